From an optimization exercise on the open Yosys and OpenROAD flow, aimed at small area, a short achievable clock period and few clock cycles per item; shortcuts taken in it are not production practice. RTL that was checked went through simulation tests only; none was proved equivalent to the original. Runs are listed by start time; runs that overlapped did not see each other's results, and the first one shown may already differ from the original design. Some runs may be left out. An edit can pass the tests and still lose a function that they never use. No functional check of the RTL was part of runs 6 to 10, 18 and 20. Power figures rest on the tool's default switching activity, not on a simulated workload.

`design/flow/config.mk`:
```
export PLATFORM = sky130hd
export DESIGN_NAME = pattern_encoder
export DESIGN_NICKNAME = pattern_encoder
export VERILOG_FILES = /design/flow/design.v
export SDC_FILE = /design/flow/constraint.sdc
export NUM_CORES = 4
export LEC_CHECK = 0
export CAP_MARGIN = 20
export CORE_MARGIN = 2
export CORE_UTILIZATION = 40
export SLEW_MARGIN = 20
```
`design/flow/constraint.sdc`:
```
create_clock -name core_clock -period 7.0 [get_ports {clk}]
set_input_delay 1.4000 -clock core_clock [delete_from_list [all_inputs] [get_ports {clk}]]
set_output_delay 1.4000 -clock core_clock [all_outputs]
set_load 0.01 [all_outputs]
```
`design/flow/design.v`:
```
module pattern_encoder #(
    parameter int INDEX_WIDTH = 32,
    parameter int ADDR_WIDTH  = 48,
    parameter int DATA_WIDTH  = 64
) (
    input  logic                   clk,
    input  logic                   rst,
    input  logic                   start,
    input  logic [ADDR_WIDTH-1:0]  start_addr,
    input  logic                   index_push,
    input  logic [INDEX_WIDTH-1:0] row,
    input  logic [INDEX_WIDTH-1:0] col,
    output logic                   index_stall,
    input  logic                   finish,
    output logic                   wr_req,
    input  logic                   wr_stall,
    output logic [ADDR_WIDTH-1:0]  wr_addr,
    output logic [DATA_WIDTH-1:0]  wr_data,
    output logic                   done,
    output logic [ADDR_WIDTH-1:0]  word_count
);
    localparam int VW = INDEX_WIDTH + 1;
    localparam int LW = $clog2(VW + 1);
    localparam int BW = 2 * DATA_WIDTH;
    localparam int FW = $clog2(BW + 1);
    localparam int SH = $clog2(DATA_WIDTH / 8);
    typedef enum logic [2:0] {
        S_IDLE, S_RUN, S_COL2, S_FLUSH, S_DONE
    } state_t;
    state_t state_q, state_d;
    logic [BW-1:0]          buf_q, buf_d;
    logic [FW-1:0]          fill_q, fill_d;
    logic [INDEX_WIDTH-1:0] prow_q, prow_d;
    logic [VW-1:0]          pcol_q, pcol_d;
    logic [VW-1:0]          pend_q, pend_d;
    logic                   fin_q, fin_d;
    logic                   end_q, end_d;
    logic [ADDR_WIDTH-1:0]  base_q, base_d;
    logic [ADDR_WIDTH-1:0]  cnt_q, cnt_d;
    logic                   wr_req_q, wr_req_d;
    logic [ADDR_WIDTH-1:0]  wr_addr_q, wr_addr_d;
    logic [DATA_WIDTH-1:0]  wr_data_q, wr_data_d;
    logic          room, accept, row_up, bad;
    logic          emit_full, emit_part, emit;
    logic [VW-1:0] row_val, col_val, col_first;
    logic          app, app_t;
    logic [VW-1:0] app_v;
    function automatic logic [LW-1:0] bitlen(input logic [VW-1:0] v);
        logic [LW-1:0] n;
        n = '0;
        for (int i = 0; i < VW; i++)
            if (v[i]) n = LW'(i + 1);
        bitlen = n;
    endfunction
    function automatic logic [BW-1:0] mkcode(input logic t,
                                             input logic [VW-1:0] v);
        logic [BW-1:0] c;
        c = '0;
        c[0] = t;
        c[LW:1] = bitlen(v);
        c[LW+VW:LW+1] = v;
        mkcode = c;
    endfunction
    function automatic logic [FW-1:0] codelen(input logic [VW-1:0] v);
        codelen = FW'(LW + 1) + FW'(bitlen(v));
    endfunction
    assign room      = fill_q < FW'(DATA_WIDTH);
    assign accept    = (state_q == S_RUN) && room && index_push;
    assign row_up    = row > prow_q;
    assign row_val   = {1'b0, row} - {1'b0, prow_q};
    assign col_val   = {1'b0, col} - pcol_q;
    assign col_first = {1'b0, col} + VW'(1);
    assign emit_full = !room;
    assign emit_part = (state_q == S_FLUSH) && end_q
                    && (fill_q != '0) && room;
    assign emit      = (emit_full || emit_part) && !wr_stall;
    assign bad = 1'b0;
    always_ff @(posedge clk or posedge rst) begin
        if (rst) state_q <= S_IDLE;
        else     state_q <= state_d;
    end
    always_comb begin
        state_d = state_q;
        unique case (state_q)
            S_IDLE:  if (start) state_d = S_RUN;
            S_RUN: begin
                if (accept && !bad && row_up) state_d = S_COL2;
                else if (finish)              state_d = S_FLUSH;
            end
            S_COL2:  if (room) state_d = fin_q ? S_FLUSH : S_RUN;
            S_FLUSH: if (end_q && fill_q == '0) state_d = S_DONE;
            S_DONE:  state_d = S_IDLE;
            default: state_d = S_IDLE;
        endcase
    end
    always_comb begin
        index_stall = !rst && !((state_q == S_RUN) && room);
        done        = (state_q == S_DONE);
    end
    always_comb begin
        buf_d     = buf_q;
        fill_d    = fill_q;
        prow_d    = prow_q;
        pcol_d    = pcol_q;
        pend_d    = pend_q;
        fin_d     = fin_q;
        end_d     = end_q;
        base_d    = base_q;
        cnt_d     = cnt_q;
        wr_req_d  = 1'b0;
        wr_addr_d = wr_addr_q;
        wr_data_d = wr_data_q;
        app       = 1'b0;
        app_t     = 1'b0;
        app_v     = '0;
        unique case (state_q)
            S_IDLE: begin
                if (start) begin
                    buf_d  = '0;
                    fill_d = '0;
                    prow_d = '0;
                    pcol_d = '1;
                    fin_d  = 1'b0;
                    end_d  = 1'b0;
                    base_d = start_addr;
                    cnt_d  = '0;
                end
            end
            S_RUN: begin
                if (accept && !bad) begin
                    prow_d = row;
                    pcol_d = {1'b0, col};
                    app    = 1'b1;
                    if (row_up) begin
                        app_t  = 1'b1;
                        app_v  = row_val;
                        pend_d = col_first;
                        fin_d  = finish;
                    end else begin
                        app_v = col_val;
                    end
                end
            end
            S_COL2: begin
                if (room) begin
                    app   = 1'b1;
                    app_v = pend_q;
                end
            end
            S_FLUSH: begin
                if (!end_q && room) begin
                    app   = 1'b1;
                    app_t = 1'b1;
                    end_d = 1'b1;
                end
            end
            default: ;
        endcase
        if (app) begin
            buf_d  = buf_q | (mkcode(app_t, app_v) << fill_q);
            fill_d = fill_q + codelen(app_v);
        end
        if (emit) begin
            wr_req_d  = 1'b1;
            wr_data_d = buf_q[DATA_WIDTH-1:0];
            wr_addr_d = base_q + (cnt_q << SH);
            buf_d     = buf_q >> DATA_WIDTH;
            fill_d    = emit_full ? fill_q - FW'(DATA_WIDTH) : '0;
            cnt_d     = cnt_q + ADDR_WIDTH'(1);
        end
    end
    always_ff @(posedge clk or posedge rst) begin
        if (rst) begin
            buf_q     <= '0;
            fill_q    <= '0;
            prow_q    <= '0;
            pcol_q    <= '1;
            pend_q    <= '0;
            fin_q     <= 1'b0;
            end_q     <= 1'b0;
            base_q    <= '0;
            cnt_q     <= '0;
            wr_req_q  <= 1'b0;
            wr_addr_q <= '0;
            wr_data_q <= '0;
        end else begin
            buf_q     <= buf_d;
            fill_q    <= fill_d;
            prow_q    <= prow_d;
            pcol_q    <= pcol_d;
            pend_q    <= pend_d;
            fin_q     <= fin_d;
            end_q     <= end_d;
            base_q    <= base_d;
            cnt_q     <= cnt_d;
            wr_req_q  <= wr_req_d;
            wr_addr_q <= wr_addr_d;
            wr_data_q <= wr_data_d;
        end
    end
    assign wr_req     = wr_req_q;
    assign wr_addr    = wr_addr_q;
    assign wr_data    = wr_data_q;
    assign word_count = cnt_q;
endmodule
```
`design/flow/run.sh`:
```
#!/bin/bash
# synth_recipe.tcl (not shown) runs the flow's synth.tcl, then flattens the netlist and writes it again
# the make line also repeats each setting of config.mk as NAME=value (left out here)
make -C /OpenROAD-flow-scripts/flow DESIGN_CONFIG=/design/flow/config.mk WORK_HOME=/design/flow/orfs CLKGATE_MAP_FILE= SYNTH_SCRIPT=/design/flow/synth_recipe.tcl finish
```
==> notes.md, run 1 <==
die area: 73900 um2
Final Hold Vio Count: 0
GRT Util Overall: 26.3%
share of cells above drive strength 1: 12.0%
drt first pass iters: 6
count of different cell masters after synthesis: 111
synth cell count leaders: 732 x nand2_1, 415 x dfrtp_1, 253 x o21ai_0, 237 x nor2_1, 168 x a21oi_1
fmax: 156 MHz
Avg Inst Size Synth: 8.41 um2
post-DP HPWL: 74000 um
largest net degree at the start of global routing: 219
gr ovfl total: 0
Cells after Synth: 3412
FFs w/ async S/R, synth: 100%
Area contributors post-synth: dfrtp_1 36%, nand2_1 9.6%, ha_1 5.3%
Cell Pwr Density: 540 nW/um2
fin cells: 4781
antenna viol nets, final: 0
First DRT Iteration DRCs: 2530
Syn. warnings: 1
number of fill cells: 6884
CP Class: in2reg
fin crit share: 91.6%
Synth top area share: 36.2%
cell family with most CP delay: compound AO/OA/AOI/OAI gates
setup_tns: 0 ns
dpl cell area: 33800 um2
cts hold-fix bufs: 0
CP max-delay cell: mux2_2
initial antenna violation count: 2
number of global-route vias before repair: 25400
Hold WC Path Type: reg2reg
Leak: 16.6 nW
Nets: 4031
Clock Skew: 0.0332 ns
FF/Latch Area: 11300 um2
sequential element share of the synthesized area: 39.2%
DRC violations left: 0
outcome: finished clean
first-pass GRT wire length: 153000 um
RSZ-0062 raised after global routing: false
drt via density: 5.63
Slew HR: 27.9%
setup ws final: 0.591 ns
core area: 71200 um2
CP dominant cell by count: buf_4
Worst Path Max Fanout: 5
Max stage delay on crit path: 0.44 ns
number of enable flip-flop cells after synthesis: 0
final setup fails: 0
startpoint types: input pin
Yosys top cell by area: dfrtp_1
Reg clk slew, reported paths: 0.06 ns
CTS tree: built
CTS root buf: clkbuf_16
gpl congestion: 0.962
total CTS buffers: 52
Yosys reg bits: 448
post-layout minimum cycle time: 6.41 ns
final slew viol count: 0
via count: 26900
dominant synthesized flop cell: dfrtp_1
clk sinks: 448
most common cell in the synthesized netlist: nand2_1
area of the multi-input gates: 16300 um2
Hold Slack: 0.463 ns
Mapped Area: 28700 um2
worst-margin pin slew: 1.08 ns
max_cap viols: 0
WL per Instance: 20.7 um
Worst-Skew Late Latency: 0.63 ns
CTS Buffer Depth: 3
total wire length: 99100 um
Chip Width: 272 um
synth-to-layout area growth: 24.4%
finished layout cell area: 35700 um2
CP Capture Type: flip-flop
Setup WS pre-CTS: -0.174 ns
syn nets: 3656
Inst Count DP: 4683
io pins: 281
Max VDD drop: 342 uV
Initial Util: 40.3%
Rows: 98
PortBufs: 280
CP Data Required Time: 7.51 ns
die height: 272 um
CP bufs+invs: 7
Worst EP arrival: 6.92 ns
H-tree depth: 2
==> path summary, 6_finish.rpt <==
kind                       slack (ns)                         to  cells after the start                  start
max reg2reg                      1.37      fill_q[6]$_DFFE_PP0P_                     25  pcol_q[0]$_DFFE_PP1P_
min in group asynchronous        1.45          fin_q$_DFFE_PP0P_                      2                    rst
min                              0.46  wr_data_q[15]$_DFFE_PP0P_                      2  buf_q[15]$_DFFE_PP0P_
min reg2reg                      0.46  wr_data_q[15]$_DFFE_PP0P_                      2  buf_q[15]$_DFFE_PP0P_
max in group asynchronous        4.19   wr_data_q[9]$_DFFE_PP0P_                      3                    rst
max                              0.59      buf_q[31]$_DFFE_PP0P_                     25                 row[0]
==> metrics by stage <==
step / power [mW] / utilization [%]
3_3_place_gp: 16.0 / 47.4
5_1_grt: 20.6 / 50.1
3_5_place_dp: 16.1 / 47.4
6_report: 19.3 / 50.1
2_1_floorplan: 11.3 / -
4_1_cts: 19.2 / 50.1
==> layer usage <==
metal | part of all wire (%) | vias to the layer above | global-route usage, %
met1 | 45 | 12800 | 36.6
met2 | 44 | 927 | 40.4
met3 | 5.9 | 215 | 4.05
met5 | 0.013 | - | 0
met4 | 5.1 | 2 | 12.1
li1 | - | 13000 | -
==> layout by cell type (no fill, tap or decap), drive strengths merged, types with 43 or more instances in the layout <==
master	count
clkbuf	66
clkdlybuf4s50	280
nor3	60
nand3	95
mux2i	65
o21ai	276
a31oi	59
a21o	61
and3	81
dfrtp	415
nand2	732
nor2	237
o211ai	43
xnor2	53
xor2	53
o31ai	63
inv	108
a21oi	172
buf	225
ha	122
==> worst min-delay path, stage by stage, from the launching register on <==
cell     delay, ns
dfrtp_1       0.33
nand2_1       0.05
nand2_1       0.05
==> what timing repair did <==
action / CTS / global route
resized for setup: 0 / 1
endpoints found under the setup margin: 0 / 1
setup buffers: 0 / 0
==> layout make-up <==
type / instances / share of cell area, %
Multi-Input combinational cell: 2669 / 45.8
Sequential cell: 448 / 31.5
Timing Repair Buffer: 505 / 12.8
Clock buffer: 66 / 4.10
Tap cell: 950 / 3.33
Clock inverter: 31 / 1.26
Inverter: 111 / 1.18
Antenna cell: 1 / 0.00701
==> kinds of logic after synthesis <==
group,after synthesis,share of synthesized area [%]
adder cells (fa/ha/maj),126,5.60
AO/OA/AOI/OAI,975,23.0
multiplexers,94,3.56
flip-flops,448,39.2
AND/OR/NAND/NOR,1368,21.4
buffers and inverters,295,4.00
XOR/XNOR,106,3.24
==> where the power goes <==
group | total [mW] | switching [mW] | internal (mW)
Clock | 3.03 | 1.21 | 1.82
Sequential | 4.23 | 0.621 | 3.61
Combinational | 12.0 | 7.09 | 4.92
Total | 19.3 | 8.92 | 10.3
==> sequential cells by signal (all words and copies together), names as in the netlist, 32 cells and up <==
register and flops:
base_q 48, buf_q 128, cnt_q 48, pcol_q 33, pend_q 33, prow_q 32, wr_addr_q 48, wr_data_q 64
Testbench counts, summed over its fixed seeds: cycles 23,801, items 14,352.
==> run 2: changes to the inputs <==
==> design/flow/design.v (replaced) <==
module pattern_encoder #(
    parameter int INDEX_WIDTH = 32,
    parameter int ADDR_WIDTH  = 48,
    parameter int DATA_WIDTH  = 64
) (
    input  logic                   clk,
    input  logic                   rst,
    input  logic                   start,
    input  logic [ADDR_WIDTH-1:0]  start_addr,
    input  logic                   index_push,
    input  logic [INDEX_WIDTH-1:0] row,
    input  logic [INDEX_WIDTH-1:0] col,
    output logic                   index_stall,
    input  logic                   finish,
    output logic                   wr_req,
    input  logic                   wr_stall,
    output logic [ADDR_WIDTH-1:0]  wr_addr,
    output logic [DATA_WIDTH-1:0]  wr_data,
    output logic                   done,
    output logic [ADDR_WIDTH-1:0]  word_count
);
    localparam int IW = INDEX_WIDTH;
    localparam int VW = IW + 1;              
    localparam int LW = 6;                   
    localparam int CW = 2 * (1 + LW) + IW + VW;    
    localparam int GW = 8;                   
    localparam int BW = DATA_WIDTH - 1 + CW;       
    localparam int HW = 8;                   
    function automatic logic [LW-1:0] bitlen(input logic [VW-1:0] v);
        logic [LW-1:0] n;
        n = '0;
        for (int i = 0; i < VW; i++)
            if (v[i]) n = LW'(i + 1);
        bitlen = n;
    endfunction
    logic active_q;           
    logic first_q;            
    logic started_q;          
    logic          s0_v_q, s0_f_q;
    logic [IW-1:0] s0_row_q, s0_col_q;
    logic [IW-1:0] pr_q, pc_q;
    logic          s1_row_q, s1_col_q, s1_end_q;
    logic [IW-1:0] s1_vr_q;
    logic [LW-1:0] s1_wr_q, s1_sa_q;
    logic [VW-1:0] s1_vc_q;
    logic [LW-1:0] s1_wc_q;
    logic          s2_v_q, s2_end_q;
    logic [CW-1:0] s2_code_q;
    logic [6:0]    s2_len_q;
    logic [BW-1:0]         buf_q;
    logic [GW-1:0]         fill_q;
    logic                  fl_q;         
    logic                  wr_req_q, done_q;
    logic [ADDR_WIDTH-1:0] addr_q, cnt_q;
    logic adv1, adv2, pack, s1_v;
    logic take_pair, take_fin, s0_go;
    assign pack = s2_v_q && (fill_q[7:6] == 2'b00);
    assign adv2 = !s2_v_q || (fill_q[7:6] == 2'b00);
    assign s1_v = s1_row_q || s1_col_q;
    assign adv1 = !s1_v || adv2;
    assign s0_go = (s0_v_q || s0_f_q) && adv1;
    assign index_stall = s0_v_q && !adv1;
    assign take_pair   = index_push && !index_stall;
    assign take_fin    = finish && !index_stall;
    logic          row_up;
    logic [IW-1:0] vr;
    logic [VW-1:0] vc;
    logic [LW-1:0] wr, wc;
    logic          n1_row, n1_col, n1_end;
    assign row_up = s0_row_q != pr_q;
    assign vr     = s0_row_q - pr_q;
    assign vc     = (row_up || first_q) ? {1'b0, s0_col_q} + VW'(1)
                                        : {1'b0, s0_col_q - pc_q};
    assign wr     = bitlen({1'b0, vr});
    assign wc     = bitlen(vc);
    assign n1_row = s0_v_q ? row_up : s0_f_q;
    assign n1_col = s0_v_q;
    assign n1_end = !s0_v_q && s0_f_q;
    logic [CW-1:0] code1, code2, code;
    logic [6:0]    len;
    assign code1 = CW'({s1_vr_q, s1_wr_q, s1_row_q});
    assign code2 = s1_col_q ? CW'({s1_vc_q, s1_wc_q, 1'b0}) : '0;
    assign code  = code1 | (code2 << s1_sa_q);
    assign len   = 7'(s1_sa_q) + (s1_col_q ? 7'(s1_wc_q) + 7'd7 : 7'd0);
    logic [HW-1:0] h;
    logic          fl, wr_next, done_next;
    logic [GW-1:0] fill_next;
    logic [BW-1:0] base, app;
    assign h         = HW'(fill_q) + (pack ? HW'(s2_len_q) : '0);
    assign fl        = fl_q || (pack && s2_end_q);
    assign wr_next   = !wr_stall && ((h[7:6] != 2'b00) || (fl && h != '0));
    assign done_next = wr_next && fl && (h <= HW'(DATA_WIDTH));
    assign fill_next = !wr_next ? h
                     : (h[7:6] != 2'b00) ? {1'b0, h[7], h[5:0]} : '0;
    assign base      = wr_req_q ? (buf_q >> DATA_WIDTH) : buf_q;
    assign app       = pack ? (BW'(s2_code_q) << fill_q[5:0]) : '0;
    always_ff @(posedge clk or posedge rst) begin
        if (rst) begin
            active_q  <= 1'b0;
            first_q   <= 1'b0;
            started_q <= 1'b0;
            s0_v_q    <= 1'b0;
            s0_f_q    <= 1'b0;
            s1_row_q  <= 1'b0;
            s1_col_q  <= 1'b0;
            s1_end_q  <= 1'b0;
            s2_v_q    <= 1'b0;
            s2_end_q  <= 1'b0;
            fill_q    <= '0;
            fl_q      <= 1'b0;
            wr_req_q  <= 1'b0;
            done_q    <= 1'b0;
            cnt_q     <= '0;
            buf_q     <= '0;
        end else begin
            started_q <= start;
            if (start) begin
                active_q <= 1'b1;
                first_q  <= 1'b1;
                cnt_q    <= '0;
            end else begin
                if (done_next) active_q <= 1'b0;
                if (s0_go && s0_v_q) first_q <= 1'b0;
                if (wr_next) cnt_q <= cnt_q + ADDR_WIDTH'(1);
            end
            if (s0_go || !s0_v_q) s0_v_q <= take_pair;
            if (take_fin)                 s0_f_q <= 1'b1;
            else if (s0_go && !s0_v_q)    s0_f_q <= 1'b0;
            if (adv1) begin
                s1_row_q <= s0_go && n1_row;
                s1_col_q <= s0_go && n1_col;
                s1_end_q <= n1_end;
            end
            if (adv2) begin
                s2_v_q   <= s1_v;
                s2_end_q <= s1_end_q;
            end
            fill_q   <= fill_next;
            fl_q     <= fl && !done_next;
            wr_req_q <= wr_next;
            done_q   <= done_next;
            buf_q    <= base | app;
        end
    end
    always_ff @(posedge clk) begin
        if (start) begin
            s0_row_q <= '0;
        end else if (take_pair) begin
            s0_row_q <= row;
        end
        if (take_pair) s0_col_q <= col;
        if (started_q) begin
            pr_q <= s0_row_q;
        end else if (s0_go && s0_v_q) begin
            pr_q <= s0_row_q;
            pc_q <= s0_col_q;
        end
        if (adv1 && s0_go) begin
            s1_vr_q <= vr;
            s1_wr_q <= wr;
            s1_sa_q <= n1_row ? wr + LW'(7) : '0;
            s1_vc_q <= vc;
            s1_wc_q <= wc;
        end
        if (adv2 && s1_v) begin
            s2_code_q <= code;
            s2_len_q  <= len;
        end
        if (start)         addr_q <= start_addr;
        else if (wr_req_q) addr_q <= addr_q + ADDR_WIDTH'(DATA_WIDTH / 8);
    end
    assign wr_req     = wr_req_q;
    assign wr_addr    = addr_q;
    assign wr_data    = buf_q[DATA_WIDTH-1:0];
    assign done       = done_q;
    assign word_count = cnt_q;
endmodule
==> run 2 against run 1 <==
Still clean. Highest routed layer is now met4. Clock-buffer cell count increased by 22. Critical endpoint is now s1_sa_q[2]$_SDFFCE_PN0P_. Final area up 13%. Register-to-register slack improved by 1.2 ns. Largest cell class unchanged. Die area rose by 21%. Cell count up 2.8%. First-iteration DRC count shrank 8.8%. Utilization fell by 3.3 points.
==> notes.md, run 2 <==
io pins: 281 (unchanged)
Clock Skew: 0.0394 ns (+0.00618 ns)
Worst-Skew Late Latency: 0.63 ns (about the same)
DR WL met2: 46500 um (+6.3%)
r2r setup slk: 2.58 ns (+1.21 ns)
met1 wire length: 45400 um (+2.3%)
CTS root buf: clkbuf_16
total CTS buffers: 68 (+31%)
Synth top area share: 26.9% (-9.3 points)
final slew viol count: 0 (unchanged)
most common cell in the synthesized netlist: nand2_1
GRT Util Overall: 21.9% (-4.5 points)
die height: 299 um (+10%)
Mapped Area: 34800 um2 (+21%)
gpl congestion: 0.990 (+2.9%)
Syn. warnings: 1 (unchanged)
Worst Path Max Fanout: 5 (unchanged)
post-layout minimum cycle time: 4.42 ns (-1.99 ns)
Cells after Synth: 3578 (+4.9%)
dominant synthesized flop cell: edfxtp_1
post-layout util: 46.8% (-3.3 points)
post-DP HPWL: 75100 um (+1.5%)
DRC violations left: 0 (unchanged)
commonest non-fill, non-tap cell in the layout: nand2_1
cts hold-fix bufs: 0 (unchanged)
FF/Latch Area: 15300 um2 (+36%)
gr ovfl total: 0 (unchanged)
total wire length: 100000 um (+1.1%)
number of enable flip-flop cells after synthesis: 312 (+312)
Post-CTS Setup Bufs: 0 (unchanged)
CP Data Required Time: 7.35 ns (-0.16 ns)
Yosys top cell by area: edfxtp_1
CP Capture Type: flip-flop
max reg flops: 142 (+11%)
startpoint types: flip-flop
Area contributors post-synth: edfxtp_1 27%, dfrtp_1 15%, mux2i_1 6.0%
first-pass GRT wire length: 155000 um (+1.6%)
fin crit share: 63.1% (-28 points)
number of fill cells: 8308 (+21%)
Setup WS pre-CTS: 2.65 ns (+2.82 ns)
final setup fails: 0 (unchanged)
H-tree depth: 3 (+1)
worst-margin pin slew: 1.06 ns (-0.0203 ns)
die area: 89500 um2 (+21%)
setup_tns: 0 ns (unchanged)
number of global-route vias before repair: 26200 (+3.0%)
First DRT Iteration DRCs: 2308 (-8.8%)
Avg Inst Size Synth: 9.74 um2 (+16%)
Largest regs: buf_q (142), s2_code_q (79)
via count: 27500 (+2.2%)
area of the multi-input gates: 17900 um2 (+9.3%)
core area: 86500 um2 (+21%)
Nets: 3908 (-3.1%)
max_cap viols: 0 (unchanged)
WL per Instance: 20.4 um (-1.7%)
syn nets: 3780 (+3.4%)
Initial Util: 40.3% (about the same)
CP Class: reg2reg
drt via density: 5.60 (-0.57%)
Worst EP arrival: 4.77 ns (-2.15 ns)
Yosys reg bits: 554 (+24%)
Slew HR: 29.5% (+1.6 points)
drt first pass iters: 6 (unchanged)
fmax: 226 MHz (+45%)
antenna viol nets, final: 0 (unchanged)
most frequent cells in the layout: 465 x nand2_1, 312 x edfxtp_1, 300 x nor2_1, 279 x clkdlybuf4s50_1, 230 x o21ai_0
count of different cell masters after synthesis: 78 (-30%)
PortBufs: 280 (unchanged)
synth-to-layout area growth: 16.1%
Chip Width: 299 um (+10%)
Rows: 108 (+10%)
outcome: finished clean
FFs w/ async S/R, synth: 37.9% (-62 points)
clk sinks: 554 (+24%)
synth cell count leaders: 465 x nand2_1, 312 x edfxtp_1, 305 x nor2_1, 230 x o21ai_0
PostCTS Resize Cnt: 0 (unchanged)
Final Hold Vio Count: 0 (unchanged)
sequential element share of the synthesized area: 43.8% (+4.6 points)
setup ws final: 2.58 ns (+1.99 ns)
Top reg by flops: buf_q
CTS Buffer Depth: 3 (unchanged)
share of cells above drive strength 1: 8.70% (-3.3 points)
Reg clk slew, reported paths: 0.06 ns (about the same)
RSZ-0062 raised after global routing: false
largest net degree at the start of global routing: 119 (-46%)
initial antenna violation count: 2 (unchanged)
CTS tree: built
met3 wire length: 4230 um (-27%)
Hold WC Path Type: reg2reg
DR top layer: met4
[run 2: path summary, 6_finish.rpt]
| check | cells past startpoint | startpoint | to |
|---|---|---|---|
| min in group asynchronous | 2 | rst | cnt_q[14]$_DFFE_PP0P_ |
| worst min-delay path | 0 | s0_row_q[0]$_SDFFE_PP0P_ | pr_q[0]$_DFFE_PP_ |
| worst max register to register | 17 | s0_row_q[0]$_SDFFE_PP0P_ | s1_sa_q[2]$_SDFFCE_PN0P_ |
| worst max-delay path | 17 | s0_row_q[0]$_SDFFE_PP0P_ | s1_sa_q[2]$_SDFFCE_PN0P_ |
| worst min register to register | 0 | s0_row_q[0]$_SDFFE_PP0P_ | pr_q[0]$_DFFE_PP_ |
| max in group asynchronous | 3 | rst | fill_q[2]$_DFF_PP0_ |
[run 2: critical path: stages, from the launching register on]
cell and delay [ns]:
dfxtp_1 0.34, inv_1 0.05, ha_1 0.22, fa_1 0.41, nor2b_1 0.17, o211ai_1 0.22, a211o_1 0.35, a21oi_1 0.33
o21bai_1 0.10, a21boi_0 0.45, a2111oi_0 0.13, a221oi_1 0.38, o2111ai_1 0.19, a21oi_1 0.27, inv_1 0.08, ha_1 0.23
xnor2_1 0.16, nor2_1 0.06
[run 2: final cells by class]
cell class / count / share of cell area [%]
Multi-Input combinational cell: 2625 / 44.1
Clock inverter: 34 / 0.921
Tap cell: 1155 / 3.57
Timing Repair Buffer: 319 / 7.71
Inverter: 138 / 1.29
Sequential cell: 554 / 37.8
Antenna cell: 2 / 0.0124
Clock buffer: 88 / 4.59
[run 2: cells by family (layout without fill, tap and decap cells)]
family / Yosys count / in the layout / share of synthesized area, %
other: 0 / 2 / 0
AO/OA/AOI/OAI: 858 / 858 / 16.2
XOR/XNOR: 168 / 168 / 4.22
adder cells (fa/ha/maj): 84 / 84 / 3.10
buffers and inverters: 399 / 579 / 5.00
multiplexers: 342 / 342 / 12.4
flip-flops: 554 / 554 / 43.8
AND/OR/NAND/NOR: 1173 / 1173 / 15.2
[run 2: layer usage]
layer	GRT usage (%)	vias up
li1	-	13300
met1	30.1	13300
met2	35.0	745
met3	2.60	168
met4	9.31	0
met5	0	-
[run 2: metrics by stage]
step	area [um2]	std cells	hold WS [ns]
3_3_place_gp	38200	4790	0.442
6_report	40500	4915	0.462
2_1_floorplan	34800	3578	0.430
4_1_cts	40400	4912	0.461
3_5_place_dp	38200	4790	0.446
5_1_grt	40500	4915	0.477
Testbench counts for the RTL of run 2, summed over its fixed seeds: cycles 16,323, items 14,352.
Power of run 2 is not shown: the default activity estimate is doubtful for this run.
==> run 3: changes to the inputs <==
--- a/design/flow/design.v
+++ b/design/flow/design.v
@@ -45,7 +45,4 @@
     logic [VW-1:0] s1_vc_q;
     logic [LW-1:0] s1_wc_q;
-    logic          s2_v_q, s2_end_q;
-    logic [CW-1:0] s2_code_q;
-    logic [6:0]    s2_len_q;
     logic [BW-1:0]         buf_q;
     logic [GW-1:0]         fill_q;
@@ -53,10 +50,9 @@
     logic                  wr_req_q, done_q;
     logic [ADDR_WIDTH-1:0] addr_q, cnt_q;
-    logic adv1, adv2, pack, s1_v;
+    logic adv1, pack, s1_v;
     logic take_pair, take_fin, s0_go;
-    assign pack = s2_v_q && (fill_q[7:6] == 2'b00);
-    assign adv2 = !s2_v_q || (fill_q[7:6] == 2'b00);
     assign s1_v = s1_row_q || s1_col_q;
-    assign adv1 = !s1_v || adv2;
+    assign pack = s1_v && (fill_q[7:6] == 2'b00);
+    assign adv1 = !s1_v || (fill_q[7:6] == 2'b00);
     assign s0_go = (s0_v_q || s0_f_q) && adv1;
     assign index_stall = s0_v_q && !adv1;
@@ -77,16 +73,17 @@
     assign n1_col = s0_v_q;
     assign n1_end = !s0_v_q && s0_f_q;
-    logic [CW-1:0] code1, code2, code;
-    logic [6:0]    len;
-    assign code1 = CW'({s1_vr_q, s1_wr_q, s1_row_q});
-    assign code2 = s1_col_q ? CW'({s1_vc_q, s1_wc_q, 1'b0}) : '0;
-    assign code  = code1 | (code2 << s1_sa_q);
+    logic [IW+LW:0] code1;
+    logic [VW+LW:0] code2;
+    logic [6:0]     len, sh2;
+    assign code1 = {s1_vr_q, s1_wr_q, s1_row_q};
+    assign code2 = s1_col_q ? {s1_vc_q, s1_wc_q, 1'b0} : '0;
     assign len   = 7'(s1_sa_q) + (s1_col_q ? 7'(s1_wc_q) + 7'd7 : 7'd0);
+    assign sh2   = 7'(fill_q[5:0]) + 7'(s1_sa_q);
     logic [HW-1:0] h;
     logic          fl, wr_next, done_next;
     logic [GW-1:0] fill_next;
     logic [BW-1:0] base, app;
-    assign h         = HW'(fill_q) + (pack ? HW'(s2_len_q) : '0);
-    assign fl        = fl_q || (pack && s2_end_q);
+    assign h         = HW'(fill_q) + (pack ? HW'(len) : '0);
+    assign fl        = fl_q || (pack && s1_end_q);
     assign wr_next   = !wr_stall && ((h[7:6] != 2'b00) || (fl && h != '0));
     assign done_next = wr_next && fl && (h <= HW'(DATA_WIDTH));
@@ -94,5 +91,6 @@
                      : (h[7:6] != 2'b00) ? {1'b0, h[7], h[5:0]} : '0;
     assign base      = wr_req_q ? (buf_q >> DATA_WIDTH) : buf_q;
-    assign app       = pack ? (BW'(s2_code_q) << fill_q[5:0]) : '0;
+    assign app       = pack ? (BW'(code1) << fill_q[5:0]) | (BW'(code2) << sh2)
+                            : '0;
     always_ff @(posedge clk or posedge rst) begin
         if (rst) begin
@@ -105,6 +103,4 @@
             s1_col_q  <= 1'b0;
             s1_end_q  <= 1'b0;
-            s2_v_q    <= 1'b0;
-            s2_end_q  <= 1'b0;
             fill_q    <= '0;
             fl_q      <= 1'b0;
@@ -131,8 +127,4 @@
                 s1_col_q <= s0_go && n1_col;
                 s1_end_q <= n1_end;
-            end
-            if (adv2) begin
-                s2_v_q   <= s1_v;
-                s2_end_q <= s1_end_q;
             end
             fill_q   <= fill_next;
@@ -163,8 +155,4 @@
             s1_wc_q <= wc;
         end
-        if (adv2 && s1_v) begin
-            s2_code_q <= code;
-            s2_len_q  <= len;
-        end
         if (start)         addr_q <= start_addr;
         else if (wr_req_q) addr_q <= addr_q + ADDR_WIDTH'(DATA_WIDTH / 8);
==> run 3 against run 2 <==
Still clean. Worst setup slack worse by 0.19 ns. Wire length down 6.9%. Critical path depth up 5. Fmax down 4.2%. Utilization up 0.44 points. Cell count down 7.1%. Synthesized cell count down 6.1%. Clock-buffer cell count down 24. Clock skew down 0.017 ns. Register-to-register slack worse by 0.19 ns. Via count down 6.7%. Sequential share of layout area down 2.6 points.
==> notes.md, run 3 <==
Worst Path Max Fanout: 13 (+8)
cts hold-fix bufs: 0 (unchanged)
Slew HR: 16.9% (-13 points)
sequential element share of the synthesized area: 41.1% (-2.7 points)
max reg flops: 142 (unchanged)
CTS root buf: clkbuf_16
Nets: 3699 (-5.3%)
number of enable flip-flop cells after synthesis: 226 (-28%)
Mapped Area: 30700 um2 (-12%)
final slew viol count: 0 (unchanged)
antenna viol nets, final: 0 (unchanged)
Yosys reg bits: 466 (-16%)
Hold Path Depth: 0 (unchanged)
syn nets: 3567 (-5.6%)
Max stage delay on crit path: 0.44 ns (about the same)
DRC violations left: 0 (unchanged)
Avg Inst Size Synth: 9.15 um2 (-6.0%)
via count: 25700 (-6.7%)
setup_tns: 0 ns (unchanged)
Rows: 101 (-6.5%)
Reg2Reg Depth: 22 (+5)
GRT Util Overall: 23.1% (+1.2 points)
CP Class: reg2reg
CP Data Required Time: 7.45 ns (+0.10 ns)
CTS tree: built
startpoint types: flip-flop
Yosys top cell by area: edfxtp_1
Syn. warnings: 1 (unchanged)
most frequent cells in the layout: 384 x nand2_1, 281 x nor2_1, 279 x clkdlybuf4s50_1, 251 x o21ai_0, 226 x edfxtp_1
CP max-delay cell: edfxtp_1
dominant synthesized flop cell: edfxtp_1
die height: 281 um (-6.0%)
CP Capture Type: flip-flop
most common cell in the synthesized netlist: nand2_1
RSZ-0062 raised after global routing: false
initial antenna violation count: 2 (unchanged)
Top reg by flops: buf_q
outcome: finished clean
H-tree depth: 2 (-1)
total CTS buffers: 52 (-24%)
total wire length: 93200 um (-6.9%)
clk sinks: 466 (-16%)
Hold Slack: 0.472 ns (+0.00992 ns)
Initial Util: 40.4% (+0.12 points)
PortBufs: 280 (unchanged)
Area contributors post-synth: edfxtp_1 22%, dfrtp_1 17%, mux2i_1 5.3%
post-layout minimum cycle time: 4.61 ns (+0.192 ns)
io pins: 281 (unchanged)
Worst-Skew Late Latency: 0.61 ns (-0.02 ns)
max_cap viols: 0 (unchanged)
drt via density: 5.63 (+0.50%)
drt first pass iters: 5 (-1)
Hold WC Path Type: reg2reg
Post-CTS Setup Bufs: 0 (unchanged)
CP Cell Sequence: inv_1 -> ha_1 -> nor2b_1 -> ha_1 -> a21o_1 -> a21o_1 -> xnor2_1 -> nor2_1 -> ha_1 -> inv_1 -> nor2_1 -> nor2_1 -> xnor2_1 -> or4_1 -> or3_1 -> nand2b_1 -> a31oi_1 -> buf_4 -> and3_1 -> and3_1 -> xnor2_1 -> nor2_1
gr ovfl total: 0 (unchanged)
synth cell count leaders: 385 x nand2_1, 284 x nor2_1, 251 x o21ai_0, 226 x edfxtp_1, 222 x a21oi_1
Reg clk slew, reported paths: 0.06 ns (about the same)
count of different cell masters after synthesis: 96 (+23%)
die area: 79100 um2 (-12%)
PostCTS Resize Cnt: 0 (unchanged)
Cells after Synth: 3358 (-6.1%)
gpl congestion: 1.00 (+1.2%)
core area: 76100 um2 (-12%)
dpl cell area: 34100 um2 (-11%)
FFs w/ async S/R, synth: 44.6% (+6.7 points)
post-DP HPWL: 69300 um (-7.7%)
CTS Buffer Depth: 3 (unchanged)
synth-to-layout area growth: 16.9%
WL per Instance: 20.4 um (+0.28%)
CP dominant cell by count: nor2_1
Chip Width: 281 um (-6.0%)
fin crit share: 65.8% (+2.7 points)
finished layout cell area: 35900 um2 (-11%)
Worst EP arrival: 5.06 ns (+0.29 ns)
commonest non-fill, non-tap cell in the layout: nand2_1
Synth top area share: 22.1% (-4.8 points)
worst-margin pin slew: 1.23 ns (+0.176 ns)
fmax: 217 MHz (-4.2%)
final setup fails: 0 (unchanged)
share of cells above drive strength 1: 7.50% (-1.2 points)
largest net degree at the start of global routing: 166 (+39%)
First DRT Iteration DRCs: 2288 (-0.87%)
Clock Skew: 0.0220 ns (-0.0174 ns)
Largest regs: buf_q (142), addr_q (48), cnt_q (48)
number of global-route vias before repair: 24100 (-8.1%)
Final Hold Vio Count: 0 (unchanged)
first-pass GRT wire length: 144000 um (-7.1%)
==> run 3: cell type report <==
type / instances / area [um2]
fill: 7352 / 40100
antenna: 1 / 2.50
tap: 1030 / 1290
inverter: 174 / 657
timing repair buffer: 319 / 3130
multi-input combinational: 2477 / 16400
clock buffer: 64 / 1420
clock inverter: 33 / 379
sequential: 466 / 12600
==> run 3: final timing paths <==
check / startpoint / endpoint / slack [ns]
setup reg to reg: s1_wc_q[0]$_SDFFCE_PP1P_ / cnt_q[46]$_DFFE_PP0P_ / 2.39
min in group asynchronous: rst / cnt_q[9]$_DFFE_PP0P_ / 1.14
hold / removal: s0_row_q[30]$_SDFFE_PP0P_ / pr_q[30]$_DFFE_PP_ / 0.47
setup / recovery: s1_wc_q[0]$_SDFFCE_PP1P_ / cnt_q[46]$_DFFE_PP0P_ / 2.39
max in group asynchronous: rst / buf_q[51]$_DFF_PP0_ / 4.52
hold reg to reg: s0_row_q[30]$_SDFFE_PP0P_ / pr_q[30]$_DFFE_PP_ / 0.47
==> run 3: routing by layer <==
metal | vias up | track usage (%) | share of wire (%)
li1 | 12400 | - | -
met1 | 12200 | 33.7 | 46
met2 | 867 | 33.8 | 43
met3 | 188 | 3.79 | 6.2
met4 | 4 | 9.92 | 4.5
met5 | - | 0 | 0.024
==> run 3: logic make-up (layout without fill, tap and decap cells) <==
group | after synthesis | in the layout | synth area share, %
buffers and inverters | 415 | 590 | 5.91
and+or+nand+nor | 1097 | 1097 | 16.7
muxes | 230 | 230 | 9.19
xor gates and xnor gates | 185 | 185 | 5.33
adders and majority gates | 91 | 91 | 3.83
other | 0 | 1 | 0
AOI/OAI and AO/OA | 874 | 874 | 18.0
DFF | 466 | 466 | 41.1
==> run 3: stage by stage <==
step	worst slack [ns]	cells	util [%]
after floorplan	2.34	3358	-
final	2.39	4564	47.2
after global routing	1.88	4563	47.2
after detailed placement	2.37	4465	44.8
after global placement	2.49	4465	44.8
after CTS	2.35	4562	47.2
==> run 3: worst max-delay path: cells and delay by family, from the launching register on <==
family	cells	cell delay, ns
and+or+nand+nor	10	1.97
xor gates and xnor gates	3	0.35
buffers and inverters	3	0.36
adders and majority gates	3	0.87
AOI/OAI and AO/OA	3	0.47
DFF	1	0.44
Testbench counts for the RTL of run 3, summed over its fixed seeds: cycles 16,003, items 14,352.
Power of run 3 is not shown: the default activity estimate is doubtful for this run.
==> run 4: changes to the inputs <==
--- a/design/flow/config.mk
+++ b/design/flow/config.mk
@@ -9,3 +9,5 @@
 export CORE_MARGIN = 2
 export CORE_UTILIZATION = 40
+export CTS_BUF_LIST = sky130_fd_sc_hd__clkbuf_4 sky130_fd_sc_hd__clkbuf_8
+export SETUP_SLACK_MARGIN = 2.5
 export SLEW_MARGIN = 20
==> run 4 against run 3 <==
Clock-buffer cell count is 67 higher. Critical path depth is 3 lower. Clock skew is 0.025 ns higher. Register-to-register slack better by 0.32 ns. Die area stayed put. Critical path type unchanged. Non-clock buffer count is 14 higher. Via count is 1.5% higher. Critical endpoint is now cnt_q[47]$_DFFE_PP0P_. First-iteration DRC count is 1.2% higher. Final area is 1.3% higher. Sequential cell count stayed put. Cell count is 1.6% higher.
==> notes.md, run 4 <==
antenna viol nets, final: 0 (unchanged)
CTS Buffer Depth: 3 (unchanged)
number of fill cells: 7285 (-0.91%)
Largest regs: buf_q (142), addr_q (48), cnt_q (48)
max reg flops: 142 (unchanged)
Worst-Skew Late Latency: 0.71 ns (+0.10 ns)
core area: 76100 um2 (unchanged)
most common cell in the synthesized netlist: nand2_1
Final Hold Vio Count: 0 (unchanged)
Reg clk slew, reported paths: 0.07 ns (about the same)
Initial Util: 40.4% (unchanged)
syn nets: 3567 (unchanged)
die height: 281 um (unchanged)
die area: 79100 um2 (unchanged)
drt first pass iters: 6 (+1)
dominant synthesized flop cell: edfxtp_1
share of cells above drive strength 1: 10.5% (+3.0 points)
io pins: 281 (unchanged)
WL per Instance: 20.5 um (+0.27%)
startpoint types: flip-flop
number of global-route vias before repair: 24200 (+0.52%)
clk sinks: 466 (unchanged)
final setup fails: 0 (unchanged)
CTS tree: built
setup_tns: 0 ns (unchanged)
total wire length: 95000 um (+1.9%)
drt via density: 5.62 (-0.11%)
total CTS buffers: 86 (+65%)
Top reg by flops: buf_q
commonest non-fill, non-tap cell in the layout: nand2_1
Avg Inst Size Synth: 9.15 um2 (unchanged)
Rows: 101 (unchanged)
fmax: 233 MHz (+7.6%)
Worst Path Max Fanout: 8 (-5)
number of enable flip-flop cells after synthesis: 226 (unchanged)
first-pass GRT wire length: 145000 um (+0.62%)
Slew HR: 26.4% (+9.5 points)
CTS root buf: clkbuf_8
Yosys top cell by area: edfxtp_1
Clock Skew: 0.0471 ns (+0.0251 ns)
Syn. warnings: 1 (unchanged)
Worst EP arrival: 4.80 ns (-0.26 ns)
GRT Util Overall: 23.5% (+0.32 points)
H-tree depth: 3 (+1)
Yosys reg bits: 466 (unchanged)
Cells after Synth: 3358 (unchanged)
synth cell count leaders: 385 x nand2_1, 284 x nor2_1, 251 x o21ai_0, 226 x edfxtp_1, 222 x a21oi_1
max_cap viols: 0 (unchanged)
RSZ-0062 raised after global routing: true
Area contributors post-synth: edfxtp_1 22%, dfrtp_1 17%, mux2i_1 5.3%
fin crit share: 61.2% (-4.6 points)
Chip Width: 281 um (unchanged)
PortBufs: 280 (unchanged)
worst-margin pin slew: 1.09 ns (-0.142 ns)
final slew viol count: 0 (unchanged)
gr ovfl total: 0 (unchanged)
most frequent cells in the layout: 384 x nand2_1, 279 x clkdlybuf4s50_1, 278 x nor2_1, 247 x o21ai_0, 226 x edfxtp_1
via count: 26100 (+1.5%)
synth-to-layout area growth: 18.4%
CP Capture Type: flip-flop
CP Data Required Time: 7.52 ns (+0.07 ns)
Synth top area share: 22.1% (unchanged)
Nets: 3748 (+1.3%)
post-layout minimum cycle time: 4.28 ns (-0.324 ns)
gpl congestion: 0.989 (-1.3%)
FFs w/ async S/R, synth: 44.6% (unchanged)
post-DP HPWL: 69300 um (about the same)
First DRT Iteration DRCs: 2315 (+1.2%)
largest net degree at the start of global routing: 160 (-3.6%)
count of different cell masters after synthesis: 96 (unchanged)
sequential element share of the synthesized area: 41.1% (unchanged)
CP Class: reg2reg
Mapped Area: 30700 um2 (unchanged)
outcome: finished clean
Hold WC Path Type: reg2reg
DRC violations left: 0 (unchanged)
initial antenna violation count: 2 (unchanged)
==> run 4: cell counts after synthesis <==
No cell type changed its count.
==> run 4: worst paths after layout <==
check,startpoint,endpoint,slack [ns],cells after the start
max reg2reg,s1_wc_q[0]$_SDFFCE_PP1P_,cnt_q[47]$_DFFE_PP0P_,2.72,19
max in group asynchronous,rst,buf_q[121]$_DFF_PP0_,4.34,4
min in group asynchronous,rst,cnt_q[10]$_DFFE_PP0P_,1.15,2
min,s0_row_q[4]$_SDFFE_PP0P_,pr_q[4]$_DFFE_PP_,0.44,0
max,s1_wc_q[0]$_SDFFCE_PP1P_,cnt_q[47]$_DFFE_PP0P_,2.72,19
min reg2reg,s0_row_q[4]$_SDFFE_PP0P_,pr_q[4]$_DFFE_PP_,0.44,0
==> run 4: timing repair <==
item | in CTS | in global routing
setup endpoints to repair | 17 | 53
setup buffers | 0 | 14
pin swaps | 0 | 16
gates cloned | 0 | 2
hold buffers | 0 | 0
resized for setup | 3 | 40
==> run 4: kinds of logic after synthesis <==
kind of cell | share of synthesized area [%]
compound gates | 18.0
xor+xnor | 5.33
fa+ha+maj | 3.83
buf+inv | 5.91
flops | 41.1
mux | 9.19
simple gates | 16.7
==> run 4: worst max-delay path, cell delays in order (launching register included) <==
cell      delay, ns
edfxtp_1       0.45
buf_4          0.17
nor2b_1        0.13
ha_2           0.21
fa_1           0.41
and2_1         0.18
ha_1           0.28
a21o_1         0.17
a21oi_2        0.17
o21bai_1       0.10
a21oi_2        0.19
o21bai_1       0.11
a21oi_2        0.20
xor2_2         0.12
a31oi_4        0.28
buf_6          0.19
nand4_1        0.26
nor3_1         0.30
xnor2_1        0.14
nor2_1         0.05
==> run 4: per-layer routing <==
layer	wire length, um	track usage (%)
met1	43200	33.9
met2	41300	34.4
met3	6260	3.59
met4	4190	10.9
met5	13	0
==> run 4: cell type report <==
cell class	instances	area, um2	area share [%]
Antenna cell	2	5.00	0.0138
Clock buffer	131	1660	4.56
Clock inverter	24	327	0.897
Inverter	174	657	1.81
Multi-Input combinational cell	2478	16600	45.6
Sequential cell	466	12600	34.7
Tap cell	1030	1290	3.54
Timing Repair Buffer	333	3210	8.83
==> run 4: through the flow <==
step | util (%) | area (um2) | hold slack [ns] | cells | setup slack (ns)
final | 47.8 | 36400 | 0.444 | 4638 | 2.72
after global routing | 47.8 | 36400 | 0.446 | 4637 | 2.47
after CTS | 47.4 | 36100 | 0.453 | 4620 | 2.50
after detailed placement | 44.8 | 34100 | 0.445 | 4465 | 2.44
after global placement | 44.8 | 34100 | 0.438 | 4464 | 2.47
after floorplan | - | 30700 | 0.430 | 3358 | 2.87
Power of run 4 is not shown: the default activity estimate is doubtful for this run.
==> run 5: changes to the inputs <==
--- a/design/flow/config.mk
+++ b/design/flow/config.mk
@@ -9,5 +9,4 @@
 export CORE_MARGIN = 2
 export CORE_UTILIZATION = 40
-export CTS_BUF_LIST = sky130_fd_sc_hd__clkbuf_4 sky130_fd_sc_hd__clkbuf_8
-export SETUP_SLACK_MARGIN = 2.5
+export SETUP_SLACK_MARGIN = 3.5
 export SLEW_MARGIN = 20
==> run 5 against run 4 <==
Critical endpoint is now cnt_q[16]$_DFFE_PP0P_. Clock-buffer cell count decreased by 59. Critical path type unchanged. Critical path depth increased by 4. Register-to-register slack improved by 0.04 ns. Wire length increased by 7.0%. Fmax increased by 1.0%. Hold slack improved by 0.023 ns.
==> notes.md, run 5 <==
Largest regs: buf_q (142), addr_q (48), cnt_q (48)
Top reg by flops: buf_q
syn nets: 3567 (unchanged)
CP Class: reg2reg
worst-margin pin slew: 1.14 ns (+0.0451 ns)
Syn. warnings: 1 (unchanged)
Yosys reg bits: 466 (unchanged)
core area: 76100 um2 (unchanged)
Clock Skew: 0.0385 ns (-0.00861 ns)
antenna viol nets, final: 0 (unchanged)
most frequent cells in the layout: 345 x nand2_1, 279 x clkdlybuf4s50_1, 226 x nor2_1, 226 x edfxtp_1, 201 x dfrtp_1
commonest non-fill, non-tap cell in the layout: nand2_1
setup_tns: 0 ns (unchanged)
CTS tree: built
Avg Inst Size Synth: 9.15 um2 (unchanged)
Nets: 3938 (+5.1%)
fmax: 236 MHz (+1.0%)
RSZ-0062 raised after global routing: true
final setup fails: 0 (unchanged)
synth-to-layout area growth: 34.6%
gr ovfl total: 0 (unchanged)
sequential element share of the synthesized area: 41.1% (unchanged)
most common cell in the synthesized netlist: nand2_1
total wire length: 102000 um (+7.0%)
Synth top area share: 22.1% (unchanged)
die height: 281 um (unchanged)
Inst Count DP: 4464 (-0.022%)
Rows: 101 (unchanged)
Hold WC Path Type: reg2reg
Final Hold Vio Count: 0 (unchanged)
count of different cell masters after synthesis: 96 (unchanged)
Reg clk slew, reported paths: 0.07 ns (about the same)
PortBufs: 280 (unchanged)
max_cap viols: 0 (unchanged)
drt first pass iters: 6 (unchanged)
Mapped Area: 30700 um2 (unchanged)
gpl congestion: 0.985 (-0.36%)
clk sinks: 466 (unchanged)
Slew HR: 24.0% (-2.4 points)
share of cells above drive strength 1: 27.0% (+16 points)
CP Data Required Time: 7.53 ns (about the same)
total CTS buffers: 53 (-38%)
number of fill cells: 6825 (-6.3%)
WL per Instance: 21.2 um (+3.3%)
max reg flops: 142 (unchanged)
fin crit share: 60.6% (-0.62 points)
CTS root buf: clkbuf_16
post-DP HPWL: 69600 um (+0.39%)
Initial Util: 40.4% (unchanged)
drt via density: 5.72 (+1.7%)
Worst-Skew Late Latency: 0.64 ns (-0.07 ns)
final slew viol count: 0 (unchanged)
DRC violations left: 0 (unchanged)
number of global-route vias before repair: 25600 (+5.8%)
io pins: 281 (unchanged)
die area: 79100 um2 (unchanged)
Cells after Synth: 3358 (unchanged)
dominant synthesized flop cell: edfxtp_1
first-pass GRT wire length: 152000 um (+4.5%)
outcome: finished clean
via count: 27500 (+5.4%)
H-tree depth: 2 (-1)
Yosys top cell by area: edfxtp_1
CTS Buffer Depth: 3 (unchanged)
FF/Latch Area: 12700 um2 (about the same)
Chip Width: 281 um (unchanged)
Worst EP arrival: 4.77 ns (-0.03 ns)
largest net degree at the start of global routing: 165 (+3.1%)
area of the multi-input gates: 19700 um2 (+19%)
Worst Path Max Fanout: 6 (-2)
synth cell count leaders: 385 x nand2_1, 284 x nor2_1, 251 x o21ai_0, 226 x edfxtp_1, 222 x a21oi_1
initial antenna violation count: 2 (unchanged)
number of enable flip-flop cells after synthesis: 226 (unchanged)
First DRT Iteration DRCs: 2326 (+0.48%)
Area contributors post-synth: edfxtp_1 22%, dfrtp_1 17%, mux2i_1 5.3%
fin cells: 4804 (+3.6%)
post-layout minimum cycle time: 4.24 ns (-0.0431 ns)
FFs w/ async S/R, synth: 44.6% (unchanged)
startpoint types: flip-flop
GRT Util Overall: 24.4% (+0.92 points)
CP Capture Type: flip-flop
==> run 5: cell counts after synthesis <==
Identical to the previous run, type by type.
==> run 5: layout make-up <==
type,instances,share of cell area (%)
multi-input combinational,2479,47.6
clock buffer,72,3.65
timing repair buffer,555,12.9
sequential,466,30.6
antenna,2,0.0121
inverter,174,1.60
tap,1030,3.12
clock inverter,26,0.611
==> run 5: cell families after synthesis <==
| logic type | after synthesis | share of synthesized area [%] |
|---|---|---|
| AO/OA/AOI/OAI | 874 | 18.0 |
| XOR/XNOR | 185 | 5.33 |
| adder cells (fa/ha/maj) | 91 | 3.83 |
| buffers and inverters | 415 | 5.91 |
| flip-flops | 466 | 41.1 |
| multiplexers | 230 | 9.19 |
| AND/OR/NAND/NOR | 1097 | 16.7 |
==> run 5: repair_timing <==
action                                  CTS  global route
cloned                                    4             2
pin swaps                                91           199
endpoints found under the setup margin  217           210
hold buffers                              0             0
resized for setup                       329           454
setup buffers                           126           107
==> run 5: worst max-delay path: stages (launching register included) <==
cell and delay [ns]:
edfxtp_1 0.44, inv_2 0.10, ha_4 0.20, nor2b_4 0.14, buf_4 0.13, fa_2 0.41, and2_4 0.16, fa_2 0.37
a21oi_2 0.15, nor2_2 0.05, nor2_2 0.12, buf_4 0.13, buf_6 0.08, buf_6 0.09, o21bai_4 0.05, a21oi_2 0.17
xnor2_2 0.15, inv_2 0.07, a31oi_4 0.25, buf_6 0.19, buf_12 0.11, nand3_4 0.08, or3_4 0.40, a21oi_2 0.12
==> run 5: worst paths after layout <==
kind,cells past startpoint,slack [ns],from,endpoint
worst max-delay path,23,2.76,s1_wc_q[1]$_SDFFCE_PP0P_,cnt_q[16]$_DFFE_PP0P_
min in group asynchronous,2,1.16,rst,cnt_q[22]$_DFFE_PP0P_
worst min-delay path,0,0.47,s0_row_q[23]$_SDFFE_PP0P_,pr_q[23]$_DFFE_PP_
max in group asynchronous,3,4.40,rst,fill_q[1]$_DFF_PP0_
worst min register to register,0,0.47,s0_row_q[23]$_SDFFE_PP0P_,pr_q[23]$_DFFE_PP_
worst max register to register,23,2.76,s1_wc_q[1]$_SDFFCE_PP0P_,cnt_q[16]$_DFFE_PP0P_
==> run 5: routing by layer <==
layer | wire length, um | vias up | global-route usage [%] | share of wire, %
li1 | - | 12900 | - | -
met1 | 45100 | 13400 | 34.6 | 44
met2 | 45800 | 995 | 36.7 | 45
met3 | 6180 | 234 | 3.91 | 6.1
met4 | 4650 | 2 | 10.5 | 4.6
met5 | 16 | - | 0 | 0.016
==> run 5: stage by stage <==
stage | hold slack (ns) | instance area [um2] | worst slack [ns] | utilization (%)
2_1_floorplan | 0.430 | 31100 | 2.90 | -
3_3_place_gp | 0.458 | 34400 | 2.33 | 45.2
3_5_place_dp | 0.461 | 34400 | 2.24 | 45.2
4_1_cts | 0.475 | 38600 | 2.76 | 50.7
5_1_grt | 0.488 | 41400 | 2.53 | 54.4
6_report | 0.468 | 41400 | 2.76 | 54.4
Power of run 5 is left out: the tool's default activity adds up to more than one toggle a clock period on the data nets, which glitch-free logic cannot reach.
==> run 6: changes to the inputs <==
==> design/flow/design.v (replaced) <==
module pattern_encoder #(
    parameter int INDEX_WIDTH = 32,
    parameter int ADDR_WIDTH  = 48,
    parameter int DATA_WIDTH  = 64
) (
    input  logic                   clk,
    input  logic                   rst,
    input  logic                   start,
    input  logic [ADDR_WIDTH-1:0]  start_addr,
    input  logic                   index_push,
    input  logic [INDEX_WIDTH-1:0] row,
    input  logic [INDEX_WIDTH-1:0] col,
    output logic                   index_stall,
    input  logic                   finish,
    output logic                   wr_req,
    input  logic                   wr_stall,
    output logic [ADDR_WIDTH-1:0]  wr_addr,
    output logic [DATA_WIDTH-1:0]  wr_data,
    output logic                   done,
    output logic [ADDR_WIDTH-1:0]  word_count
);
    localparam int IW = INDEX_WIDTH;
    localparam int VW = IW + 1;              
    localparam int LW = 6;                   
    localparam int CW = 2 * (1 + LW) + IW + VW;    
    localparam int BW = DATA_WIDTH - 1 + CW;       
    localparam int FW = 8;                   
    function automatic logic [LW-1:0] bitlen(input logic [VW-1:0] v);
        logic [LW-1:0] n;
        n = '0;
        for (int i = 0; i < VW; i++)
            if (v[i]) n = LW'(i + 1);
        bitlen = n;
    endfunction
    logic          active_q;      
    logic          first_q;       
    logic [IW-1:0] lrow_q, lcol_q;    
    logic          s0_v_q, s0_f_q, s0_ru_q;
    logic [IW-1:0] s0_vr_q;
    logic [VW-1:0] s0_vc_q;
    logic          s1_v_q, s1_end_q;
    logic [CW-1:0] s1_code_q;
    logic [6:0]    s1_len_q;
    logic [BW-1:0]         buf_q;
    logic [FW-1:0]         fill_q;       
    logic                  fl_q;         
    logic                  wr_req_q, done_q;
    logic [ADDR_WIDTH-1:0] addr_q, cnt_q;
    logic room, pack, adv1, adv0, take_pair, take_fin;
    assign room  = fill_q[7:6] == 2'b00;
    assign pack  = s1_v_q && room;
    assign adv1  = !s1_v_q || room;
    assign adv0  = !(s0_v_q || s0_f_q) || adv1;
    assign index_stall = s0_v_q && !adv1;
    assign take_pair   = index_push && !index_stall;
    assign take_fin    = finish && !index_stall;
    logic          ru;
    logic [IW-1:0] vr;
    logic [VW-1:0] vc;
    assign ru = row != lrow_q;
    assign vr = row - lrow_q;
    assign vc = (ru || first_q) ? {1'b0, col} + VW'(1)
                                : {1'b0, col - lcol_q};
    logic          hasrow;
    logic [LW-1:0] wr, wc, sa;
    logic [6:0]    lc;
    logic [CW-1:0] code;
    assign hasrow = s0_v_q ? s0_ru_q : s0_f_q;
    assign wr     = bitlen({1'b0, s0_vr_q});
    assign wc     = bitlen(s0_vc_q);
    assign sa     = hasrow ? wr + LW'(7) : '0;
    assign lc     = s0_v_q ? 7'(wc) + 7'd7 : '0;
    assign code   = CW'({s0_vr_q, wr, hasrow})
                  | (CW'({s0_vc_q, wc, 1'b0}) << sa);
    logic [FW-1:0] h;
    logic          full, fl, wr_next, done_next;
    logic [FW-1:0] fill_next;
    logic [BW-1:0] base, app;
    assign h         = fill_q + (pack ? FW'(s1_len_q) : '0);
    assign full      = h[7:6] != 2'b00;
    assign fl        = fl_q || (pack && s1_end_q);
    assign wr_next   = !wr_stall && (full || (fl && h != '0));
    assign done_next = wr_next && fl && (h <= FW'(DATA_WIDTH));
    assign fill_next = !wr_next ? h : full ? {1'b0, h[7], h[5:0]} : '0;
    assign base      = wr_req_q ? (buf_q >> DATA_WIDTH) : buf_q;
    assign app       = pack ? (BW'(s1_code_q) << fill_q[5:0]) : '0;
    always_ff @(posedge clk or posedge rst) begin
        if (rst) begin
            active_q <= 1'b0;
            first_q  <= 1'b0;
            s0_v_q   <= 1'b0;
            s0_f_q   <= 1'b0;
            s1_v_q   <= 1'b0;
            s1_end_q <= 1'b0;
            fill_q   <= '0;
            fl_q     <= 1'b0;
            wr_req_q <= 1'b0;
            done_q   <= 1'b0;
            cnt_q    <= '0;
            buf_q    <= '0;
        end else begin
            if (start) begin
                active_q <= 1'b1;
                first_q  <= 1'b1;
                cnt_q    <= '0;
            end else begin
                if (done_next) active_q <= 1'b0;
                if (take_pair) first_q  <= 1'b0;
                if (wr_next)   cnt_q    <= cnt_q + ADDR_WIDTH'(1);
            end
            if (adv0) begin
                s0_v_q <= take_pair;
                s0_f_q <= take_fin || (s0_v_q && s0_f_q);
            end
            if (adv1) begin
                s1_v_q   <= s0_v_q || s0_f_q;
                s1_end_q <= !s0_v_q && s0_f_q;
            end
            fill_q   <= fill_next;
            fl_q     <= fl && !done_next;
            wr_req_q <= wr_next;
            done_q   <= done_next;
            buf_q    <= base | app;
        end
    end
    always_ff @(posedge clk) begin
        if (start) begin
            lrow_q <= '0;
        end else if (take_pair) begin
            lrow_q <= row;
        end
        if (take_pair) lcol_q <= col;
        if (adv0) begin
            s0_ru_q <= take_pair && ru;
            s0_vr_q <= take_pair ? vr : '0;
            s0_vc_q <= take_pair ? vc : '0;
        end
        if (adv1) begin
            s1_code_q <= code;
            s1_len_q  <= 7'(sa) + lc;
        end
        if (start)         addr_q <= start_addr;
        else if (wr_req_q) addr_q <= addr_q + ADDR_WIDTH'(DATA_WIDTH / 8);
    end
    assign wr_req     = wr_req_q;
    assign wr_addr    = addr_q;
    assign wr_data    = buf_q[DATA_WIDTH-1:0];
    assign done       = done_q;
    assign word_count = cnt_q;
endmodule
--- a/design/flow/config.mk
+++ b/design/flow/config.mk
@@ -9,4 +9,5 @@
 export CORE_MARGIN = 2
 export CORE_UTILIZATION = 40
-export SETUP_SLACK_MARGIN = 3.5
+export CTS_BUF_LIST = sky130_fd_sc_hd__clkbuf_4 sky130_fd_sc_hd__clkbuf_8
+export SETUP_SLACK_MARGIN = 2.5
 export SLEW_MARGIN = 20
==> run 6 against run 5 <==
Hold slack lost 0.014 ns. Clock-buffer cell count grew 52. Fmax fell by 3.0%. Largest cell class unchanged. Still clean on timing, DRC and antenna.
==> notes.md, run 6 <==
Top reg by flops: buf_q
gpl congestion: 0.997 (+1.2%)
io pins: 281 (unchanged)
initial antenna violation count: 1 (-1)
gr ovfl total: 0 (unchanged)
DRC violations left: 0 (unchanged)
share of cells above drive strength 1: 12.3% (-15 points)
GRT Util Overall: 24.0% (-0.41 points)
Avg Inst Size Synth: 9.53 um2 (+4.1%)
Rows: 104 (+3.0%)
commonest non-fill, non-tap cell in the layout: nand2_1
Worst Path Max Fanout: 20 (+14)
final setup fails: 0 (unchanged)
antenna viol nets, final: 0 (unchanged)
FFs w/ async S/R, synth: 43.8% (-0.81 points)
worst-margin pin slew: 1.04 ns (-0.0998 ns)
fin crit share: 62.5% (+1.9 points)
Clock Skew: 0.0563 ns (+0.0178 ns)
Synth top area share: 21.6% (-0.48 points)
post-layout minimum cycle time: 4.37 ns (+0.132 ns)
drt first pass iters: 6 (unchanged)
CTS Buffer Depth: 3 (unchanged)
PortBufs: 280 (unchanged)
total wire length: 102000 um (+0.47%)
synth-to-layout area growth: 17.3%
core area: 80200 um2 (+5.4%)
fmax: 229 MHz (-3.0%)
Reg clk slew, reported paths: 0.06 ns (about the same)
number of global-route vias before repair: 25200 (-1.6%)
dominant synthesized flop cell: edfxtp_1
drt via density: 5.78 (+0.98%)
max reg flops: 142 (unchanged)
most common cell in the synthesized netlist: nand2_1
Cells after Synth: 3387 (+0.86%)
cts hold-fix bufs: 0 (unchanged)
Largest regs: buf_q (142), s1_code_q (79)
Mapped Area: 32300 um2 (+5.0%)
H-tree depth: 3 (+1)
sequential element share of the synthesized area: 39.6% (-1.5 points)
WL per Instance: 21.9 um (+3.4%)
number of enable flip-flop cells after synthesis: 232 (+2.7%)
die height: 288 um (+2.4%)
Syn. warnings: 1 (unchanged)
total CTS buffers: 86 (+62%)
Worst-Skew Late Latency: 0.72 ns (+0.08 ns)
via count: 27000 (-1.8%)
CP Data Required Time: 7.38 ns (-0.15 ns)
Hold WC Path Type: reg2reg
post-DP HPWL: 75100 um (+7.9%)
CTS root buf: clkbuf_8
Nets: 3744 (-4.9%)
Yosys top cell by area: edfxtp_1
Area contributors post-synth: edfxtp_1 22%, dfrtp_1 16%, mux2i_1 7.1%
syn nets: 3589 (+0.62%)
Slew HR: 30.7% (+6.7 points)
CP Class: reg2reg
Yosys reg bits: 470 (+0.86%)
final slew viol count: 0 (unchanged)
First DRT Iteration DRCs: 2548 (+9.5%)
first-pass GRT wire length: 155000 um (+2.1%)
Final Hold Vio Count: 0 (unchanged)
synth cell count leaders: 398 x nand2_1, 308 x nor2_1, 232 x edfxtp_1, 229 x mux2i_1, 206 x dfrtp_1
Worst EP arrival: 4.75 ns (-0.02 ns)
outcome: finished clean
clk sinks: 470 (+0.86%)
setup_tns: 0 ns (unchanged)
most frequent cells in the layout: 396 x nand2_1, 303 x nor2_1, 279 x clkdlybuf4s50_1, 232 x edfxtp_1, 211 x mux2i_1
max_cap viols: 0 (unchanged)
count of different cell masters after synthesis: 77 (-20%)
die area: 83000 um2 (+4.9%)
largest net degree at the start of global routing: 128 (-22%)
Initial Util: 40.3% (-0.16 points)
RSZ-0062 raised after global routing: true
startpoint types: flip-flop
CP Capture Type: flip-flop
Chip Width: 288 um (+2.4%)
CTS tree: built
run 6: cells by family after synthesis:
logic type,count (synthesis),share of synthesized area (%)
mux,387,15.6
buf+inv,392,5.43
compound gates,790,16.1
fa+ha+maj,84,3.35
xor+xnor,166,4.51
flops,470,39.6
simple gates,1098,15.5
run 6: path summary, 6_finish.rpt:
path	start	endpoint	slack, ns	depth (start not counted)
max	s0_vr_q[13]$_SDFFCE_PN0P_	s1_code_q[18]$_DFFE_PP_	2.63	13
min	lrow_q[23]$_SDFFE_PP0P_	lrow_q[23]$_SDFFE_PP0P_	0.45	2
max reg2reg	s0_vr_q[13]$_SDFFCE_PN0P_	s1_code_q[18]$_DFFE_PP_	2.63	13
min reg2reg	lrow_q[23]$_SDFFE_PP0P_	lrow_q[23]$_SDFFE_PP0P_	0.45	2
max in group asynchronous	rst	buf_q[6]$_DFF_PP0_	4.55	3
min in group asynchronous	rst	buf_q[24]$_DFF_PP0_	1.23	2
run 6: stage by stage:
step / utilization, % / cells / setup slack [ns] / hold WS, ns / instance area (um2)
floorplan: - / 3387 / 2.77 / 0.436 / 32300
detailed placement: 44.3 / 4499 / 1.48 / 0.446 / 35500
global route: 47.2 / 4670 / 2.50 / 0.472 / 37800
global placement: 44.3 / 4499 / 1.57 / 0.442 / 35500
finish: 47.2 / 4670 / 2.63 / 0.454 / 37800
CTS: 46.9 / 4658 / 2.49 / 0.455 / 37600
run 6: final cells by class:
cell class	instances	area, um2
antenna	1	2.50
clock buffer	124	1560
clock inverter	31	360
fill	7740	42300
inverter	132	517
multi-input combinational	2526	18100
sequential	470	12800
tap	1060	1330
timing repair buffer	326	3240
run 6: timing repair:
action,in CTS,in global routing
setup buffers,3,9
pin swaps,1,1
gates resized for setup,28,38
hold endpoints to repair,0,0
endpoints found under the setup margin,79,72
gates cloned,1,1
run 6: critical path: stages, from the launching register on:
cell,delay [ns]
edfxtp_1,0.44
or3_1,0.40
or4_1,0.54
a21oi_4,0.21
o31ai_4,0.13
ha_1,0.39
nand2b_4,0.23
clkinv_8,0.16
mux4_2,0.57
buf_4,0.17
mux2i_4,0.18
mux2i_1,0.19
a21oi_2,0.26
o21bai_1,0.18
run 6: per-layer routing:
layer | routed length (um) | share of wire, % | GRT usage [%] | vias to the layer above
met5 | 0 | 0 | 0 | -
met4 | 4070 | 4.0 | 9.90 | 0
li1 | - | - | - | 12700
met1 | 45100 | 44 | 33.4 | 13100
met2 | 47000 | 46 | 37.2 | 977
met3 | 6000 | 5.9 | 3.70 | 210
Power of run 6 is not shown: the default activity estimate is doubtful for this run.
==> run 7: changes to the inputs <==
--- a/design/flow/config.mk
+++ b/design/flow/config.mk
@@ -9,5 +9,3 @@
 export CORE_MARGIN = 2
 export CORE_UTILIZATION = 40
-export CTS_BUF_LIST = sky130_fd_sc_hd__clkbuf_4 sky130_fd_sc_hd__clkbuf_8
-export SETUP_SLACK_MARGIN = 2.5
 export SLEW_MARGIN = 20
==> run 7 against run 6 <==
Utilization shrank 0.65 points. Synthesized area unchanged. Fmax is 12% lower. Synthesized cell count is the same. Critical path depth is 1 lower. Final area shrank 1.4%.
==> notes.md, run 7 <==
Setup crit start: s0_vr_q[17]$_SDFFCE_PN0P_
Synth top area share: 21.6% (unchanged)
Setup WS pre-CTS: 1.87 ns (+0.389 ns)
gr ovfl total: 0 (unchanged)
final slew viol count: 0 (unchanged)
CP Data Required Time: 7.31 ns (-0.07 ns)
Syn. warnings: 1 (unchanged)
post-layout minimum cycle time: 4.97 ns (+0.593 ns)
synth cell count leaders: 398 x nand2_1, 308 x nor2_1, 232 x edfxtp_1, 229 x mux2i_1, 206 x dfrtp_1
CP Class: reg2reg
Slew HR: 23.3% (-7.4 points)
Worst EP arrival: 5.27 ns (+0.52 ns)
CP Capture Type: flip-flop
Area contributors post-synth: edfxtp_1 22%, dfrtp_1 16%, mux2i_1 7.1%
worst-margin pin slew: 1.14 ns (+0.0982 ns)
drt via density: 5.77 (-0.13%)
dominant synthesized flop cell: edfxtp_1
cell family with most CP delay: simple AND/OR/NAND/NOR gates
most common cell in the synthesized netlist: nand2_1
Clock Skew: 0.0543 ns (-0.00195 ns)
Cells after Synth: 3387 (unchanged)
HP Start: lrow_q[10]$_SDFFE_PP0P_
count of different cell masters after synthesis: 77 (unchanged)
io pins: 281 (unchanged)
Nets: 3700 (-1.2%)
CTS Buffer Depth: 3 (unchanged)
synth-to-layout area growth: 15.7%
H-tree depth: 2 (-1)
Worst Path Max Fanout: 20 (unchanged)
max reg flops: 142 (unchanged)
Mapped Area: 32300 um2 (unchanged)
first-pass GRT wire length: 153000 um (-1.0%)
clk sinks: 470 (unchanged)
Initial Util: 40.3% (unchanged)
Worst-Skew Late Latency: 0.65 ns (-0.07 ns)
CTS root buf: clkbuf_16
CP Cell Sequence: or3_1 -> or4_1 -> a21oi_2 -> o31ai_2 -> ha_1 -> nand2b_1 -> buf_4 -> mux4_2 -> mux2_2 -> mux2i_1 -> or2_2 -> a21oi_1
CP bufs+invs: 1 (-1)
PostCTS Resize Cnt: 0 (-100%)
worst r2r src: s0_vr_q[17]$_SDFFCE_PN0P_
fin crit share: 71.0% (+8.5 points)
Largest regs: buf_q (142), s1_code_q (79)
drt first pass iters: 6 (unchanged)
largest net degree at the start of global routing: 126 (-1.6%)
syn nets: 3589 (unchanged)
Chip Width: 288 um (unchanged)
Final Hold Vio Count: 0 (unchanged)
gpl congestion: 0.997 (about the same)
sequential element share of the synthesized area: 39.6% (unchanged)
number of fill cells: 7747 (+0.090%)
FFs w/ async S/R, synth: 43.8% (unchanged)
Post-CTS Setup Bufs: 0 (-3)
post-DP HPWL: 75400 um (+0.33%)
Yosys top cell by area: edfxtp_1
GRT Util Overall: 23.6% (-0.35 points)
total CTS buffers: 56 (-35%)
First DRT Iteration DRCs: 2663 (+4.5%)
FF/Latch Area: 12800 um2 (unchanged)
PortBufs: 280 (unchanged)
cts hold-fix bufs: 0 (unchanged)
Top reg by flops: buf_q
CTS tree: built
antenna viol nets, final: 0 (unchanged)
initial antenna violation count: 4 (+3)
setup_tns: 0 ns (unchanged)
Reg clk slew, reported paths: 0.06 ns (about the same)
number of global-route vias before repair: 25000 (-0.47%)
core area: 80200 um2 (unchanged)
commonest non-fill, non-tap cell in the layout: nand2_1
Yosys reg bits: 470 (unchanged)
final setup fails: 0 (unchanged)
DRC violations left: 0 (unchanged)
Hold WC Path Type: reg2reg
startpoint types: flip-flop
Hold Slack: 0.453 ns (-0.000894 ns)
number of enable flip-flop cells after synthesis: 232 (unchanged)
area of the multi-input gates: 17800 um2 (-1.3%)
outcome: finished clean
most frequent cells in the layout: 397 x nand2_1, 306 x nor2_1, 279 x clkdlybuf4s50_1, 232 x edfxtp_1, 229 x mux2i_1
setup ws final: 2.03 ns (-0.593 ns)
Avg Inst Size Synth: 9.53 um2 (unchanged)
fmax: 201 MHz (-12%)
RSZ-0062 raised after global routing: false
max_cap viols: 0 (unchanged)
die area: 83000 um2 (unchanged)
Rows: 104 (unchanged)
Max stage delay on crit path: 0.57 ns (about the same)
via count: 26600 (-1.5%)
WL per Instance: 21.8 um (-0.20%)
share of cells above drive strength 1: 9.26% (-3.0 points)
total wire length: 101000 um (-1.5%)
CP max-delay cell: mux4_2
die height: 288 um (unchanged)
## run 7: logic make-up (layout without fill, tap and decap cells)
family / after synthesis / after routing / synth area share [%]
buffers and inverters: 392 / 548 / 5.43
muxes: 387 / 387 / 15.6
adders and majority gates: 84 / 84 / 3.35
and+or+nand+nor: 1098 / 1098 / 15.5
xor gates and xnor gates: 166 / 166 / 4.51
AOI/OAI and AO/OA: 790 / 790 / 16.1
other: 0 / 4 / 0
DFF: 470 / 470 / 39.6
## run 7: worst register-to-register path, delay by kind of cell (launching register included)
| kind | cells | cell delay (ns) |
|---|---|---|
| and+or+nand+nor | 4 | 1.56 |
| muxes | 3 | 1.36 |
| AOI/OAI and AO/OA | 3 | 0.49 |
| DFF | 1 | 0.47 |
| buffers and inverters | 1 | 0.41 |
| adders and majority gates | 1 | 0.37 |
## run 7: per-stage QoR
step / utilization (%) / instances / cell area, um2
after detailed placement: 44.3 / 4500 / 35500
after global routing: 46.6 / 4605 / 37300
after CTS: 46.6 / 4603 / 37300
after floorplan: - / 3387 / 32300
after global placement: 44.3 / 4500 / 35500
final: 46.6 / 4607 / 37300
## run 7: layout make-up
type,count,area share [%]
diodes,4,0.0268
clock buffers,71,4.05
clock inverters,32,0.828
inverters,132,1.34
multi-input cells,2525,47.8
flip-flops and latches,470,34.2
well taps,1060,3.55
repair buffers,313,8.20
## run 7: final timing paths
path	to	depth (start not counted)	slack [ns]
worst min-delay path	lrow_q[10]$_SDFFE_PP0P_	2	0.45
worst max register to register	s1_code_q[78]$_SDFFCE_PP0P_	12	2.03
max in group asynchronous	buf_q[101]$_DFF_PP0_	3	4.51
worst min register to register	lrow_q[10]$_SDFFE_PP0P_	2	0.45
min in group asynchronous	buf_q[17]$_DFF_PP0_	2	1.28
worst max-delay path	s1_code_q[78]$_SDFFCE_PP0P_	12	2.03
## run 7: per-layer routing
metal,track usage [%],wire (um)
met3,2.72,5630
met5,0,0
met1,33.0,44500
met4,8.95,3900
met2,37.6,46600
Power of run 7 is not shown: the default activity estimate is doubtful for this run.
==> run 8: changes to the inputs <==
--- a/design/flow/config.mk
+++ b/design/flow/config.mk
@@ -9,3 +9,4 @@
 export CORE_MARGIN = 2
 export CORE_UTILIZATION = 40
+export SETUP_SLACK_MARGIN = 4.0
 export SLEW_MARGIN = 20
==> run 8 against run 7 <==
Final area grew 19%. Utilization grew 9.1 points. Hold slack is essentially flat. Sequential share of layout area shrank 5.6 points. Synthesized area is the same. Cell count grew 7.3%.
==> notes.md, run 8 <==
Initial Util: 40.3% (unchanged)
post-layout util: 55.6% (+9.1 points)
post-layout minimum cycle time: 3.88 ns (-1.08 ns)
Mapped Area: 32300 um2 (unchanged)
simple-gate area share of the yosys netlist: 15.5% (unchanged)
die area: 83000 um2 (unchanged)
largest net degree at the start of global routing: 157 (+25%)
combinational family with the most area after synthesis: compound AO/OA/AOI/OAI gates
syn nets: 3589 (unchanged)
CP Data Required Time: 7.37 ns (+0.06 ns)
setup_tns: 0 ns (unchanged)
final slew viol count: 0 (unchanged)
CTS Buffer Depth: 3 (unchanged)
sequential element share of the synthesized area: 39.6% (unchanged)
Final Hold Vio Count: 0 (unchanged)
fin crit share: 55.5% (-15 points)
Worst-Skew Late Latency: 0.65 ns (about the same)
Compound-Gate Fraction of Synth Area: 16.1% (unchanged)
max reg flops: 142 (unchanged)
via count: 28800 (+8.3%)
FFs w/ async S/R, synth: 43.8% (unchanged)
count of different cell masters after synthesis: 77 (unchanged)
die height: 288 um (unchanged)
H-tree depth: 2 (unchanged)
ant diodes: 0 (-4)
Cells after Synth: 3387 (unchanged)
fmax: 258 MHz (+28%)
Yosys top cell by area: edfxtp_1
initial antenna violation count: 0 (-4)
total CTS buffers: 57 (+1.8%)
drt first pass iters: 6 (unchanged)
finished layout cell area: 44600 um2 (+19%)
worst-margin pin slew: 0.994 ns (-0.141 ns)
final setup fails: 0 (unchanged)
GRT Util Overall: 25.2% (+1.6 points)
Slew HR: 33.7% (+10 points)
area of the multi-input gates: 21700 um2 (+22%)
XOR/XNOR Fraction of Synth Area: 4.51% (unchanged)
Yosys reg bits: 470 (unchanged)
Nets: 4038 (+9.1%)
Reg clk slew, reported paths: 0.07 ns (about the same)
Largest regs: buf_q (142), s1_code_q (79)
synth cell count leaders: 398 x nand2_1, 308 x nor2_1, 232 x edfxtp_1, 229 x mux2i_1, 206 x dfrtp_1
setup ws final: 3.12 ns (+1.08 ns)
number of global-route vias before repair: 27300 (+9.2%)
Rows: 104 (unchanged)
Top reg by flops: buf_q
Avg Inst Size Synth: 9.53 um2 (unchanged)
share of cells above drive strength 1: 30.3% (+21 points)
Syn. warnings: 1 (unchanged)
startpoint types: flip-flop
DRC violations left: 0 (unchanged)
io pins: 281 (unchanged)
CTS tree: built
core area: 80200 um2 (unchanged)
CP Class: reg2reg
Adder-Cell Fraction of Synth Area: 3.35% (unchanged)
post-DP HPWL: 72000 um (-4.4%)
Chip Width: 288 um (unchanged)
gpl congestion: 1.00 (+0.55%)
CP Capture Type: flip-flop
gr ovfl total: 0 (unchanged)
outcome: finished clean
drt via density: 5.82 (+0.93%)
Worst Path Max Fanout: 7 (-65%)
number of enable flip-flop cells after synthesis: 232 (unchanged)
WL per Instance: 22.2 um (+1.8%)
most frequent cells in the layout: 381 x nand2_1, 274 x nor2_1, 235 x buf_4, 232 x edfxtp_1, 193 x dfrtp_1
Clock Skew: 0.0280 ns (-0.0263 ns)
antenna viol nets, final: 0 (unchanged)
RSZ-0062 raised after global routing: true
mux contribution to synthesized area: 15.6% (unchanged)
first-pass GRT wire length: 165000 um (+7.7%)
Synth top area share: 21.6% (unchanged)
commonest non-fill, non-tap cell in the layout: nand2_1
Setup WS pre-CTS: 2.11 ns (+0.242 ns)
dpl cell area: 36600 um2 (+3.1%)
First DRT Iteration DRCs: 2572 (-3.4%)
max_cap viols: 0 (unchanged)
cts hold-fix bufs: 0 (unchanged)
CTS root buf: clkbuf_16
number of fill cells: 6935 (-10%)
PortBufs: 280 (unchanged)
Worst EP arrival: 4.25 ns (-1.02 ns)
dominant synthesized flop cell: edfxtp_1
clk sinks: 470 (unchanged)
total wire length: 110000 um (+9.3%)
FF/Latch Area: 12800 um2 (about the same)
Area contributors post-synth: edfxtp_1 22%, dfrtp_1 16%, mux2i_1 7.1%
Hold WC Path Type: reg2reg
most common cell in the synthesized netlist: nand2_1
synth-to-layout area growth: 38.2%
-- run 8: through the flow --
| stage | cells | hold slack, ns |
|---|---|---|
| global placement | 4496 | 0.443 |
| floorplan | 3387 | 0.436 |
| CTS | 4836 | 0.455 |
| global route | 4944 | 0.469 |
| finish | 4944 | 0.453 |
| detailed placement | 4496 | 0.447 |
-- run 8: worst max-delay path: stages, from the launching register on --
cell and delay (ns):
edfxtp_1 0.41, or3_4 0.39, or4_4 0.43, a21oi_4 0.19, o31ai_4 0.11, ha_4 0.32, nand2b_4 0.22, mux4_2 0.58
mux2i_2 0.20, mux2_4 0.24, nor2_2 0.04, or4_1 0.47
-- run 8: cell families after synthesis --
kind of cell / after synthesis
xor+xnor: 166
simple gates: 1098
buf+inv: 392
flops: 470
fa+ha+maj: 84
mux: 387
compound gates: 790
-- run 8: cell type report --
class	count	area share (%)
clock buffers	71	3.50
clock inverters	36	0.744
inverters	132	1.29
multi-input cells	2536	48.7
flip-flops and latches	470	28.7
well taps	1060	2.98
repair buffers	634	14.0
repair inverters	5	0.132
-- run 8: repair_timing --
action,4_1_cts,5_1_grt
hold endpoints to repair,0,0
resized for setup,685,291
pin swaps,199,205
endpoints found under the setup margin,482,229
setup buffers,208,104
cloned,25,3
-- run 8: path summary, 6_finish.rpt --
| path | cells past startpoint | endpoint | slack, ns | startpoint |
|---|---|---|---|---|
| setup / recovery | 11 | s1_code_q[38]$_DFFE_PP_ | 3.12 | s0_vr_q[17]$_SDFFCE_PN0P_ |
| hold / removal | 2 | lrow_q[2]$_SDFFE_PP0P_ | 0.45 | lrow_q[2]$_SDFFE_PP0P_ |
| setup reg to reg | 11 | s1_code_q[38]$_DFFE_PP_ | 3.12 | s0_vr_q[17]$_SDFFCE_PN0P_ |
| hold reg to reg | 2 | lrow_q[2]$_SDFFE_PP0P_ | 0.45 | lrow_q[2]$_SDFFE_PP0P_ |
| max in group asynchronous | 4 | buf_q[106]$_DFF_PP0_ | 4.30 | rst |
| min in group asynchronous | 3 | cnt_q[39]$_DFFE_PP0P_ | 1.33 | rst |
-- run 8: layer usage --
metal,GRT usage [%],part of all wire (%)
met1,34.0,42
met2,40.8,47
met3,3.64,6.3
met5,0,0
met4,10.2,4.5
Power of run 8 is not shown: the default activity estimate is doubtful for this run.
==> run 9: changes to the inputs <==
--- a/design/flow/config.mk
+++ b/design/flow/config.mk
@@ -9,4 +9,4 @@
 export CORE_MARGIN = 2
 export CORE_UTILIZATION = 40
-export SETUP_SLACK_MARGIN = 4.0
+export SETUP_SLACK_MARGIN = 3.3
 export SLEW_MARGIN = 20
==> run 9 against run 8 <==
Non-clock buffer count down 233. Clock skew grew 0.0094 ns. Cell count shrank 4.8%. Die area is the same. Global-route usage down 0.53 points.
==> notes.md, run 9 <==
outcome: finished clean
Slew HR: 30.3% (-3.4 points)
worst r2r src: s0_vr_q[17]$_SDFFCE_PN0P_
Reg2Reg Depth: 12 (+1)
worst-margin pin slew: 1.05 ns (+0.0509 ns)
Yosys top cell by area: edfxtp_1
Mapped Area: 32300 um2 (unchanged)
PortBufs: 280 (unchanged)
total wire length: 106000 um (-3.6%)
Area contributors post-synth: edfxtp_1 22%, dfrtp_1 16%, mux2i_1 7.1%
syn nets: 3589 (unchanged)
setup ws final: 2.97 ns (-0.148 ns)
Worst Path Max Fanout: 6 (-1)
final setup fails: 0 (unchanged)
fin crit share: 57.6% (+2.1 points)
DRC violations left: 0 (unchanged)
gr ovfl total: 0 (unchanged)
Initial Util: 40.3% (unchanged)
synth-to-layout area growth: 23.8%
Top reg by flops: buf_q
CTS root buf: clkbuf_16
HP Start: lrow_q[7]$_SDFFE_PP0P_
drt first pass iters: 6 (unchanged)
final slew viol count: 0 (unchanged)
H-tree depth: 2 (unchanged)
Cells after Synth: 3387 (unchanged)
First DRT Iteration DRCs: 2732 (+6.2%)
CTS tree: built
antenna viol nets, final: 0 (unchanged)
fmax: 248 MHz (-3.7%)
CTS Buffer Depth: 3 (unchanged)
Worst EP arrival: 4.36 ns (+0.11 ns)
Worst-Skew Late Latency: 0.65 ns (about the same)
most common cell in the synthesized netlist: nand2_1
first-pass GRT wire length: 160000 um (-3.2%)
die area: 83000 um2 (unchanged)
Largest regs: buf_q (142), s1_code_q (79)
Rows: 104 (unchanged)
Yosys reg bits: 470 (unchanged)
io pins: 281 (unchanged)
synth cell count leaders: 398 x nand2_1, 308 x nor2_1, 232 x edfxtp_1, 229 x mux2i_1, 206 x dfrtp_1
die height: 288 um (unchanged)
Nets: 3799 (-5.9%)
via count: 27500 (-4.4%)
WHS Endpoint: lrow_q[7]$_SDFFE_PP0P_
R2R Path End: s1_code_q[50]$_DFFE_PP_
Hold Path Depth: 2 (unchanged)
Avg Inst Size Synth: 9.53 um2 (unchanged)
max reg flops: 142 (unchanged)
dominant synthesized flop cell: edfxtp_1
core area: 80200 um2 (unchanged)
WL per Instance: 22.5 um (+1.3%)
cts hold-fix bufs: 0 (unchanged)
post-layout minimum cycle time: 4.03 ns (+0.148 ns)
Chip Width: 288 um (unchanged)
CP Data Required Time: 7.33 ns (-0.04 ns)
Hold WC Path Type: reg2reg
FFs w/ async S/R, synth: 43.8% (unchanged)
number of global-route vias before repair: 25900 (-5.3%)
initial antenna violation count: 4 (+4)
most frequent cells in the layout: 393 x nand2_1, 299 x nor2_1, 256 x clkdlybuf4s50_1, 232 x edfxtp_1, 198 x dfrtp_1
number of fill cells: 7524 (+8.5%)
Synth top area share: 21.6% (unchanged)
r2r setup slk: 2.97 ns (-0.15 ns)
GRT Util Overall: 24.7% (-0.53 points)
CP Capture Type: flip-flop
Syn. warnings: 1 (unchanged)
Setup WS pre-CTS: 1.75 ns (-0.367 ns)
clk sinks: 470 (unchanged)
number of enable flip-flop cells after synthesis: 232 (unchanged)
CP Class: reg2reg
gpl congestion: 0.985 (-1.8%)
sequential element share of the synthesized area: 39.6% (unchanged)
total CTS buffers: 55 (-3.5%)
max_cap viols: 0 (unchanged)
share of cells above drive strength 1: 17.2% (-13 points)
commonest non-fill, non-tap cell in the layout: nand2_1
Reg clk slew, reported paths: 0.06 ns (about the same)
drt via density: 5.85 (+0.44%)
setup_tns: 0 ns (unchanged)
largest net degree at the start of global routing: 98 (-38%)
RSZ-0062 raised after global routing: true
count of different cell masters after synthesis: 77 (unchanged)
post-DP HPWL: 75500 um (+4.8%)
startpoint types: flip-flop
Clock Skew: 0.0374 ns (+0.00940 ns)
Final Hold Vio Count: 0 (unchanged)
## run 9: cell counts after synthesis
Identical to the previous run, type by type.
## run 9: metal layers
layer	GRT usage, %	share of wire (%)	wire (um)
met1	34.0	43	45500
met2	38.9	46	48800
met3	3.42	6.2	6610
met4	10.6	4.8	5040
met5	0	0	0
## run 9: stage by stage
stage	area [um2]	std cells	utilization, %	hold slack (ns)
2_1_floorplan	32500	3387	-	0.436
3_3_place_gp	35600	4496	44.4	0.442
3_5_place_dp	35600	4496	44.4	0.446
4_1_cts	38800	4656	48.4	0.455
5_1_grt	39900	4706	49.8	0.464
6_report	39900	4707	49.8	0.455
## run 9: worst max path at each step
stage / depth (start not counted) / to / start
CTS: 12 / s1_code_q[38]$_DFFE_PP_ / s0_vr_q[17]$_SDFFCE_PN0P_
detailed placement: 13 / s1_code_q[2]$_DFFE_PP_ / s0_vr_q[0]$_SDFFCE_PN0P_
global placement: 13 / s1_code_q[2]$_DFFE_PP_ / s0_vr_q[0]$_SDFFCE_PN0P_
global route: 12 / s1_code_q[66]$_DFFE_PP_ / s0_vr_q[17]$_SDFFCE_PN0P_
finish: 12 / s1_code_q[50]$_DFFE_PP_ / s0_vr_q[17]$_SDFFCE_PN0P_
floorplan: 1 / buf_q[0]$_DFF_PP0_ / rst
## run 9: final cells by class
cell class	instances	area, um2	area share [%]
well taps	1060	1330	3.32
diodes	4	10.0	0.0251
multi-input cells	2536	19500	48.9
clock buffers	82	1640	4.11
inverters	132	536	1.34
repair buffers	401	3880	9.72
repair inverters	1	20.0	0.0501
flip-flops and latches	470	12800	32.0
clock inverters	21	226	0.567
## run 9: kinds of logic (layout without fill, tap and decap cells)
| logic type | Yosys count | in the layout | synth area share [%] |
|---|---|---|---|
| buf+inv | 392 | 637 | 5.43 |
| compound gates | 790 | 791 | 16.1 |
| mux | 387 | 387 | 15.6 |
| fa+ha+maj | 84 | 84 | 3.35 |
| simple gates | 1098 | 1107 | 15.5 |
| xor+xnor | 166 | 167 | 4.51 |
| flops | 470 | 470 | 39.6 |
| other cells | 0 | 4 | 0 |
## run 9: critical path, stage by stage, from the launching register on
cell,delay (ns)
edfxtp_1,0.41
or3_1,0.38
or4_4,0.43
a21oi_4,0.17
o31ai_4,0.10
ha_4,0.31
nand2b_4,0.24
buf_6,0.14
mux4_2,0.56
mux2i_1,0.28
mux2i_1,0.29
a21oi_2,0.25
a22oi_1,0.14
## run 9: timing repair
action                     4_1_cts  5_1_grt
gates cloned                     9        3
pin swaps                       35       48
gates resized for setup        190      166
setup buffers                   48       44
setup endpoints to repair      209      172
Power of run 9 is not shown: the default activity estimate is doubtful for this run.
==> run 10: changes to the inputs <==
--- a/design/flow/design.v
+++ b/design/flow/design.v
@@ -33,4 +33,11 @@
         bitlen = n;
     endfunction
+    function automatic logic [LW-1:0] codelen(input logic [VW-1:0] v);
+        logic [LW-1:0] n;
+        n = LW'(7);
+        for (int i = 0; i < VW; i++)
+            if (v[i]) n = LW'(i + 8);
+        codelen = n;
+    endfunction
     logic          active_q;      
     logic          first_q;       
@@ -47,5 +54,5 @@
     logic                  wr_req_q, done_q;
     logic [ADDR_WIDTH-1:0] addr_q, cnt_q;
-    logic room, pack, adv1, adv0, take_pair, take_fin;
+    logic room, pack, adv1, adv0, take_pair;
     assign room  = fill_q[7:6] == 2'b00;
     assign pack  = s1_v_q && room;
@@ -54,5 +61,4 @@
     assign index_stall = s0_v_q && !adv1;
     assign take_pair   = index_push && !index_stall;
-    assign take_fin    = finish && !index_stall;
     logic          ru;
     logic [IW-1:0] vr;
@@ -69,6 +75,6 @@
     assign wr     = bitlen({1'b0, s0_vr_q});
     assign wc     = bitlen(s0_vc_q);
-    assign sa     = hasrow ? wr + LW'(7) : '0;
-    assign lc     = s0_v_q ? 7'(wc) + 7'd7 : '0;
+    assign sa     = hasrow ? codelen({1'b0, s0_vr_q}) : '0;
+    assign lc     = s0_v_q ? 7'(codelen(s0_vc_q)) : '0;
     assign code   = CW'({s0_vr_q, wr, hasrow})
                   | (CW'({s0_vc_q, wc, 1'b0}) << sa);
@@ -110,6 +116,6 @@
             end
             if (adv0) begin
-                s0_v_q <= take_pair;
-                s0_f_q <= take_fin || (s0_v_q && s0_f_q);
+                s0_v_q <= index_push;
+                s0_f_q <= finish || (s0_v_q && s0_f_q);
             end
             if (adv1) begin
@@ -132,7 +138,7 @@
         if (take_pair) lcol_q <= col;
         if (adv0) begin
-            s0_ru_q <= take_pair && ru;
-            s0_vr_q <= take_pair ? vr : '0;
-            s0_vc_q <= take_pair ? vc : '0;
+            s0_ru_q <= index_push && ru;
+            s0_vr_q <= index_push ? vr : '0;
+            s0_vc_q <= index_push ? vc : '0;
         end
         if (adv1) begin
--- a/design/flow/config.mk
+++ b/design/flow/config.mk
@@ -9,4 +9,4 @@
 export CORE_MARGIN = 2
 export CORE_UTILIZATION = 40
-export SETUP_SLACK_MARGIN = 3.3
+export SETUP_SLACK_MARGIN = 3.5
 export SLEW_MARGIN = 20
==> run 10 against run 9 <==
Utilization up 0.52 points. Critical path depth shrank 2. Final area is 1.4% higher. Register-to-register slack improved by 0.47 ns. Via count grew 1.4%. First-iteration DRC count shrank 13%. Worst setup slack better by 0.47 ns. Critical endpoint is now s1_code_q[41]$_DFFE_PP_.
==> notes.md, run 10 <==
Worst Path Max Fanout: 14 (+8)
Hold WC Path Type: reg2reg
first-pass GRT wire length: 156000 um (-2.2%)
commonest non-fill, non-tap cell in the layout: nand2_1
total CTS buffers: 56 (+1.8%)
sequential element share of the synthesized area: 39.4% (-0.18 points)
Initial Util: 40.3% (+0.055 points)
fin crit share: 50.9% (-6.7 points)
max_cap viols: 0 (unchanged)
R2R Path End: s1_code_q[41]$_DFFE_PP_
largest net degree at the start of global routing: 152 (+55%)
CP Capture Type: flip-flop
gr ovfl total: 0 (unchanged)
io pins: 281 (unchanged)
number of global-route vias before repair: 26000 (+0.35%)
CTS root buf: clkbuf_16
Top reg by flops: buf_q
via count: 27900 (+1.4%)
CP Class: reg2reg
Nets: 3857 (+1.5%)
post-layout minimum cycle time: 3.56 ns (-0.466 ns)
core area: 80400 um2 (+0.32%)
setup ws final: 3.44 ns (+0.466 ns)
ant diodes: 0 (-4)
Syn. warnings: 1 (unchanged)
Setup WS pre-CTS: 2.30 ns (+0.553 ns)
Chip Width: 289 um (+0.23%)
total wire length: 104000 um (-1.6%)
Max stage delay on crit path: 0.42 ns (-0.14 ns)
drt first pass iters: 8 (+2)
Reg2Reg Depth: 10 (-2)
Avg Inst Size Synth: 9.48 um2 (-0.48%)
setup_tns: 0 ns (unchanged)
Area contributors post-synth: edfxtp_1 21%, dfrtp_1 16%, mux2i_1 6.5%
final slew viol count: 0 (unchanged)
Yosys top cell by area: edfxtp_1
max reg flops: 142 (unchanged)
clk sinks: 470 (unchanged)
fmax: 281 MHz (+13%)
Mapped Area: 32400 um2 (+0.46%)
Rows: 104 (unchanged)
CTS Buffer Depth: 3 (unchanged)
Worst-Skew Late Latency: 0.65 ns (about the same)
FF/Latch Area: 12800 um2 (about the same)
Synth top area share: 21.5% (-0.099 points)
post-DP HPWL: 73300 um (-2.8%)
Final Hold Vio Count: 0 (unchanged)
cts hold-fix bufs: 0 (unchanged)
most frequent cells in the layout: 394 x nand2_1, 314 x nor2_1, 237 x clkdlybuf4s50_1, 232 x edfxtp_1, 198 x dfrtp_1
critical path depth: 10 (-2)
Critical Path Sink: s1_code_q[41]$_DFFE_PP_
die area: 83300 um2 (+0.46%)
r2r setup slk: 3.44 ns (+0.47 ns)
most common cell in the synthesized netlist: nand2_1
Clock Skew: 0.0358 ns (-0.00155 ns)
gpl congestion: 0.979 (-0.54%)
Worst EP arrival: 3.93 ns (-0.43 ns)
Cells after Synth: 3419 (+0.94%)
dominant synthesized flop cell: edfxtp_1
H-tree depth: 2 (unchanged)
Yosys reg bits: 470 (unchanged)
drt via density: 5.86 (+0.19%)
number of fill cells: 7397 (-1.7%)
First DRT Iteration DRCs: 2381 (-13%)
FFs w/ async S/R, synth: 43.8% (unchanged)
cell family with most CP delay: compound AO/OA/AOI/OAI gates
PortBufs: 280 (unchanged)
CP Data Required Time: 7.37 ns (+0.04 ns)
Reg clk slew, reported paths: 0.07 ns (about the same)
antenna viol nets, final: 0 (unchanged)
worst r2r src: s0_vr_q[8]$_SDFFCE_PN0P_
Largest regs: buf_q (142), s1_code_q (79)
outcome: finished clean
startpoint types: flip-flop
number of enable flip-flop cells after synthesis: 232 (unchanged)
worst-margin pin slew: 0.967 ns (-0.0780 ns)
CP Cell Sequence: or3_4 -> o221ai_4 -> a31oi_4 -> nor3_4 -> buf_12 -> mux2i_1 -> mux2i_2 -> a2bb2oi_1 -> o221ai_1 -> a211o_1
Slew HR: 35.5% (+5.2 points)
CP bufs+invs: 1 (unchanged)
die height: 289 um (+0.23%)
DRC violations left: 0 (unchanged)
syn nets: 3619 (+0.84%)
CP max-delay cell: or3_4
count of different cell masters after synthesis: 89 (+16%)
initial antenna violation count: 0 (-4)
final setup fails: 0 (unchanged)
RSZ-0062 raised after global routing: true
synth cell count leaders: 397 x nand2_1, 323 x nor2_1, 232 x edfxtp_1, 209 x mux2i_1, 206 x dfrtp_1
area of the multi-input gates: 19600 um2 (+0.36%)
CTS tree: built
WL per Instance: 21.9 um (-2.7%)
synth-to-layout area growth: 24.9%
Setup crit start: s0_vr_q[8]$_SDFFCE_PN0P_
GRT Util Overall: 23.8% (-0.94 points)
share of cells above drive strength 1: 18.1% (+0.94 points)
run 10: cell count changes after synthesis, sizes merged, moves of 16 or more:
cell	before	now
nor2	308	324
a21oi	170	139
o21ai	192	164
nor3	45	65
mux2	73	56
xnor2	102	80
xor2	64	89
run 10: worst min path at each step:
| stage | from | to | slack, ns | depth (start not counted) |
|---|---|---|---|---|
| after CTS | lrow_q[23]$_SDFFE_PP0P_ | lrow_q[23]$_SDFFE_PP0P_ | 0.45 | 2 |
| after global placement | lrow_q[20]$_SDFFE_PP0P_ | lrow_q[20]$_SDFFE_PP0P_ | 0.44 | 2 |
| after floorplan | lrow_q[10]$_SDFFE_PP0P_ | lrow_q[10]$_SDFFE_PP0P_ | 0.44 | 2 |
| final | lrow_q[9]$_SDFFE_PP0P_ | lrow_q[9]$_SDFFE_PP0P_ | 0.45 | 2 |
| after global routing | lrow_q[10]$_SDFFE_PP0P_ | lrow_q[10]$_SDFFE_PP0P_ | 0.48 | 2 |
| after detailed placement | lrow_q[23]$_SDFFE_PP0P_ | lrow_q[23]$_SDFFE_PP0P_ | 0.45 | 2 |
run 10: area by class of cell:
class / instances / share of cell area (%)
multi-input cells: 2559 / 48.4
flip-flops and latches: 470 / 31.6
repair buffers: 447 / 10.8
clock buffers: 62 / 3.59
well taps: 1060 / 3.28
inverters: 122 / 1.30
clock inverters: 41 / 1.04
repair inverters: 1 / 0.0278
run 10: metrics by stage:
step                area [um2]  instances  utilization (%)  hold slack (ns)
finish                   40500       4762             50.3            0.452
global route             40500       4762             50.3            0.475
CTS                      38900       4681             48.4            0.454
detailed placement       35900       4527             44.6            0.446
global placement         35900       4527             44.6            0.442
floorplan                32700       3419                -            0.436
run 10: tightest hold or removal path, cell delays in order (launching register included):
cell and delay (ns):
dfxtp_1 0.31, nand2_1 0.05, a21oi_1 0.05
run 10: what timing repair did:
item	4_1_cts	5_1_grt
gates cloned	4	10
setup buffers	47	71
pin swaps	50	100
gates resized for setup	199	194
endpoints found under the setup margin	227	151
run 10: kinds of logic after synthesis:
logic type / synth area share (%)
AOI/OAI and AO/OA: 17.3
xor gates and xnor gates: 4.57
adders and majority gates: 3.26
buffers and inverters: 5.46
DFF: 39.4
muxes: 13.6
and+or+nand+nor: 16.4
run 10: metal layers:
| metal | share of wire, % | global-route usage, % |
|---|---|---|
| met3 | 5.3 | 2.88 |
| met2 | 47 | 38.6 |
| met5 | 0 | 0 |
| met1 | 43 | 32.2 |
| met4 | 4.4 | 9.55 |
Power of run 10 is not shown: the default activity estimate is doubtful for this run.
==> run 11: changes to the inputs <==
--- a/design/flow/design.v
+++ b/design/flow/design.v
@@ -89,5 +89,6 @@
     assign done_next = wr_next && fl && (h <= FW'(DATA_WIDTH));
     assign fill_next = !wr_next ? h : full ? {1'b0, h[7], h[5:0]} : '0;
-    assign base      = wr_req_q ? (buf_q >> DATA_WIDTH) : buf_q;
+    assign base      = wr_req_q ? (buf_q >> DATA_WIDTH)
+                     : (fill_q != '0) ? buf_q : '0;
     assign app       = pack ? (BW'(s1_code_q) << fill_q[5:0]) : '0;
     always_ff @(posedge clk or posedge rst) begin
@@ -104,5 +105,4 @@
             done_q   <= 1'b0;
             cnt_q    <= '0;
-            buf_q    <= '0;
         end else begin
             if (start) begin
@@ -127,5 +127,4 @@
             wr_req_q <= wr_next;
             done_q   <= done_next;
-            buf_q    <= base | app;
         end
     end
@@ -146,4 +145,5 @@
             s1_len_q  <= 7'(sa) + lc;
         end
+        buf_q <= base | app;
         if (start)         addr_q <= start_addr;
         else if (wr_req_q) addr_q <= addr_q + ADDR_WIDTH'(DATA_WIDTH / 8);
==> design/flow/flow/run.sh (new file) <==
#!/bin/bash
export BUFFER_PORTS_ARGS="-buffer_cell sky130_fd_sc_hd__buf_2"
bash standard.sh > standard.log 2>&1
==> design/flow/standard.sh (new file) <==
#!/bin/bash
# synth_recipe.tcl (not shown) runs the flow's synth.tcl, then flattens the netlist and writes it again
# the make line also repeats each setting of config.mk as NAME=value (left out here)
make -C /OpenROAD-flow-scripts/flow DESIGN_CONFIG=/design/flow/config.mk WORK_HOME=/design/flow/orfs CLKGATE_MAP_FILE= SYNTH_SCRIPT=/design/flow/synth_recipe.tcl "${@:-finish}"
removed: design/flow/run.sh
==> run 11 against run 10 <==
Still clean on timing, DRC and antenna. Clock-buffer cell count grew 14. Sequential share of layout area is essentially flat. Critical path depth grew 1. Clock skew shrank 0.0079 ns. Largest cell class unchanged.
==> notes.md, run 11 <==
outcome: finished clean
Worst EP arrival: 3.99 ns (+0.06 ns)
Final Hold Vio Count: 0 (unchanged)
largest net degree at the start of global routing: 114 (-25%)
Mapped Area: 32200 um2 (-0.80%)
PortBufs: 280 (unchanged)
via count: 29000 (+3.8%)
gpl congestion: 0.960 (-2.0%)
fmax: 275 MHz (-1.8%)
Reg clk slew, reported paths: 0.06 ns (about the same)
commonest non-fill, non-tap cell in the layout: nand2_1
Worst Path Max Fanout: 7 (-7)
First DRT Iteration DRCs: 2925 (+23%)
drt first pass iters: 6 (-2)
Slew HR: 8.42% (-27 points)
Avg Inst Size Synth: 8.78 um2 (-7.4%)
number of global-route vias before repair: 26200 (+0.91%)
CP Data Required Time: 7.36 ns (about the same)
CP max-delay cell: or4_4
share of cells above drive strength 1: 21.9% (+3.7 points)
dominant synthesized flop cell: edfxtp_1
cts hold-fix bufs: 0 (unchanged)
number of enable flip-flop cells after synthesis: 232 (unchanged)
synth-to-layout area growth: 19.0%
total wire length: 105000 um (+0.57%)
startpoint types: flip-flop
fin crit share: 51.9% (+0.94 points)
CTS Buffer Depth: 3 (unchanged)
RSZ-0062 raised after global routing: true
core area: 79300 um2 (-1.4%)
Chip Width: 288 um (-0.40%)
CP Cell Sequence: or4_4 -> o311ai_4 -> a31o_4 -> buf_12 -> nor2_1 -> o211ai_1 -> nand2_2 -> a211o_1 -> o21a_1 -> a22o_1 -> or4_1
ant diodes: 0 (unchanged)
sequential element share of the synthesized area: 37.5% (-1.9 points)
Clock Skew: 0.0279 ns (-0.00794 ns)
CTS root buf: clkbuf_16
post-layout minimum cycle time: 3.63 ns (+0.0657 ns)
max_cap viols: 0 (unchanged)
Hold Slack: 0.451 ns (-0.00145 ns)
Worst-Skew Late Latency: 0.64 ns (about the same)
setup_tns: 0 ns (unchanged)
Largest regs: buf_q (142), s1_code_q (79)
CP bufs+invs: 1 (unchanged)
Max stage delay on crit path: 0.58 ns (+0.16 ns)
FFs w/ async S/R, synth: 13.6% (-30 points)
die height: 288 um (-0.40%)
die area: 82700 um2 (-0.79%)
io pins: 281 (unchanged)
most common cell in the synthesized netlist: nand2_1
drt via density: 5.82 (-0.69%)
Area contributors post-synth: edfxtp_1 22%, dfxtp_1 11%, nand2_1 6.4%
cell family with most CP delay: compound AO/OA/AOI/OAI gates
Hold WC Path Type: reg2reg
most frequent cells in the layout: 543 x nand2_1, 330 x nor2_1, 276 x buf_2, 234 x o21ai_0, 232 x edfxtp_1
CTS tree: built
Synth top area share: 21.7% (+0.17 points)
final slew viol count: 0 (unchanged)
clk sinks: 470 (unchanged)
synth cell count leaders: 546 x nand2_1, 335 x nor2_1, 246 x o21ai_0, 232 x edfxtp_1, 205 x a21oi_1
first-pass GRT wire length: 157000 um (+0.22%)
total CTS buffers: 56 (unchanged)
Rows: 103 (-0.96%)
FF/Latch Area: 12100 um2 (-5.5%)
final setup fails: 0 (unchanged)
WL per Instance: 21.1 um (-3.8%)
area of the multi-input gates: 19100 um2 (-2.3%)
post-DP HPWL: 73600 um (+0.35%)
GRT Util Overall: 23.9% (+0.11 points)
Setup WS pre-CTS: 2.19 ns (-0.114 ns)
Cells after Synth: 3662 (+7.1%)
Yosys top cell by area: edfxtp_1
post-layout util: 48.3% (-2.0 points)
antenna viol nets, final: 0 (unchanged)
Syn. warnings: 1 (unchanged)
number of fill cells: 7582 (+2.5%)
DRC violations left: 0 (unchanged)
Nets: 4081 (+5.8%)
setup ws final: 3.37 ns (-0.0657 ns)
worst-margin pin slew: 1.37 ns (+0.403 ns)
syn nets: 3862 (+6.7%)
Top reg by flops: buf_q
CP Class: reg2reg
H-tree depth: 2 (unchanged)
gr ovfl total: 0 (unchanged)
Initial Util: 40.6% (+0.26 points)
max reg flops: 142 (unchanged)
initial antenna violation count: 0 (unchanged)
Yosys reg bits: 470 (unchanged)
count of different cell masters after synthesis: 96 (+7.9%)
CP Capture Type: flip-flop
[run 11: cell types whose count changed in the layout (fill, tap and decap cells not counted), sizes merged, moves of 31 or more]
cell           before  now
o21ai             164  251
o2bb2ai            40    9
dfrtp             206   64
buf               170  439
mux2i             214  154
nand2             397  547
a21oi             139  208
clkdlybuf4s50     237    0
a22oi              11   58
dfxtp              32  174
[run 11: path summary, 6_finish.rpt]
check | cells past startpoint | slack [ns] | from | endpoint
setup / recovery | 11 | 3.37 | s0_vr_q[6]$_SDFFCE_PN0P_ | s1_code_q[33]$_DFFE_PP_
hold / removal | 2 | 0.45 | lrow_q[19]$_SDFFE_PP0P_ | lrow_q[19]$_SDFFE_PP0P_
hold reg to reg | 2 | 0.45 | lrow_q[19]$_SDFFE_PP0P_ | lrow_q[19]$_SDFFE_PP0P_
min in group asynchronous | 3 | 1.00 | rst | first_q$_DFFE_PP0P_
max in group asynchronous | 3 | 5.18 | rst | fill_q[0]$_DFF_PP0_
setup reg to reg | 11 | 3.37 | s0_vr_q[6]$_SDFFCE_PN0P_ | s1_code_q[33]$_DFFE_PP_
[run 11: layout make-up]
type,count,share of cell area [%]
timing repair inverter,4,0.101
inverter,147,1.73
clock buffer,76,4.21
clock inverter,27,0.759
sequential,470,31.5
multi-input combinational,2749,50.0
timing repair buffer,453,8.23
tap,1050,3.43
[run 11: through the flow]
stage	instance area (um2)	instances
finish	38300	4976
global route	38300	4976
CTS	36700	4881
detailed placement	34000	4730
global placement	34000	4730
floorplan	32400	3662
[run 11: cells by family after synthesis]
family / after synthesis / synth area share, %
compound gates: 938 / 19.2
xor+xnor: 173 / 4.71
fa+ha+maj: 82 / 3.28
buf+inv: 444 / 6.26
flops: 470 / 37.5
mux: 263 / 11.1
simple gates: 1292 / 17.9
[run 11: repair_timing]
action / in CTS / in global routing
gates cloned: 4 / 14
pin swaps: 8 / 47
setup buffers: 44 / 81
gates resized for setup: 82 / 129
setup endpoints to repair: 209 / 140
[run 11: per-layer routing]
metal	vias to the layer above	global-route usage, %	wire length, um
met4	0	9.13	4160
met3	204	3.29	7130
li1	13800	-	-
met2	1139	38.0	48600
met1	13800	32.9	45000
met5	-	0	0
[run 11: worst reg2reg max path: stages (launching register included)]
cell	delay [ns]
edfxtp_1	0.43
or4_4	0.58
o311ai_4	0.25
a31o_4	0.28
buf_12	0.18
nor2_1	0.08
o211ai_1	0.34
nand2_2	0.13
a211o_1	0.31
o21a_1	0.17
a22o_1	0.20
or4_1	0.41
Testbench counts for the RTL of run 11, summed over its fixed seeds: cycles 16,003, items 14,352.
Power of run 11 is not shown: the default activity estimate is doubtful for this run.
==> run 12: changes to the inputs <==
--- a/design/flow/design.v
+++ b/design/flow/design.v
@@ -43,5 +43,5 @@
     logic          first_q;       
     logic [IW-1:0] lrow_q, lcol_q;    
-    logic          s0_v_q, s0_f_q, s0_ru_q;
+    logic          s0_v_q, s0_f_q, s0_hr_q;    
     logic [IW-1:0] s0_vr_q;
     logic [VW-1:0] s0_vc_q;
@@ -72,5 +72,5 @@
     logic [6:0]    lc;
     logic [CW-1:0] code;
-    assign hasrow = s0_v_q ? s0_ru_q : s0_f_q;
+    assign hasrow = s0_hr_q;
     assign wr     = bitlen({1'b0, s0_vr_q});
     assign wc     = bitlen(s0_vc_q);
@@ -79,12 +79,13 @@
     assign code   = CW'({s0_vr_q, wr, hasrow})
                   | (CW'({s0_vc_q, wc, 1'b0}) << sa);
-    logic [FW-1:0] h;
+    logic [FW-1:0] hp, h;
     logic          full, fl, wr_next, done_next;
     logic [FW-1:0] fill_next;
     logic [BW-1:0] base, app;
-    assign h         = fill_q + (pack ? FW'(s1_len_q) : '0);
-    assign full      = h[7:6] != 2'b00;
+    assign hp        = FW'(fill_q[5:0]) + FW'(s1_len_q);
+    assign h         = pack ? hp : fill_q;
+    assign full      = pack ? (hp[7:6] != 2'b00) : !room;
     assign fl        = fl_q || (pack && s1_end_q);
-    assign wr_next   = !wr_stall && (full || (fl && h != '0));
+    assign wr_next   = !wr_stall && (full || fl);
     assign done_next = wr_next && fl && (h <= FW'(DATA_WIDTH));
     assign fill_next = !wr_next ? h : full ? {1'b0, h[7], h[5:0]} : '0;
@@ -137,5 +138,5 @@
         if (take_pair) lcol_q <= col;
         if (adv0) begin
-            s0_ru_q <= index_push && ru;
+            s0_hr_q <= index_push ? ru : (finish || (s0_v_q && s0_f_q));
             s0_vr_q <= index_push ? vr : '0;
             s0_vc_q <= index_push ? vc : '0;
--- a/design/flow/config.mk
+++ b/design/flow/config.mk
@@ -8,5 +8,8 @@
 export CAP_MARGIN = 20
 export CORE_MARGIN = 2
-export CORE_UTILIZATION = 40
+export CORE_UTILIZATION = 60
+export CTS_CLUSTER_DIAMETER = 100
+export CTS_CLUSTER_SIZE = 20
+export PLACE_DENSITY = 0.7
 export SETUP_SLACK_MARGIN = 3.5
 export SLEW_MARGIN = 20
==> run 12 against run 11 <==
Sequential cell count stayed put. Hold slack better by 0.0071 ns. Still clean on timing, DRC and antenna. Cell count down 9.6%. Clock-buffer cell count shrank 31. Via count is 3.9% higher. Clock skew decreased by 0.0064 ns. Die area is 34% lower. Critical path type unchanged. Final area decreased by 4.0%. Critical path depth stayed put. Synthesized cell count fell by 2.7%. Utilization grew 22 points. Sequential share of layout area rose by 1.3 points.
==> notes.md, run 12 <==
antenna viol nets, final: 0 (unchanged)
Top reg by flops: buf_q
R2R Path End: s1_code_q[45]$_DFFE_PP_
max reg flops: 142 (unchanged)
Chip Width: 234 um (-19%)
worst-margin pin slew: 1.11 ns (-0.256 ns)
most common cell in the synthesized netlist: nand2_1
max_cap viols: 0 (unchanged)
CP Data Required Time: 7.35 ns (about the same)
share of cells above drive strength 1: 22.4% (+0.51 points)
fin crit share: 52.6% (+0.70 points)
commonest non-fill, non-tap cell in the layout: nand2_1
Yosys top cell by area: edfxtp_1
Nets: 3985 (-2.4%)
setup ws final: 3.32 ns (-0.0493 ns)
CTS Buffer Depth: 3 (unchanged)
clk sinks: 470 (unchanged)
die height: 234 um (-19%)
most frequent cells in the layout: 525 x nand2_1, 329 x nor2_1, 274 x buf_2, 232 x edfxtp_1, 231 x o21ai_0
Syn. warnings: 1 (unchanged)
post-layout minimum cycle time: 3.68 ns (+0.0493 ns)
final slew viol count: 0 (unchanged)
Largest regs: buf_q (142), s1_code_q (79)
H-tree depth: 1 (-1)
final setup fails: 0 (unchanged)
syn nets: 3762 (-2.6%)
CP Capture Type: flip-flop
Avg Inst Size Synth: 8.89 um2 (+1.2%)
total CTS buffers: 29 (-48%)
finished layout cell area: 36700 um2 (-4.0%)
sequential element share of the synthesized area: 38.1% (+0.58 points)
CTS root buf: clkbuf_16
synth cell count leaders: 537 x nand2_1, 340 x nor2_1, 249 x o21ai_0, 232 x edfxtp_1, 202 x a21oi_1
first-pass GRT wire length: 163000 um (+4.1%)
Reg2Reg Depth: 11 (unchanged)
WL per Instance: 24.8 um (+18%)
count of different cell masters after synthesis: 89 (-7.3%)
CTS tree: built
Reg clk slew, reported paths: 0.09 ns (+0.03 ns)
Slew HR: 25.8% (+17 points)
GRT Util Overall: 38.6% (+15 points)
number of enable flip-flop cells after synthesis: 232 (unchanged)
Setup WS pre-CTS: 2.26 ns (+0.0774 ns)
worst r2r src: s0_vr_q[6]$_SDFFCE_PN0P_
outcome: finished clean
gr ovfl total: 0 (unchanged)
First DRT Iteration DRCs: 4024 (+38%)
Mapped Area: 31700 um2 (-1.5%)
DRC violations left: 0 (unchanged)
number of fill cells: 4114 (-46%)
Synth top area share: 22.0% (+0.34 points)
PortBufs: 280 (unchanged)
Worst-Skew Late Latency: 0.62 ns (-0.02 ns)
post-DP HPWL: 78800 um (+7.1%)
FFs w/ async S/R, synth: 13.6% (unchanged)
Initial Util: 60.5% (+20 points)
fmax: 272 MHz (-1.3%)
via count: 30100 (+3.9%)
dominant synthesized flop cell: edfxtp_1
Clock Skew: 0.0215 ns (-0.00645 ns)
Rows: 84 (-18%)
gpl congestion: 1.02 (+6.4%)
startpoint types: flip-flop
drt via density: 6.69 (+15%)
Cells after Synth: 3563 (-2.7%)
number of global-route vias before repair: 27400 (+4.5%)
initial antenna violation count: 9 (+9)
r2r setup slk: 3.32 ns (-0.05 ns)
RSZ-0062 raised after global routing: true
HP Start: lrow_q[7]$_SDFFE_PP0P_
synth-to-layout area growth: 16.0%
Hold WC Path Type: reg2reg
CP Class: reg2reg
largest net degree at the start of global routing: 125 (+9.6%)
Area contributors post-synth: edfxtp_1 22%, dfxtp_1 11%, nand2_1 6.4%
WHS Endpoint: lrow_q[7]$_SDFFE_PP0P_
Final Hold Vio Count: 0 (unchanged)
io pins: 281 (unchanged)
Hold Path Depth: 2 (unchanged)
Worst EP arrival: 4.02 ns (+0.03 ns)
dpl cell area: 33200 um2 (-2.4%)
total wire length: 112000 um (+6.4%)
drt first pass iters: 12 (+6)
die area: 54600 um2 (-34%)
setup_tns: 0 ns (unchanged)
core area: 52300 um2 (-34%)
Worst Path Max Fanout: 6 (-1)
Yosys reg bits: 470 (unchanged)
run 12: cell types whose count changed in the layout (fill, tap and decap cells not counted), sizes merged, moves of 10 or more:
cell,before,now
clkbuf,87,48
mux4,70,84
and2,35,13
mux2i,154,167
buf,439,461
clkinv,23,8
nand3,79,68
nand2,547,537
run 12: layout make-up:
type,count,area (um2),share of cell area (%)
Sequential cell,470,12100,32.9
Antenna cell,4,10.0,0.0273
Clock inverter,5,58.8,0.160
Inverter,153,688,1.87
Tap cell,688,861,2.34
Timing Repair Buffer,466,3210,8.74
Clock buffer,45,796,2.17
Timing Repair inverter,5,50.0,0.136
Multi-Input combinational cell,2661,19000,51.7
run 12: critical path: stages, from the launching register on:
cell      delay, ns
edfxtp_1       0.47
or4_1          0.53
o21ai_1        0.15
a31oi_1        0.11
or4b_4         0.53
a32oi_4        0.30
buf_6          0.17
buf_12         0.12
buf_8          0.13
mux2i_2        0.51
mux2_4         0.29
a222oi_1       0.10
run 12: metrics by stage:
step,hold WS [ns],std cells,util (%)
after CTS,0.459,4402,66.9
after detailed placement,0.444,4282,63.3
after floorplan,0.425,3563,-
after global routing,0.480,4496,70.2
final,0.458,4497,70.2
after global placement,0.437,4282,63.3
run 12: kinds of logic (layout without fill, tap and decap cells):
logic type	count (synthesis)	count (layout)	share of synthesized area [%]
other	0	4	0
AO/OA/AOI/OAI	885	887	18.2
buffers and inverters	434	674	6.07
multiplexers	294	294	12.8
XOR/XNOR	165	165	4.56
adder cells (fa/ha/maj)	81	81	3.30
AND/OR/NAND/NOR	1234	1234	17.1
flip-flops	470	470	38.1
run 12: how the worst max path moves through the flow:
| stage | startpoint | slack [ns] | endpoint |
|---|---|---|---|
| finish | s0_vr_q[6]$_SDFFCE_PN0P_ | 3.32 | s1_code_q[45]$_DFFE_PP_ |
| global route | col[8] | 3.24 | s0_vc_q[30]$_SDFFCE_PN0P_ |
| CTS | row[1] | 3.41 | s0_vr_q[25]$_SDFFCE_PN0P_ |
| detailed placement | s0_vr_q[3]$_SDFFCE_PN0P_ | 2.26 | s1_code_q[34]$_DFFE_PP_ |
| global placement | s0_vr_q[3]$_SDFFCE_PN0P_ | 2.37 | s1_code_q[34]$_DFFE_PP_ |
| floorplan | col[0] | 3.19 | s0_vc_q[28]$_SDFFCE_PN0P_ |
run 12: timing repair:
| item | CTS | global route |
|---|---|---|
| endpoints found under the hold margin | 0 | 0 |
| hold buffers | 0 | 0 |
| resized for setup | 79 | 191 |
| setup endpoints to repair | 215 | 157 |
| cloned | 9 | 5 |
| setup buffers | 61 | 86 |
| pin swaps | 13 | 82 |
run 12: per-layer routing:
metal / routed length, um / vias up / track usage [%]
met2: 51100 / 1912 / 61.2
met4: 6270 / 6 / 16.6
li1: - / 13400 / -
met5: 37 / - / 0
met1: 42800 / 14400 / 52.0
met3: 11400 / 406 / 7.17
Testbench counts for the RTL of run 12, summed over its fixed seeds: cycles 16,003, items 14,352.
Power of run 12 is not shown: the default activity estimate is doubtful for this run.
==> run 13: changes to the inputs <==
==> design/flow/flow/run.sh (replaced) <==
#!/bin/bash
export BUFFER_PORTS_ARGS="-buffer_cell sky130_fd_sc_hd__buf_2"
export SKIP_CTS_REPAIR_TIMING=1
bash standard.sh > standard.log 2>&1
--- a/design/flow/config.mk
+++ b/design/flow/config.mk
@@ -9,6 +9,4 @@
 export CORE_MARGIN = 2
 export CORE_UTILIZATION = 60
-export CTS_CLUSTER_DIAMETER = 100
-export CTS_CLUSTER_SIZE = 20
 export PLACE_DENSITY = 0.7
 export SETUP_SLACK_MARGIN = 3.5
==> run 13 against run 12 <==
Non-clock buffer count up 7. Synthesized cell count unchanged. Clock-buffer cell count up 25. Hold slack worse by 0.0037 ns. Worst setup slack worse by 0.086 ns. Via count up 0.80%. Critical path type unchanged. Die area unchanged. First-iteration DRC count up 2.1%. Register-to-register slack worse by 0.09 ns. Wire length up 0.69%. Global-route usage down 0.73 points.
==> notes.md, run 13 <==
syn nets: 3762 (unchanged)
number of fill cells: 3908 (-5.0%)
final slew viol count: 0 (unchanged)
CTS root buf: clkbuf_16
drt via density: 6.66 (-0.40%)
PortBufs: 280 (unchanged)
most common cell in the synthesized netlist: nand2_1
startpoint types: flip-flop
total CTS buffers: 51 (+76%)
synth-to-layout area growth: 19.4%
Reg clk slew, reported paths: 0.06 ns (-0.03 ns)
CP Data Required Time: 7.42 ns (+0.07 ns)
fmax: 266 MHz (-2.3%)
Synth top area share: 22.0% (unchanged)
Final Hold Vio Count: 0 (unchanged)
post-layout minimum cycle time: 3.77 ns (+0.0865 ns)
largest net degree at the start of global routing: 125 (unchanged)
share of cells above drive strength 1: 24.1% (+1.8 points)
GRT Util Overall: 37.9% (-0.73 points)
Slew HR: 26.1% (+0.29 points)
Syn. warnings: 1 (unchanged)
WL per Instance: 24.7 um (-0.51%)
dominant synthesized flop cell: edfxtp_1
grt met3 use: 6.86% (-0.31 points)
commonest non-fill, non-tap cell in the layout: nand2_1
FFs w/ async S/R, synth: 13.6% (unchanged)
clk sinks: 470 (unchanged)
sequential element share of the synthesized area: 38.1% (unchanged)
Top reg by flops: buf_q
CTS tree: built
Hold WC Path Type: reg2reg
Cells after Synth: 3563 (unchanged)
setup_tns: 0 ns (unchanged)
die area: 54600 um2 (unchanged)
Worst EP arrival: 4.18 ns (+0.16 ns)
drt first pass iters: 9 (-3)
Area contributors post-synth: edfxtp_1 22%, dfxtp_1 11%, nand2_1 6.4%
H-tree depth: 2 (+1)
total wire length: 112000 um (+0.69%)
most frequent cells in the layout: 528 x nand2_1, 328 x nor2_1, 274 x buf_2, 232 x edfxtp_1, 231 x o21ai_0
Avg Inst Size Synth: 8.89 um2 (unchanged)
Nets: 4016 (+0.78%)
worst-margin pin slew: 1.11 ns (-0.00432 ns)
synth cell count leaders: 537 x nand2_1, 340 x nor2_1, 249 x o21ai_0, 232 x edfxtp_1, 202 x a21oi_1
fin crit share: 53.8% (+1.2 points)
Worst-Skew Late Latency: 0.61 ns (about the same)
met1 Use GR: 51.6% (-0.44 points)
antenna viol nets, final: 0 (unchanged)
number of global-route vias before repair: 27100 (-1.0%)
Largest regs: buf_q (142), s1_code_q (79)
core area: 52300 um2 (unchanged)
via count: 30300 (+0.80%)
CTS Buffer Depth: 3 (unchanged)
setup ws final: 3.23 ns (-0.0865 ns)
Worst Path Max Fanout: 8 (+2)
io pins: 281 (unchanged)
die height: 234 um (unchanged)
max reg flops: 142 (unchanged)
final setup fails: 0 (unchanged)
Mapped Area: 31700 um2 (unchanged)
gpl congestion: 1.02 (unchanged)
DRC violations left: 0 (unchanged)
RSZ-0062 raised after global routing: true
Rows: 84 (unchanged)
count of different cell masters after synthesis: 89 (unchanged)
gr ovfl total: 0 (unchanged)
GRT met2 Usage: 59.6% (-1.7 points)
Chip Width: 234 um (unchanged)
Setup WS pre-CTS: 2.26 ns (unchanged)
first-pass GRT wire length: 160000 um (-2.0%)
GRT busiest layer: met2
initial antenna violation count: 5 (-4)
CP Capture Type: flip-flop
Yosys top cell by area: edfxtp_1
Initial Util: 60.5% (unchanged)
Yosys reg bits: 470 (unchanged)
First DRT Iteration DRCs: 4107 (+2.1%)
CP Class: reg2reg
r2r setup slk: 3.23 ns (-0.09 ns)
Clock Skew: 0.0191 ns (-0.00236 ns)
outcome: finished clean
post-DP HPWL: 78800 um (unchanged)
number of enable flip-flop cells after synthesis: 232 (unchanged)
max_cap viols: 0 (unchanged)
[run 13: cell counts after synthesis]
No cell type changed its count.
[run 13: layout make-up]
class / instances / area, um2 / area share (%)
Timing Repair inverter: 7 / 104 / 0.275
Sequential cell: 470 / 12100 / 31.9
Multi-Input combinational cell: 2661 / 19200 / 50.8
Clock buffer: 70 / 1480 / 3.92
Clock inverter: 24 / 251 / 0.665
Antenna cell: 5 / 12.5 / 0.0331
Timing Repair Buffer: 473 / 3190 / 8.44
Inverter: 153 / 648 / 1.71
Tap cell: 688 / 861 / 2.28
[run 13: per-stage QoR]
| stage | hold slack (ns) | cell area (um2) | util, % | cells |
|---|---|---|---|---|
| 2_1_floorplan | 0.425 | 32000 | - | 3563 |
| 4_1_cts | 0.455 | 34900 | 66.7 | 4376 |
| 3_5_place_dp | 0.444 | 33200 | 63.3 | 4282 |
| 5_1_grt | 0.476 | 37800 | 72.2 | 4548 |
| 6_report | 0.454 | 37800 | 72.2 | 4551 |
| 3_3_place_gp | 0.437 | 33200 | 63.3 | 4282 |
[run 13: final timing paths]
check | from | endpoint | depth (start not counted)
max | s0_vr_q[4]$_SDFFCE_PN0P_ | s1_code_q[49]$_DFFE_PP_ | 14
min | lrow_q[8]$_SDFFE_PP0P_ | lrow_q[8]$_SDFFE_PP0P_ | 2
max reg2reg | s0_vr_q[4]$_SDFFCE_PN0P_ | s1_code_q[49]$_DFFE_PP_ | 14
min reg2reg | lrow_q[8]$_SDFFE_PP0P_ | lrow_q[8]$_SDFFE_PP0P_ | 2
max in group asynchronous | rst | fill_q[2]$_DFF_PP0_ | 3
min in group asynchronous | rst | cnt_q[38]$_DFFE_PP0P_ | 3
[run 13: worst max-delay path: stages, from the launching register on]
cell and delay, ns:
edfxtp_1 0.51, buf_6 0.17, or4_4 0.41, o21ai_2 0.13
a31oi_1 0.10, or4b_4 0.53, a32oi_4 0.40, clkinv_8 0.19
buf_12 0.20, nor2_4 0.17, a22o_1 0.21, a221oi_4 0.05
buf_4 0.17, o22a_1 0.20, o21ai_0 0.12
[run 13: logic make-up after synthesis]
family	share of synthesized area, %
simple gates	17.1
compound gates	18.2
flops	38.1
buf+inv	6.07
mux	12.8
xor+xnor	4.56
fa+ha+maj	3.30
[run 13: per-layer routing]
layer,share of wire (%),vias to the layer above
met5,0.028,-
met4,5.4,4
met3,11,442
met2,46,1937
met1,38,14500
li1,-,13500
Power of run 13 is not shown: the default activity estimate is doubtful for this run.
==> run 14: changes to the inputs <==
==> design/flow/flow/run.sh (replaced) <==
#!/bin/bash
export BUFFER_PORTS_ARGS="-buffer_cell sky130_fd_sc_hd__buf_2"
bash standard.sh > standard.log 2>&1
==> run 14 against run 13 <==
Register-to-register slack improved by 0.17 ns. Sequential share of layout area rose by 0.19 points. Via count decreased by 0.36%. Synthesized cell count unchanged. Non-clock buffer count decreased by 7. Clock-buffer cell count did not move. Still clean on timing, DRC and antenna. Critical path depth shrank 3. Global-route usage grew 1.3 points. Worst setup slack improved by 0.17 ns. Utilization fell by 0.43 points.
==> notes.md, run 14 <==
io pins: 281 (unchanged)
RSZ-0062 raised after global routing: true
gr ovfl total: 0 (unchanged)
FFs w/ async S/R, synth: 13.6% (unchanged)
fin crit share: 51.3% (-2.5 points)
initial antenna violation count: 6 (+1)
CTS tree: built
Yosys reg bits: 470 (unchanged)
Rows: 84 (unchanged)
dominant synthesized flop cell: edfxtp_1
max_cap viols: 0 (unchanged)
GRT Util Overall: 39.2% (+1.3 points)
Largest regs: buf_q (142), s1_code_q (79)
clk sinks: 470 (unchanged)
XOR/XNOR Fraction of Synth Area: 4.56% (unchanged)
most frequent cells in the layout: 527 x nand2_1, 327 x nor2_1, 274 x buf_2, 232 x edfxtp_1, 229 x o21ai_0
cts hold-fix bufs: 0
commonest non-fill, non-tap cell in the layout: nand2_1
outcome: finished clean
drt via density: 6.65 (-0.14%)
Syn. warnings: 1 (unchanged)
synth-to-layout area growth: 18.6%
number of global-route vias before repair: 28000 (+3.2%)
final setup fails: 0 (unchanged)
Chip Width: 234 um (unchanged)
Reg clk slew, reported paths: 0.06 ns (about the same)
count of different cell masters after synthesis: 89 (unchanged)
Slew HR: 27.2% (+1.2 points)
Initial Util: 60.5% (unchanged)
max reg flops: 142 (unchanged)
syn nets: 3762 (unchanged)
via count: 30200 (-0.36%)
core area: 52300 um2 (unchanged)
post-layout minimum cycle time: 3.59 ns (-0.173 ns)
total CTS buffers: 51 (unchanged)
CTS root buf: clkbuf_16
first-pass GRT wire length: 165000 um (+3.4%)
CP Data Required Time: 7.31 ns (-0.11 ns)
H-tree depth: 2 (unchanged)
post-DP HPWL: 78800 um (unchanged)
CP Capture Type: flip-flop
die area: 54600 um2 (unchanged)
Cells after Synth: 3563 (unchanged)
gpl congestion: 1.02 (unchanged)
Area contributors post-synth: edfxtp_1 22%, dfxtp_1 11%, nand2_1 6.4%
die height: 234 um (unchanged)
PortBufs: 280 (unchanged)
Final Hold Vio Count: 0 (unchanged)
Top reg by flops: buf_q
Nets: 4006 (-0.25%)
Worst Path Max Fanout: 6 (-2)
most common cell in the synthesized netlist: nand2_1
share of cells above drive strength 1: 23.6% (-0.56 points)
drt first pass iters: 9 (unchanged)
synth cell count leaders: 537 x nand2_1, 340 x nor2_1, 249 x o21ai_0, 232 x edfxtp_1, 202 x a21oi_1
fmax: 278 MHz (+4.8%)
Hold WC Path Type: reg2reg
DRC violations left: 0 (unchanged)
First DRT Iteration DRCs: 3993 (-2.8%)
sequential element share of the synthesized area: 38.1% (unchanged)
Worst EP arrival: 3.91 ns (-0.27 ns)
setup_tns: 0 ns (unchanged)
combinational family with the most area after synthesis: compound AO/OA/AOI/OAI gates
startpoint types: flip-flop
CP Class: reg2reg
WL per Instance: 24.8 um (+0.46%)
Synth top area share: 22.0% (unchanged)
worst-margin pin slew: 1.09 ns (-0.0178 ns)
total wire length: 113000 um (+0.24%)
final slew viol count: 0 (unchanged)
number of enable flip-flop cells after synthesis: 232 (unchanged)
r2r setup slk: 3.41 ns (+0.17 ns)
Yosys top cell by area: edfxtp_1
largest net degree at the start of global routing: 125 (unchanged)
Mapped Area: 31700 um2 (unchanged)
Adder-Cell Fraction of Synth Area: 3.30% (unchanged)
mux contribution to synthesized area: 12.8% (unchanged)
Worst-Skew Late Latency: 0.61 ns (about the same)
simple-gate area share of the yosys netlist: 17.1% (unchanged)
antenna viol nets, final: 0 (unchanged)
Compound-Gate Fraction of Synth Area: 18.2% (unchanged)
CTS Buffer Depth: 3 (unchanged)
Avg Inst Size Synth: 8.89 um2 (unchanged)
Clock Skew: 0.0185 ns (-0.000585 ns)
## run 14: cell families after synthesis
| kind of cell | count (synthesis) |
|---|---|
| simple gates | 1234 |
| compound gates | 885 |
| flops | 470 |
| buf+inv | 434 |
| mux | 294 |
| xor+xnor | 165 |
| fa+ha+maj | 81 |
## run 14: cell type report
type / count / area, um2
multi-input combinational: 2661 / 19000
fill: 3955 / 14800
sequential: 470 / 12100
timing repair buffer: 466 / 3180
clock buffer: 70 / 1480
tap: 688 / 861
inverter: 153 / 664
clock inverter: 24 / 251
timing repair inverter: 4 / 43.8
antenna: 5 / 12.5
## run 14: worst paths after layout
| kind | from | end | cells after the start |
|---|---|---|---|
| max reg2reg | s0_vr_q[6]$_SDFFCE_PN0P_ | s1_code_q[9]$_DFFE_PP_ | 11 |
| min | lrow_q[8]$_SDFFE_PP0P_ | lrow_q[8]$_SDFFE_PP0P_ | 2 |
| min reg2reg | lrow_q[8]$_SDFFE_PP0P_ | lrow_q[8]$_SDFFE_PP0P_ | 2 |
| max | s0_vr_q[6]$_SDFFCE_PN0P_ | s1_code_q[9]$_DFFE_PP_ | 11 |
| max in group asynchronous | rst | fill_q[0]$_DFF_PP0_ | 3 |
| min in group asynchronous | rst | cnt_q[39]$_DFFE_PP0P_ | 3 |
## run 14: per-layer routing
layer  wire, um  share of wire, %  vias to the layer above  track usage (%)
met2      51300                46                     1915             61.2
met5         27             0.024                        -                0
li1           -                 -                    13400                -
met4       6250               5.6                        4             19.2
met1      43600                39                    14400             52.2
met3      11400                10                      416             8.00
## run 14: through the flow
| step | utilization (%) | setup WS, ns | area, um2 | cells | hold WS, ns |
|---|---|---|---|---|---|
| final | 71.8 | 3.41 | 37600 | 4541 | 0.454 |
| after global routing | 71.8 | 3.29 | 37600 | 4538 | 0.476 |
| after CTS | 68.7 | 3.43 | 35900 | 4454 | 0.455 |
| after detailed placement | 63.3 | 2.26 | 33200 | 4282 | 0.444 |
| after global placement | 63.3 | 2.37 | 33200 | 4282 | 0.437 |
| after floorplan | - | 3.19 | 32000 | 3563 | 0.425 |
## run 14: what timing repair did
item                                    4_1_cts  5_1_grt
endpoints found under the setup margin      212      171
pin swaps                                    25       81
setup buffers                                70       77
cloned                                        8        5
resized for setup                            77      200
## run 14: critical path, stage by stage (launching register included)
cell and delay, ns:
edfxtp_1 0.46, or4_1 0.53, o21ai_1 0.15, a31oi_1 0.11
or4b_4 0.54, a32oi_4 0.35, buf_12 0.18, buf_6 0.10
buf_8 0.11, mux2_4 0.33, o21ai_4 0.30, o21bai_1 0.13
Power of run 14 is not shown: the default activity estimate is doubtful for this run.
==> run 15: changes to the inputs <==
--- a/design/flow/config.mk
+++ b/design/flow/config.mk
@@ -6,8 +6,8 @@
 export NUM_CORES = 4
 export LEC_CHECK = 0
-export CAP_MARGIN = 20
+export CAP_MARGIN = 5
 export CORE_MARGIN = 2
 export CORE_UTILIZATION = 60
 export PLACE_DENSITY = 0.7
 export SETUP_SLACK_MARGIN = 3.5
-export SLEW_MARGIN = 20
+export SLEW_MARGIN = 5
==> run 15 against run 14 <==
Still clean. Critical path depth is 2 higher. Non-clock buffer count unchanged. Global-route usage unchanged. Sequential cell count unchanged. Register-to-register slack hardly changed. Hold slack hardly changed. Synthesized cell count unchanged. Final area is essentially flat. Via count up 0.18%. Wire length hardly changed. Cell count unchanged. Critical endpoint is now s1_code_q[42]$_DFFE_PP_. Largest cell class unchanged. Highest routed layer unchanged.
==> notes.md, run 15 <==
outcome: finished clean
drt via density: 6.67 (+0.18%)
Worst EP arrival: 3.96 ns (+0.05 ns)
Mapped Area: 31700 um2 (unchanged)
number of enable flip-flop cells after synthesis: 232 (unchanged)
post-layout minimum cycle time: 3.59 ns (-0.000940 ns)
Syn. warnings: 1 (unchanged)
CP Data Required Time: 7.37 ns (+0.06 ns)
Yosys top cell by area: edfxtp_1
dominant synthesized flop cell: edfxtp_1
CP Class: reg2reg
Final Hold Vio Count: 0 (unchanged)
FF/Latch Area: 12100 um2 (unchanged)
syn nets: 3762 (unchanged)
die area: 54600 um2 (unchanged)
PortBufs: 280 (unchanged)
clk sinks: 470 (unchanged)
FFs w/ async S/R, synth: 13.6% (unchanged)
synth-to-layout area growth: 18.6% (about the same)
Avg Inst Size Synth: 8.89 um2 (unchanged)
worst-margin pin slew: 1.23 ns (+0.141 ns)
number of global-route vias before repair: 28000 (unchanged)
setup_tns: 0 ns (unchanged)
Synth top area share: 22.0% (unchanged)
most frequent cells in the layout: 527 x nand2_1, 327 x nor2_1, 274 x buf_2, 232 x edfxtp_1, 229 x o21ai_0
commonest non-fill, non-tap cell in the layout: nand2_1
initial antenna violation count: 6 (unchanged)
most common cell in the synthesized netlist: nand2_1
Rows: 84 (unchanged)
post-layout util: 71.8% (about the same)
cts hold-fix bufs: 0 (unchanged)
WL per Instance: 24.8 um (about the same)
Clock Skew: 0.0203 ns (+0.00181 ns)
Inst Count DP: 4282 (unchanged)
synth cell count leaders: 537 x nand2_1, 340 x nor2_1, 249 x o21ai_0, 232 x edfxtp_1, 202 x a21oi_1
post-DP HPWL: 78800 um (unchanged)
Yosys reg bits: 470 (unchanged)
fin cells: 4541 (unchanged)
fin crit share: 51.3% (about the same)
Largest regs: buf_q (142), s1_code_q (79)
max reg flops: 142 (unchanged)
gr ovfl total: 0 (unchanged)
startpoint types: flip-flop
CP Capture Type: flip-flop
GRT Util Overall: 39.2% (unchanged)
CTS Buffer Depth: 3 (unchanged)
Slew HR: 17.8% (-9.4 points)
first-pass GRT wire length: 165000 um (unchanged)
share of cells above drive strength 1: 23.6% (+0.026 points)
area of the multi-input gates: 19000 um2 (about the same)
RSZ-0062 raised after global routing: true
die height: 234 um (unchanged)
total CTS buffers: 51 (unchanged)
H-tree depth: 2 (unchanged)
final slew viol count: 0 (unchanged)
CTS tree: built
antenna viol nets, final: 0 (unchanged)
core area: 52300 um2 (unchanged)
final setup fails: 0 (unchanged)
gpl congestion: 1.02 (unchanged)
total wire length: 113000 um (about the same)
largest net degree at the start of global routing: 125 (unchanged)
Reg clk slew, reported paths: 0.07 ns (about the same)
sequential element share of the synthesized area: 38.1% (unchanged)
DRC violations left: 0 (unchanged)
Nets: 4006 (unchanged)
CTS root buf: clkbuf_16
drt first pass iters: 7 (-2)
First DRT Iteration DRCs: 4101 (+2.7%)
io pins: 281 (unchanged)
Worst Path Max Fanout: 36 (+30)
Initial Util: 60.5% (unchanged)
Hold WC Path Type: reg2reg
fmax: 278 MHz (about the same)
via count: 30300 (+0.18%)
max_cap viols: 0 (unchanged)
Worst-Skew Late Latency: 0.62 ns (about the same)
Area contributors post-synth: edfxtp_1 22%, dfxtp_1 11%, nand2_1 6.4%
Top reg by flops: buf_q
Chip Width: 234 um (unchanged)
count of different cell masters after synthesis: 89 (unchanged)
number of fill cells: 3954 (-0.025%)
Cells after Synth: 3563 (unchanged)
run 15: cell counts after synthesis:
No cell type changed its count.
run 15: final timing paths:
kind,start,end,slack [ns],cells after the start
hold reg to reg,buf_q[83]$_DFF_P_,buf_q[83]$_DFF_P_,0.45,2
max in group asynchronous,rst,fill_q[2]$_DFF_PP0_,5.28,3
hold / removal,buf_q[83]$_DFF_P_,buf_q[83]$_DFF_P_,0.45,2
min in group asynchronous,rst,cnt_q[38]$_DFFE_PP0P_,1.06,3
setup reg to reg,s0_vr_q[28]$_SDFFCE_PN0P_,s1_code_q[42]$_DFFE_PP_,3.41,13
setup / recovery,s0_vr_q[28]$_SDFFCE_PN0P_,s1_code_q[42]$_DFFE_PP_,3.41,13
run 15: cell families after synthesis:
family / Yosys count / synth area share [%]
adders and majority gates: 81 / 3.30
xor gates and xnor gates: 165 / 4.56
and+or+nand+nor: 1234 / 17.1
AOI/OAI and AO/OA: 885 / 18.2
DFF: 470 / 38.1
buffers and inverters: 434 / 6.07
muxes: 294 / 12.8
run 15: critical path, cell delays in order (launching register included):
cell and delay, ns:
edfxtp_1 0.51, buf_4 0.19, nor2_2 0.15, nand3_1 0.10, nor4_1 0.25, a31o_2 0.26, nand2_2 0.15, buf_12 0.21
inv_12 0.19, mux4_2 0.39, a211oi_4 0.30, a31oi_4 0.08, mux2_4 0.28, mux2_2 0.26
run 15: metal layers:
metal	track usage [%]	vias up	share of wire (%)
li1	-	13400	-
met1	52.2	14500	39
met2	61.2	1915	46
met3	8.00	427	10
met4	19.2	4	5.5
met5	0	-	0.024
run 15: layout make-up:
| class | instances | area share (%) |
|---|---|---|
| Tap cell | 688 | 2.29 |
| Timing Repair Buffer | 466 | 8.44 |
| Sequential cell | 470 | 32.1 |
| Inverter | 153 | 1.77 |
| Antenna cell | 5 | 0.0333 |
| Timing Repair inverter | 4 | 0.117 |
| Multi-Input combinational cell | 2661 | 50.6 |
| Clock buffer | 70 | 3.95 |
| Clock inverter | 24 | 0.669 |
run 15: timing repair:
| action | in CTS | in global routing |
|---|---|---|
| pin swaps | 25 | 81 |
| setup endpoints to repair | 212 | 171 |
| resized for setup | 77 | 201 |
| gates cloned | 8 | 5 |
| setup buffers | 70 | 77 |
run 15: per-stage QoR:
stage | setup WS, ns | area (um2) | hold WS [ns]
after detailed placement | 2.26 | 33200 | 0.444
after global routing | 3.29 | 37600 | 0.476
after global placement | 2.37 | 33200 | 0.437
final | 3.41 | 37600 | 0.454
after floorplan | 3.19 | 32000 | 0.425
after CTS | 3.43 | 35900 | 0.455
Power of run 15 is not shown: the default activity estimate is doubtful for this run.
==> run 16: changes to the inputs <==
==> design/flow/config.mk (replaced) <==
export PLATFORM = sky130hd
export DESIGN_NAME = pattern_encoder
export DESIGN_NICKNAME = pattern_encoder
export VERILOG_FILES = /design/flow/design.v
export SDC_FILE = /design/flow/constraint.sdc
export NUM_CORES = 4
export LEC_CHECK = 0
export CAP_MARGIN = 20
export CORE_MARGIN = 2
export CORE_UTILIZATION = 55
export PLACE_DENSITY = 0.65
export SETUP_SLACK_MARGIN = 3.65
export SLEW_MARGIN = 20
==> run 16 against run 15 <==
Clock-buffer cell count unchanged. Sequential cell count unchanged. Sequential share of layout area decreased by 1.2 points. Critical endpoint is now s1_code_q[33]$_DFFE_PP_. Synthesized area did not move. Non-clock buffer count up 48. First-iteration DRC count is 15% lower. Worst setup slack got worse by 0.056 ns. Hold slack lost 0.00074 ns. Die area up 8.9%. Cell count grew 2.7%. Register-to-register slack worse by 0.06 ns. Global-route usage decreased by 3.1 points.
==> notes.md, run 16 <==
post-DP HPWL: 78800 um (about the same)
Clock Skew: 0.0281 ns (+0.00781 ns)
worst-margin pin slew: 1.07 ns (-0.163 ns)
Worst Path Max Fanout: 6 (-83%)
gpl congestion: 1.02 (-0.25%)
count of different cell masters after synthesis: 89 (unchanged)
Worst-Skew Late Latency: 0.63 ns (about the same)
Yosys reg bits: 470 (unchanged)
final slew viol count: 0 (unchanged)
first-pass GRT wire length: 169000 um (+2.1%)
CP Class: reg2reg
CP Data Required Time: 7.35 ns (-0.02 ns)
CTS tree: built
Reg clk slew, reported paths: 0.06 ns (about the same)
antenna viol nets, final: 0 (unchanged)
Syn. warnings: 1 (unchanged)
Yosys top cell by area: edfxtp_1
commonest non-fill, non-tap cell in the layout: nand2_1
Rows: 87 (+3.6%)
initial antenna violation count: 8 (+2)
Chip Width: 244 um (+4.4%)
Slew HR: 28.6% (+11 points)
fmax: 274 MHz (-1.5%)
post-layout minimum cycle time: 3.65 ns (+0.0558 ns)
Avg Inst Size Synth: 8.89 um2 (unchanged)
synth-to-layout area growth: 23.3%
Largest regs: buf_q (142), s1_code_q (79)
DRC violations left: 0 (unchanged)
synth cell count leaders: 537 x nand2_1, 340 x nor2_1, 249 x o21ai_0, 232 x edfxtp_1, 202 x a21oi_1
Mapped Area: 31700 um2 (unchanged)
PortBufs: 280 (unchanged)
Initial Util: 55.9% (-4.6 points)
RSZ-0062 raised after global routing: true
number of global-route vias before repair: 28400 (+1.6%)
CTS root buf: clkbuf_16
share of cells above drive strength 1: 26.7% (+3.1 points)
Cells after Synth: 3563 (unchanged)
Hold WC Path Type: reg2reg
fin crit share: 52.1% (+0.80 points)
startpoint types: flip-flop
largest net degree at the start of global routing: 81 (-35%)
most common cell in the synthesized netlist: nand2_1
most frequent cells in the layout: 522 x nand2_1, 327 x nor2_1, 271 x buf_2, 232 x edfxtp_1, 218 x o21ai_0
Worst EP arrival: 4.00 ns (+0.04 ns)
Top reg by flops: buf_q
final setup fails: 0 (unchanged)
sequential element share of the synthesized area: 38.1% (unchanged)
drt first pass iters: 7 (unchanged)
setup_tns: 0 ns (unchanged)
gr ovfl total: 0 (unchanged)
io pins: 281 (unchanged)
Final Hold Vio Count: 0 (unchanged)
Area contributors post-synth: edfxtp_1 22%, dfxtp_1 11%, nand2_1 6.4%
number of enable flip-flop cells after synthesis: 232 (unchanged)
drt via density: 6.45 (-3.3%)
cts hold-fix bufs: 0 (unchanged)
clk sinks: 470 (unchanged)
dominant synthesized flop cell: edfxtp_1
max_cap viols: 0 (unchanged)
die height: 244 um (+4.4%)
GRT Util Overall: 36.2% (-3.1 points)
max reg flops: 142 (unchanged)
via count: 30100 (-0.68%)
Synth top area share: 22.0% (unchanged)
H-tree depth: 2 (unchanged)
WL per Instance: 24.4 um (-1.5%)
CTS Buffer Depth: 3 (unchanged)
total wire length: 114000 um (+1.2%)
outcome: finished clean
die area: 59500 um2 (+8.9%)
First DRT Iteration DRCs: 3469 (-15%)
total CTS buffers: 52 (+2.0%)
Nets: 4061 (+1.4%)
FFs w/ async S/R, synth: 13.6% (unchanged)
CP Capture Type: flip-flop
core area: 56600 um2 (+8.1%)
syn nets: 3762 (unchanged)
run 16: worst paths after layout:
check	from	end	slack (ns)	cells after the start
setup / recovery	s0_vr_q[4]$_SDFFCE_PN0P_	s1_code_q[33]$_DFFE_PP_	3.35	11
hold / removal	lrow_q[24]$_SDFFE_PP0P_	lrow_q[24]$_SDFFE_PP0P_	0.45	2
setup reg to reg	s0_vr_q[4]$_SDFFCE_PN0P_	s1_code_q[33]$_DFFE_PP_	3.35	11
hold reg to reg	lrow_q[24]$_SDFFE_PP0P_	lrow_q[24]$_SDFFE_PP0P_	0.45	2
max in group asynchronous	rst	fill_q[0]$_DFF_PP0_	5.32	3
min in group asynchronous	rst	cnt_q[38]$_DFFE_PP0P_	1.04	3
run 16: logic make-up after synthesis:
| logic type | after synthesis | synth area share, % |
|---|---|---|
| AND/OR/NAND/NOR | 1234 | 17.1 |
| AO/OA/AOI/OAI | 885 | 18.2 |
| flip-flops | 470 | 38.1 |
| buffers and inverters | 434 | 6.07 |
| multiplexers | 294 | 12.8 |
| XOR/XNOR | 165 | 4.56 |
| adder cells (fa/ha/maj) | 81 | 3.30 |
run 16: critical path: stages (launching register included):
cell,delay [ns]
edfxtp_1,0.49
nor2_2,0.18
a2111oi_4,0.09
o211ai_1,0.30
nor3b_4,0.41
o21ai_4,0.17
bufinv_16,0.24
mux4_2,0.55
a22o_1,0.28
a221oi_4,0.24
o22ai_2,0.09
or3_1,0.35
run 16: stage by stage:
| stage | setup slack [ns] | hold WS (ns) | area, um2 | cells | utilization (%) |
|---|---|---|---|---|---|
| floorplan | 3.19 | 0.425 | 32000 | 3563 | - |
| global placement | 2.35 | 0.436 | 33300 | 4354 | 58.8 |
| detailed placement | 2.32 | 0.446 | 33300 | 4354 | 58.8 |
| CTS | 3.50 | 0.455 | 37200 | 4587 | 65.8 |
| global route | 3.24 | 0.467 | 39000 | 4663 | 68.9 |
| finish | 3.35 | 0.453 | 39000 | 4664 | 69.0 |
run 16: area by class of cell:
class	instances	area (um2)
multi-input combinational	2664	19800
timing repair buffer	514	3550
fill	4412	17600
clock buffer	70	1540
tap	756	946
sequential	470	12100
clock inverter	28	383
inverter	153	663
timing repair inverter	7	109
antenna	2	5.00
run 16: timing repair:
item / in CTS / in global routing
endpoints found under the hold margin: 0 / 0
cloned: 12 / 3
gates resized for setup: 189 / 247
setup buffers: 123 / 72
setup endpoints to repair: 261 / 167
pin swaps: 59 / 100
run 16: metal layers:
metal	track usage [%]	up-vias	share of wire, %
met5	0	-	0.061
met4	18.5	12	6.2
met3	7.03	417	9.4
met2	56.5	1661	45
met1	48.0	14400	39
li1	-	13600	-
Power of run 16 is not shown: the default activity estimate is doubtful for this run.
==> run 17: changes to the inputs <==
--- a/design/flow/design.v
+++ b/design/flow/design.v
@@ -23,7 +23,7 @@
     localparam int VW = IW + 1;              
     localparam int LW = 6;                   
-    localparam int CW = 2 * (1 + LW) + IW + VW;    
+    localparam int CW = 1 + LW + VW;         
     localparam int BW = DATA_WIDTH - 1 + CW;       
-    localparam int FW = 8;                   
+    localparam int FW = 7;                   
     function automatic logic [LW-1:0] bitlen(input logic [VW-1:0] v);
         logic [LW-1:0] n;
@@ -43,10 +43,12 @@
     logic          first_q;       
     logic [IW-1:0] lrow_q, lcol_q;    
-    logic          s0_v_q, s0_f_q, s0_hr_q;    
+    logic          s0_v_q, s0_f_q;    
+    logic          s0_hr_q;           
+    logic          s0_rd_q;           
     logic [IW-1:0] s0_vr_q;
     logic [VW-1:0] s0_vc_q;
     logic          s1_v_q, s1_end_q;
     logic [CW-1:0] s1_code_q;
-    logic [6:0]    s1_len_q;
+    logic [LW-1:0] s1_len_q;
     logic [BW-1:0]         buf_q;
     logic [FW-1:0]         fill_q;       
@@ -54,10 +56,12 @@
     logic                  wr_req_q, done_q;
     logic [ADDR_WIDTH-1:0] addr_q, cnt_q;
-    logic room, pack, adv1, adv0, take_pair;
-    assign room  = fill_q[7:6] == 2'b00;
-    assign pack  = s1_v_q && room;
-    assign adv1  = !s1_v_q || room;
-    assign adv0  = !(s0_v_q || s0_f_q) || adv1;
-    assign index_stall = s0_v_q && !adv1;
+    logic room, pack, adv1, rowc, s0_last, adv0, take_pair;
+    assign room    = !fill_q[6];
+    assign pack    = s1_v_q && room;
+    assign adv1    = !s1_v_q || room;
+    assign rowc    = s0_v_q && s0_hr_q && !s0_rd_q;    
+    assign s0_last = adv1 && !rowc;
+    assign adv0    = !(s0_v_q || s0_f_q) || s0_last;
+    assign index_stall = s0_v_q && !s0_last;
     assign take_pair   = index_push && !index_stall;
     logic          ru;
@@ -68,15 +72,15 @@
     assign vc = (ru || first_q) ? {1'b0, col} + VW'(1)
                                 : {1'b0, col - lcol_q};
-    logic          hasrow;
-    logic [LW-1:0] wr, wc, sa;
-    logic [6:0]    lc;
+    logic [LW-1:0] wr, wc;
     logic [CW-1:0] code;
-    assign hasrow = s0_hr_q;
-    assign wr     = bitlen({1'b0, s0_vr_q});
-    assign wc     = bitlen(s0_vc_q);
-    assign sa     = hasrow ? codelen({1'b0, s0_vr_q}) : '0;
-    assign lc     = s0_v_q ? 7'(codelen(s0_vc_q)) : '0;
-    assign code   = CW'({s0_vr_q, wr, hasrow})
-                  | (CW'({s0_vc_q, wc, 1'b0}) << sa);
+    logic [LW-1:0] len;
+    assign wr   = bitlen({1'b0, s0_vr_q});
+    assign wc   = bitlen(s0_vc_q);
+    assign code = !s0_v_q ? CW'(1)
+                : rowc    ? CW'({s0_vr_q, wr, 1'b1})
+                :           {s0_vc_q, wc, 1'b0};
+    assign len  = !s0_v_q ? LW'(7)
+                : rowc    ? codelen({1'b0, s0_vr_q})
+                :           codelen(s0_vc_q);
     logic [FW-1:0] hp, h;
     logic          full, fl, wr_next, done_next;
@@ -85,9 +89,9 @@
     assign hp        = FW'(fill_q[5:0]) + FW'(s1_len_q);
     assign h         = pack ? hp : fill_q;
-    assign full      = pack ? (hp[7:6] != 2'b00) : !room;
+    assign full      = h[6];
     assign fl        = fl_q || (pack && s1_end_q);
     assign wr_next   = !wr_stall && (full || fl);
     assign done_next = wr_next && fl && (h <= FW'(DATA_WIDTH));
-    assign fill_next = !wr_next ? h : full ? {1'b0, h[7], h[5:0]} : '0;
+    assign fill_next = !wr_next ? h : full ? {1'b0, h[5:0]} : '0;
     assign base      = wr_req_q ? (buf_q >> DATA_WIDTH)
                      : (fill_q != '0) ? buf_q : '0;
@@ -99,4 +103,5 @@
             s0_v_q   <= 1'b0;
             s0_f_q   <= 1'b0;
+            s0_rd_q  <= 1'b0;
             s1_v_q   <= 1'b0;
             s1_end_q <= 1'b0;
@@ -113,10 +118,13 @@
             end else begin
                 if (done_next) active_q <= 1'b0;
-                if (take_pair) first_q  <= 1'b0;
+                if (take_pair) first_q <= 1'b0;
                 if (wr_next)   cnt_q    <= cnt_q + ADDR_WIDTH'(1);
             end
             if (adv0) begin
-                s0_v_q <= index_push;
-                s0_f_q <= finish || (s0_v_q && s0_f_q);
+                s0_v_q  <= index_push;
+                s0_f_q  <= finish || (s0_v_q && s0_f_q);
+                s0_rd_q <= 1'b0;
+            end else if (adv1 && rowc) begin
+                s0_rd_q <= 1'b1;
             end
             if (adv1) begin
@@ -131,4 +139,9 @@
     end
     always_ff @(posedge clk) begin
+        if (take_pair) begin
+            s0_vr_q <= vr;
+            s0_vc_q <= vc;
+            s0_hr_q <= ru;
+        end
         if (start) begin
             lrow_q <= '0;
@@ -137,12 +150,7 @@
         end
         if (take_pair) lcol_q <= col;
-        if (adv0) begin
-            s0_hr_q <= index_push ? ru : (finish || (s0_v_q && s0_f_q));
-            s0_vr_q <= index_push ? vr : '0;
-            s0_vc_q <= index_push ? vc : '0;
-        end
         if (adv1) begin
             s1_code_q <= code;
-            s1_len_q  <= 7'(sa) + lc;
+            s1_len_q  <= len;
         end
         buf_q <= base | app;
--- a/design/flow/config.mk
+++ b/design/flow/config.mk
@@ -8,6 +8,6 @@
 export CAP_MARGIN = 20
 export CORE_MARGIN = 2
-export CORE_UTILIZATION = 55
-export PLACE_DENSITY = 0.65
-export SETUP_SLACK_MARGIN = 3.65
+export CORE_UTILIZATION = 60
+export PLACE_DENSITY = 0.7
+export SETUP_SLACK_MARGIN = 3.5
 export SLEW_MARGIN = 20
==> run 17 against run 16 <==
Fmax rose by 3.6%. Worst setup slack gained 0.13 ns. Clock skew fell by 0.0046 ns. Utilization increased by 0.25 points. Global-route usage is 6.7 points lower. Critical path type is now in2reg. Highest routed layer is now met4.
==> notes.md, run 17 <==
die height: 201 um (-18%)
number of enable flip-flop cells after synthesis: 192 (-17%)
antenna viol nets, final: 0 (unchanged)
post-DP HPWL: 44600 um (-43%)
area of the multi-input gates: 12100 um2 (-39%)
Yosys reg bits: 391 (-17%)
worst-margin pin slew: 1.01 ns (-0.0579 ns)
final slew viol count: 0 (unchanged)
dominant synthesized flop cell: edfxtp_1
Chip Width: 201 um (-18%)
setup_tns: 0 ns (unchanged)
CTS Buffer Depth: 3 (unchanged)
Adder-Cell Fraction of Synth Area: 4.08% (+0.79 points)
Critical Path Sink: s0_vr_q[27]$_DFFE_PP_
synth-to-layout area growth: 14.5%
PortBufs: 280 (unchanged)
share of cells above drive strength 1: 17.9% (-8.8 points)
Cell Pwr Density: 429 nW/um2
Slew HR: 32.5% (+4.0 points)
via count: 19800 (-34%)
Syn. warnings: 1 (unchanged)
outcome: finished clean
finished layout cell area: 26600 um2 (-32%)
Nets: 2946 (-27%)
post-layout minimum cycle time: 3.52 ns (-0.127 ns)
mux contribution to synthesized area: 5.26% (-7.5 points)
startpoint types: input pin
drt first pass iters: 8 (+1)
Leak: 11.1 nW
most frequent cells in the layout: 395 x nand2_1, 275 x buf_2, 222 x nor2_1, 192 x edfxtp_1, 170 x o21ai_0
CTS root buf: clkbuf_16
Largest regs: buf_q (103), addr_q (48), cnt_q (48)
r2r setup slk: 3.71 ns (+0.36 ns)
Mapped Area: 23200 um2 (-27%)
count of different cell masters after synthesis: 81 (-9.0%)
core area: 38500 um2 (-32%)
DRC violations left: 0 (unchanged)
synth cell count leaders: 396 x nand2_1, 224 x nor2_1, 192 x edfxtp_1, 183 x o21ai_0, 156 x a21oi_1
number of fill cells: 3075 (-30%)
simple-gate area share of the yosys netlist: 18.1% (+1.1 points)
die area: 40300 um2 (-32%)
Hold WC Path Type: reg2reg
First DRT Iteration DRCs: 1394 (-60%)
XOR/XNOR Fraction of Synth Area: 6.52% (+2.0 points)
fmax: 284 MHz (+3.6%)
Compound-Gate Fraction of Synth Area: 16.5% (-1.6 points)
H-tree depth: 2 (unchanged)
drt via density: 5.98 (-7.3%)
number of global-route vias before repair: 18500 (-35%)
Avg Inst Size Synth: 9.00 um2 (+1.3%)
RSZ-0062 raised after global routing: true
sequential element share of the synthesized area: 43.3% (+5.3 points)
CP Capture Type: flip-flop
worst r2r src: fill_q[2]$_DFF_PP0_
Clock Skew: 0.0235 ns (-0.00462 ns)
Area contributors post-synth: edfxtp_1 25%, dfxtp_1 12%, dfrtp_1 6.9%
Yosys top cell by area: edfxtp_1
max_cap viols: 0 (unchanged)
initial antenna violation count: 4 (-4)
Worst EP arrival: 3.83 ns (-0.17 ns)
fin cells: 3312 (-29%)
Max VDD drop: 276 uV
CTS tree: built
FFs w/ async S/R, synth: 16.4% (+2.8 points)
fin crit share: 50.3% (-1.8 points)
dpl cell area: 24700 um2 (-26%)
combinational family with the most area after synthesis: simple AND/OR/NAND/NOR gates
most common cell in the synthesized netlist: nand2_1
syn nets: 2774 (-26%)
Reg2Reg Depth: 11 (unchanged)
Reg clk slew, reported paths: 0.06 ns (about the same)
final setup fails: 0 (unchanged)
CP Data Required Time: 7.31 ns (-0.04 ns)
Setup crit start: row[1]
Rows: 72 (-17%)
Final Hold Vio Count: 0 (unchanged)
io pins: 281 (unchanged)
Worst-Skew Late Latency: 0.58 ns (-0.05 ns)
clk sinks: 391 (-17%)
WL per Instance: 18.6 um (-24%)
gr ovfl total: 0 (unchanged)
largest net degree at the start of global routing: 93 (+15%)
gpl congestion: 0.942 (-7.6%)
first-pass GRT wire length: 97100 um (-42%)
total wire length: 61500 um (-46%)
R2R Path End: cnt_q[40]$_DFFE_PP0P_
Cells after Synth: 2582 (-28%)
Initial Util: 60.4% (+4.5 points)
commonest non-fill, non-tap cell in the layout: nand2_1
Worst Path Max Fanout: 4 (-2)
FF/Latch Area: 10100 um2 (-16%)
GRT Util Overall: 29.5% (-6.7 points)
CP Class: in2reg
Inst Count DP: 3213 (-26%)
max reg flops: 103 (-27%)
Top reg by flops: buf_q
total CTS buffers: 43 (-17%)
Synth top area share: 24.8% (+2.8 points)
[run 17: cell count changes in the layout (fill, tap and decap cells not counted), moves of 34 or more]
cell | previous run | this run
dfxtp_1 | 174 | 135
nand3_1 | 63 | 97
mux4_2 | 84 | 30
buf_4 | 193 | 26
nor2_1 | 327 | 222
nand2_1 | 522 | 395
mux2i_1 | 134 | 40
edfxtp_1 | 232 | 192
o21ai_0 | 218 | 170
[run 17: where the power goes]
| group | switching [mW] | total, mW | internal (mW) |
|---|---|---|---|
| combinational | 3.20 | 5.17 | 1.98 |
| clock | 0.933 | 2.35 | 1.42 |
| sequential | 0.613 | 3.88 | 3.27 |
| total | 4.74 | 11.4 | 6.67 |
[run 17: per-stage QoR]
stage,worst slack [ns],util [%],power [mW],hold WS [ns]
2_1_floorplan,3.17,-,7.47,0.425
3_3_place_gp,2.87,64.2,8.68,0.433
3_5_place_dp,2.83,64.2,8.80,0.443
4_1_cts,3.44,68.3,11.2,0.455
5_1_grt,3.38,69.2,12.1,0.468
6_report,3.48,69.2,11.4,0.454
[run 17: worst max-delay path, stage by stage]
cell and delay, ns:
buf_8 0.10, ha_4 0.23, nor2b_4 0.12, o31a_1 0.26
or4_4 0.42, a311o_1 0.31, a41oi_2 0.24, o311ai_2 0.13
a21oi_2 0.22, o21ai_2 0.11, a31oi_2 0.20, xnor2_1 0.08
[run 17: what timing repair did]
item                                    CTS  global route
gates resized for setup                  23            41
endpoints found under the setup margin   49            95
hold buffers                              0             0
pin swaps                                 3            26
cloned                                    0             2
setup buffers                             3             7
[run 17: final cells by class]
class	instances	area share [%]
antenna	5	0.0470
clock buffer	63	4.67
clock inverter	17	0.851
inverter	129	1.94
multi-input combinational	1876	45.4
sequential	391	37.9
tap	518	2.43
timing repair buffer	313	6.79
[run 17: cells by family after synthesis]
logic type	after synthesis
AO/OA/AOI/OAI	603
XOR/XNOR	173
adder cells (fa/ha/maj)	74
buffers and inverters	315
flip-flops	391
multiplexers	83
AND/OR/NAND/NOR	943
[run 17: how the worst min path moves through the flow]
stage	slack [ns]	end	cells past startpoint	startpoint
floorplan	0.42	buf_q[102]$_DFF_P_	2	buf_q[102]$_DFF_P_
global placement	0.43	buf_q[97]$_DFF_P_	2	buf_q[97]$_DFF_P_
detailed placement	0.44	buf_q[49]$_DFF_P_	2	buf_q[49]$_DFF_P_
CTS	0.45	lrow_q[5]$_SDFFE_PP0P_	2	lrow_q[5]$_SDFFE_PP0P_
global route	0.47	lrow_q[3]$_SDFFE_PP0P_	2	lrow_q[3]$_SDFFE_PP0P_
finish	0.45	lrow_q[25]$_SDFFE_PP0P_	2	lrow_q[25]$_SDFFE_PP0P_
[run 17: metal layers]
layer | vias to the layer above | track usage, % | part of all wire (%)
li1 | 9549 | - | -
met1 | 9367 | 39.9 | 42
met2 | 736 | 48.4 | 48
met3 | 141 | 3.62 | 5.8
met4 | 0 | 12.4 | 3.6
met5 | - | 0 | 0
Testbench counts for the RTL of run 17, summed over its fixed seeds: cycles 19,627, items 14,352.
==> run 18: changes to the inputs <==
--- a/design/flow/design.v
+++ b/design/flow/design.v
@@ -26,4 +26,6 @@
     localparam int BW = DATA_WIDTH - 1 + CW;       
     localparam int FW = 7;                   
+    localparam int KR = 8;                   
+    localparam int KC = CW - 2 * (1 + LW) - KR;    
     function automatic logic [LW-1:0] bitlen(input logic [VW-1:0] v);
         logic [LW-1:0] n;
@@ -32,4 +34,11 @@
             if (v[i]) n = LW'(i + 1);
         bitlen = n;
+    endfunction
+    function automatic logic [2:0] msb(input logic [7:0] v);
+        logic [2:0] n;
+        n = '0;
+        for (int i = 0; i < 8; i++)
+            if (v[i]) n = 3'(i);
+        msb = n;
     endfunction
     function automatic logic [LW-1:0] codelen(input logic [VW-1:0] v);
@@ -56,9 +65,10 @@
     logic                  wr_req_q, done_q;
     logic [ADDR_WIDTH-1:0] addr_q, cnt_q;
-    logic room, pack, adv1, rowc, s0_last, adv0, take_pair;
+    logic room, pack, adv1, short, rowc, s0_last, adv0, take_pair;
     assign room    = !fill_q[6];
     assign pack    = s1_v_q && room;
     assign adv1    = !s1_v_q || room;
-    assign rowc    = s0_v_q && s0_hr_q && !s0_rd_q;    
+    assign short   = (s0_vr_q[IW-1:KR] == '0) && (s0_vc_q[VW-1:KC] == '0);
+    assign rowc    = s0_v_q && s0_hr_q && !s0_rd_q && !short;  
     assign s0_last = adv1 && !rowc;
     assign adv0    = !(s0_v_q || s0_f_q) || s0_last;
@@ -73,14 +83,19 @@
                                 : {1'b0, col - lcol_q};
     logic [LW-1:0] wr, wc;
-    logic [CW-1:0] code;
+    logic [CW-1:0] code, both;
     logic [LW-1:0] len;
     assign wr   = bitlen({1'b0, s0_vr_q});
     assign wc   = bitlen(s0_vc_q);
-    assign code = !s0_v_q ? CW'(1)
-                : rowc    ? CW'({s0_vr_q, wr, 1'b1})
-                :           {s0_vc_q, wc, 1'b0};
-    assign len  = !s0_v_q ? LW'(7)
-                : rowc    ? codelen({1'b0, s0_vr_q})
-                :           codelen(s0_vc_q);
+    assign both = CW'({s0_vr_q[KR-1:0], wr, 1'b1})
+                | (CW'({s0_vc_q[KC-1:0], wc, 1'b0, 8'b0}) << msb(s0_vr_q[KR-1:0]));
+    assign code = !s0_v_q              ? CW'(1)
+                : rowc                 ? CW'({s0_vr_q, wr, 1'b1})
+                : s0_hr_q && !s0_rd_q  ? both
+                :                        {s0_vc_q, wc, 1'b0};
+    assign len  = !s0_v_q              ? LW'(7)
+                : rowc                 ? codelen({1'b0, s0_vr_q})
+                : s0_hr_q && !s0_rd_q  ? codelen({1'b0, s0_vr_q})
+                                         + codelen(s0_vc_q)
+                :                        codelen(s0_vc_q);
     logic [FW-1:0] hp, h;
     logic          full, fl, wr_next, done_next;
==> run 18 against run 17 <==
Clock skew decreased by 0.0035 ns. Critical path depth decreased by 4. Sequential cell count unchanged. Clock-buffer cell count increased by 6. Via count increased by 12%. First-iteration DRC count increased by 67%. Total power increased by 8.1%. Critical endpoint is now index_stall.
==> notes.md, run 18 <==
Syn. warnings: 1 (unchanged)
cts hold-fix bufs: 0 (unchanged)
register share of total power: 32.3% (-1.7 points)
sw frac: 43.7% (+2.2 points)
CTS root buf: clkbuf_16
synth cell count leaders: 383 x nand2_1, 293 x nor2_1, 202 x o21ai_0, 192 x edfxtp_1, 186 x a21oi_1
post-DP HPWL: 50000 um (+12%)
Hold WC Path Type: reg2reg
Slew HR: 25.4% (-7.1 points)
CTS tree: built
Top reg by flops: buf_q
max_cap viols: 0 (unchanged)
Yosys reg bits: 391 (unchanged)
synth-to-layout area growth: 14.8%
most common cell in the synthesized netlist: nand2_1
dominant synthesized flop cell: edfxtp_1
initial antenna violation count: 0 (-4)
Nets: 3228 (+9.6%)
via count: 22100 (+12%)
share of cells above drive strength 1: 18.8% (+0.94 points)
clock power share: 17.5% (-3.1 points)
final setup fails: 0 (unchanged)
number of enable flip-flop cells after synthesis: 192 (unchanged)
ant diodes: 0 (-5)
Comb pwr share: 50.2% (+4.9 points)
Internal: 6.94 mW (+4.1%)
gr ovfl total: 0 (unchanged)
Leak: 11.6 nW (+4.8%)
CTS Buffer Depth: 3 (unchanged)
Worst Path Max Fanout: 2 (-2)
worst-margin pin slew: 1.12 ns (+0.107 ns)
die area: 42900 um2 (+6.3%)
Final Hold Vio Count: 0 (unchanged)
number of global-route vias before repair: 20600 (+11%)
Worst EP arrival: 2.61 ns (-1.22 ns)
Rows: 74 (+2.8%)
First DRT Iteration DRCs: 2323 (+67%)
total CTS buffers: 43 (unchanged)
gpl congestion: 1.07 (+14%)
io pins: 281 (unchanged)
final slew viol count: 0 (unchanged)
sequential element share of the synthesized area: 40.7% (-2.6 points)
core area: 40700 um2 (+5.9%)
drt via density: 6.15 (+2.9%)
DRC violations left: 0 (unchanged)
Mapped Area: 24700 um2 (+6.4%)
count of different cell masters after synthesis: 80 (-1.2%)
largest net degree at the start of global routing: 110 (+18%)
max reg flops: 103 (unchanged)
startpoint types: flip-flop
fin crit share: 57.2% (+6.9 points)
CP Data Required Time: 5.60 ns (-1.71 ns)
CP Capture Type: primary output
H-tree depth: 2 (unchanged)
antenna viol nets, final: 0 (unchanged)
clk sinks: 391 (unchanged)
Max VDD drop: 281 uV (+1.8%)
PortBufs: 280 (unchanged)
Cells after Synth: 2823 (+9.3%)
GRT Util Overall: 31.5% (+2.0 points)
post-layout minimum cycle time: 4.01 ns (+0.486 ns)
commonest non-fill, non-tap cell in the layout: nand2_1
most frequent cells in the layout: 382 x nand2_1, 286 x nor2_1, 277 x buf_2, 195 x o21ai_0, 192 x edfxtp_1
NetSw: 5.39 mW (+14%)
drt first pass iters: 6 (-2)
Reg clk slew, reported paths: 0.05 ns (about the same)
Initial Util: 60.7% (+0.29 points)
syn nets: 3021 (+8.9%)
number of fill cells: 3279 (+6.6%)
WL per Instance: 19.6 um (+5.4%)
Synth top area share: 23.3% (-1.5 points)
setup_tns: 0 ns (unchanged)
Chip Width: 207 um (+3.1%)
CP Class: reg2out
fmax: 250 MHz (-12%)
outcome: finished clean
Cell Pwr Density: 435 nW/um2 (+1.4%)
Worst-Skew Late Latency: 0.59 ns (about the same)
first-pass GRT wire length: 110000 um (+13%)
RSZ-0062 raised after global routing: true
Clock Skew: 0.0200 ns (-0.00355 ns)
die height: 207 um (+3.1%)
Avg Inst Size Synth: 8.76 um2 (-2.7%)
total wire length: 70300 um (+14%)
Hold Slack: 0.452 ns (-0.00168 ns)
Yosys top cell by area: edfxtp_1
Largest regs: buf_q (103), addr_q (48), cnt_q (48)
FFs w/ async S/R, synth: 16.4% (unchanged)
Area contributors post-synth: edfxtp_1 23%, dfxtp_1 11%, dfrtp_1 6.5%
==> run 18: critical path: stages, from the launching register on <==
cell,delay (ns)
edfxtp_1,0.42
or4_4,0.56
or3_4,0.36
nor2_4,0.12
and4_4,0.24
o21ai_2,0.06
nand2_1,0.10
inv_1,0.06
buf_6,0.12
==> run 18: worst paths after layout <==
check | from | end | slack (ns) | cells past startpoint
worst max register to register | s0_vc_q[6]$_DFFE_PP_ | s1_len_q[5]$_SDFFCE_PN0N_ | 3.34 | 16
worst max-delay path | s0_vr_q[20]$_DFFE_PP_ | index_stall | 2.99 | 8
worst min register to register | lrow_q[5]$_SDFFE_PP0P_ | lrow_q[5]$_SDFFE_PP0P_ | 0.45 | 2
worst min-delay path | lrow_q[5]$_SDFFE_PP0P_ | lrow_q[5]$_SDFFE_PP0P_ | 0.45 | 2
min in group asynchronous | rst | cnt_q[41]$_DFFE_PP0P_ | 1.05 | 3
max in group asynchronous | rst | fill_q[1]$_DFF_PP0_ | 5.27 | 3
==> run 18: cells by family (layout without fill, tap and decap cells) <==
group / after synthesis / count (layout) / synth area share, %
xor+xnor: 176 / 176 / 6.23
simple gates: 1023 / 1026 / 18.8
buf+inv: 349 / 587 / 6.33
compound gates: 681 / 681 / 17.2
fa+ha+maj: 80 / 80 / 4.17
flops: 391 / 391 / 40.7
mux: 123 / 123 / 6.58
==> run 18: layer usage <==
metal,GRT usage [%],wire length (um),vias to the layer above
li1,-,-,10500
met4,13.8,3170,0
met1,41.1,28900,10500
met5,0,0,-
met3,5.59,5060,191
met2,51.6,33200,947
==> run 18: power groups by stage <==
| stage | Combinational, mW | Clock [mW] | Sequential [mW] |
|---|---|---|---|
| after global placement | 5.60 | 0 | 4.03 |
| final | 6.19 | 2.16 | 3.99 |
| after global routing | 6.70 | 2.29 | 4.07 |
| after CTS | 5.95 | 2.20 | 3.98 |
| after floorplan | 4.40 | 0 | 3.78 |
| after detailed placement | 5.70 | 0 | 4.07 |
==> run 18: layout make-up <==
cell class                      count  area, um2  share of cell area, %
Timing Repair Buffer              371       2170                   7.64
Multi-Input combinational cell   2086      13600                   47.9
Sequential cell                   391      10100                   35.5
Inverter                          137        551                   1.94
Clock inverter                     10       66.3                  0.234
Clock buffer                       69       1270                   4.46
Tap cell                          532        666                   2.35
==> run 18: repair_timing <==
item	4_1_cts	5_1_grt
hold endpoints to repair	0	0
endpoints found under the setup margin	216	141
gates cloned	3	0
pin swaps	11	21
setup buffers	46	21
gates resized for setup	41	46
==> run 18: metrics by stage <==
stage	utilization (%)	cells	setup slack (ns)	total power, mW	area, um2
after floorplan	-	2823	3.47	8.18	24900
after global placement	64.1	3446	2.57	9.63	26100
after detailed placement	64.1	3446	2.49	9.78	26100
after CTS	68.7	3574	3.00	12.1	28000
after global routing	69.7	3596	2.94	13.1	28400
final	69.7	3596	2.99	12.3	28400
==> run 19: changes to the inputs <==
--- a/design/flow/design.v
+++ b/design/flow/design.v
@@ -26,5 +26,5 @@
     localparam int BW = DATA_WIDTH - 1 + CW;       
     localparam int FW = 7;                   
-    localparam int KR = 8;                   
+    localparam int KR = 10;                  
     localparam int KC = CW - 2 * (1 + LW) - KR;    
     function automatic logic [LW-1:0] bitlen(input logic [VW-1:0] v);
@@ -35,9 +35,9 @@
         bitlen = n;
     endfunction
-    function automatic logic [2:0] msb(input logic [7:0] v);
-        logic [2:0] n;
+    function automatic logic [3:0] msb(input logic [KR-1:0] v);
+        logic [3:0] n;
         n = '0;
-        for (int i = 0; i < 8; i++)
-            if (v[i]) n = 3'(i);
+        for (int i = 0; i < KR; i++)
+            if (v[i]) n = 4'(i);
         msb = n;
     endfunction
@@ -55,4 +55,5 @@
     logic          s0_hr_q;           
     logic          s0_rd_q;           
+    logic          s0_sh_q;           
     logic [IW-1:0] s0_vr_q;
     logic [VW-1:0] s0_vc_q;
@@ -65,18 +66,18 @@
     logic                  wr_req_q, done_q;
     logic [ADDR_WIDTH-1:0] addr_q, cnt_q;
-    logic room, pack, adv1, short, rowc, s0_last, adv0, take_pair;
+    logic room, pack, adv1, rowc, s0_last, adv0, take_pair;
     assign room    = !fill_q[6];
     assign pack    = s1_v_q && room;
     assign adv1    = !s1_v_q || room;
-    assign short   = (s0_vr_q[IW-1:KR] == '0) && (s0_vc_q[VW-1:KC] == '0);
-    assign rowc    = s0_v_q && s0_hr_q && !s0_rd_q && !short;  
+    assign rowc    = s0_v_q && s0_hr_q && !s0_rd_q && !s0_sh_q;  
     assign s0_last = adv1 && !rowc;
     assign adv0    = !(s0_v_q || s0_f_q) || s0_last;
     assign index_stall = s0_v_q && !s0_last;
     assign take_pair   = index_push && !index_stall;
-    logic          ru;
+    logic          ru, sh;
     logic [IW-1:0] vr;
     logic [VW-1:0] vc;
     assign ru = row != lrow_q;
+    assign sh = (row[IW-1:KR] == lrow_q[IW-1:KR]) && (col[IW-1:KC-1] == '0);
     assign vr = row - lrow_q;
     assign vc = (ru || first_q) ? {1'b0, col} + VW'(1)
@@ -84,9 +85,13 @@
     logic [LW-1:0] wr, wc;
     logic [CW-1:0] code, both;
+    logic [LW-1:0] wrs, wcs;
     logic [LW-1:0] len;
     assign wr   = bitlen({1'b0, s0_vr_q});
     assign wc   = bitlen(s0_vc_q);
-    assign both = CW'({s0_vr_q[KR-1:0], wr, 1'b1})
-                | (CW'({s0_vc_q[KC-1:0], wc, 1'b0, 8'b0}) << msb(s0_vr_q[KR-1:0]));
+    assign wrs  = bitlen(VW'(s0_vr_q[KR-1:0]));
+    assign wcs  = bitlen(VW'(s0_vc_q[KC-1:0]));
+    assign both = CW'({s0_vr_q[KR-1:0], wrs, 1'b1})
+                | (CW'({s0_vc_q[KC-1:0], wcs, 1'b0, 8'b0})
+                   << msb(s0_vr_q[KR-1:0]));
     assign code = !s0_v_q              ? CW'(1)
                 : rowc                 ? CW'({s0_vr_q, wr, 1'b1})
@@ -95,6 +100,5 @@
     assign len  = !s0_v_q              ? LW'(7)
                 : rowc                 ? codelen({1'b0, s0_vr_q})
-                : s0_hr_q && !s0_rd_q  ? codelen({1'b0, s0_vr_q})
-                                         + codelen(s0_vc_q)
+                : s0_hr_q && !s0_rd_q  ? LW'(14) + wrs + wcs
                 :                        codelen(s0_vc_q);
     logic [FW-1:0] hp, h;
@@ -158,4 +162,5 @@
             s0_vc_q <= vc;
             s0_hr_q <= ru;
+            s0_sh_q <= sh;
         end
         if (start) begin
==> run 19 against run 18 <==
Utilization increased by 0.64 points. Total power shrank 1.4%. Register-to-register slack better by 0.15 ns. Sequential power barely moved. Highest routed layer unchanged. Clock-buffer cell count down 13. Clock power increased by about 10%.
==> notes.md, run 19 <==
number of fill cells: 3232 (-1.4%)
io pins: 281 (unchanged)
count of different cell masters after synthesis: 81 (+1.3%)
most common cell in the synthesized netlist: nand2_1
GRT Util Overall: 33.0% (+1.5 points)
outcome: finished clean
Initial Util: 61.0% (+0.33 points)
FFs w/ async S/R, synth: 16.3% (-0.042 points)
synth-to-layout area growth: 15.2%
dominant synthesized flop cell: edfxtp_1
share of cells above drive strength 1: 19.0% (+0.16 points)
register share of total power: 32.9% (+0.6 points)
CTS root buf: clkbuf_16
worst-margin pin slew: 0.925 ns (-0.194 ns)
CP Capture Type: flip-flop
total CTS buffers: 44 (+2.3%)
via count: 22500 (+1.9%)
Chip Width: 208 um (+0.49%)
WL per Instance: 21.0 um (+7.2%)
Top reg by flops: buf_q
Hold Slack: 0.452 ns (+0.000501 ns)
synth cell count leaders: 376 x nand2_1, 253 x nor2_1, 224 x o21ai_0, 204 x a21oi_1, 193 x edfxtp_1
Largest regs: buf_q (103), addr_q (48), cnt_q (48)
initial antenna violation count: 4 (+4)
Worst-Skew Late Latency: 0.60 ns (about the same)
Cells after Synth: 2827 (+0.14%)
Avg Inst Size Synth: 8.84 um2 (+0.86%)
core area: 40900 um2 (+0.45%)
drt via density: 6.32 (+2.7%)
drt first pass iters: 6 (unchanged)
Nets: 3197 (-0.96%)
Slew HR: 37.9% (+12 points)
Area contributors post-synth: edfxtp_1 23%, dfxtp_1 11%, dfrtp_1 6.4%
sequential element share of the synthesized area: 40.4% (-0.29 points)
CP Data Required Time: 7.41 ns (+1.81 ns)
Worst Path Max Fanout: 5 (+3)
Comb pwr share: 47.5% (-2.7 points)
Rows: 74 (unchanged)
Clock Skew: 0.0349 ns (+0.0149 ns)
RSZ-0062 raised after global routing: true
fin crit share: 50.2% (-7.1 points)
post-DP HPWL: 53000 um (+6.2%)
Cell Pwr Density: 423 nW/um2 (-2.8%)
FF/Latch Area: 10100 um2 (+0.39%)
max_cap viols: 0 (unchanged)
Yosys top cell by area: edfxtp_1
Worst EP arrival: 3.93 ns (+1.32 ns)
NetSw: 5.26 mW (-2.4%)
CP Class: reg2reg
Hold WC Path Type: reg2reg
gpl congestion: 1.02 (-5.5%)
sw frac: 43.3% (-0.44 points)
H-tree depth: 2 (unchanged)
PortBufs: 280 (unchanged)
number of global-route vias before repair: 21400 (+3.9%)
Max VDD drop: 261 uV (-7.3%)
Yosys reg bits: 392 (+0.26%)
final slew viol count: 0 (unchanged)
Synth top area share: 23.2% (-0.11 points)
antenna viol nets, final: 0 (unchanged)
die area: 43300 um2 (+0.99%)
clock power share: 19.6% (+2.1 points)
DRC violations left: 0 (unchanged)
setup_tns: 0 ns (unchanged)
most frequent cells in the layout: 371 x nand2_1, 275 x buf_2, 252 x nor2_1, 216 x o21ai_0, 202 x a21oi_1
CTS tree: built
Final Hold Vio Count: 0 (unchanged)
Syn. warnings: 1 (unchanged)
Internal: 6.89 mW (-0.67%)
max reg flops: 103 (unchanged)
first-pass GRT wire length: 116000 um (+5.3%)
syn nets: 3027 (+0.20%)
CTS Buffer Depth: 3 (unchanged)
final setup fails: 0 (unchanged)
startpoint types: flip-flop
fmax: 285 MHz (+14%)
Reg clk slew, reported paths: 0.06 ns (about the same)
Leak: 11.6 nW (+0.17%)
commonest non-fill, non-tap cell in the layout: nand2_1
clk sinks: 392 (+0.26%)
post-layout minimum cycle time: 3.51 ns (-0.494 ns)
die height: 208 um (+0.49%)
largest net degree at the start of global routing: 126 (+15%)
total wire length: 74800 um (+6.4%)
Mapped Area: 25000 um2 (+1.0%)
First DRT Iteration DRCs: 2759 (+19%)
number of enable flip-flop cells after synthesis: 193 (+0.52%)
gr ovfl total: 0 (unchanged)
area of the multi-input gates: 13900 um2 (+2.4%)
-- run 19: cell count changes after synthesis, moves of 12 or more --
cell,change
mux4_2,+13
nor2_1,-40
a31oi_1,-12
o21ai_0,+22
xnor2_1,-18
a21oi_1,+18
mux2i_1,-26
-- run 19: kinds of logic after synthesis --
family / synth area share (%)
AO/OA/AOI/OAI: 18.8
XOR/XNOR: 5.79
adder cells (fa/ha/maj): 4.23
buffers and inverters: 6.49
flip-flops: 40.4
multiplexers: 6.55
AND/OR/NAND/NOR: 17.7
-- run 19: layer usage --
metal  GRT usage, %  part of all wire, %  vias to the layer above
li1               -                    -                    10500
met1           43.1                   41                    10800
met2           55.2                   48                     1017
met3           4.74                  6.6                      199
met4           14.0                  4.0                        0
met5              0                    0                        -
-- run 19: final cells by class --
type | instances | area share (%)
timing repair buffer | 344 | 7.05
multi-input combinational | 2072 | 48.3
clock buffer | 56 | 4.06
antenna | 4 | 0.0348
inverter | 143 | 1.93
tap | 532 | 2.31
sequential | 392 | 35.2
clock inverter | 26 | 1.13
-- run 19: path summary, 6_finish.rpt --
path | start | to | depth (start not counted) | slack, ns
max | s0_vc_q[1]$_DFFE_PP_ | s1_len_q[5]$_SDFFCE_PN0N_ | 14 | 3.49
min | lrow_q[3]$_SDFFE_PP0P_ | lrow_q[3]$_SDFFE_PP0P_ | 2 | 0.45
max reg2reg | s0_vc_q[1]$_DFFE_PP_ | s1_len_q[5]$_SDFFCE_PN0N_ | 14 | 3.49
min reg2reg | lrow_q[3]$_SDFFE_PP0P_ | lrow_q[3]$_SDFFE_PP0P_ | 2 | 0.45
max in group asynchronous | rst | fill_q[2]$_DFF_PP0_ | 3 | 5.31
min in group asynchronous | rst | s0_f_q$_DFFE_PP0N_ | 3 | 1.04
-- run 19: critical path: stages (launching register included) --
cell,delay (ns)
edfxtp_1,0.49
nand2b_1,0.19
a21oi_1,0.16
o21bai_1,0.08
a221oi_1,0.36
a21o_1,0.39
ha_1,0.26
ha_4,0.16
inv_1,0.05
fa_1,0.38
nor2b_1,0.16
o21ai_0,0.11
a21oi_1,0.22
a211oi_1,0.11
nor3_2,0.22
-- run 19: timing repair --
action,in CTS,in global routing
setup buffers,20,15
hold buffers,0,0
gates cloned,1,2
setup endpoints to repair,54,47
resized for setup,40,50
pin swaps,26,29
-- run 19: per-stage QoR --
step	power (mW)	instance area (um2)	std cells	worst slack (ns)	util [%]
5_1_grt	12.8	28800	3569	3.37	70.3
4_1_cts	11.9	28400	3548	3.38	69.3
3_5_place_dp	9.43	26500	3445	2.71	64.8
2_1_floorplan	7.90	25300	2827	3.09	-
6_report	12.2	28800	3569	3.49	70.3
3_3_place_gp	9.31	26500	3445	2.76	64.8
-- run 19: power groups by stage --
| stage | logic [mW] | clock network, mW | registers [mW] |
|---|---|---|---|
| 2_1_floorplan | 4.24 | 0 | 3.66 |
| 3_3_place_gp | 5.33 | 0 | 3.98 |
| 3_5_place_dp | 5.42 | 0 | 4.01 |
| 4_1_cts | 5.56 | 2.41 | 3.97 |
| 5_1_grt | 6.26 | 2.51 | 4.08 |
| 6_report | 5.78 | 2.38 | 4.00 |
Testbench counts for the RTL of run 19, summed over its fixed seeds: cycles 17,280, items 14,352.
==> run 20: changes to the inputs <==
--- a/design/flow/design.v
+++ b/design/flow/design.v
@@ -26,4 +26,5 @@
     localparam int BW = DATA_WIDTH - 1 + CW;       
     localparam int FW = 7;                   
+    localparam int HW2 = IW / 2;             
     localparam int KR = 10;                  
     localparam int KC = CW - 2 * (1 + LW) - KR;    
@@ -56,6 +57,8 @@
     logic          s0_rd_q;           
     logic          s0_sh_q;           
-    logic [IW-1:0] s0_vr_q;
-    logic [VW-1:0] s0_vc_q;
+    logic [HW2-1:0] s0_vrl_q, s0_vrh_q, s0_vcl_q, s0_vch_q;
+    logic           s0_vrb_q;         
+    logic           s0_vck_q;         
+    logic           s0_vcm_q;         
     logic          s1_v_q, s1_end_q;
     logic [CW-1:0] s1_code_q;
@@ -76,12 +79,22 @@
     assign take_pair   = index_push && !index_stall;
     logic          ru, sh;
-    logic [IW-1:0] vr;
-    logic [VW-1:0] vc;
+    logic [HW2:0]   vrl, vca, vcs;
+    logic [HW2-1:0] vrh, vcsh;
+    logic           vcm;
     assign ru = row != lrow_q;
     assign sh = (row[IW-1:KR] == lrow_q[IW-1:KR]) && (col[IW-1:KC-1] == '0);
-    assign vr = row - lrow_q;
-    assign vc = (ru || first_q) ? {1'b0, col} + VW'(1)
-                                : {1'b0, col - lcol_q};
+    assign vrl  = {1'b0, row[HW2-1:0]} - {1'b0, lrow_q[HW2-1:0]};
+    assign vrh  = row[IW-1:HW2] - lrow_q[IW-1:HW2];
+    assign vcm  = ru || first_q;
+    assign vca  = {1'b0, col[HW2-1:0]} + (HW2+1)'(1);
+    assign vcs  = {1'b0, col[HW2-1:0]} - {1'b0, lcol_q[HW2-1:0]};
+    assign vcsh = col[IW-1:HW2] - lcol_q[IW-1:HW2];
+    logic [IW-1:0] s0_vr_q;           
+    logic [VW-1:0] s0_vc_q;           
     logic [LW-1:0] wr, wc;
+    assign s0_vr_q = {s0_vrh_q - HW2'(s0_vrb_q), s0_vrl_q};
+    assign s0_vc_q = {s0_vcm_q ? {1'b0, s0_vch_q} + (HW2+1)'(s0_vck_q)
+                               : {1'b0, s0_vch_q - HW2'(s0_vck_q)},
+                      s0_vcl_q};
     logic [CW-1:0] code, both;
     logic [LW-1:0] wrs, wcs;
@@ -100,5 +113,6 @@
     assign len  = !s0_v_q              ? LW'(7)
                 : rowc                 ? codelen({1'b0, s0_vr_q})
-                : s0_hr_q && !s0_rd_q  ? LW'(14) + wrs + wcs
+                : s0_hr_q && !s0_rd_q  ? codelen(VW'(s0_vr_q[KR-1:0]))
+                                         + codelen(VW'(s0_vc_q[KC-1:0]))
                 :                        codelen(s0_vc_q);
     logic [FW-1:0] hp, h;
@@ -159,6 +173,11 @@
     always_ff @(posedge clk) begin
         if (take_pair) begin
-            s0_vr_q <= vr;
-            s0_vc_q <= vc;
+            s0_vrl_q <= vrl[HW2-1:0];
+            s0_vrb_q <= vrl[HW2];
+            s0_vrh_q <= vrh;
+            s0_vcm_q <= vcm;
+            s0_vcl_q <= vcm ? vca[HW2-1:0] : vcs[HW2-1:0];
+            s0_vck_q <= vcm ? vca[HW2]     : vcs[HW2];
+            s0_vch_q <= vcm ? col[IW-1:HW2] : vcsh;
             s0_hr_q <= ru;
             s0_sh_q <= sh;
==> run 20 against run 19 <==
Still clean. Global-route usage is 1.0 points lower. Utilization fell by 2.9 points. Final area is 1.7% lower. Die area is 2.0% higher. Synthesized cell count rose by 3.5%. Clock skew down 0.0037 ns. Cell count rose by 1.7%.
==> notes.md, run 20 <==
CP Cell Sequence: inv_1 -> ha_1 -> ha_1 -> or4b_1 -> nor2_1 -> a32oi_1 -> xnor2_2 -> a311oi_1 -> o31ai_1 -> a31oi_1 -> o22a_1
Max stage delay on crit path: 0.57 ns (+0.08 ns)
post-DP HPWL: 52700 um (-0.68%)
fin crit share: 49.1% (-1.1 points)
die area: 44100 um2 (+2.0%)
CP Capture Type: flip-flop
Slew HR: 24.0% (-14 points)
max_cap viols: 0 (unchanged)
First DRT Iteration DRCs: 2494 (-9.6%)
dpl cell area: 26700 um2 (+0.58%)
Worst Path Max Fanout: 6 (+1)
Reg2Reg Depth: 11 (-3)
share of cells above drive strength 1: 15.6% (-3.4 points)
CTS root buf: clkbuf_16
DRC violations left: 0 (unchanged)
H-tree depth: 2 (unchanged)
sequential element share of the synthesized area: 39.9% (-0.56 points)
WL per Instance: 20.0 um (-4.6%)
via count: 22600 (+0.11%)
max reg flops: 103 (unchanged)
WHS Endpoint: buf_q[0]$_DFF_P_
synth-to-layout area growth: 11.0%
CP Class: reg2reg
largest net degree at the start of global routing: 104 (-17%)
final setup fails: 0 (unchanged)
PortBufs: 280 (unchanged)
antenna viol nets, final: 0 (unchanged)
Clock Skew: 0.0312 ns (-0.00372 ns)
commonest non-fill, non-tap cell in the layout: nand2_1
Rows: 75 (+1.4%)
count of different cell masters after synthesis: 92 (+14%)
Reg clk slew, reported paths: 0.06 ns (about the same)
finished layout cell area: 28300 um2 (-1.7%)
fmax: 291 MHz (+2.3%)
worst r2r src: s0_vch_q[0]$_DFFE_PP_
r2r setup slk: 3.57 ns (+0.08 ns)
Avg Inst Size Synth: 8.70 um2 (-1.5%)
Cell Pwr Density: 421 nW/um2 (-0.32%)
Worst EP arrival: 3.77 ns (-0.16 ns)
Yosys top cell by area: edfxtp_1
Leak: 11.6 nW (about the same)
number of global-route vias before repair: 20800 (-2.7%)
post-layout minimum cycle time: 3.43 ns (-0.0791 ns)
CTS tree: built
Final Hold Vio Count: 0 (unchanged)
most common cell in the synthesized netlist: nand2_1
Area contributors post-synth: edfxtp_1 23%, dfxtp_1 11%, nand2_1 6.4%
Max VDD drop: 294 uV (+13%)
worst-margin pin slew: 1.13 ns (+0.204 ns)
die height: 210 um (+0.98%)
Hold WC Path Type: reg2reg
outcome: finished clean
most frequent cells in the layout: 430 x nand2_1, 279 x buf_2, 233 x o21ai_0, 220 x nor2_1, 202 x a21oi_1
HP Start: buf_q[0]$_DFF_P_
first-pass GRT wire length: 113000 um (-2.4%)
R2R Path End: s1_len_q[1]$_SDFFCE_PN1N_
Initial Util: 60.7% (-0.29 points)
cts hold-fix bufs: 0 (unchanged)
gpl congestion: 1.02 (+0.18%)
Worst-Skew Late Latency: 0.59 ns (about the same)
final slew viol count: 0 (unchanged)
CP Data Required Time: 7.33 ns (-0.08 ns)
gr ovfl total: 0 (unchanged)
FFs w/ async S/R, synth: 16.2% (-0.083 points)
CP dominant cell by count: ha_1
syn nets: 3133 (+3.5%)
synth cell count leaders: 433 x nand2_1, 236 x o21ai_0, 222 x nor2_1, 203 x a21oi_1, 195 x edfxtp_1
Cells after Synth: 2927 (+3.5%)
Mapped Area: 25500 um2 (+2.0%)
CP max-delay cell: or4b_1
drt first pass iters: 6 (unchanged)
Hold Path Depth: 2 (unchanged)
startpoint types: flip-flop
core area: 41900 um2 (+2.5%)
CP bufs+invs: 1 (unchanged)
dominant synthesized flop cell: edfxtp_1
Nets: 3260 (+2.0%)
clk sinks: 394 (+0.51%)
io pins: 281 (unchanged)
Chip Width: 210 um (+0.98%)
Syn. warnings: 1 (unchanged)
CTS Buffer Depth: 3 (unchanged)
total wire length: 72600 um (-3.0%)
initial antenna violation count: 3 (-1)
drt via density: 6.22 (-1.5%)
total CTS buffers: 42 (-4.5%)
Largest regs: buf_q (103), addr_q (48), cnt_q (48)
number of enable flip-flop cells after synthesis: 195 (+1.0%)
Yosys reg bits: 394 (+0.51%)
setup_tns: 0 ns (unchanged)
Top reg by flops: buf_q
RSZ-0062 raised after global routing: true
GRT Util Overall: 32.0% (-1.0 points)
Synth top area share: 23.0% (-0.22 points)
cell family with most CP delay: compound AO/OA/AOI/OAI gates
run 20: routing by layer:
metal	routed length, um	track usage (%)
met1	30100	42.6
met2	35300	53.4
met3	4200	3.49
met4	2950	13.4
met5	12	0
run 20: final cells by class:
cell class | count | area (um2)
antenna | 2 | 5.00
clock buffer | 61 | 1170
clock inverter | 17 | 201
fill | 3475 | 13700
inverter | 150 | 573
multi-input combinational | 2160 | 13800
sequential | 394 | 10200
tap | 539 | 674
timing repair buffer | 306 | 1670
run 20: logic make-up (layout without fill, tap and decap cells):
logic type	count (synthesis)	after routing	share of synthesized area, %
AND/OR/NAND/NOR	1034	1034	18.8
AO/OA/AOI/OAI	749	749	18.3
flip-flops	394	394	39.9
buffers and inverters	373	534	6.52
XOR/XNOR	176	176	6.08
multiplexers	113	113	5.90
adder cells (fa/ha/maj)	88	88	4.50
other	0	2	0
run 20: worst max-delay path by stage:
stage / startpoint / to / slack, ns / cells after the start
6_report: s0_vch_q[0]$_DFFE_PP_ / s1_len_q[1]$_SDFFCE_PN1N_ / 3.57 / 11
4_1_cts: s0_v_q$_DFFE_PP0N_ / index_stall / 3.36 / 7
3_5_place_dp: row[23] / s0_vch_q[15]$_DFFE_PP_ / 2.75 / 10
3_3_place_gp: row[23] / s0_vch_q[15]$_DFFE_PP_ / 2.79 / 10
2_1_floorplan: row[23] / s0_vch_q[15]$_DFFE_PP_ / 3.52 / 10
5_1_grt: s0_vch_q[0]$_DFFE_PP_ / s1_len_q[1]$_SDFFCE_PN1N_ / 3.45 / 11
run 20: worst min-delay path: stages (launching register included):
cell	delay, ns
dfxtp_1	0.31
nand2_1	0.05
nand2_1	0.04
run 20: power by group:
part / leakage, nW / switching, mW / internal [mW]
logic: 7.01 / 3.57 / 2.10
registers: 3.94 / 0.735 / 3.28
clock network: 0.670 / 0.947 / 1.29
run 20: per-stage QoR:
| step | std cells | utilization, % | worst slack, ns | hold WS (ns) | power, mW |
|---|---|---|---|---|---|
| after floorplan | 2927 | - | 3.52 | 0.417 | 7.94 |
| after global placement | 3543 | 63.6 | 2.79 | 0.425 | 9.34 |
| after detailed placement | 3543 | 63.6 | 2.75 | 0.430 | 9.48 |
| after CTS | 3621 | 66.9 | 3.36 | 0.438 | 11.8 |
| after global routing | 3629 | 67.4 | 3.45 | 0.476 | 12.6 |
| final | 3629 | 67.4 | 3.57 | 0.438 | 11.9 |
run 20: timing repair:
item                                    CTS  global route
gates cloned                              0             1
setup buffers                             0             4
pin swaps                                 0             3
resized for setup                        13            32
endpoints found under the setup margin  114           127
==> run 21: changes to the inputs <==
--- a/design/flow/design.v
+++ b/design/flow/design.v
@@ -26,5 +26,4 @@
     localparam int BW = DATA_WIDTH - 1 + CW;       
     localparam int FW = 7;                   
-    localparam int HW2 = IW / 2;             
     localparam int KR = 10;                  
     localparam int KC = CW - 2 * (1 + LW) - KR;    
@@ -57,8 +56,6 @@
     logic          s0_rd_q;           
     logic          s0_sh_q;           
-    logic [HW2-1:0] s0_vrl_q, s0_vrh_q, s0_vcl_q, s0_vch_q;
-    logic           s0_vrb_q;         
-    logic           s0_vck_q;         
-    logic           s0_vcm_q;         
+    logic [IW-1:0] s0_vr_q;
+    logic [VW-1:0] s0_vc_q;
     logic          s1_v_q, s1_end_q;
     logic [CW-1:0] s1_code_q;
@@ -79,22 +76,12 @@
     assign take_pair   = index_push && !index_stall;
     logic          ru, sh;
-    logic [HW2:0]   vrl, vca, vcs;
-    logic [HW2-1:0] vrh, vcsh;
-    logic           vcm;
+    logic [IW-1:0] vr;
+    logic [VW-1:0] vc;
     assign ru = row != lrow_q;
     assign sh = (row[IW-1:KR] == lrow_q[IW-1:KR]) && (col[IW-1:KC-1] == '0);
-    assign vrl  = {1'b0, row[HW2-1:0]} - {1'b0, lrow_q[HW2-1:0]};
-    assign vrh  = row[IW-1:HW2] - lrow_q[IW-1:HW2];
-    assign vcm  = ru || first_q;
-    assign vca  = {1'b0, col[HW2-1:0]} + (HW2+1)'(1);
-    assign vcs  = {1'b0, col[HW2-1:0]} - {1'b0, lcol_q[HW2-1:0]};
-    assign vcsh = col[IW-1:HW2] - lcol_q[IW-1:HW2];
-    logic [IW-1:0] s0_vr_q;           
-    logic [VW-1:0] s0_vc_q;           
+    assign vr = row - lrow_q;
+    assign vc = (ru || first_q) ? {1'b0, col} + VW'(1)
+                                : {1'b0, col - lcol_q};
     logic [LW-1:0] wr, wc;
-    assign s0_vr_q = {s0_vrh_q - HW2'(s0_vrb_q), s0_vrl_q};
-    assign s0_vc_q = {s0_vcm_q ? {1'b0, s0_vch_q} + (HW2+1)'(s0_vck_q)
-                               : {1'b0, s0_vch_q - HW2'(s0_vck_q)},
-                      s0_vcl_q};
     logic [CW-1:0] code, both;
     logic [LW-1:0] wrs, wcs;
@@ -173,11 +160,6 @@
     always_ff @(posedge clk) begin
         if (take_pair) begin
-            s0_vrl_q <= vrl[HW2-1:0];
-            s0_vrb_q <= vrl[HW2];
-            s0_vrh_q <= vrh;
-            s0_vcm_q <= vcm;
-            s0_vcl_q <= vcm ? vca[HW2-1:0] : vcs[HW2-1:0];
-            s0_vck_q <= vcm ? vca[HW2]     : vcs[HW2];
-            s0_vch_q <= vcm ? col[IW-1:HW2] : vcsh;
+            s0_vr_q <= vr;
+            s0_vc_q <= vc;
             s0_hr_q <= ru;
             s0_sh_q <= sh;
==> run 21 against run 20 <==
First-iteration DRC count decreased by 3.3%. Combinational power increased by 6.7%. Via count decreased by 0.52%. Critical endpoint is now index_stall. Largest cell class unchanged. Largest power group unchanged.
==> notes.md, run 21 <==
CTS root buf: clkbuf_16
fmax: 291 MHz (about the same)
CP Class: reg2out
Synth top area share: 23.1% (+0.076 points)
largest net degree at the start of global routing: 111 (+6.7%)
drt via density: 6.22 (about the same)
HP Start: lrow_q[19]$_SDFFE_PP0P_
r2r setup slk: 3.61 ns (+0.04 ns)
CTS tree: built
synth-to-layout area growth: 13.4%
R2R Path End: s1_len_q[4]$_SDFFCE_PN0N_
Slew HR: 31.3% (+7.3 points)
count of different cell masters after synthesis: 87 (-5.4%)
Worst-Skew Late Latency: 0.60 ns (about the same)
setup_tns: 0 ns (unchanged)
FFs w/ async S/R, synth: 16.3% (+0.083 points)
synth cell count leaders: 410 x nand2_1, 267 x nor2_1, 208 x o21ai_0, 198 x a21oi_1, 193 x edfxtp_1
number of global-route vias before repair: 21100 (+1.4%)
dominant synthesized flop cell: edfxtp_1
number of enable flip-flop cells after synthesis: 193 (-1.0%)
clk sinks: 392 (-0.51%)
Largest regs: buf_q (103), addr_q (48), cnt_q (48)
Clock Skew: 0.0408 ns (+0.00958 ns)
DR top layer: met4
total wire length: 73400 um (+1.2%)
Avg Inst Size Synth: 8.75 um2 (+0.47%)
share of cells above drive strength 1: 18.1% (+2.5 points)
final slew viol count: 0 (unchanged)
core area: 41100 um2 (-2.0%)
PortBufs: 280 (unchanged)
max reg flops: 103 (unchanged)
Reg2Reg Depth: 13 (+2)
Yosys reg bits: 392 (-0.51%)
DR WL met2: 35300 um (+0.21%)
outcome: finished clean
CP Data Required Time: 5.60 ns (-1.73 ns)
sequential element share of the synthesized area: 40.2% (+0.31 points)
startpoint types: flip-flop
Hold WC Path Type: reg2reg
most frequent cells in the layout: 407 x nand2_1, 274 x buf_2, 262 x nor2_1, 198 x o21ai_0, 193 x edfxtp_1
Syn. warnings: 1 (unchanged)
initial antenna violation count: 5 (+2)
Cells after Synth: 2874 (-1.8%)
Nets: 3236 (-0.74%)
DRC violations left: 0 (unchanged)
Chip Width: 209 um (-0.66%)
met3 wire length: 4120 um (-1.9%)
CP Capture Type: primary output
io pins: 281 (unchanged)
worst-margin pin slew: 1.03 ns (-0.0985 ns)
Mapped Area: 25100 um2 (-1.4%)
Worst EP arrival: 2.04 ns (-1.73 ns)
Final Hold Vio Count: 0 (unchanged)
Rows: 74 (-1.3%)
area of the multi-input gates: 13900 um2 (+0.47%)
Max VDD drop: 312 uV (+6.2%)
WHS Endpoint: lrow_q[19]$_SDFFE_PP0P_
max_cap viols: 0 (unchanged)
commonest non-fill, non-tap cell in the layout: nand2_1
FF/Latch Area: 10100 um2 (-0.66%)
fin crit share: 49.1% (about the same)
First DRT Iteration DRCs: 2411 (-3.3%)
WL per Instance: 20.3 um (+1.8%)
die area: 43500 um2 (-1.3%)
Worst Path Max Fanout: 13 (+7)
RSZ-0062 raised after global routing: false
Cell Pwr Density: 428 nW/um2 (+1.5%)
Initial Util: 61.1% (+0.40 points)
worst r2r src: s0_vc_q[3]$_DFFE_PP_
Reg clk slew, reported paths: 0.06 ns (about the same)
CTS Buffer Depth: 3 (unchanged)
post-layout minimum cycle time: 3.44 ns (+0.00141 ns)
cts hold-fix bufs: 0 (unchanged)
number of fill cells: 3291 (-5.3%)
antenna viol nets, final: 0 (unchanged)
Yosys top cell by area: edfxtp_1
GRT Util Overall: 32.6% (+0.62 points)
gr ovfl total: 0 (unchanged)
syn nets: 3072 (-1.9%)
Hold Path Depth: 2 (unchanged)
gpl congestion: 1.01 (-1.2%)
die height: 209 um (-0.66%)
drt first pass iters: 6 (unchanged)
most common cell in the synthesized netlist: nand2_1
met1 wire length: 30700 um (+1.8%)
via count: 22500 (-0.52%)
Leak: 11.8 nW (+1.2%)
Area contributors post-synth: edfxtp_1 23%, dfxtp_1 11%, dfrtp_1 6.4%
first-pass GRT wire length: 114000 um (+0.94%)
total CTS buffers: 43 (+2.4%)
Top reg by flops: buf_q
post-DP HPWL: 52800 um (+0.26%)
final setup fails: 0 (unchanged)
Hold Slack: 0.454 ns (+0.0167 ns)
H-tree depth: 2 (unchanged)
==> run 21: repair_timing <==
| action | in CTS | in global routing |
|---|---|---|
| setup buffers | 8 | 28 |
| pin swaps | 6 | 26 |
| cloned | 2 | 1 |
| gates resized for setup | 18 | 44 |
| setup endpoints to repair | 86 | 95 |
==> run 21: cells by family after synthesis <==
kind of cell | Yosys count | synth area share, %
adders and majority gates | 80 | 4.10
buffers and inverters | 355 | 6.44
muxes | 114 | 5.91
and+or+nand+nor | 1027 | 18.6
DFF | 392 | 40.2
AOI/OAI and AO/OA | 737 | 18.9
xor gates and xnor gates | 169 | 5.89
==> run 21: layout make-up <==
class                           count  area share, %
Clock inverter                     20          0.593
Clock buffer                       59           4.16
Multi-Input combinational cell   2127           48.7
Timing Repair inverter              1         0.0176
Antenna cell                        5         0.0439
Timing Repair Buffer              341           6.85
Inverter                          132           1.83
Sequential cell                   392           35.5
Tap cell                          532           2.34
==> run 21: through the flow <==
stage	total power [mW]	std cells	setup slack (ns)	instance area [um2]	util, %
after floorplan	8.08	2874	3.25	25400	-
after global placement	9.51	3486	2.77	26500	64.6
after detailed placement	9.67	3486	2.74	26500	64.6
after CTS	12.0	3575	3.48	28100	68.3
after global routing	12.9	3609	3.43	28500	69.3
final	12.2	3609	3.56	28500	69.3
==> run 21: worst max-delay path, cell delays in order, from the launching register on <==
cell,delay (ns)
edfxtp_1,0.43
nor2b_4,0.23
buf_12,0.16
nand2_4,0.10
o21ai_2,0.21
nand2_2,0.10
inv_1,0.09
buf_2,0.14
==> run 21: how the worst max path moves through the flow <==
stage / from / endpoint / depth (start not counted)
after floorplan: col[0] / s0_vc_q[26]$_DFFE_PP_ / 13
after global placement: col[0] / s0_vc_q[26]$_DFFE_PP_ / 14
after detailed placement: col[0] / s0_vc_q[26]$_DFFE_PP_ / 14
after CTS: s0_hr_q$_DFFE_PP_ / index_stall / 7
after global routing: col[0] / s0_vc_q[26]$_DFFE_PP_ / 14
final: s0_hr_q$_DFFE_PP_ / index_stall / 7
==> run 21: where the power goes <==
| part | internal, mW | leakage [nW] | switching [mW] |
|---|---|---|---|
| logic | 2.25 | 7.16 | 3.80 |
| registers | 3.28 | 3.93 | 0.673 |
| clock network | 1.23 | 0.664 | 0.956 |
==> run 21: routing by layer <==
layer  up-vias  GRT usage, %
met5         -             0
met4         0          15.8
met3       199          4.01
met2       903          54.7
met1     10700          42.1
li1      10600             -
Testbench counts for the RTL of run 21, summed over its fixed seeds: cycles 17,280, items 14,352.
==> run 22: changes to the inputs <==
--- a/design/flow/config.mk
+++ b/design/flow/config.mk
@@ -9,4 +9,6 @@
 export CORE_MARGIN = 2
 export CORE_UTILIZATION = 60
+export CTS_CLUSTER_DIAMETER = 100
+export CTS_CLUSTER_SIZE = 20
 export PLACE_DENSITY = 0.7
 export SETUP_SLACK_MARGIN = 3.5
==> run 22 against run 21 <==
Still clean. Synthesized area unchanged. Clock-buffer cell count down 22. Cell count down 1.1%. Clock skew down 0.012 ns. First-iteration DRC count up 2.6%. Clock power down 36%. Synthesized cell count unchanged. Fmax down 0.54%. Hold slack better by 0.0022 ns. Non-clock buffer count unchanged. Critical path type is now in2reg. Critical endpoint is now s0_vr_q[24]$_DFFE_PP_.
==> notes.md, run 22 <==
outcome: finished clean
most frequent cells in the layout: 408 x nand2_1, 275 x buf_2, 261 x nor2_1, 198 x o21ai_0, 193 x edfxtp_1
clock power share: 12.3% (-5.7 points)
synth cell count leaders: 410 x nand2_1, 267 x nor2_1, 208 x o21ai_0, 198 x a21oi_1, 193 x edfxtp_1
max_cap viols: 0 (unchanged)
gpl congestion: 1.01 (unchanged)
most common cell in the synthesized netlist: nand2_1
initial antenna violation count: 5 (unchanged)
Cell Pwr Density: 409 nW/um2 (-4.4%)
Synth top area share: 23.1% (unchanged)
Largest regs: buf_q (103), addr_q (48), cnt_q (48)
finished layout cell area: 27900 um2 (-2.3%)
GRT Util Overall: 32.2% (-0.38 points)
core area: 41100 um2 (unchanged)
First DRT Iteration DRCs: 2473 (+2.6%)
Hold WC Path Type: reg2reg
Slew HR: 31.4% (+0.062 points)
Worst Path Max Fanout: 4 (-9)
gr ovfl total: 0 (unchanged)
Comb pwr share: 53.0% (+3.4 points)
Worst-Skew Late Latency: 0.58 ns (-0.02 ns)
worst r2r src: s0_vr_q[4]$_DFFE_PP_
Max stage delay on crit path: 0.48 ns (+0.05 ns)
Cells after Synth: 2874 (unchanged)
setup_tns: 0 ns (unchanged)
FFs w/ async S/R, synth: 16.3% (unchanged)
Top reg by flops: buf_q
Clock Skew: 0.0286 ns (-0.0121 ns)
register share of total power: 34.7% (+2.3 points)
CP Data Required Time: 7.45 ns (+1.85 ns)
max reg flops: 103 (unchanged)
Internal: 6.14 mW (-9.2%)
fin crit share: 49.3% (+0.27 points)
number of global-route vias before repair: 20800 (-1.4%)
clk sinks: 392 (unchanged)
total wire length: 73100 um (-0.38%)
fin cells: 3569 (-1.1%)
RSZ-0062 raised after global routing: false
synth-to-layout area growth: 10.8%
via count: 22400 (-0.37%)
H-tree depth: 1 (-1)
Syn. warnings: 1 (unchanged)
total CTS buffers: 23 (-47%)
number of enable flip-flop cells after synthesis: 193 (unchanged)
Inst Count DP: 3486 (unchanged)
Initial Util: 61.1% (unchanged)
post-layout minimum cycle time: 3.45 ns (+0.0188 ns)
drt first pass iters: 6 (unchanged)
antenna viol nets, final: 0 (unchanged)
Avg Inst Size Synth: 8.75 um2 (unchanged)
Leak: 11.4 nW (-2.9%)
Max VDD drop: 301 uV (-3.6%)
CTS Buffer Depth: 3 (unchanged)
drt via density: 6.27 (+0.75%)
Area contributors post-synth: edfxtp_1 23%, dfxtp_1 11%, dfrtp_1 6.4%
HP Start: lrow_q[19]$_SDFFE_PP0P_
CP Cell Sequence: buf_6 -> inv_12 -> ha_4 -> fa_2 -> nor2b_2 -> o21ai_2 -> a21boi_2 -> o41ai_2 -> o21ai_2 -> o31ai_4 -> o21ai_4 -> a22o_1 -> or4b_1 -> nand3_1
CP max-delay cell: or4b_1
Yosys reg bits: 392 (unchanged)
die height: 209 um (unchanged)
share of cells above drive strength 1: 17.2% (-0.95 points)
count of different cell masters after synthesis: 87 (unchanged)
CP bufs+invs: 2 (-1)
Nets: 3216 (-0.62%)
first-pass GRT wire length: 114000 um (-0.54%)
Setup crit start: row[0]
Chip Width: 209 um (unchanged)
NetSw: 5.24 mW (-3.4%)
PortBufs: 280 (unchanged)
Final Hold Vio Count: 0 (unchanged)
syn nets: 3072 (unchanged)
startpoint types: input pin
largest net degree at the start of global routing: 111 (unchanged)
final slew viol count: 0 (unchanged)
die area: 43500 um2 (unchanged)
CP Capture Type: flip-flop
CP Class: in2reg
CTS root buf: clkbuf_16
dpl cell area: 26500 um2 (unchanged)
CP dominant cell by count: o21ai_2
DRC violations left: 0 (unchanged)
worst-margin pin slew: 1.03 ns (-0.000929 ns)
sw frac: 46.0% (+1.5 points)
Yosys top cell by area: edfxtp_1
fmax: 290 MHz (-0.54%)
io pins: 281 (unchanged)
sequential element share of the synthesized area: 40.2% (unchanged)
CTS tree: built
Worst EP arrival: 3.90 ns (+1.86 ns)
dominant synthesized flop cell: edfxtp_1
Reg clk slew, reported paths: 0.09 ns (+0.03 ns)
Mapped Area: 25100 um2 (unchanged)
WL per Instance: 20.5 um (+0.74%)
commonest non-fill, non-tap cell in the layout: nand2_1
post-DP HPWL: 52800 um (unchanged)
final setup fails: 0 (unchanged)
Rows: 74 (unchanged)
cell family with most CP delay: compound AO/OA/AOI/OAI gates
[run 22: through the flow]
step	power [mW]	setup WS (ns)	util (%)	hold slack, ns
2_1_floorplan	8.08	3.25	-	0.425
3_3_place_gp	9.51	2.77	64.6	0.434
6_report	11.4	3.55	67.8	0.456
3_5_place_dp	9.67	2.74	64.6	0.443
4_1_cts	11.1	3.47	66.6	0.459
5_1_grt	12.1	3.44	67.8	0.470
[run 22: final timing paths]
check,cells past startpoint,end,slack (ns)
worst min register to register,2,lrow_q[19]$_SDFFE_PP0P_,0.46
max in group asynchronous,3,fill_q[3]$_DFF_PP0_,5.30
min in group asynchronous,3,s1_v_q$_DFFE_PP0N_,1.06
worst max register to register,11,s1_code_q[31]$_SDFFCE_PN0N_,3.61
worst min-delay path,2,lrow_q[19]$_SDFFE_PP0P_,0.46
worst max-delay path,14,s0_vr_q[24]$_DFFE_PP_,3.55
[run 22: metal layers]
metal	part of all wire [%]	vias up	track usage [%]
met5	0	-	0
met4	4.3	0	12.4
met3	5.5	189	3.31
met2	48	844	54.9
met1	42	10800	42.6
li1	-	10600	-
[run 22: area by class of cell]
type | instances | area [um2]
Clock buffer | 37 | 628
Timing Repair inverter | 1 | 5.00
Tap cell | 532 | 666
Sequential cell | 392 | 10100
Antenna cell | 5 | 12.5
Fill cell | 3363 | 13300
Clock inverter | 2 | 28.8
Timing Repair Buffer | 341 | 1960
Multi-Input combinational cell | 2127 | 13900
Inverter | 132 | 524
[run 22: power groups by stage]
stage / logic, mW / clock network (mW) / registers (mW)
3_5_place_dp: 5.67 / 0 / 4.00
6_report: 6.03 / 1.40 / 3.95
3_3_place_gp: 5.55 / 0 / 3.97
5_1_grt: 6.55 / 1.50 / 4.02
2_1_floorplan: 4.39 / 0 / 3.69
4_1_cts: 5.79 / 1.42 / 3.94
[run 22: kinds of logic (layout without fill, tap and decap cells)]
logic type,after synthesis,count (layout),synth area share (%)
AOI/OAI and AO/OA,737,737,18.9
xor gates and xnor gates,169,169,5.89
adders and majority gates,80,80,4.10
buffers and inverters,355,513,6.44
DFF,392,392,40.2
muxes,114,114,5.91
other,0,5,0
and+or+nand+nor,1027,1027,18.6
[run 22: timing repair]
action                     CTS  global route
hold buffers                 0             0
cloned                       2             1
setup endpoints to repair   86            93
pin swaps                    4            28
setup buffers                7            29
resized for setup           17            51
[run 22: worst reg2reg max path: cells and delay by family, from the launching register on]
family,cells,cell delay (ns)
buffers and inverters,2,0.47
multiplexers,1,0.31
AO/OA/AOI/OAI,5,1.34
flip-flops,1,0.61
AND/OR/NAND/NOR,3,0.51
==> run 23: changes to the inputs <==
--- a/design/flow/config.mk
+++ b/design/flow/config.mk
@@ -9,7 +9,5 @@
 export CORE_MARGIN = 2
 export CORE_UTILIZATION = 60
-export CTS_CLUSTER_DIAMETER = 100
-export CTS_CLUSTER_SIZE = 20
 export PLACE_DENSITY = 0.7
-export SETUP_SLACK_MARGIN = 3.5
+export SETUP_SLACK_MARGIN = 3.7
 export SLEW_MARGIN = 20
==> run 23 against run 22 <==
Highest routed layer unchanged. Sequential share of layout area is 1.7 points lower. Worst setup slack better by 0.044 ns. Largest cell class unchanged. Utilization increased by 3.3 points. Still clean on timing, DRC and antenna. Final area increased by 4.8%.
==> notes.md, run 23 <==
commonest non-fill, non-tap cell in the layout: nand2_1
Max stage delay on crit path: 0.36 ns (-0.12 ns)
First DRT Iteration DRCs: 2381 (-3.7%)
Synth top area share: 23.1% (unchanged)
cell family with most CP delay: compound AO/OA/AOI/OAI gates
Yosys top cell by area: edfxtp_1
CTS root buf: clkbuf_16
Max VDD drop: 390 uV (+30%)
fin cells: 3637 (+1.9%)
Inst Count DP: 3486 (unchanged)
total CTS buffers: 43 (+87%)
worst-margin pin slew: 1.05 ns (+0.0154 ns)
CP Cell Sequence: buf_12 -> inv_8 -> ha_4 -> fa_2 -> nor2b_1 -> o21a_1 -> o21ai_2 -> a21o_1 -> o21ai_2 -> nand4_1 -> a41oi_4 -> a311o_1 -> xnor2_1 -> o21ai_1
syn nets: 3072 (unchanged)
max_cap viols: 0 (unchanged)
drt first pass iters: 6 (unchanged)
core area: 41100 um2 (unchanged)
final slew viol count: 0 (unchanged)
count of different cell masters after synthesis: 87 (unchanged)
FF/Latch Area: 10100 um2 (unchanged)
largest net degree at the start of global routing: 104 (-6.3%)
synth-to-layout area growth: 16.1%
dpl cell area: 26700 um2 (+0.45%)
number of fill cells: 3137 (-6.7%)
CTS tree: built
fmax: 293 MHz (+1.3%)
Largest regs: buf_q (103), addr_q (48), cnt_q (48)
Worst Path Max Fanout: 6 (+2)
Chip Width: 209 um (unchanged)
Slew HR: 30.3% (-1.0 points)
post-layout minimum cycle time: 3.41 ns (-0.0442 ns)
Leak: 12.0 nW (+5.4%)
GRT Util Overall: 32.9% (+0.71 points)
initial antenna violation count: 4 (-1)
Final Hold Vio Count: 0 (unchanged)
via count: 22800 (+1.8%)
Clock Skew: 0.0161 ns (-0.0126 ns)
number of enable flip-flop cells after synthesis: 193 (unchanged)
gpl congestion: 1.02 (+1.2%)
post-DP HPWL: 52900 um (+0.16%)
io pins: 281 (unchanged)
gr ovfl total: 0 (unchanged)
number of global-route vias before repair: 21500 (+3.0%)
PortBufs: 280 (unchanged)
share of cells above drive strength 1: 19.9% (+2.8 points)
Nets: 3264 (+1.5%)
setup_tns: 0 ns (unchanged)
drt via density: 6.26 (-0.11%)
outcome: finished clean
CP max-delay cell: a41oi_4
synth cell count leaders: 410 x nand2_1, 267 x nor2_1, 208 x o21ai_0, 198 x a21oi_1, 193 x edfxtp_1
Area contributors post-synth: edfxtp_1 23%, dfxtp_1 11%, dfrtp_1 6.4%
WL per Instance: 20.7 um (+0.76%)
CP Class: in2reg
clk sinks: 392 (unchanged)
first-pass GRT wire length: 116000 um (+2.0%)
Cells after Synth: 2874 (unchanged)
most common cell in the synthesized netlist: nand2_1
Top reg by flops: buf_q
post-layout util: 71.0% (+3.3 points)
Syn. warnings: 1 (unchanged)
total wire length: 75100 um (+2.7%)
Avg Inst Size Synth: 8.75 um2 (unchanged)
Reg clk slew, reported paths: 0.06 ns (-0.03 ns)
die height: 209 um (unchanged)
Worst-Skew Late Latency: 0.59 ns (about the same)
H-tree depth: 2 (+1)
FFs w/ async S/R, synth: 16.3% (unchanged)
CP bufs+invs: 2 (unchanged)
sequential element share of the synthesized area: 40.2% (unchanged)
Mapped Area: 25100 um2 (unchanged)
antenna viol nets, final: 0 (unchanged)
final setup fails: 0 (unchanged)
area of the multi-input gates: 14100 um2 (+1.4%)
cts hold-fix bufs: 0 (unchanged)
DRC violations left: 0 (unchanged)
CP dominant cell by count: o21ai_2
Initial Util: 61.1% (unchanged)
max reg flops: 103 (unchanged)
CP Data Required Time: 7.34 ns (-0.11 ns)
Hold WC Path Type: reg2reg
Yosys reg bits: 392 (unchanged)
CTS Buffer Depth: 3 (unchanged)
RSZ-0062 raised after global routing: true
die area: 43500 um2 (unchanged)
most frequent cells in the layout: 407 x nand2_1, 269 x buf_2, 261 x nor2_1, 197 x o21ai_0, 193 x edfxtp_1
finished layout cell area: 29200 um2 (+4.8%)
Cell Pwr Density: 427 nW/um2 (+4.5%)
dominant synthesized flop cell: edfxtp_1
Rows: 74 (unchanged)
fin crit share: 48.7% (-0.63 points)
Worst EP arrival: 3.75 ns (-0.15 ns)
startpoint types: input pin
CP Capture Type: flip-flop
## run 23: path summary, 6_finish.rpt
check	startpoint	endpoint	slack, ns	cells after the start
setup / recovery	col[0]	s0_vc_q[26]$_DFFE_PP_	3.59	14
hold / removal	buf_q[53]$_DFF_P_	buf_q[53]$_DFF_P_	0.45	2
setup reg to reg	s0_vr_q[6]$_DFFE_PP_	s1_len_q[5]$_SDFFCE_PN0N_	3.72	9
hold reg to reg	buf_q[53]$_DFF_P_	buf_q[53]$_DFF_P_	0.45	2
max in group asynchronous	rst	fill_q[3]$_DFF_PP0_	5.28	3
min in group asynchronous	rst	s0_rd_q$_DFFE_PP0P_	1.06	3
## run 23: stage by stage
step	total power, mW	hold slack [ns]	setup slack [ns]
floorplan	8.10	0.425	3.25
global placement	9.55	0.435	2.75
detailed placement	9.67	0.441	2.73
CTS	12.2	0.456	3.60
global route	13.2	0.470	3.50
finish	12.5	0.451	3.59
## run 23: report_power, final
group	leakage (nW)	switching (mW)	internal [mW]	total [mW]
combinational	7.40	3.81	2.38	6.19
sequential	3.93	0.693	3.28	3.97
clock	0.702	0.975	1.32	2.30
total	12.0	5.48	6.98	12.5
## run 23: layout make-up
type / count / share of cell area [%]
Inverter: 132 / 1.80
Antenna cell: 4 / 0.0343
Clock buffer: 59 / 4.22
Tap cell: 532 / 2.28
Clock inverter: 21 / 0.729
Sequential cell: 392 / 34.6
Timing Repair Buffer: 368 / 7.95
Multi-Input combinational cell: 2128 / 48.3
Timing Repair inverter: 1 / 0.0171
## run 23: worst reg2reg max path, delay by kind of cell (launching register included)
kind            cells  cell delay, ns
fa+ha+maj           1            0.39
compound gates      5            1.03
simple gates        3            1.05
flops               1            0.58
## run 23: per-layer routing
layer | track usage, % | vias to the layer above | wire length, um
met5 | 0 | - | 0
met4 | 13.2 | 0 | 2840
met3 | 4.70 | 207 | 5160
met2 | 55.4 | 1032 | 36600
met1 | 43.0 | 10900 | 30500
li1 | - | 10700 | -
## run 23: logic make-up after synthesis
family / synth area share, %
xor gates and xnor gates: 5.89
and+or+nand+nor: 18.6
DFF: 40.2
adders and majority gates: 4.10
muxes: 5.91
buffers and inverters: 6.44
AOI/OAI and AO/OA: 18.9
## run 23: timing repair
action	in CTS	in global routing
endpoints found under the setup margin	139	121
setup buffers	19	42
pin swaps	29	45
gates resized for setup	54	59
cloned	4	2
endpoints found under the hold margin	0	0
==> run 24: changes to the inputs <==
--- a/design/flow/config.mk
+++ b/design/flow/config.mk
@@ -9,5 +9,7 @@
 export CORE_MARGIN = 2
 export CORE_UTILIZATION = 60
+export CTS_CLUSTER_DIAMETER = 100
+export CTS_CLUSTER_SIZE = 20
 export PLACE_DENSITY = 0.7
-export SETUP_SLACK_MARGIN = 3.7
+export SETUP_SLACK_MARGIN = 3.35
 export SLEW_MARGIN = 20
==> run 24 against run 23 <==
Synthesized cell count is the same. Fmax fell by 4.8%. Sequential cell count unchanged. Highest routed layer unchanged. Still clean on timing, DRC and antenna. Sequential power is essentially flat. Critical endpoint unchanged. Synthesized area stayed put. Clock-buffer cell count fell by 24. Utilization shrank 4.4 points. Largest power group unchanged.
==> notes.md, run 24 <==
Nets: 3188 (-2.3%)
Slew HR: 27.2% (-3.2 points)
io pins: 281 (unchanged)
gpl congestion: 0.983 (-3.4%)
commonest non-fill, non-tap cell in the layout: nand2_1
CTS tree: built
DRC violations left: 0 (unchanged)
CP dominant cell by count: o21ai_2
fin crit share: 51.2% (+2.4 points)
cts hold-fix bufs: 0 (unchanged)
Yosys reg bits: 392 (unchanged)
worst-margin pin slew: 1.09 ns (+0.0476 ns)
max reg flops: 103 (unchanged)
number of fill cells: 3410 (+8.7%)
CP Class: in2reg
Max VDD drop: 294 uV (-25%)
largest net degree at the start of global routing: 116 (+12%)
syn nets: 3072 (unchanged)
Power, Total: 11.2 mW (-10%)
startpoint types: input pin
Yosys top cell by area: edfxtp_1
WL per Instance: 20.1 um (-2.5%)
Cell Pwr Density: 410 nW/um2 (-4.0%)
PortBufs: 280 (unchanged)
Syn. warnings: 1 (unchanged)
drt first pass iters: 5 (-1)
clk sinks: 392 (unchanged)
CP Cell Sequence: buf_6 -> inv_8 -> ha_4 -> fa_2 -> nor2b_1 -> o21a_1 -> o21ai_2 -> a21o_1 -> o21ai_2 -> nand4_1 -> a41oi_2 -> a311o_1 -> xnor2_1 -> o21ai_1
FF/Latch Area: 10100 um2 (about the same)
post-layout minimum cycle time: 3.58 ns (+0.171 ns)
Mapped Area: 25100 um2 (unchanged)
post-DP HPWL: 52600 um (-0.56%)
die height: 209 um (unchanged)
Worst Path Max Fanout: 7 (+1)
Chip Width: 209 um (unchanged)
synth-to-layout area growth: 8.98%
GRT Util Overall: 31.4% (-1.6 points)
fmax: 279 MHz (-4.8%)
share of cells above drive strength 1: 15.6% (-4.3 points)
cell family with most CP delay: compound AO/OA/AOI/OAI gates
gr ovfl total: 0 (unchanged)
final setup fails: 0 (unchanged)
number of global-route vias before repair: 20500 (-4.4%)
sequential element share of the synthesized area: 40.2% (unchanged)
CP bufs+invs: 2 (unchanged)
die area: 43500 um2 (unchanged)
Worst-Skew Late Latency: 0.57 ns (-0.02 ns)
CTS Buffer Depth: 3 (unchanged)
most common cell in the synthesized netlist: nand2_1
Leak: 11.2 nW (-6.5%)
Reg clk slew, reported paths: 0.08 ns (+0.02 ns)
CP Data Required Time: 7.30 ns (-0.04 ns)
dominant synthesized flop cell: edfxtp_1
Final Hold Vio Count: 0 (unchanged)
initial antenna violation count: 3 (-1)
Hold WC Path Type: reg2reg
most frequent cells in the layout: 408 x nand2_1, 278 x buf_2, 262 x nor2_1, 201 x o21ai_0, 196 x a21oi_1
FFs w/ async S/R, synth: 16.3% (unchanged)
H-tree depth: 1 (-1)
RSZ-0062 raised after global routing: false
synth cell count leaders: 410 x nand2_1, 267 x nor2_1, 208 x o21ai_0, 198 x a21oi_1, 193 x edfxtp_1
Cells after Synth: 2874 (unchanged)
area of the multi-input gates: 13700 um2 (-2.7%)
Top reg by flops: buf_q
Max stage delay on crit path: 0.40 ns (+0.04 ns)
number of enable flip-flop cells after synthesis: 193 (unchanged)
Avg Inst Size Synth: 8.75 um2 (unchanged)
CP max-delay cell: fa_2
drt via density: 6.24 (-0.36%)
setup_tns: 0 ns (unchanged)
Worst EP arrival: 3.88 ns (+0.13 ns)
Area contributors post-synth: edfxtp_1 23%, dfxtp_1 11%, dfrtp_1 6.4%
Synth top area share: 23.1% (unchanged)
Largest regs: buf_q (103), addr_q (48), cnt_q (48)
total wire length: 71200 um (-5.1%)
Clock Skew: 0.0278 ns (+0.0117 ns)
final slew viol count: 0 (unchanged)
CP Capture Type: flip-flop
First DRT Iteration DRCs: 2478 (+4.1%)
CTS root buf: clkbuf_16
antenna viol nets, final: 0 (unchanged)
via count: 22100 (-3.0%)
Rows: 74 (unchanged)
total CTS buffers: 23 (-47%)
max_cap viols: 0 (unchanged)
Initial Util: 61.1% (unchanged)
count of different cell masters after synthesis: 87 (unchanged)
outcome: finished clean
first-pass GRT wire length: 111000 um (-4.2%)
core area: 41100 um2 (unchanged)
run 24: metrics by stage:
step                worst slack (ns)  std cells  util (%)  hold WS (ns)  instance area [um2]
floorplan                       3.23       2874         -         0.425                25300
CTS                             3.32       3529      66.2         0.459                27200
global placement                2.79       3487      64.4         0.434                26500
finish                          3.42       3539      66.6         0.459                27400
global route                    3.34       3539      66.6         0.473                27400
detailed placement              2.67       3487      64.4         0.444                26500
run 24: routing by layer:
| layer | wire length [um] | vias up | global-route usage [%] |
|---|---|---|---|
| met5 | 0 | - | 0 |
| met4 | 2850 | 0 | 12.4 |
| met3 | 3960 | 174 | 2.61 |
| met2 | 34100 | 826 | 52.8 |
| met1 | 30300 | 10600 | 42.3 |
| li1 | - | 10500 | - |
run 24: worst register-to-register path, cell delays in order (launching register included):
cell	delay, ns
edfxtp_1	0.60
nor2_1	0.18
o31a_2	0.35
nand2b_2	0.33
buf_4	0.29
mux2i_1	0.29
mux2i_1	0.18
mux2_2	0.30
o21ai_0	0.34
a31oi_1	0.14
o21a_1	0.21
run 24: final cells by class:
class,instances,area share [%]
Sequential cell,392,36.9
Inverter,132,1.87
Multi-Input combinational cell,2127,50.1
Tap cell,532,2.43
Clock inverter,4,0.192
Antenna cell,3,0.0274
Timing Repair inverter,1,0.0183
Clock buffer,35,2.27
Timing Repair Buffer,313,6.19
run 24: power breakdown:
part	internal [mW]	switching [mW]	total [mW]
Combinational	2.16	3.69	5.85
Sequential	3.27	0.683	3.96
Clock	0.655	0.758	1.41
Total	6.09	5.14	11.2
run 24: kinds of logic (layout without fill, tap and decap cells):
logic type	Yosys count	count (layout)	synth area share, %
buffers and inverters	355	485	6.44
muxes	114	114	5.91
other	0	3	0
xor gates and xnor gates	169	169	5.89
AOI/OAI and AO/OA	737	737	18.9
adders and majority gates	80	80	4.10
DFF	392	392	40.2
and+or+nand+nor	1027	1027	18.6
run 24: timing repair:
action | in CTS | in global routing
resized for setup | 9 | 26
pin swaps | 4 | 10
setup buffers | 2 | 6
gates cloned | 1 | 1
setup endpoints to repair | 16 | 41
run 24: final timing paths:
path,cells past startpoint,slack [ns],end,from
min in group asynchronous,3,1.07,s1_end_q$_DFFE_PP0N_,rst
max in group asynchronous,3,5.33,fill_q[3]$_DFF_PP0_,rst
worst max register to register,10,3.53,s1_code_q[30]$_SDFFCE_PN0N_,s0_vr_q[7]$_DFFE_PP_
worst max-delay path,14,3.42,s0_vc_q[26]$_DFFE_PP_,col[0]
worst min register to register,2,0.46,buf_q[81]$_DFF_P_,buf_q[81]$_DFF_P_
worst min-delay path,2,0.46,buf_q[81]$_DFF_P_,buf_q[81]$_DFF_P_
==> run 25: changes to the inputs <==
--- a/design/flow/design.v
+++ b/design/flow/design.v
@@ -53,7 +53,6 @@
     logic [IW-1:0] lrow_q, lcol_q;    
     logic          s0_v_q, s0_f_q;    
-    logic          s0_hr_q;           
-    logic          s0_rd_q;           
-    logic          s0_sh_q;           
+    logic          s0_rc_q;           
+    logic          s0_bc_q;           
     logic [IW-1:0] s0_vr_q;
     logic [VW-1:0] s0_vc_q;
@@ -66,10 +65,9 @@
     logic                  wr_req_q, done_q;
     logic [ADDR_WIDTH-1:0] addr_q, cnt_q;
-    logic room, pack, adv1, rowc, s0_last, adv0, take_pair;
+    logic room, pack, adv1, s0_last, adv0, take_pair;
     assign room    = !fill_q[6];
     assign pack    = s1_v_q && room;
     assign adv1    = !s1_v_q || room;
-    assign rowc    = s0_v_q && s0_hr_q && !s0_rd_q && !s0_sh_q;  
-    assign s0_last = adv1 && !rowc;
+    assign s0_last = adv1 && !s0_rc_q;
     assign adv0    = !(s0_v_q || s0_f_q) || s0_last;
     assign index_stall = s0_v_q && !s0_last;
@@ -95,10 +93,10 @@
                    << msb(s0_vr_q[KR-1:0]));
     assign code = !s0_v_q              ? CW'(1)
-                : rowc                 ? CW'({s0_vr_q, wr, 1'b1})
-                : s0_hr_q && !s0_rd_q  ? both
+                : s0_rc_q              ? CW'({s0_vr_q, wr, 1'b1})
+                : s0_bc_q              ? both
                 :                        {s0_vc_q, wc, 1'b0};
     assign len  = !s0_v_q              ? LW'(7)
-                : rowc                 ? codelen({1'b0, s0_vr_q})
-                : s0_hr_q && !s0_rd_q  ? codelen(VW'(s0_vr_q[KR-1:0]))
+                : s0_rc_q              ? codelen({1'b0, s0_vr_q})
+                : s0_bc_q              ? codelen(VW'(s0_vr_q[KR-1:0]))
                                          + codelen(VW'(s0_vc_q[KC-1:0]))
                 :                        codelen(s0_vc_q);
@@ -123,5 +121,5 @@
             s0_v_q   <= 1'b0;
             s0_f_q   <= 1'b0;
-            s0_rd_q  <= 1'b0;
+            s0_rc_q  <= 1'b0;
             s1_v_q   <= 1'b0;
             s1_end_q <= 1'b0;
@@ -144,7 +142,7 @@
                 s0_v_q  <= index_push;
                 s0_f_q  <= finish || (s0_v_q && s0_f_q);
-                s0_rd_q <= 1'b0;
-            end else if (adv1 && rowc) begin
-                s0_rd_q <= 1'b1;
+                s0_rc_q <= index_push && ru && !sh;
+            end else if (adv1) begin
+                s0_rc_q <= 1'b0;
             end
             if (adv1) begin
@@ -162,6 +160,5 @@
             s0_vr_q <= vr;
             s0_vc_q <= vc;
-            s0_hr_q <= ru;
-            s0_sh_q <= sh;
+            s0_bc_q <= ru && sh;
         end
         if (start) begin
--- a/design/flow/config.mk
+++ b/design/flow/config.mk
@@ -12,4 +12,4 @@
 export CTS_CLUSTER_SIZE = 20
 export PLACE_DENSITY = 0.7
-export SETUP_SLACK_MARGIN = 3.35
+export SETUP_SLACK_MARGIN = 3.5
 export SLEW_MARGIN = 20
==> run 25 against run 24 <==
Wire length is 2.6% higher. Sequential share of layout area fell by 0.34 points. Hold slack got worse by 0.00093 ns.
==> notes.md, run 25 <==
post-layout util: 67.4% (+0.76 points)
drt via density: 6.24 (about the same)
share of cells above drive strength 1: 17.3% (+1.7 points)
Avg Inst Size Synth: 8.80 um2 (+0.65%)
Worst Path Max Fanout: 3 (-4)
Clock Skew: 0.0438 ns (+0.0160 ns)
total wire length: 73100 um (+2.6%)
Hold WC Path Type: reg2reg
Yosys top cell by area: edfxtp_1
CTS tree: built
WL per Instance: 20.8 um (+3.1%)
most common cell in the synthesized netlist: nand2_1
GRT met2 Usage: 53.9% (+1.1 points)
largest net degree at the start of global routing: 104 (-10%)
CTS Buffer Depth: 3 (unchanged)
fin crit share: 49.8% (-1.3 points)
worst-margin pin slew: 1.03 ns (-0.0592 ns)
grt met3 use: 3.57% (+0.96 points)
GRT busiest layer: met2
Internal: 6.07 mW (-0.30%)
max_cap viols: 0 (unchanged)
CP Data Required Time: 7.31 ns (about the same)
Rows: 74 (unchanged)
first-pass GRT wire length: 112000 um (+0.51%)
Reg clk slew, reported paths: 0.09 ns (about the same)
core area: 40900 um2 (-0.45%)
outcome: finished clean
Slew HR: 31.1% (+3.9 points)
Synth top area share: 23.2% (+0.096 points)
startpoint types: input pin
post-layout minimum cycle time: 3.49 ns (-0.0926 ns)
Final Hold Vio Count: 0 (unchanged)
synth-to-layout area growth: 10.8%
most frequent cells in the layout: 380 x nand2_1, 277 x buf_2, 257 x nor2_1, 192 x edfxtp_1, 189 x a21oi_1
Cell Pwr Density: 407 nW/um2 (-0.59%)
via count: 22000 (-0.41%)
H-tree depth: 1 (unchanged)
Max VDD drop: 236 uV (-20%)
Worst-Skew Late Latency: 0.59 ns (+0.02 ns)
die area: 43100 um2 (-0.91%)
drt first pass iters: 7 (+2)
final slew viol count: 0 (unchanged)
Mapped Area: 24900 um2 (-0.93%)
CP Class: in2reg
max reg flops: 103 (unchanged)
NetSw: 5.16 mW (+0.53%)
antenna viol nets, final: 0 (unchanged)
FFs w/ async S/R, synth: 16.4% (+0.042 points)
io pins: 281 (unchanged)
sw frac: 46.0% (+0.21 points)
Worst EP arrival: 3.80 ns (-0.08 ns)
Largest regs: buf_q (103), addr_q (48), cnt_q (48)
number of global-route vias before repair: 20500 (-0.073%)
Nets: 3168 (-0.63%)
GRT Util Overall: 31.9% (+0.51 points)
synth cell count leaders: 383 x nand2_1, 259 x nor2_1, 197 x a21oi_1, 192 x edfxtp_1, 188 x o21ai_0
dominant synthesized flop cell: edfxtp_1
post-DP HPWL: 53200 um (+1.1%)
setup ws final: 3.51 ns (+0.0926 ns)
fmax: 287 MHz (+2.7%)
RSZ-0062 raised after global routing: true
Chip Width: 208 um (-0.46%)
Cells after Synth: 2829 (-1.6%)
initial antenna violation count: 7 (+4)
total CTS buffers: 23 (unchanged)
PortBufs: 280 (unchanged)
register share of total power: 35.6% (+0.4 points)
First DRT Iteration DRCs: 2213 (-11%)
number of enable flip-flop cells after synthesis: 192 (-0.52%)
cts hold-fix bufs: 0 (unchanged)
count of different cell masters after synthesis: 95 (+9.2%)
Comb pwr share: 51.8% (-0.4 points)
DRC violations left: 0 (unchanged)
Top reg by flops: buf_q
CP Capture Type: flip-flop
gr ovfl total: 0 (unchanged)
clk sinks: 391 (-0.26%)
commonest non-fill, non-tap cell in the layout: nand2_1
Leak: 11.3 nW (+0.52%)
clock power share: 12.6% (about the same)
die height: 208 um (-0.46%)
final setup fails: 0 (unchanged)
met1 Use GR: 42.0% (-0.28 points)
CTS root buf: clkbuf_16
syn nets: 3027 (-1.5%)
setup_tns: 0 ns (unchanged)
Area contributors post-synth: edfxtp_1 23%, dfxtp_1 11%, dfrtp_1 6.4%
Initial Util: 60.8% (-0.30 points)
Yosys reg bits: 391 (-0.26%)
Syn. warnings: 1 (unchanged)
sequential element share of the synthesized area: 40.4% (+0.26 points)
Setup WS pre-CTS: 2.54 ns (-0.130 ns)
gpl congestion: 1.06 (+7.6%)
[run 25: stage by stage]
step / cells / instance area [um2] / power, mW / hold slack (ns)
6_report: 3522 / 27600 / 11.2 / 0.458
5_1_grt: 3522 / 27600 / 11.9 / 0.481
4_1_cts: 3486 / 27000 / 11.0 / 0.461
3_3_place_gp: 3444 / 26300 / 9.40 / 0.435
2_1_floorplan: 2829 / 25200 / 7.98 / 0.425
3_5_place_dp: 3444 / 26300 / 9.53 / 0.445
[run 25: power by group through the flow]
stage	Combinational, mW	Clock [mW]	Sequential, mW
detailed placement	5.52	0	4.01
finish	5.82	1.41	4.00
floorplan	4.32	0	3.67
global placement	5.42	0	3.98
global route	6.30	1.49	4.07
CTS	5.57	1.43	3.96
[run 25: cells by family (layout without fill, tap and decap cells)]
kind of cell | Yosys count | count (layout) | share of synthesized area [%]
flip-flops | 391 | 391 | 40.4
XOR/XNOR | 169 | 169 | 5.94
adder cells (fa/ha/maj) | 80 | 80 | 4.14
multiplexers | 114 | 114 | 5.91
buffers and inverters | 360 | 513 | 6.61
AND/OR/NAND/NOR | 999 | 1001 | 18.4
AO/OA/AOI/OAI | 716 | 716 | 18.5
other | 0 | 6 | 0
[run 25: path summary, 6_finish.rpt]
check                                   startpoint                   endpoint  slack [ns]  cells past startpoint
hold / removal             lrow_q[20]$_SDFFE_PP0P_    lrow_q[20]$_SDFFE_PP0P_        0.46                      2
min in group asynchronous                      rst         wr_req_q$_DFF_PP0_        1.04                      3
setup reg to reg              s0_vr_q[9]$_DFFE_PP_  s1_len_q[5]$_SDFFCE_PN0N_        3.56                     10
setup / recovery                            row[0]      s0_vr_q[24]$_DFFE_PP_        3.51                     15
hold reg to reg            lrow_q[20]$_SDFFE_PP0P_    lrow_q[20]$_SDFFE_PP0P_        0.46                      2
max in group asynchronous                      rst        fill_q[3]$_DFF_PP0_        5.35                      3
[run 25: timing repair]
item,in CTS,in global routing
cloned,2,1
setup buffers,1,29
pin swaps,4,34
endpoints found under the setup margin,55,103
endpoints found under the hold margin,0,0
gates resized for setup,10,55
[run 25: final cells by class]
class / instances / area [um2]
Clock inverter: 3 / 32.5
Sequential cell: 391 / 10100
Timing Repair Buffer: 332 / 1860
Fill cell: 3341 / 13300
Clock buffer: 36 / 624
Inverter: 142 / 556
Antenna cell: 6 / 15.0
Tap cell: 532 / 666
Multi-Input combinational cell: 2080 / 13700
[run 25: metal layers]
| metal | vias up | share of wire (%) |
|---|---|---|
| li1 | 10400 | - |
| met4 | 2 | 4.5 |
| met2 | 896 | 48 |
| met3 | 191 | 6.0 |
| met1 | 10500 | 41 |
| met5 | - | 0.018 |
[run 25: worst max-delay path, stage by stage]
cell	delay [ns]
buf_4	0.14
inv_12	0.05
ha_4	0.13
fa_2	0.21
nand2b_4	0.12
a21boi_2	0.06
o21ai_1	0.25
a21oi_2	0.11
o21ai_1	0.14
nand2b_1	0.14
a221oi_4	0.34
and2b_2	0.25
inv_2	0.05
a221oi_2	0.27
xnor2_1	0.15
Testbench counts for the RTL of run 25, summed over its fixed seeds: cycles 17,280, items 14,352.
==> run 26: changes to the inputs <==
--- a/design/flow/config.mk
+++ b/design/flow/config.mk
@@ -8,8 +8,8 @@
 export CAP_MARGIN = 20
 export CORE_MARGIN = 2
-export CORE_UTILIZATION = 60
+export CORE_UTILIZATION = 66
 export CTS_CLUSTER_DIAMETER = 100
 export CTS_CLUSTER_SIZE = 20
-export PLACE_DENSITY = 0.7
+export PLACE_DENSITY = 0.76
 export SETUP_SLACK_MARGIN = 3.5
 export SLEW_MARGIN = 20
==> run 26 against run 25 <==
Global-route usage grew 2.5 points. Critical path type unchanged. Wire length decreased by 2.4%. Highest routed layer is now met4. Hold slack about the same. Synthesized cell count unchanged. Still clean on timing, DRC and antenna.
==> notes.md, run 26 <==
outcome: finished clean
finished layout cell area: 27700 um2 (+0.40%)
sequential element share of the synthesized area: 40.4% (unchanged)
first-pass GRT wire length: 108000 um (-3.6%)
post-DP HPWL: 51800 um (-2.7%)
CP Data Required Time: 7.38 ns (+0.07 ns)
clk sinks: 391 (unchanged)
Rows: 71 (-4.1%)
Synth top area share: 23.2% (unchanged)
CP Capture Type: flip-flop
count of different cell masters after synthesis: 95 (unchanged)
core area: 37400 um2 (-8.6%)
Yosys top cell by area: edfxtp_1
FFs w/ async S/R, synth: 16.4% (unchanged)
fin crit share: 49.9% (about the same)
synth-to-layout area growth: 11.2%
RSZ-0062 raised after global routing: false
largest net degree at the start of global routing: 104 (unchanged)
Slew HR: 32.3% (+1.2 points)
startpoint types: input pin
drt via density: 6.36 (+1.9%)
CP Cell Sequence: buf_6 -> inv_12 -> ha_4 -> fa_2 -> nand2b_4 -> a21boi_2 -> o21ai_2 -> a21oi_2 -> o21ai_1 -> nand2b_1 -> a221oi_2 -> and2b_2 -> o21ai_2 -> a21boi_1 -> xnor2_1
gr ovfl total: 0 (unchanged)
CTS tree: built
Cell Pwr Density: 404 nW/um2 (-0.84%)
Hold WC Path Type: reg2reg
CP max-delay cell: fa_2
dominant synthesized flop cell: edfxtp_1
syn nets: 3027 (unchanged)
Top reg by flops: buf_q
final slew viol count: 0 (unchanged)
Cells after Synth: 2829 (unchanged)
Area contributors post-synth: edfxtp_1 23%, dfxtp_1 11%, dfrtp_1 6.4%
worst-margin pin slew: 1.00 ns (-0.0289 ns)
Final Hold Vio Count: 0 (unchanged)
First DRT Iteration DRCs: 2346 (+6.0%)
max_cap viols: 0 (unchanged)
initial antenna violation count: 1 (-6)
PortBufs: 280 (unchanged)
drt first pass iters: 6 (-1)
setup_tns: 0 ns (unchanged)
number of global-route vias before repair: 20300 (-1.2%)
Syn. warnings: 1 (unchanged)
total CTS buffers: 23 (unchanged)
CP Class: in2reg
CP dominant cell by count: o21ai_2
CTS Buffer Depth: 3 (unchanged)
most frequent cells in the layout: 380 x nand2_1, 277 x buf_2, 256 x nor2_1, 192 x edfxtp_1, 190 x a21oi_1
antenna viol nets, final: 0 (unchanged)
Worst Path Max Fanout: 3 (unchanged)
share of cells above drive strength 1: 17.7% (+0.38 points)
die area: 39300 um2 (-8.9%)
cts hold-fix bufs: 0 (unchanged)
Initial Util: 66.6% (+5.7 points)
Chip Width: 198 um (-4.6%)
max reg flops: 103 (unchanged)
commonest non-fill, non-tap cell in the layout: nand2_1
CTS root buf: clkbuf_16
Worst EP arrival: 3.87 ns (+0.07 ns)
DRC violations left: 0 (unchanged)
number of enable flip-flop cells after synthesis: 192 (unchanged)
GRT Util Overall: 34.4% (+2.5 points)
H-tree depth: 1 (unchanged)
final setup fails: 0 (unchanged)
synth cell count leaders: 383 x nand2_1, 259 x nor2_1, 197 x a21oi_1, 192 x edfxtp_1, 188 x o21ai_0
fmax: 287 MHz (about the same)
post-layout minimum cycle time: 3.49 ns (+0.00197 ns)
WL per Instance: 20.4 um (-1.7%)
Avg Inst Size Synth: 8.80 um2 (unchanged)
dpl cell area: 26200 um2 (-0.19%)
Hold Slack: 0.458 ns (+0.000270 ns)
Leak: 11.3 nW (+0.29%)
via count: 22300 (+1.3%)
die height: 198 um (-4.6%)
gpl congestion: 1.04 (-1.6%)
Yosys reg bits: 391 (unchanged)
Largest regs: buf_q (103), addr_q (48), cnt_q (48)
Reg clk slew, reported paths: 0.08 ns (about the same)
Clock Skew: 0.0198 ns (-0.0240 ns)
total wire length: 71400 um (-2.4%)
Max VDD drop: 245 uV (+3.8%)
Max stage delay on crit path: 0.39 ns (+0.05 ns)
Worst-Skew Late Latency: 0.59 ns (about the same)
most common cell in the synthesized netlist: nand2_1
Mapped Area: 24900 um2 (unchanged)
io pins: 281 (unchanged)
Nets: 3172 (+0.13%)
[run 26: cell counts after synthesis]
No cell type changed its count.
[run 26: report_power, final]
group	internal [mW]	leakage, nW	total, mW	switching [mW]
clock	0.624	0.317	1.38	0.751
combinational	2.22	7.10	5.79	3.57
sequential	3.26	3.92	4.01	0.755
[run 26: final cells by class]
type / count / area (um2)
Antenna cell: 1 / 2.50
Clock buffer: 36 / 624
Clock inverter: 3 / 32.5
Fill cell: 2754 / 9710
Inverter: 142 / 556
Multi-Input combinational cell: 2080 / 13800
Sequential cell: 391 / 10100
Tap cell: 511 / 639
Timing Repair Buffer: 336 / 1960
[run 26: critical path: cells and delay by family]
| family | cells | cell delay [ns] |
|---|---|---|
| compound gates | 7 | 0.95 |
| xor+xnor | 1 | 0.26 |
| fa+ha+maj | 2 | 0.56 |
| buf+inv | 2 | 0.14 |
| simple gates | 3 | 0.56 |
[run 26: path summary, 6_finish.rpt]
path	start	to	slack [ns]	cells past startpoint
worst max register to register	fill_q[0]$_DFF_PP0_	cnt_q[16]$_DFFE_PP0P_	3.66	14
worst min register to register	buf_q[95]$_DFF_P_	buf_q[95]$_DFF_P_	0.46	2
min in group asynchronous	rst	first_q$_DFFE_PP0P_	1.06	3
worst min-delay path	buf_q[95]$_DFF_P_	buf_q[95]$_DFF_P_	0.46	2
worst max-delay path	row[0]	s0_vr_q[20]$_DFFE_PP_	3.51	15
max in group asynchronous	rst	fill_q[3]$_DFF_PP0_	5.30	3
[run 26: per-stage QoR]
step | std cells | util, % | worst slack [ns] | total power [mW]
final | 3500 | 74.0 | 3.51 | 11.2
after global routing | 3500 | 74.0 | 3.42 | 11.8
after CTS | 3465 | 72.1 | 3.44 | 10.9
after detailed placement | 3420 | 70.2 | 2.38 | 9.45
after global placement | 3420 | 70.2 | 2.47 | 9.31
after floorplan | 2829 | - | 3.40 | 7.98
[run 26: repair_timing]
| item | in CTS | in global routing |
|---|---|---|
| pin swaps | 5 | 32 |
| gates cloned | 2 | 2 |
| setup endpoints to repair | 46 | 107 |
| gates resized for setup | 11 | 60 |
| hold endpoints to repair | 0 | 0 |
| setup buffers | 4 | 31 |
[run 26: logic make-up (layout without fill, tap and decap cells)]
| group | after synthesis | count (layout) | synth area share (%) |
|---|---|---|---|
| compound gates | 716 | 716 | 18.5 |
| xor+xnor | 169 | 169 | 5.94 |
| fa+ha+maj | 80 | 80 | 4.14 |
| buf+inv | 360 | 517 | 6.61 |
| flops | 391 | 391 | 40.4 |
| mux | 114 | 114 | 5.91 |
| other cells | 0 | 1 | 0 |
| simple gates | 999 | 1001 | 18.4 |
[run 26: layer usage]
layer  vias up  routed length [um]  global-route usage (%)
met5         -                   0                       0
met4         0                3710                    15.8
met3       226                5080                    4.02
met2      1076               34500                    57.3
met1     10600               28100                    45.1
li1      10400                   -                       -
==> run 27: changes to the inputs <==
==> design/flow/flow/run.sh (replaced) <==
#!/bin/bash
export BUFFER_PORTS_ARGS="-buffer_cell sky130_fd_sc_hd__buf_1"
bash standard.sh > standard.log 2>&1
--- a/design/flow/config.mk
+++ b/design/flow/config.mk
@@ -8,8 +8,8 @@
 export CAP_MARGIN = 20
 export CORE_MARGIN = 2
-export CORE_UTILIZATION = 66
+export CORE_UTILIZATION = 60
 export CTS_CLUSTER_DIAMETER = 100
 export CTS_CLUSTER_SIZE = 20
-export PLACE_DENSITY = 0.76
+export PLACE_DENSITY = 0.7
 export SETUP_SLACK_MARGIN = 3.5
 export SLEW_MARGIN = 20
==> run 27 against run 26 <==
Synthesized cell count unchanged. Sequential power barely moved. Synthesized area unchanged. Sequential cell count did not move. Die area increased by 9.8%. Final area fell by 1.4%. Fmax down 1.0%. Sequential share of layout area is 0.51 points higher. Cell count increased by 0.63%. Non-clock buffer count rose by 2. Utilization is 7.3 points lower. Total power fell by 0.48%. Largest cell class unchanged. Largest power group unchanged.
==> notes.md, run 27 <==
outcome: finished clean
cts hold-fix bufs: 0 (unchanged)
drt via density: 6.26 (-1.6%)
count of different cell masters after synthesis: 95 (unchanged)
commonest non-fill, non-tap cell in the layout: nand2_1
CP Data Required Time: 7.33 ns (-0.05 ns)
WL per Instance: 20.7 um (+1.6%)
Initial Util: 60.8% (-5.7 points)
dominant synthesized flop cell: edfxtp_1
synth-to-layout area growth: 9.64%
Leak: 10.5 nW (-7.5%)
WHS Endpoint: lrow_q[23]$_SDFFE_PP0P_
Cells after Synth: 2829 (unchanged)
setup ws final: 3.47 ns (-0.0369 ns)
number of global-route vias before repair: 20500 (+1.2%)
CP Capture Type: flip-flop
fmax: 284 MHz (-1.0%)
CTS tree: built
share of cells above drive strength 1: 8.70% (-9.0 points)
Chip Width: 208 um (+4.8%)
fin crit share: 50.4% (+0.53 points)
Worst-Skew Late Latency: 0.59 ns (about the same)
setup_tns: 0 ns (unchanged)
Max VDD drop: 295 uV (+21%)
ant diodes: 0 (-1)
final setup fails: 0 (unchanged)
startpoint types: input pin
Yosys top cell by area: edfxtp_1
synth cell count leaders: 383 x nand2_1, 259 x nor2_1, 197 x a21oi_1, 192 x edfxtp_1, 188 x o21ai_0
Worst Path Max Fanout: 5 (+2)
Rows: 74 (+4.2%)
Power, Total: 11.1 mW (-0.48%)
HP Start: lrow_q[23]$_SDFFE_PP0P_
most frequent cells in the layout: 381 x nand2_1, 265 x buf_1, 257 x nor2_1, 192 x edfxtp_1, 188 x a21oi_1
via count: 22100 (-0.96%)
FFs w/ async S/R, synth: 16.4% (unchanged)
Setup crit start: col[4]
Mapped Area: 24900 um2 (unchanged)
die height: 208 um (+4.8%)
Avg Inst Size Synth: 8.80 um2 (unchanged)
CTS Buffer Depth: 3 (unchanged)
GRT Util Overall: 31.9% (-2.5 points)
clk sinks: 391 (unchanged)
initial antenna violation count: 0 (-1)
Reg2Reg Depth: 14 (unchanged)
io pins: 281 (unchanged)
worst-margin pin slew: 1.01 ns (+0.00415 ns)
Largest regs: buf_q (103), addr_q (48), cnt_q (48)
post-layout minimum cycle time: 3.53 ns (+0.0369 ns)
Syn. warnings: 1 (unchanged)
CTS root buf: clkbuf_16
Yosys reg bits: 391 (unchanged)
Area contributors post-synth: edfxtp_1 23%, dfxtp_1 11%, dfrtp_1 6.4%
total wire length: 73000 um (+2.3%)
Clock Skew: 0.0215 ns (+0.00178 ns)
Reg clk slew, reported paths: 0.09 ns (about the same)
Top reg by flops: buf_q
syn nets: 3027 (unchanged)
r2r setup slk: 3.60 ns (-0.06 ns)
Final Hold Vio Count: 0 (unchanged)
CP Class: in2reg
total CTS buffers: 23 (unchanged)
sequential element share of the synthesized area: 40.4% (unchanged)
R2R Path End: cnt_q[8]$_DFFE_PP0P_
Synth top area share: 23.2% (unchanged)
antenna viol nets, final: 0 (unchanged)
worst r2r src: fill_q[0]$_DFF_PP0_
RSZ-0062 raised after global routing: true
max reg flops: 103 (unchanged)
post-DP HPWL: 53400 um (+3.3%)
drt first pass iters: 6 (unchanged)
H-tree depth: 1 (unchanged)
Slew HR: 32.5% (+0.19 points)
most common cell in the synthesized netlist: nand2_1
Setup WS pre-CTS: 2.60 ns (+0.219 ns)
first-pass GRT wire length: 112000 um (+3.8%)
Hold Path Depth: 2 (unchanged)
core area: 40900 um2 (+9.4%)
DRC violations left: 0 (unchanged)
gpl congestion: 0.992 (-4.6%)
Cell Pwr Density: 408 nW/um2 (+0.94%)
number of enable flip-flop cells after synthesis: 192 (unchanged)
largest net degree at the start of global routing: 92 (-12%)
max_cap viols: 0 (unchanged)
die area: 43100 um2 (+9.8%)
final slew viol count: 0 (unchanged)
gr ovfl total: 0 (unchanged)
Hold WC Path Type: reg2reg
First DRT Iteration DRCs: 2399 (+2.3%)
PortBufs: 280 (unchanged)
post-layout util: 66.7% (-7.3 points)
Nets: 3174 (+0.063%)
Worst EP arrival: 3.86 ns (about the same)
[run 27: cell count changes in the layout (fill, tap and decap cells not counted), sizes merged]
cell	previous run	this run
clkbuf	38	50
clkinvlp	1	0
inv	142	141
clkinv	2	3
diode	1	0
buf	334	325
[run 27: critical path: stages]
cell      delay [ns]
clkbuf_2        0.13
ha_1            0.34
o21ai_0         0.09
a21oi_1         0.30
o311ai_4        0.19
a211oi_2        0.31
nor3_1          0.11
or3_1           0.36
nand4_1         0.11
o211ai_2        0.13
nand4b_1        0.14
o211ai_2        0.10
xor2_1          0.15
[run 27: repair_timing]
item                                   4_1_cts  5_1_grt
pin swaps                                    5       33
setup buffers                                3       34
gates resized for setup                     14       75
setup endpoints to repair                   52      107
endpoints found under the hold margin        0        0
gates cloned                                 1        4
[run 27: per-layer routing]
metal	routed length (um)	track usage [%]	share of wire [%]
met1	30400	42.2	42
met2	35000	53.4	48
met3	3860	3.12	5.3
met4	3770	14.2	5.2
met5	0	0	0
[run 27: power breakdown]
group          switching, mW  internal [mW]  leakage, nW  total, mW
Clock                  0.771          0.626        0.316       1.40
Combinational           3.62           2.11         6.25       5.73
Sequential             0.745           3.26         3.92       4.01
[run 27: cells by family (layout without fill, tap and decap cells)]
group / count (synthesis) / count (layout) / share of synthesized area [%]
simple gates: 999 / 1001 / 18.4
buf+inv: 360 / 519 / 6.61
fa+ha+maj: 80 / 80 / 4.14
xor+xnor: 169 / 169 / 5.94
flops: 391 / 391 / 40.4
compound gates: 716 / 716 / 18.5
mux: 114 / 114 / 5.91
[run 27: area by class of cell]
type | instances | area [um2]
sequential | 391 | 10100
clock buffer | 37 | 628
tap | 532 | 666
inverter | 142 | 556
timing repair buffer | 338 | 1630
clock inverter | 2 | 31.3
multi-input combinational | 2080 | 13700
fill | 3352 | 13600
[run 27: worst max-delay path by stage]
stage	to	slack, ns	cells after the start
floorplan	s0_vc_q[20]$_DFFE_PP_	3.40	13
global placement	s0_vc_q[31]$_DFFE_PP_	2.69	10
detailed placement	s0_vc_q[31]$_DFFE_PP_	2.60	12
CTS	s1_len_q[4]$_SDFFCE_PN0N_	3.34	14
global route	s0_vc_q[31]$_DFFE_PP_	3.37	13
finish	s0_vc_q[31]$_DFFE_PP_	3.47	13
[run 27: stage by stage]
| stage | std cells | hold slack [ns] | instance area (um2) |
|---|---|---|---|
| global route | 3522 | 0.478 | 27300 |
| finish | 3522 | 0.457 | 27300 |
| floorplan | 2829 | 0.425 | 25200 |
| global placement | 3441 | 0.436 | 25900 |
| detailed placement | 3441 | 0.443 | 25900 |
| CTS | 3484 | 0.458 | 26700 |
==> run 28: changes to the inputs <==
==> design/flow/flow/run.sh (replaced) <==
#!/bin/bash
export BUFFER_PORTS_ARGS="-buffer_cell sky130_fd_sc_hd__buf_2"
bash standard.sh > standard.log 2>&1
--- a/design/flow/config.mk
+++ b/design/flow/config.mk
@@ -14,2 +14,3 @@
 export SETUP_SLACK_MARGIN = 3.5
 export SLEW_MARGIN = 20
+export TNS_END_PERCENT = 30
==> run 28 against run 27 <==
Synthesized area unchanged. Largest power group unchanged. Utilization grew 0.50 points. Critical endpoint is now s0_vc_q[20]$_DFFE_PP_. Wire length decreased by 1.8%. Sequential cell count did not move. Clock-buffer cell count down 1. Register-to-register slack gained 0.02 ns. Fmax grew 0.14%. Die area unchanged. Synthesized cell count unchanged. First-iteration DRC count shrank 2.3%.
==> notes.md, run 28 <==
post-DP HPWL: 52200 um (-2.4%)
startpoint types: input pin
Setup WS pre-CTS: 2.37 ns (-0.221 ns)
Worst-Skew Late Latency: 0.59 ns (about the same)
Setup crit start: col[0]
worst-margin pin slew: 1.02 ns (+0.0106 ns)
Internal: 6.06 mW (+1.1%)
first-pass GRT wire length: 111000 um (-0.94%)
Cells after Synth: 2829 (unchanged)
largest net degree at the start of global routing: 104 (+13%)
CTS root buf: clkbuf_16
total wire length: 71700 um (-1.8%)
io pins: 281 (unchanged)
cts hold-fix bufs: 0 (unchanged)
number of enable flip-flop cells after synthesis: 192 (unchanged)
Synth top area share: 23.2% (unchanged)
core area: 40900 um2 (unchanged)
Reg2Reg Depth: 12 (-2)
outcome: finished clean
clock power share: 12.5% (about the same)
H-tree depth: 1 (unchanged)
Syn. warnings: 1 (unchanged)
number of fill cells: 3365 (+0.39%)
antenna viol nets, final: 0 (unchanged)
HP Start: lrow_q[22]$_SDFFE_PP0P_
most frequent cells in the layout: 379 x nand2_1, 278 x buf_2, 258 x nor2_1, 192 x edfxtp_1, 190 x a21oi_1
Clock Skew: 0.0294 ns (+0.00784 ns)
Worst Path Max Fanout: 5 (unchanged)
Worst EP arrival: 3.85 ns (about the same)
CTS Buffer Depth: 3 (unchanged)
register share of total power: 36.4% (+0.4 points)
commonest non-fill, non-tap cell in the layout: nand2_1
synth cell count leaders: 383 x nand2_1, 259 x nor2_1, 197 x a21oi_1, 192 x edfxtp_1, 188 x o21ai_0
final setup fails: 0 (unchanged)
Hold WC Path Type: reg2reg
Cell Pwr Density: 405 nW/um2 (-0.66%)
First DRT Iteration DRCs: 2344 (-2.3%)
RSZ-0062 raised after global routing: true
Area contributors post-synth: edfxtp_1 23%, dfxtp_1 11%, dfrtp_1 6.4%
Slew HR: 32.0% (-0.47 points)
worst r2r src: fill_q[2]$_DFF_PP0_
Rows: 74 (unchanged)
Initial Util: 60.8% (unchanged)
fin crit share: 50.3% (-0.068 points)
dominant synthesized flop cell: edfxtp_1
sw frac: 45.6% (-0.54 points)
NetSw: 5.07 mW (-1.1%)
max_cap viols: 0 (unchanged)
drt first pass iters: 8 (+2)
die area: 43100 um2 (unchanged)
Leak: 11.3 nW (+7.6%)
CP Capture Type: flip-flop
Yosys top cell by area: edfxtp_1
Mapped Area: 24900 um2 (unchanged)
syn nets: 3027 (unchanged)
fmax: 284 MHz (+0.14%)
count of different cell masters after synthesis: 95 (unchanged)
max reg flops: 103 (unchanged)
gr ovfl total: 0 (unchanged)
Max VDD drop: 285 uV (-3.6%)
drt via density: 6.21 (-0.82%)
CP max-delay cell: fa_2
Nets: 3167 (-0.22%)
PortBufs: 280 (unchanged)
via count: 21900 (-0.84%)
clk sinks: 391 (unchanged)
DRC violations left: 0 (unchanged)
CP Cell Sequence: buf_2 -> inv_1 -> ha_2 -> fa_2 -> nor2b_1 -> o21a_1 -> o21a_1 -> o21ai_1 -> and2_4 -> o31ai_4 -> a21o_1 -> a21o_1 -> a21oi_1 -> o311a_1
synth-to-layout area growth: 10.5%
total CTS buffers: 23 (unchanged)
Hold Slack: 0.460 ns (+0.00335 ns)
WL per Instance: 20.4 um (-1.7%)
gpl congestion: 1.02 (+3.2%)
Largest regs: buf_q (103), addr_q (48), cnt_q (48)
number of global-route vias before repair: 20200 (-1.6%)
CP Class: in2reg
final slew viol count: 0 (unchanged)
share of cells above drive strength 1: 17.2% (+8.5 points)
Inst Count DP: 3441 (unchanged)
Comb pwr share: 51.0% (-0.4 points)
FFs w/ async S/R, synth: 16.4% (unchanged)
setup_tns: 0 ns (unchanged)
sequential element share of the synthesized area: 40.4% (unchanged)
post-layout minimum cycle time: 3.52 ns (-0.00475 ns)
Hold Path Depth: 2 (unchanged)
r2r setup slk: 3.62 ns (+0.02 ns)
Chip Width: 208 um (unchanged)
die height: 208 um (unchanged)
Reg clk slew, reported paths: 0.09 ns (about the same)
CP Data Required Time: 7.33 ns (about the same)
setup ws final: 3.48 ns (+0.00475 ns)
Top reg by flops: buf_q
initial antenna violation count: 6 (+6)
GRT Util Overall: 31.4% (-0.48 points)
Avg Inst Size Synth: 8.80 um2 (unchanged)
Final Hold Vio Count: 0 (unchanged)
CTS tree: built
most common cell in the synthesized netlist: nand2_1
Max stage delay on crit path: 0.35 ns (about the same)
Yosys reg bits: 391 (unchanged)
fin cells: 3521 (-0.028%)
run 28: final cells by class:
type | instances | area (um2) | share of cell area [%]
clock inverter | 3 | 33.8 | 0.123
tap | 532 | 666 | 2.42
clock buffer | 36 | 624 | 2.27
multi-input combinational | 2080 | 13700 | 49.8
timing repair buffer | 331 | 1830 | 6.66
antenna | 6 | 15.0 | 0.0546
sequential | 391 | 10100 | 36.7
inverter | 142 | 553 | 2.01
run 28: metrics by stage:
stage	cell area [um2]	utilization, %	power (mW)
floorplan	25000	-	7.96
global placement	26100	63.8	9.33
detailed placement	26100	63.9	9.44
CTS	26800	65.6	10.9
global route	27500	67.2	11.8
finish	27500	67.2	11.1
run 28: repair_timing:
action                                  4_1_cts  5_1_grt
cloned                                        1        2
endpoints found under the setup margin      113      131
setup buffers                                 2       30
pin swaps                                     1       33
gates resized for setup                       9       69
hold endpoints to repair                      0        0
run 28: cell families after synthesis:
| family | Yosys count | synth area share (%) |
|---|---|---|
| AOI/OAI and AO/OA | 716 | 18.5 |
| buffers and inverters | 360 | 6.61 |
| xor gates and xnor gates | 169 | 5.94 |
| adders and majority gates | 80 | 4.14 |
| muxes | 114 | 5.91 |
| DFF | 391 | 40.4 |
| and+or+nand+nor | 999 | 18.4 |
run 28: layer usage:
metal  GRT usage [%]  wire [um]  part of all wire, %
met1            42.0      29800                   41
met2            53.2      34600                   48
met3            2.87       3980                  5.5
met4            12.0       3410                  4.8
met5               0          0                    0
run 28: power by group through the flow:
| stage | Sequential (mW) | Clock, mW | Combinational, mW |
|---|---|---|---|
| 2_1_floorplan | 3.67 | 0 | 4.30 |
| 6_report | 4.06 | 1.40 | 5.68 |
| 5_1_grt | 4.14 | 1.49 | 6.19 |
| 3_5_place_dp | 4.07 | 0 | 5.37 |
| 4_1_cts | 4.03 | 1.42 | 5.40 |
| 3_3_place_gp | 4.05 | 0 | 5.28 |
run 28: worst max-delay path: cells and delay by family:
| kind | cells | cell delay, ns |
|---|---|---|
| AO/OA/AOI/OAI | 8 | 1.36 |
| adder cells (fa/ha/maj) | 2 | 0.55 |
| AND/OR/NAND/NOR | 2 | 0.35 |
| buffers and inverters | 2 | 0.18 |
run 28: final timing paths:
check	to
min	lrow_q[22]$_SDFFE_PP0P_
min in group asynchronous	cnt_q[41]$_DFFE_PP0P_
min reg2reg	lrow_q[22]$_SDFFE_PP0P_
max in group asynchronous	fill_q[2]$_DFF_PP0_
max reg2reg	cnt_q[8]$_DFFE_PP0P_
max	s0_vc_q[20]$_DFFE_PP_

[static timing again, ports no longer ideal]
Ports are ideal in the flow. The routed layouts listed here were re-timed in OpenROAD.
Step 1 sets driving cells, clkbuf_16 on the clock port and buf_2 on the other inputs (assumed; they add their load-dependent delay and slew).
Step 2 moves the port delays by t, midway between the first and last clock arrival at a register: inputs arrive t later, outputs are due t later. That takes back most of the time a late clock gives input paths.
Three values: no drivers, after step 1, after step 2; two values: the first two.
| run | t, ns | setup slack, ns | worst setup path after step 2 | latest minus earliest clock arrival (ns) | slew at the worst register clock pin (ns) |
|---|---|---|---|---|---|
| run 1 | 0.679 | 0.591 / 0.621 / -0.058 | input to register | 0.033 / 0.034 | 0.07 / 0.07 |
| run 2 | 0.677 | 2.583 / 2.583 / 2.583 | register to register | 0.039 / 0.040 | 0.07 / 0.07 |
| run 3 | 0.661 | 2.392 / 2.392 / 2.392 | register to register | 0.024 / 0.025 | 0.07 / 0.07 |
| run 4 | 0.740 | 2.715 / 2.708 / 2.715 | register to register | 0.049 / 0.049 | 0.07 / 0.07 |
| run 5 | 0.676 | 2.758 / 2.758 / 2.758 | register to register | 0.040 / 0.040 | 0.07 / 0.07 |
| run 6 | 0.754 | 2.626 / 2.626 / 2.057 | input to register | 0.061 / 0.061 | 0.07 / 0.07 |
| run 7 | 0.688 | 2.033 / 2.033 / 1.798 | input to register | 0.055 / 0.055 | 0.08 / 0.08 |
| run 8 | 0.700 | 3.117 / 3.117 / 2.878 | input to register | 0.028 / 0.028 | 0.07 / 0.07 |
| run 9 | 0.697 | 2.969 / 2.969 / 2.731 | input to register | 0.038 / 0.038 | 0.07 / 0.07 |
| run 10 | 0.692 | 3.436 / 3.436 / 2.857 | input to register | 0.036 / 0.036 | 0.07 / 0.07 |
| run 11 | 0.702 | 3.370 / 3.370 / 2.901 | input to register | 0.028 / 0.029 | 0.07 / 0.07 |
| run 12 | 0.667 | 3.321 / 3.321 / 2.700 | input to register | 0.029 / 0.029 | 0.10 / 0.10 |
| run 13 | 0.664 | 3.234 / 3.234 / 2.750 | input to register | 0.020 / 0.020 | 0.07 / 0.07 |
| run 14 | 0.668 | 3.407 / 3.407 / 2.767 | input to register | 0.019 / 0.018 | 0.07 / 0.07 |
| run 15 | 0.669 | 3.408 / 3.408 / 2.766 | input to register | 0.020 / 0.020 | 0.07 / 0.07 |
| run 16 | 0.681 | 3.352 / 3.352 / 2.818 | input to register | 0.028 / 0.028 | 0.07 / 0.07 |
| run 17 | 0.626 | 3.478 / 3.495 / 2.869 | input to register | 0.024 / 0.024 | 0.06 / 0.06 |
| run 18 | 0.633 | 2.993 / 2.934 / 2.986 | input to register | 0.021 / 0.021 | 0.06 / 0.06 |
| run 19 | 0.645 | 3.487 / 3.487 / 2.892 | input to register | 0.035 / 0.036 | 0.07 / 0.07 |
| run 20 | 0.640 | 3.566 / 3.566 / 2.971 | input to register | 0.031 / 0.032 | 0.07 / 0.07 |
| run 21 | 0.641 | 3.565 / 3.506 / 2.981 | input to register | 0.041 / 0.041 | 0.07 / 0.07 |
| run 22 | 0.631 | 3.546 / 3.513 / 2.943 | input to register | 0.031 / 0.031 | 0.09 / 0.09 |
| run 23 | 0.645 | 3.590 / 3.572 / 2.927 | input to register | 0.020 / 0.019 | 0.07 / 0.07 |
| run 24 | 0.616 | 3.419 / 3.415 / 2.825 | input to register | 0.028 / 0.028 | 0.09 / 0.09 |
| run 25 | 0.634 | 3.512 / 3.517 / 2.883 | input to register | 0.045 / 0.044 | 0.10 / 0.10 |
| run 26 | 0.635 | 3.510 / 3.508 / 2.873 | input to register | 0.025 / 0.025 | 0.09 / 0.09 |
| run 27 | 0.641 | 3.473 / 3.497 / 2.856 | input to register | 0.022 / 0.022 | 0.10 / 0.10 |
| run 28 | 0.638 | 3.478 / 3.508 / 2.870 | input to register | 0.029 / 0.030 | 0.09 / 0.09 |
With both steps, setup timing fails in run 1, where it was met with ideal ports. The setup slack of run 23, which loses most, moves by -0.018 ns with the drivers and by -0.663 ns with both steps.
